Source: an optimization exercise on an open RTL-to-GDS flow (aim: small area, a short achievable clock period and few clock cycles per item). Production flows keep margins and buffers that such runs may drop. At most, simulation tests tie the RTL to the original design; equivalence was not proved. The runs stand in the order in which they began. Some may have run side by side, so a run need not build on the results above it, and the first need not be the original design. Some runs may be left out. An edit can pass the tests and still lose a function that they never use. No functional check of the RTL was part of runs 5 to 7, 9 and 10. Power and IR drop assume default switching activity.

==> design.v <==
`timescale 1ns / 1ps
package cdsw7_pkg;
  localparam int CountW = 19;
  localparam int SwW    = 10;
  localparam logic [CountW-1:0] FULL_COUNT     = 19'd360000;
  localparam logic [12:0]       CENTIS_PER_MIN = 13'd6000;
  localparam logic [6:0]        CENTIS_PER_SEC = 7'd100;
  localparam logic OP_TICK = 1'b0;
  localparam logic OP_KEY  = 1'b1;
  localparam logic [3:0] KEY_RUN     = 4'b0001;
  localparam logic [3:0] KEY_SET_CS  = 4'b0010;
  localparam logic [3:0] KEY_SET_SEC = 4'b0100;
  localparam logic [3:0] KEY_SET_MIN = 4'b1000;
  localparam logic [7:0]  SEG_ZERO       = 8'b00111111;
  localparam logic [31:0] HEX_LOW_RESET  = {4{SEG_ZERO}};
  localparam logic [15:0] HEX_HIGH_RESET = {2{SEG_ZERO}};
  typedef struct packed {
    logic            operation;
    logic [3:0]      key_edges;
    logic [SwW-1:0]  switches;
  } cmd_t;
  typedef struct packed {
    logic [31:0] hex_low;
    logic [15:0] hex_high;
    logic        running;
  } res_t;
  typedef struct packed {
    logic              refresh;
    logic              running;
    logic [CountW-1:0] count;
  } conv_req_t;
endpackage
`timescale 1ns / 1ps
import cdsw7_pkg::*;
module cdsw7_ctrl
(
  input  logic      clk,
  input  logic      rst,
  input  logic      cmd_valid,
  output logic      cmd_stall,
  input  cdsw7_pkg::cmd_t      cmd,
  output logic      conv_valid,
  input  logic      conv_stall,
  output cdsw7_pkg::conv_req_t conv
);
  logic [CountW-1:0] count;
  logic [SwW-1:0]    set_cs;
  logic [SwW-1:0]    set_sec;
  logic [SwW-1:0]    set_min;
  logic              run;
  logic [CountW-1:0] count_next;
  logic [SwW-1:0]    set_cs_next;
  logic [SwW-1:0]    set_sec_next;
  logic [SwW-1:0]    set_min_next;
  logic              run_next;
  logic              refresh;
  logic [22:0]       sum;
  logic              load;
  logic              accept;
  assign load      = !conv_valid || !conv_stall;
  assign cmd_stall = !load;
  assign accept    = cmd_valid && load;
  always_comb begin
    count_next   = count;
    set_cs_next  = set_cs;
    set_sec_next = set_sec;
    set_min_next = set_min;
    run_next     = run;
    refresh      = 1'b0;
    if (cmd.operation == OP_TICK) begin
      if (run) begin
        count_next = (count <= 19'd1) ? FULL_COUNT : count - 19'd1;
        refresh    = 1'b1;
      end
    end else begin
      case (cmd.key_edges)
        KEY_RUN: begin
          run_next = !run;
          refresh  = 1'b1;
        end
        KEY_SET_CS:  set_cs_next  = cmd.switches;
        KEY_SET_SEC: set_sec_next = cmd.switches;
        KEY_SET_MIN: set_min_next = cmd.switches;
        default: ;
      endcase
    end
    sum = 23'(set_min_next) * 23'(CENTIS_PER_MIN)
        + 23'(set_sec_next) * 23'(CENTIS_PER_SEC)
        + 23'(set_cs_next);
    if (cmd.operation == OP_KEY &&
        (cmd.key_edges == KEY_SET_CS || cmd.key_edges == KEY_SET_SEC ||
         cmd.key_edges == KEY_SET_MIN)) begin
      count_next = (sum > 23'(FULL_COUNT)) ? FULL_COUNT : sum[CountW-1:0];
    end
  end
  always_ff @(posedge clk) begin
    if (rst) begin
      count      <= FULL_COUNT;
      set_cs     <= '0;
      set_sec    <= '0;
      set_min    <= '0;
      run        <= 1'b0;
      conv_valid <= 1'b0;
    end else if (load) begin
      conv_valid <= cmd_valid;
      if (accept) begin
        count        <= count_next;
        set_cs       <= set_cs_next;
        set_sec      <= set_sec_next;
        set_min      <= set_min_next;
        run          <= run_next;
        conv.refresh <= refresh;
        conv.running <= run_next;
        conv.count   <= count_next;
      end
    end
  end
endmodule
`timescale 1ns / 1ps
import cdsw7_pkg::*;
module cdsw7_conv
(
  input  logic      clk,
  input  logic      rst,
  input  logic      conv_valid,
  output logic      conv_stall,
  input  cdsw7_pkg::conv_req_t conv,
  output logic      res_valid,
  input  logic      res_stall,
  output cdsw7_pkg::res_t      res
);
  function automatic logic [7:0] seg_of(input logic [3:0] digit);
    logic [7:0] seg;
    case (digit)
      4'd0:    seg = 8'h3F;
      4'd1:    seg = 8'h06;
      4'd2:    seg = 8'h5B;
      4'd3:    seg = 8'h4F;
      4'd4:    seg = 8'h66;
      4'd5:    seg = 8'h6D;
      4'd6:    seg = 8'h7D;
      4'd7:    seg = 8'h07;
      4'd8:    seg = 8'h7F;
      4'd9:    seg = 8'h6F;
      default: seg = 8'h00;
    endcase
    seg_of = seg;
  endfunction
  function automatic logic [15:0] seg_pair(input logic [6:0] v);
    logic [14:0] prod;
    logic [3:0]  tens;
    logic [6:0]  ones;
    prod = 15'(v) * 15'd205;
    tens = prod[14:11];
    ones = v - 7'(tens) * 7'd10;
    seg_pair = {seg_of(tens), seg_of(ones[3:0])};
  endfunction
  logic              s2_valid, s2_refresh, s2_run;
  logic [CountW-1:0] s2_count;
  logic [11:0]       s2_q;
  logic              s3_valid, s3_refresh, s3_run;
  logic [6:0]        s3_cs;
  logic [11:0]       s3_sect;
  logic              s4_valid, s4_refresh, s4_run;
  logic [6:0]        s4_cs;
  logic [11:0]       s4_sect;
  logic [5:0]        s4_mest;
  logic              s5_valid, s5_refresh, s5_run;
  logic [6:0]        s5_cs;
  logic [5:0]        s5_sec;
  logic [5:0]        s5_min;
  logic out_ready, s5_ready, s4_ready, s3_ready, s2_ready;
  logic [34:0]       prod1;
  logic [CountW-1:0] rem1;
  logic [22:0]       prod2;
  logic [11:0]       rem2;
  logic [6:0]        cs_next;
  logic [11:0]       sect_next;
  logic [5:0]        sec_next;
  logic [5:0]        min_next;
  logic [31:0]       hex_low_next;
  logic [15:0]       hex_high_next;
  assign hex_low_next  = {seg_pair({1'b0, s5_sec}), seg_pair(s5_cs)};
  assign hex_high_next = seg_pair({1'b0, s5_min});
  assign out_ready  = !res_valid || !res_stall;
  assign s5_ready   = !s5_valid || out_ready;
  assign s4_ready   = !s4_valid || s5_ready;
  assign s3_ready   = !s4_valid || s4_ready ? (!s3_valid || s4_ready) : !s3_valid;
  assign s2_ready   = !s2_valid || s3_ready;
  assign conv_stall = !s2_ready;
  always_comb begin
    prod1 = 35'(conv.count) * 35'd41943;
    rem1  = s2_count - 19'(s2_q) * 19'(CENTIS_PER_SEC);
    if (rem1 >= 19'(CENTIS_PER_SEC)) begin
      cs_next   = 7'(rem1 - 19'(CENTIS_PER_SEC));
      sect_next = s2_q + 12'd1;
    end else begin
      cs_next   = rem1[6:0];
      sect_next = s2_q;
    end
    prod2 = 23'(s3_sect) * 23'd1092;
    rem2  = s4_sect - 12'(s4_mest) * 12'd60;
    if (rem2 >= 12'd60) begin
      sec_next = 6'(rem2 - 12'd60);
      min_next = s4_mest + 6'd1;
    end else begin
      sec_next = rem2[5:0];
      min_next = s4_mest;
    end
  end
  always_ff @(posedge clk) begin
    if (rst) begin
      s2_valid     <= 1'b0;
      s3_valid     <= 1'b0;
      s4_valid     <= 1'b0;
      s5_valid     <= 1'b0;
      res_valid    <= 1'b0;
      res.hex_low  <= HEX_LOW_RESET;
      res.hex_high <= HEX_HIGH_RESET;
      res.running  <= 1'b0;
    end else begin
      if (s2_ready) begin
        s2_valid   <= conv_valid;
        s2_refresh <= conv.refresh;
        s2_run     <= conv.running;
        s2_count   <= conv.count;
        s2_q       <= prod1[33:22];
      end
      if (s3_ready) begin
        s3_valid   <= s2_valid;
        s3_refresh <= s2_refresh;
        s3_run     <= s2_run;
        s3_cs      <= cs_next;
        s3_sect    <= sect_next;
      end
      if (s4_ready) begin
        s4_valid   <= s3_valid;
        s4_refresh <= s3_refresh;
        s4_run     <= s3_run;
        s4_cs      <= s3_cs;
        s4_sect    <= s3_sect;
        s4_mest    <= prod2[21:16];
      end
      if (s5_ready) begin
        s5_valid   <= s4_valid;
        s5_refresh <= s4_refresh;
        s5_run     <= s4_run;
        s5_cs      <= s4_cs;
        s5_sec     <= sec_next;
        s5_min     <= min_next;
      end
      if (out_ready) begin
        res_valid <= s5_valid;
        if (s5_valid) begin
          res.running <= s5_run;
          if (s5_refresh) begin
            res.hex_low  <= hex_low_next;
            res.hex_high <= hex_high_next;
          end
        end
      end
    end
  end
endmodule
`timescale 1ns / 1ps
import cdsw7_pkg::*;
module countdown_stopwatch_7seg
(
  input  logic clk,
  input  logic rst,
  input  logic cmd_valid,
  output logic cmd_stall,
  input  logic [14:0] cmd,
  output logic res_valid,
  input  logic res_stall,
  output logic [48:0] res
);
  cdsw7_pkg::cmd_t cmd_s;
  cdsw7_pkg::res_t res_s;
  assign cmd_s = cmd;
  assign res   = res_s;
  logic      conv_valid;
  logic      conv_stall;
  cdsw7_pkg::conv_req_t conv;
  cdsw7_ctrl u_ctrl (
    .clk        (clk),
    .rst        (rst),
    .cmd_valid  (cmd_valid),
    .cmd_stall  (cmd_stall),
    .cmd        (cmd_s),
    .conv_valid (conv_valid),
    .conv_stall (conv_stall),
    .conv       (conv)
  );
  cdsw7_conv u_conv (
    .clk        (clk),
    .rst        (rst),
    .conv_valid (conv_valid),
    .conv_stall (conv_stall),
    .conv       (conv),
    .res_valid  (res_valid),
    .res_stall  (res_stall),
    .res        (res_s)
  );
endmodule
==> run.sh <==
#!/bin/bash
# synth_recipe.tcl (not shown) runs the flow's synth.tcl, then flattens the netlist and writes it again
# the make line also repeats each setting of config.mk as NAME=value (left out here)
make -C /OpenROAD-flow-scripts/flow DESIGN_CONFIG=/design/flow/config.mk WORK_HOME=/design/flow/orfs CLKGATE_MAP_FILE= SYNTH_SCRIPT=/design/flow/synth_recipe.tcl finish
==> config.mk <==
export PLATFORM = sky130hd
export DESIGN_NAME = countdown_stopwatch_7seg
export DESIGN_NICKNAME = countdown_stopwatch_7seg
export VERILOG_FILES = /design/flow/design.v
export SDC_FILE = /design/flow/constraint.sdc
export NUM_CORES = 4
export LEC_CHECK = 0
export CAP_MARGIN = 20
export CORE_MARGIN = 2
export CORE_UTILIZATION = 40
export SLEW_MARGIN = 20
==> constraint.sdc <==
create_clock -name core_clock -period 10.0 [get_ports {clk}]
set_input_delay 2.0000 -clock core_clock [delete_from_list [all_inputs] [get_ports {clk}]]
set_output_delay 2.0000 -clock core_clock [all_outputs]
set_load 0.01 [all_outputs]
==> results of run 1 <==
## area by class of cell
cell class	instances	area, µm²	share of cell area, %
Clock inverter	18	229	0.833
Tap cell	837	1050	3.81
Inverter	406	1520	5.55
Clock buffer	30	676	2.46
Multi-Input combinational cell	1822	17600	63.9
Sequential cell	222	5680	20.7
Timing Repair Buffer	78	758	2.76
## layout by cell type (no fill, tap or decap), types with 10 or more instances in the layout
cell,instances
a21o_1,34
a31oi_1,11
nand2_1,135
fa_1,209
nand4_1,11
buf_4,14
mux2i_1,16
clkbuf_16,26
o21bai_1,13
inv_1,404
a211oi_1,26
or3_1,14
mux2_2,27
edfxtp_1,123
dfxtp_1,99
a21oi_1,153
xor2_1,50
clkdlybuf4s50_1,62
nand2b_1,21
nand3_1,27
o211ai_1,20
nor2_1,113
nor4_1,11
o21ai_0,72
xnor2_1,101
nor2b_1,12
and3_1,18
o21a_1,26
nor3_1,30
ha_1,503
o31ai_1,10
## flip-flops by register name, indices dropped and copies added, names as in the netlist, 6 cells and up
signal and cells:
u_conv.s4_sect 12, u_conv.s3_cs 7, u_ctrl.count 19, u_conv.res 43, u_conv.s4_mest 6, u_ctrl.set_cs 10, u_conv.s2_count 19, u_ctrl.set_min 10
u_conv.s3_sect 12, u_conv.s5_sec 6, u_conv.s5_cs 7, u_conv.s4_cs 7, u_conv.s5_min 6, u_ctrl.conv 21, u_conv.s2_q 12, u_ctrl.set_sec 10
## metrics by stage
step,cell area (µm²),setup slack (ns)
2_1_floorplan,25000,0.979
3_3_place_gp,26500,0.495
3_5_place_dp,26500,0.255
4_1_cts,27500,0.850
5_1_grt,27500,0.408
6_report,27500,0.844
## per-layer routing
metal  track usage [%]  part of all wire, %  vias up
met4              4.45                  2.4        0
met2              30.2                   48      228
met3              1.64                  2.9       68
met1              22.9                   46     8485
li1                  -                    -     8682
met5                 0                    0        -
## logic make-up after synthesis
kind of cell    count (synthesis)  synth area share (%)
fa+ha+maj                     712                  42.0
compound gates                465                  12.4
buf+inv                       450                  6.93
simple gates                  442                  8.52
flops                         222                  22.8
xor+xnor                      153                  5.46
mux                            44                  1.92
other cells                     1                0.0150
## worst register-to-register path: cells and delay by family, from the launching register on
kind                       cells  cell delay (ns)
buffers and inverters          4             0.59
muxes                          1             0.27
and+or+nand+nor                2             0.48
adders and majority gates      7             2.75
AOI/OAI and AO/OA              9             1.82
xor gates and xnor gates       3             0.58
DFF                            1             0.31
## worst max-delay path by stage
stage	start	to	slack (ns)	depth (start not counted)
after floorplan	cmd[14]	u_ctrl.count[10]$_SDFFE_PP1P_	0.98	30
after global routing	cmd[11]	u_ctrl.conv[2]$_DFFE_PP_	0.41	30
after detailed placement	cmd[11]	u_ctrl.count[13]$_SDFFE_PP1P_	0.25	30
after global placement	cmd[11]	u_ctrl.count[0]$_SDFFE_PP0P_	0.50	30
after CTS	cmd[11]	u_ctrl.count[13]$_SDFFE_PP1P_	0.85	30
final	cmd[11]	u_ctrl.count[13]$_SDFFE_PP1P_	0.84	30
==> summary.md, run 1 <==
| Metric | Value |
|---|---|
| Num Clock Sinks | ~220 |
| DP Wirelength | 44.4 mm |
| Status | finished clean |
| Worst hold path stage count | 0 |
| Reg2Reg Depth | 26 |
| Startpoint Class | primary input |
| Slowest cell delay on critical path | between 0.5 and 0.6 ns |
| Die W | 254 µm |
| Hold_ws | 0.398 ns |
| Initial antenna violation count | 0 |
| CP Class | primary input to flop |
| Critical Path RT | 10.46 ns |
| Synthesis-to-layout area growth | 10.2% |
| Vias in the first global route | about 18000 |
| Pins Over Slew Limit | 0 |
| Yosys warns | 2 |
| CTS Buf Count | 26 |
| Maximum buffer depth of the clock tree | 3 |
| Most common cell in the netlist | ha_1 |
| I/O pin cnt | 70 |
| Final cell count without fillers | 3413 |
| Hold crit path type | flop to flop |
| GRT Util Overall | 17.3% |
| 1st-iter DRT viols | 706 |
| RePlAce Congestion | 0.884 |
| CP Capture Type | flop |
| Util after Layout | between 40 and 50% |
| Via density | 5.12 |
| Slew HR | 27.9% |
| Largest net degree at the start of global routing | 61 |
| H-tree depth | 1 |
| Rows | 91 |
| Yosys cell types | 92 |
| Via count | 17500 |
| Share of cells above drive strength 1 | 4.81% |
| Input/output buffers | 63 |
| Detailed-router iteration count before antenna repair | 5 |
| Cells after Synth | 2489 |
| Layout Nets | approximately 3300 |
| Fin crit share | about nine tenths |
| CTS tree | done |
| # diodes | 0 |
| Synth area leaders | ha_1, fa_1, edfxtp_1, dfxtp_1, inv_1 |
| Avg Cell Area, Syn | 10.0 µm² |
| Final hold violations | 0 |
| Critical Path Most Common Cell | ha_1 |
| Largest area contributor in the netlist | ha_1 |
| Setup Skew | approximately 0.027 ns |
| Die height | 254 µm |
| Worst-path clk slew | 0.06 ns |
| Clock root cell | clkbuf_16 |
| Worst Hold Endpoint | u_conv.s5_cs[1]$_DFFE_PP_ |
| Cell family with most CP delay | adder cells |
| CP max stage cell | fa_1 |
| Post-CTS setup buffers | 0 |
| Core area | 61700 µm² |
| Main synth FF type | edfxtp_1 |
| Hold_sp | u_conv.s4_cs[1]$_DFFE_PP_ |
| Die area | 64400 µm² |
| Drc violations | 0 |
| Area share of the largest cell type after synthesis | 25.2% |
| Crit-path max FO | 14 |
| Antenna viol nets, final | 0 |
| Final min period | 9.16 ns |
| Global-route wire length before repair | 90.7 mm |
| Reg2Reg Setup Slack | just over 3 ns |
| FF-to-FF End | u_ctrl.count[13]$_SDFFE_PP1P_ |
| RSZ-0062 raised after global routing | no |
| Flops & latches, synth | 222 |
| Worst-Margin Slew | roughly 1.1 ns |
| Clk latency of the worst-skew pair | 0.57 ns |
| Final WL | 53.8 mm |
| Setup violators final | 0 |
| CP Buf/Inv Count | 6 |
| Starting Density | roughly two fifths |
| Seq/Total Area, Yosys | 22.8% |
| Cells after DPL | ~3400 |
| Mapped Area | 24900 µm² |
| Asr flop ratio synth | 0% |
| FMAX | 109 MHz |
| R2r startpoint | u_ctrl.set_min[6]$_SDFFE_PP0P_ |
| Number of synthesized flops with an enable pin | 123 |
| Fin Setup TNS | 0 ns |
| Cts hold-fix bufs | 0 |
| Total of max-cap violations | 0 |
| Routed len/inst | around 16 µm |
| Leading cell types by count after synthesis | ha_1, inv_1, fa_1, a21oi_1, nand2_1 |
| Resized Gates After CTS | 0 |
| Total global routing overflow | 0 |
| Layout fillers | between 5000 and 6000 |
| Arrival time worst endpoint | approximately 9.6 ns |
Testbench counts, summed over its fixed seeds: cycles 16,048, items 16,000.
Power of run 1 is not shown: default switching activity piles up to over one toggle a cycle in this logic, so the estimate is an artifact.
==> inputs of run 2 (changes only) <==
==> design.v (replaced) <==
`timescale 1ns / 1ps
package cdsw7_pkg;
  localparam logic [1:0] K_NONE   = 2'd0;
  localparam logic [1:0] K_TICK   = 2'd1;
  localparam logic [1:0] K_TOGGLE = 2'd2;
  localparam logic [1:0] K_SET    = 2'd3;
  localparam logic [21:0] DIGITS_FULL = {3'd6, 4'd0, 3'd0, 4'd0, 4'd0, 4'd0};
endpackage
`timescale 1ns / 1ps
import cdsw7_pkg::*;
module countdown_stopwatch_7seg
(
  input  logic clk,
  input  logic rst,
  input  logic cmd_valid,
  output logic cmd_stall,
  input  logic [14:0] cmd,
  output logic res_valid,
  input  logic res_stall,
  output logic [48:0] res
);
  function automatic logic [6:0] seg_of(input logic [3:0] d);
    case (d)
      4'd0:    seg_of = 7'h3F;
      4'd1:    seg_of = 7'h06;
      4'd2:    seg_of = 7'h5B;
      4'd3:    seg_of = 7'h4F;
      4'd4:    seg_of = 7'h66;
      4'd5:    seg_of = 7'h6D;
      4'd6:    seg_of = 7'h7D;
      4'd7:    seg_of = 7'h07;
      4'd8:    seg_of = 7'h7F;
      4'd9:    seg_of = 7'h6F;
      default: seg_of = 7'h00;
    endcase
  endfunction
  function automatic logic [21:0] dec_digits(input logic [21:0] c);
    logic [2:0] mt, st;
    logic [3:0] mo, so, ct, co;
    logic       b0, b1, b2, b3;
    {mt, mo, st, so, ct, co} = c;
    if (mt == 3'd0 && mo == 4'd0 && st == 3'd0 && so == 4'd0 && ct == 4'd0 &&
        co[3:1] == 3'd0) begin
      dec_digits = DIGITS_FULL;
    end else begin
      b0 = (co == 4'd0);
      b1 = b0 && (ct == 4'd0);
      b2 = b1 && (so == 4'd0);
      b3 = b2 && (st == 3'd0);
      dec_digits[3:0]   = b0 ? 4'd9 : co - 4'd1;
      dec_digits[7:4]   = !b0 ? ct : (b1 ? 4'd9 : ct - 4'd1);
      dec_digits[11:8]  = !b1 ? so : (b2 ? 4'd9 : so - 4'd1);
      dec_digits[14:12] = !b2 ? st : (b3 ? 3'd5 : st - 3'd1);
      dec_digits[18:15] = !b3 ? mo : ((mo == 4'd0) ? 4'd9 : mo - 4'd1);
      dec_digits[21:19] = (b3 && mo == 4'd0) ? mt - 3'd1 : mt;
    end
  endfunction
  function automatic logic [12:0] bcd10(input logic [9:0] v);
    logic [3:0] h, t, o;
    logic       th;
    {th, h, t, o} = '0;
    for (int i = 9; i >= 0; i--) begin
      if (o >= 4'd5) o = o + 4'd3;
      if (t >= 4'd5) t = t + 4'd3;
      if (h >= 4'd5) h = h + 4'd3;
      {th, h, t, o} = {h, t, o, v[i]};
    end
    bcd10 = {th, h, t, o};
  endfunction
  function automatic logic [11:0] min_sec10(input logic [9:0] v);
    logic [4:0] q;
    logic [2:0] t;
    logic [3:0] o;
    {q, t, o} = '0;
    for (int i = 9; i >= 0; i--) begin
      if (o >= 4'd5) o = o + 4'd3;
      if (t >= 3'd3) t = t + 3'd1;
      {q, t, o} = {q[3:0], t, o, v[i]};
    end
    min_sec10 = {q, t, o};
  endfunction
  function automatic logic [21:0] sum_digits(input logic [9:0] smin,
                                             input logic [9:0] ssec,
                                             input logic [9:0] scs);
    logic [12:0] cb;
    logic [11:0] sb;
    logic [4:0]  so1;
    logic [3:0]  so;
    logic        c1;
    logic [3:0]  st1;
    logic [2:0]  st;
    logic        c2;
    logic [10:0] m;
    logic [12:0] mb;
    cb  = bcd10(scs);           
    sb  = min_sec10(ssec);      
    so1 = {1'b0, sb[3:0]} + {1'b0, cb[11:8]};
    c1  = (so1 >= 5'd10);
    so  = c1 ? 4'(so1 - 5'd10) : so1[3:0];
    st1 = {1'b0, sb[6:4]} + {3'b0, cb[12]} + {3'b0, c1};
    c2  = (st1 >= 4'd6);
    st  = c2 ? 3'(st1 - 4'd6) : st1[2:0];
    m   = {1'b0, smin} + {6'b0, sb[11:7]} + {10'b0, c2};
    if (m > 11'd60 || (m == 11'd60 && ({st, so, cb[7:0]} != '0))) begin
      sum_digits = DIGITS_FULL;
    end else begin
      mb = bcd10({4'b0, m[5:0]});
      sum_digits = {mb[6:4], mb[3:0], st, so, cb[7:0]};
    end
  endfunction
  logic [9:0]  set_cs, set_sec, set_min;
  logic [21:0] sum_q;
  logic        q_full;
  logic [1:0]  q_kind;
  logic        p_valid;
  logic [1:0]  p_kind;
  logic [21:0] disp;
  logic        run, dirty, full;
  logic        accept, out_free, p_free;
  logic [1:0]  c_kind;
  logic        set_hold;
  assign cmd_stall = q_full;
  assign accept    = cmd_valid && !q_full;
  assign out_free  = !res_valid || !res_stall;
  assign p_free    = !p_valid || out_free;
  always_comb begin
    c_kind = K_NONE;
    if (!cmd[14]) c_kind = K_TICK;
    else case (cmd[13:10])
      4'b0001:                     c_kind = K_TOGGLE;
      4'b0010, 4'b0100, 4'b1000:   c_kind = K_SET;
      default:                     c_kind = K_NONE;
    endcase
  end
  assign set_hold = q_full && (q_kind == K_SET);
  always_ff @(posedge clk) begin
    if (!set_hold) sum_q <= sum_digits(set_min, set_sec, set_cs);
    if (rst) begin
      set_cs  <= '0;
      set_sec <= '0;
      set_min <= '0;
    end else if (accept && cmd[14]) begin
      if (cmd[13:10] == 4'b0010) set_cs  <= cmd[9:0];
      if (cmd[13:10] == 4'b0100) set_sec <= cmd[9:0];
      if (cmd[13:10] == 4'b1000) set_min <= cmd[9:0];
    end
  end
  always_ff @(posedge clk) begin
    if (rst) begin
      q_full  <= 1'b0;
      p_valid <= 1'b0;
    end else if (p_free) begin
      q_full  <= 1'b0;
      p_valid <= q_full || accept;
      p_kind  <= q_full ? q_kind : c_kind;
    end else if (accept) begin
      q_full <= 1'b1;
      q_kind <= c_kind;
    end
  end
  logic [21:0] cur;
  assign cur = dirty ? sum_q : (full ? DIGITS_FULL : disp);
  always_ff @(posedge clk) begin
    if (rst) begin
      res_valid <= 1'b0;
      run       <= 1'b0;
      dirty     <= 1'b0;
      full      <= 1'b1;
      disp      <= '0;
    end else if (out_free) begin
      res_valid <= p_valid;
      if (p_valid) begin
        case (p_kind)
          K_TICK: if (run) begin
            disp  <= dec_digits(cur);
            dirty <= 1'b0;
            full  <= 1'b0;
          end
          K_TOGGLE: begin
            run   <= !run;
            disp  <= cur;
            dirty <= 1'b0;
            full  <= 1'b0;
          end
          K_SET: begin
            dirty <= 1'b1;
            full  <= 1'b0;
          end
          default: ;
        endcase
      end
    end
  end
  assign res = {1'b0, seg_of({1'b0, disp[14:12]}), 1'b0, seg_of(disp[11:8]),
                1'b0, seg_of(disp[7:4]), 1'b0, seg_of(disp[3:0]),
                1'b0, seg_of({1'b0, disp[21:19]}), 1'b0, seg_of(disp[18:15]),
                run};
endmodule
==> run 2 against run 1 <==
The layout now fails its checks (setup timing). Area after synthesis fell by 59%. Sequential share of layout area shrank 0.76 points. Synthesized cell count shrank 51%. Non-clock buffer count is 240 higher. Largest cell class unchanged.
==> summary.md, run 2 <==
| Metric | Value |
|---|---|
| Leading cell types by count after synthesis | nor2_1, dfxtp_1, ha_1, a21oi_1, nand2_1 |
| Final Worst Setup Slack | -1.06 ns |
| Util after Layout | 56.0% |
| Total of max-cap violations | 0 |
| Flops & latches, synth | approximately 130 |
| Yosys warns | 1 |
| Largest area contributor in the netlist | dfxtp_1 |
| Clock root cell | clkbuf_16 |
| Cells after Synth | between 1000 and 1500 |
| CP max stage cell | dfxtp_4 |
| GRT Util Overall | about a fifth |
| Fin crit share | 111% |
| Clk latency of the worst-skew pair | 0.42 ns |
| Die W | 163 µm |
| Asr flop ratio synth | 0% |
| Cts hold-fix bufs | 0 |
| Status | finished with violations |
| Peak VDD IR | 0.0000864 V |
| Violated checks | setup timing |
| H-tree depth | 4 |
| Final cell count without fillers | about 1900 |
| Routed len/inst | around 14 µm |
| Core area | 25000 µm² |
| Final WL | 25.3 mm |
| Largest net degree at the start of global routing | 72 |
| Critical Path Most Common Cell | buf_4 |
| Area share of the largest cell type after synthesis | 19.7% |
| Reg2Reg Depth | 71 |
| Final min period | 11.06 ns |
| Main synth FF type | dfxtp_1 |
| Die height | 163 µm |
| Initial antenna violation count | 0 |
| CP Capture Type | flop |
| Layout fillers | 2282 |
| Global-route wire length before repair | 42.7 mm |
| Total global routing overflow | 0 |
| Synthesis-to-layout area growth | 37.8% |
| Critical Path RT | between 10 and 15 ns |
| Slowest cell delay on critical path | 0.36 ns |
| Antenna viol nets, final | 0 |
| Startpoint Class | flop |
| CP Class | flop to flop |
| Pins Over Slew Limit | 0 |
| Setup violators final | 22 |
| Via density | roughly 5.2 |
| DP Worst Slack | -1.28 ns |
| Worst-path clk slew | ~0.060 ns |
| Lkg Pwr | 6.36 nW |
| Most common cell in the netlist | nor2_1 |
| 1st-iter DRT viols | 535 |
| Worst-Margin Slew | 1.01 ns |
| Avg Cell Area, Syn | approximately 8.3 µm² |
| R2r startpoint | set_sec[7]$_SDFFE_PP0P_ |
| I/O pin cnt | 70 |
| CTS Buf Count | 17 |
| FF-to-FF End | sum_q[17]$_SDFFCE_PP0N_ |
| Number of synthesized flops with an enable pin | 26 |
| CP endpoint | sum_q[17]$_SDFFCE_PP0N_ |
| Seq/Total Area, Yosys | 27.4% |
| Die area | 26700 µm² |
| Start point of the critical path | set_sec[7]$_SDFFE_PP0P_ |
| Cells after DPL | 1795 |
| Layout Nets | 1642 |
| Crit-path max FO | 5 |
| Drc violations | 0 |
| DP Wirelength | roughly 19 mm |
| Hold crit path type | flop to flop |
| Pwr/cell area | about 94 nW/µm² |
| Synth area leaders | dfxtp_1, ha_1, edfxtp_1, mux2i_1, nor2_1 |
| Detailed-router iteration count before antenna repair | 5 |
| Starting Density | between 40% and 50% |
| Slew HR | approximately 33% |
| Input/output buffers | 63 |
| Yosys cell types | about 100 |
| RePlAce Congestion | 0.869 |
| Mapped Area | ~10000 µm² |
| Maximum buffer depth of the clock tree | 2 |
| Rows | 58 |
| # diodes | 0 |
| FMAX | 90.4 MHz |
| Final hold violations | 0 |
| RSZ-0062 raised after global routing | yes |
| Arrival time worst endpoint | 11.33 ns |
| Vias in the first global route | ~9200 |
| CTS tree | done |
| Setup Skew | 0.0158 ns |
| Via count | 9603 |
| Num Clock Sinks | ~130 |
| Reg2Reg Setup Slack | -1.06 ns |
-- run 2: changes by cell type after synthesis, sizes merged, moves of 17 or more --
| cell | change |
|---|---|
| ha | -405 |
| xor2 | -40 |
| inv | -326 |
| o21a | -17 |
| mux2i | +44 |
| a21oi | -54 |
| nor2 | +28 |
| fa | -205 |
| nand2 | -46 |
| edfxtp | -97 |
| xnor2 | -79 |
-- run 2: how the worst min path moves through the flow --
stage,startpoint,to,slack (ns),cells after the start
after CTS,disp[8]$_SDFFE_PP0P_,disp[8]$_SDFFE_PP0P_,0.48,2
after global placement,disp[20]$_SDFFE_PP0P_,disp[20]$_SDFFE_PP0P_,0.46,2
final,disp[8]$_SDFFE_PP0P_,disp[8]$_SDFFE_PP0P_,0.48,2
after floorplan,disp[15]$_SDFFE_PP0P_,disp[15]$_SDFFE_PP0P_,0.45,2
after detailed placement,disp[8]$_SDFFE_PP0P_,disp[8]$_SDFFE_PP0P_,0.47,2
after global routing,disp[8]$_SDFFE_PP0P_,disp[8]$_SDFFE_PP0P_,0.49,2
-- run 2: cell families after synthesis --
logic type / share of synthesized area (%)
and+or+nand+nor: 21.2
adders and majority gates: 12.8
other: 0.0369
muxes: 7.47
AOI/OAI and AO/OA: 22.8
DFF: 27.4
xor gates and xnor gates: 3.10
buffers and inverters: 5.12
-- run 2: what timing repair did --
action / CTS / global route
endpoints found under the setup margin: 22 / 22
resized for setup: 36 / 35
setup buffers: 26 / 15
pin swaps: 28 / 25
-- run 2: final cells by class --
class	count	area (µm²)	area share, %
well taps	330	413	2.95
inverters	80	310	2.21
flip-flops and latches	126	2790	19.9
clock inverters	13	116	0.830
multi-input cells	978	7380	52.7
clock buffers	18	429	3.06
repair buffers	318	2570	18.4
-- run 2: metrics by stage --
| stage | instance area, µm² | hold slack (ns) | power [mW] | TNS (ns) |
|---|---|---|---|---|
| 6_report | 14000 | 0.479 | 1.32 | -9.29 |
| 5_1_grt | 14000 | 0.488 | 1.38 | -21.29 |
| 4_1_cts | 13800 | 0.479 | 1.33 | -10.14 |
| 3_5_place_dp | 12900 | 0.468 | 0.739 | -14.71 |
| 3_3_place_gp | 12900 | 0.464 | 0.738 | -9.45 |
| 2_1_floorplan | 10500 | 0.450 | 0.666 | -18.47 |
-- run 2: worst max-delay path, delay by kind of cell, from the launching register on --
| kind | cells | cell delay [ns] |
|---|---|---|
| compound gates | 17 | 2.95 |
| xor+xnor | 6 | 0.84 |
| fa+ha+maj | 15 | 3.28 |
| buf+inv | 15 | 1.40 |
| flops | 1 | 0.36 |
| mux | 3 | 0.74 |
| simple gates | 15 | 1.34 |
-- run 2: layer usage --
layer / global-route usage [%] / wire (µm) / up-vias
met5: 0 / 0 / -
li1: - / - / 4991
met3: 3.25 / 689 / 25
met2: 35.2 / 12900 / 136
met1: 23.6 / 11500 / 4451
met4: 3.82 / 273 / 0
-- run 2: power breakdown --
part / switching [mW] / internal (mW)
sequential: 0.00965 / 0.537
clock: 0.236 / 0.341
combinational: 0.0984 / 0.0955
total: 0.344 / 0.974
Testbench counts for the RTL of run 2, summed over its fixed seeds: cycles 16,016, items 16,000.
==> inputs of run 3 (changes only) <==
==> design.v (replaced) <==
`timescale 1ns / 1ps
package cdsw7_pkg;
  localparam logic [1:0] K_NONE   = 2'd0;
  localparam logic [1:0] K_TICK   = 2'd1;
  localparam logic [1:0] K_TOGGLE = 2'd2;
  localparam logic [1:0] K_SET    = 2'd3;
  localparam logic [21:0] DIGITS_FULL = {3'd6, 4'd0, 3'd0, 4'd0, 4'd0, 4'd0};
endpackage
`timescale 1ns / 1ps
import cdsw7_pkg::*;
module countdown_stopwatch_7seg
(
  input  logic clk,
  input  logic rst,
  input  logic cmd_valid,
  output logic cmd_stall,
  input  logic [14:0] cmd,
  output logic res_valid,
  input  logic res_stall,
  output logic [48:0] res
);
  function automatic logic [6:0] seg10(input logic [3:0] d);
    seg10[0] = (~d[2] & ~d[0]) | d[1] | d[3] | (d[2] & d[0]);
    seg10[1] = ~d[2] | (~d[1] & ~d[0]) | (d[1] & d[0]);
    seg10[2] = ~d[1] | d[0] | d[2];
    seg10[3] = (~d[2] & ~d[0]) | d[3] | (~d[2] & d[1]) | (d[2] & ~d[1] & d[0]) | (d[1] & ~d[0]);
    seg10[4] = (~d[2] & ~d[0]) | (d[1] & ~d[0]);
    seg10[5] = (~d[1] & ~d[0]) | d[3] | (d[2] & ~d[1]) | (d[2] & ~d[0]);
    seg10[6] = (~d[2] & d[1]) | (d[2] & ~d[1]) | d[3] | (d[2] & ~d[0]);
  endfunction
  function automatic logic [6:0] seg6(input logic [2:0] d);
    seg6[0] = (~d[2] & ~d[0]) | d[1] | (d[2] & d[0]);
    seg6[1] = ~d[2] | ~d[0];
    seg6[2] = ~d[1] | d[0];
    seg6[3] = (~d[2] & ~d[0]) | d[1] | (d[2] & d[0]);
    seg6[4] = (~d[2] & ~d[0]);
    seg6[5] = (~d[1] & ~d[0]) | d[2];
    seg6[6] = d[1] | d[2];
  endfunction
  function automatic logic [6:0] seg7(input logic [2:0] d);
    seg7[0] = (~d[2] & ~d[0]) | d[1] | (d[2] & d[0]);
    seg7[1] = ~d[2] | (~d[1] & ~d[0]);
    seg7[2] = ~d[1] | d[0] | d[2];
    seg7[3] = (~d[2] & ~d[0]) | d[1] | (d[2] & d[0]);
    seg7[4] = (~d[2] & ~d[0]) | (d[2] & d[1]);
    seg7[5] = (~d[1] & ~d[0]) | d[2];
    seg7[6] = d[1] | d[2];
  endfunction
  function automatic logic [3:0] dec10(input logic [3:0] d);
    dec10[0] = ~d[0];
    dec10[1] = (d[3] & ~d[0]) | (d[1] & d[0]) | (d[2] & ~d[1] & ~d[0]);
    dec10[2] = (d[3] & ~d[0]) | (d[2] & d[0]) | (d[2] & d[1]);
    dec10[3] = (~d[3] & ~d[2] & ~d[1] & ~d[0]) | (d[3] & d[0]);
  endfunction
  function automatic logic [2:0] dec6(input logic [2:0] d);
    dec6[0] = ~d[0];
    dec6[1] = (d[1] & d[0]) | (d[2] & ~d[0]);
    dec6[2] = (~d[2] & ~d[1] & ~d[0]) | (d[2] & d[0]);
  endfunction
  function automatic logic [2:0] dec7(input logic [2:0] d);
    dec7[0] = (d[1] & ~d[0]) | (d[2] & ~d[0]);
    dec7[1] = (~d[1] & ~d[0]) | (d[1] & d[0]);
    dec7[2] = (~d[2] & ~d[1] & ~d[0]) | (d[2] & d[0]) | (d[2] & d[1]);
  endfunction
  function automatic logic [4:0] m5(input logic [4:0] i);
    m5[0] = (~i[4] & ~i[3] & ~i[1] & i[0]) | (~i[4] & ~i[3] & i[1] & ~i[0]) | (i[4] & ~i[1] & ~i[0]) | (i[3] & i[1] & i[0]) | (i[3] & i[2] & ~i[1] & ~i[0]);
    m5[1] = (~i[4] & ~i[3] & ~i[2] & i[1] & i[0]) | (i[4] & ~i[1] & ~i[0]) | (i[2] & ~i[1] & i[0]) | (i[3] & i[2] & i[1]) | (~i[3] & i[2] & ~i[0]);
    m5[2] = (i[3] & ~i[2] & ~i[1] & ~i[0]) | (i[4] & ~i[1] & i[0]) | (i[4] & i[1] & ~i[0]) | (~i[3] & i[2] & i[1] & i[0]);
    m5[3] = (i[3] & i[0]) | (i[3] & i[1]) | (i[4] & ~i[1]) | (i[4] & ~i[0]) | (i[3] & i[2]);
    m5[4] = (i[4] & i[1] & i[0]);
  endfunction
  function automatic logic [3:0] m3(input logic [3:0] i);
    m3[0] = (i[3] & ~i[1] & ~i[0]) | (~i[3] & ~i[2] & ~i[1] & i[0]) | (~i[3] & ~i[2] & i[1] & ~i[0]) | (i[2] & i[1] & i[0]);
    m3[1] = (i[3] & ~i[1] & i[0]) | (i[3] & i[1] & ~i[0]) | (~i[3] & ~i[2] & i[1] & i[0]) | (i[2] & ~i[1] & ~i[0]);
    m3[2] = (i[2] & i[0]) | (i[3] & ~i[1]) | (i[3] & ~i[0]) | (i[2] & i[1]);
    m3[3] = (i[3] & i[1] & i[0]);
  endfunction
  function automatic logic [4:0] fmt(input logic [4:0] i);
    fmt[0] = i[0];
    fmt[1] = (~i[2] & i[1]) | (i[2] & ~i[1]);
    fmt[2] = (~i[3] & i[2] & i[1]) | (i[3] & ~i[2]) | (i[3] & ~i[1]);
    fmt[3] = (~i[4] & i[3] & ~i[2] & i[1] & ~i[0]) | (i[3] & i[2] & ~i[1] & ~i[0]);
    fmt[4] = (i[3] & i[1] & i[0]) | (i[3] & i[2] & i[0]) | (i[3] & i[2] & i[1]) | i[4];
  endfunction
  function automatic logic [21:0] dec_digits(input logic [21:0] c);
    logic [2:0] mt, st;
    logic [3:0] mo, so, ct, co;
    logic       b0, b1, b2, b3, b4;
    {mt, mo, st, so, ct, co} = c;
    b0 = (co == 4'd0);
    b1 = b0 && (ct == 4'd0);
    b2 = b1 && (so == 4'd0);
    b3 = b2 && (st == 3'd0);
    b4 = b3 && (mo == 4'd0);
    if ({mt, mo, st, so, ct, co[3:1]} == '0) begin
      dec_digits = DIGITS_FULL;
    end else begin
      dec_digits[3:0]   = dec10(co);
      dec_digits[7:4]   = b0 ? dec10(ct) : ct;
      dec_digits[11:8]  = b1 ? dec10(so) : so;
      dec_digits[14:12] = b2 ? dec6(st) : st;
      dec_digits[18:15] = b3 ? dec10(mo) : mo;
      dec_digits[21:19] = b4 ? dec7(mt) : mt;
    end
  endfunction
  function automatic logic [21:0] step_digits(input logic [21:0] c,
                                              input logic mb, sb, cb);
    logic [2:0] mt, st;
    logic [3:0] mo, so, ct, co;
    logic [4:0] qco, qct, qso, qmo, tmt;
    logic [3:0] qst;
    logic       lso, hso, lmo, hmo;
    {mt, mo, st, so, ct, co} = c;
    qco = m5({co, 1'b0});
    qct = m5({ct, 1'b0});
    lso = qct[3] ^ sb;
    hso = qct[3] & sb;
    qso = m5({so, hso});
    qst = m3({st, qso[4]});
    lmo = qst[2] ^ mb;
    hmo = qst[3] | (qst[2] & mb);
    qmo = m5({mo, hmo});
    tmt = fmt({mt, qmo[4], qmo[3]});
    if (tmt[4] || (tmt[3] && {qmo[2:0], lmo, qst[1:0], qso[3], qso[2:0], lso,
                              qct[2:0], qco[3], qco[2:0], cb} != '0))
      step_digits = DIGITS_FULL;
    else
      step_digits = {tmt[2:0], qmo[2:0], lmo, qst[1:0], qso[3], qso[2:0], lso,
                     qct[2:0], qco[3], qco[2:0], cb};
  endfunction
  logic [9:0]  set_cs, set_sec;
  logic [5:0]  set_min;
  logic        q_full;
  logic [1:0]  q_kind;
  logic [21:0] disp;
  logic        run, dirty, full, busy;
  logic [3:0]  idx;
  logic        accept, out_free, src_valid, shows, need_conv, can, go, start;
  logic [1:0]  c_kind, src_kind;
  assign cmd_stall = q_full || busy;
  assign accept    = cmd_valid && !cmd_stall;
  assign out_free  = !res_valid || !res_stall;
  always_comb begin
    c_kind = K_NONE;
    if (!cmd[14]) c_kind = K_TICK;
    else case (cmd[13:10])
      4'b0001:                   c_kind = K_TOGGLE;
      4'b0010, 4'b0100, 4'b1000: c_kind = K_SET;
      default:                   c_kind = K_NONE;
    endcase
  end
  assign src_valid = q_full || accept;
  assign src_kind  = q_full ? q_kind : c_kind;
  assign shows     = (src_kind == K_TOGGLE) || (src_kind == K_TICK && run);
  assign need_conv = shows && (dirty || full);
  assign can       = src_valid && out_free && !busy;
  assign go        = can && !need_conv;
  assign start     = can && need_conv;
  always_ff @(posedge clk) begin
    if (rst) begin
      set_cs  <= '0;
      set_sec <= '0;
      set_min <= '0;
    end else if (accept && cmd[14]) begin
      if (cmd[13:10] == 4'b0010) set_cs  <= cmd[9:0];
      if (cmd[13:10] == 4'b0100) set_sec <= cmd[9:0];
      if (cmd[13:10] == 4'b1000) set_min <= (cmd[9:6] != 4'd0) ? 6'd61 : cmd[5:0];
    end
  end
  always_ff @(posedge clk) begin
    if (rst) q_full <= 1'b0;
    else     q_full <= src_valid && !go;
    if (!q_full) q_kind <= c_kind;
  end
  logic [3:0]  bit_idx;
  logic [21:0] step_in, step_out, dec_out;
  logic        min_bit;
  assign bit_idx  = start ? 4'd9 : idx;
  assign step_in  = start ? {full ? 3'd6 : 3'd0, 19'd0} : disp;
  assign min_bit  = (bit_idx < 4'd6) && set_min[bit_idx[2:0]];
  assign step_out = step_digits(step_in, min_bit, set_sec[bit_idx], set_cs[bit_idx]);
  assign dec_out  = dec_digits(disp);
  always_ff @(posedge clk) begin
    if (rst) begin
      res_valid <= 1'b0;
      run       <= 1'b0;
      dirty     <= 1'b0;
      full      <= 1'b1;
      busy      <= 1'b0;
      disp      <= '0;
    end else begin
      if (out_free) res_valid <= go;
      if (start || busy) begin
        disp <= step_out;
        idx  <= bit_idx - 4'd1;
        busy <= (bit_idx != 4'd0);
      end
      if (start) begin
        dirty <= 1'b0;
        full  <= 1'b0;
      end
      if (go) begin
        case (src_kind)
          K_TICK:   if (run) disp <= dec_out;
          K_TOGGLE: run <= !run;
          K_SET: begin
            dirty <= 1'b1;
            full  <= 1'b0;
          end
          default: ;
        endcase
      end
    end
  end
  assign res = {1'b0, seg6(disp[14:12]), 1'b0, seg10(disp[11:8]),
                1'b0, seg10(disp[7:4]), 1'b0, seg10(disp[3:0]),
                1'b0, seg7(disp[21:19]), 1'b0, seg10(disp[18:15]), run};
endmodule
==> run 3 against run 2 <==
Now clean on timing, DRC and antenna. Register-to-register slack improved by 5.2 ns. Area after synthesis decreased by 52%. Critical path depth decreased by 49. Worst setup slack improved by 3.3 ns. Die area decreased by 51%. Sequential power decreased by 54%. Via count decreased by 49%. Worst hold slack improved by 0.0011 ns. Global-route usage increased by 2.2 points. Count of clock-buffer cells in the layout decreased by 8. Synthesized cell count decreased by 45%. Critical path type is now primary input to flop. Critical endpoint is now disp[3]$_SDFF_PP0_. Highest routed layer unchanged.
==> summary.md, run 3 <==
| Metric | Value |
|---|---|
| Main synth FF type | dfxtp_1 |
| Input/output buffers | between 60 and 70 |
| Yosys warns | 1 |
| CP Class | primary input to flop |
| Layout fillers | ~1200 |
| Crit-path max FO | 21 |
| Total global routing overflow | 0 |
| 1st-iter DRT viols | ~410 |
| Rows | 40 |
| # diodes | 0 |
| Drc violations | 0 |
| Pwr/cell area | around 110 nW/µm² |
| Final Worst Setup Slack | 2.23 ns |
| Final Total Pwr | 0.628 mW |
| Startpoint Class | primary input |
| Peak VDD IR | between 0.00006 and 0.00007 V |
| H-tree depth | 3 |
| Area share of the largest cell type after synthesis | roughly 23% |
| Largest area contributor in the netlist | dfxtp_1 |
| Yosys cell types | 81 |
| Setup violators final | 0 |
| Seq/Total Area, Yosys | 25.2% |
| GRT Util Overall | between 20% and 30% |
| Share of cells above drive strength 1 | between 7 and 8% |
| I/O pin cnt | 70 |
| Antenna viol nets, final | 0 |
| Largest regs | disp: 22 flops, set_cs: 10 flops, set_sec: 10 flops |
| Avg Cell Area, Syn | 7.33 µm² |
| Via density | 5.80 |
| Starting Density | 40.9% |
| Maximum buffer depth of the clock tree | 2 |
| Slowest cell delay on critical path | 0.78 ns |
| Final hold violations | 0 |
| Flops & latches, synth | 60 |
| Critical Path RT | 10.17 ns |
| Final min period | a little under 8 ns |
| Mapped Area | 4920 µm² |
| Worst-Margin Slew | 0.963 ns |
| Core area | 12000 µm² |
| Die height | 115 µm |
| Clk latency of the worst-skew pair | ~0.33 ns |
| CTS tree | done |
| Routed len/inst | 16.3 µm |
| Most frequent cells in the layout | nor2_1, clkdlybuf4s50_1, dfxtp_1, nand2_1, a21oi_1 |
| CP Capture Type | flop |
| Cell family with most CP delay | simple AND/OR/NAND/NOR gates |
| Detailed-router iteration count before antenna repair | 5 |
| RSZ-0062 raised after global routing | no |
| Setup Skew | 0.00806 ns |
| Lkg Pwr | 2.18 nW |
| Hold crit path type | flop to flop |
| CP Buf/Inv Count | 1 |
| Synthesis-to-layout area growth | 18.5% |
| Via count | 4899 |
| DP Wirelength | 9.90 mm |
| Resized Gates After CTS | 0 |
| Leading cell types by count after synthesis | nor2_1, dfxtp_1, nand2_1, a21oi_1, o21ai_0 |
| Fin crit share | 77.7% |
| Largest net degree at the start of global routing | 50 |
| Cells after Synth | 671 |
| DP Worst Slack | 1.97 ns |
| Most common cell after layout, fill and taps aside | nor2_1 |
| CTS Buf Count | 9 |
| Post-CTS setup buffers | 0 |
| Max reg flops | 22 |
| Most common cell in the netlist | nor2_1 |
| Slew HR | 35.7% |
| Num Clock Sinks | 60 |
| Arrival time worst endpoint | ~7.9 ns |
| Cts hold-fix bufs | 0 |
| Status | finished clean |
| Asr flop ratio synth | 0% |
| Initial antenna violation count | 0 |
| Critical path, cell by cell | clkdlybuf4s50_1 > nor4b_4 > a21oi_2 > o21bai_4 > and2_1 > nor4_1 > nor3_1 > a21oi_1 > a21oi_1 > ha_1 > and3_1 > nor2_1 > a211oi_1 > ha_1 > and2_1 > a21o_1 > nand2_1 > or3_1 > o21ai_0 > nand4_1 > a41oi_2 > o21ai_0 |
| Area of the multi-input gates | 3320 µm² |
| RePlAce Congestion | between 0.9 and 1 |
| Global-route wire length before repair | 23.0 mm |
| Reg area | 1240 µm² |
| Final WL | 13.7 mm |
| Most flop-heavy register | disp |
| FMAX | 129 MHz |
| Number of synthesized flops with an enable pin | 4 |
| Clock root cell | clkbuf_16 |
| Total of max-cap violations | 0 |
| CP max stage cell | a41oi_2 |
| Die W | 115 µm |
| Vias in the first global route | roughly 4500 |
| Layout Nets | 733 |
| Worst-path clk slew | 0.05 ns |
| Synth area leaders | dfxtp_1, nor2_1, a21oi_1, ha_1, o21ai_0 |
| Fin Setup TNS | 0 ns |
| Die area | 13200 µm² |
| Pins Over Slew Limit | 0 |
==> run 3: per-stage QoR <==
stage / instances / instance area (µm²) / util (%) / hold WS, ns
detailed placement: 829 / 5510 / 45.9 / 0.468
global placement: 829 / 5510 / 45.9 / 0.460
global route: 845 / 5830 / 48.5 / 0.504
CTS: 845 / 5830 / 48.5 / 0.478
floorplan: 676 / 4930 / - / 0.447
finish: 845 / 5830 / 48.5 / 0.480
==> run 3: power breakdown <==
part / switching [mW] / internal, mW / leakage, nW / total (mW)
sequential: 0.00560 / 0.245 / 0.489 / 0.251
clock: 0.116 / 0.202 / 0.149 / 0.318
combinational: 0.0331 / 0.0255 / 1.54 / 0.0586
==> run 3: cell type report <==
class,instances,share of cell area (%)
clock buffers,10,4.10
clock inverters,6,1.25
inverters,26,1.68
multi-input cells,528,57.0
flip-flops and latches,60,21.3
well taps,147,3.16
repair buffers,68,11.5
==> run 3: tightest hold or removal path: stages (launching register included) <==
cell	delay, ns
dfxtp_1	0.31
nand2b_1	0.07
a21oi_1	0.05
==> run 3: per-layer routing <==
layer  global-route usage, %  wire, µm  up-vias
met5                       0         0        -
met4                    7.31       227        0
met3                    4.74       856       20
met2                    32.4      6120      144
met1                    30.1      6540     2287
li1                        -         -     2448
==> run 3: cells by family after synthesis <==
logic type               after synthesis  share of synthesized area [%]
AND/OR/NAND/NOR                      270                           27.6
AO/OA/AOI/OAI                        191                           25.6
buffers and inverters                 88                           7.79
flip-flops                            60                           25.2
multiplexers                          27                           6.03
adder cells (fa/ha/maj)               21                           5.34
XOR/XNOR                              13                           2.32
other                                  1                         0.0763
==> run 3: worst paths after layout <==
path | cells after the start | from | slack [ns] | to
worst min-delay path | 2 | set_min[1]$_SDFFE_PP0P_ | 0.48 | set_min[1]$_SDFFE_PP0P_
worst max register to register | 21 | q_full$_SDFF_PP0_ | 4.11 | disp[3]$_SDFF_PP0_
worst min register to register | 2 | set_min[1]$_SDFFE_PP0P_ | 0.48 | set_min[1]$_SDFFE_PP0P_
worst max-delay path | 22 | cmd[11] | 2.23 | disp[3]$_SDFF_PP0_
Testbench counts for the RTL of run 3, summed over its fixed seeds: cycles 22,918, items 16,000.
==> inputs of run 4 (changes only) <==
--- a/config.mk
+++ b/config.mk
@@ -5,6 +5,7 @@
 export SDC_FILE = /design/flow/constraint.sdc
 export NUM_CORES = 4
 export LEC_CHECK = 0
+export ABC_AREA = 1
 export CAP_MARGIN = 20
 export CORE_MARGIN = 2
 export CORE_UTILIZATION = 40
==> run 4 against run 3 <==
Still clean on timing, DRC and antenna. Wire length rose by 0.43%. Die area fell by 2.2%. Global-route usage rose by 0.29 points. Core utilization fell by 0.39 points. Largest cell class unchanged.
==> summary.md, run 4 <==
| Metric | Value |
|---|---|
| Via density | 5.25 |
| Util after Layout | 48.1% |
| Detailed-router iteration count before antenna repair | 5 |
| Hold crit path type | flop to flop |
| DP Worst Slack | ~2.5 ns |
| Via count | 5260 |
| H-tree depth | 3 |
| Cells after DPL | 986 |
| Layout fillers | 1249 |
| Flop pwr share | 37.8% |
| Total global routing overflow | 0 |
| Critical Path RT | 10.21 ns |
| Resized Gates After CTS | 0 |
| CP Capture Type | flop |
| Worst Hold Endpoint | set_cs[5]$_SDFFE_PP0P_ |
| Number of synthesized flops with an enable pin | 4 |
| Pins Over Slew Limit | 0 |
| Lkg Pwr | 2.51 nW |
| Flops & latches, synth | 60 |
| Avg Cell Area, Syn | 5.89 µm² |
| Pwr/cell area | 120 nW/µm² |
| Yosys cell types | 39 |
| Core area | 11900 µm² |
| RePlAce Congestion | between 0.9 and 1 |
| Most flop-heavy register | disp |
| GRT Util Overall | between 20% and 30% |
| Sw Share | 28.8% |
| Leading cell types by count after synthesis | nand2_1, nor2_1, inv_1, o21ai_0, a21oi_1 |
| CP max stage cell | clkdlybuf4s50_1 |
| Synth area leaders | dfxtp_1, nand2_1, o21ai_0, nor2_1, inv_1 |
| Worst-path clk slew | 0.05 ns |
| Hold_sp | set_cs[5]$_SDFFE_PP0P_ |
| # diodes | 0 |
| Input/output buffers | 63 |
| Met1 GRT Util | 26.6% |
| Setup violators final | 0 |
| Drc violations | 0 |
| FF-to-FF End | disp[13]$_SDFFE_PP0P_ |
| Critical Path Most Common Cell | nand2_1 |
| Peak VDD IR | approximately 0.000086 V |
| Seq/Total Area, Yosys | 25.8% |
| Most common cell after layout, fill and taps aside | nand2_1 |
| Combinational power share | 17.0% |
| Largest net degree at the start of global routing | 55 |
| Status | finished clean |
| Arrival time worst endpoint | 7.45 ns |
| Num Clock Sinks | 60 |
| Area share of the largest cell type after synthesis | 23.3% |
| Hold_ws | 0.462 ns |
| Area after DPL | 5410 µm² |
| Crit-path max FO | 54 |
| CP Class | primary input to flop |
| Max reg flops | 22 |
| CTS Buf Count | 9 |
| Cts hold-fix bufs | 0 |
| R2r startpoint | busy$_SDFFE_PP0N_ |
| Mapped Area | 4800 µm² |
| I/O pin cnt | 70 |
| Largest regs | disp: 22 flops, set_cs: 10 flops, set_sec: 10 flops |
| Reg2Reg Setup Slack | 4.71 ns |
| Most common cell in the netlist | nand2_1 |
| Final WL | 13.8 mm |
| Final Total Pwr | 0.684 mW |
| Rows | 40 |
| Synthesis-to-layout area growth | 18.8% |
| Global-route wire length before repair | roughly 23 mm |
| Main synth FF type | dfxtp_1 |
| Total of max-cap violations | 0 |
| 1st-iter DRT viols | a little over 400 |
| Maximum buffer depth of the clock tree | 2 |
| Startpoint Class | primary input |
| Fin Setup TNS | 0 ns |
| Worst hold path stage count | 2 |
| Yosys warns | 1 |
| Die area | about 13000 µm² |
| Vias in the first global route | 4798 |
| Gr busiest metal | met2 |
| Die W | approximately 110 µm |
| Initial antenna violation count | 0 |
| Final Worst Setup Slack | 2.76 ns |
| Antenna viol nets, final | 0 |
| Most frequent cells in the layout | nand2_1, nor2_1, inv_1, o21ai_0, clkdlybuf4s50_1 |
| Setup Skew | 0.00508 ns |
| Fin area | 5710 µm² |
| Layout Nets | 890 |
| Final cell count without fillers | 1002 |
| Clock share of power | between 40% and 50% |
| Final hold violations | 0 |
| Met2 global-route usage | 38.8% |
| Worst-Margin Slew | 0.920 ns |
| Starting Density | 40.5% |
| Largest area contributor in the netlist | dfxtp_1 |
| Slowest cell delay on critical path | ~0.50 ns |
| Die height | 114 µm |
| RSZ-0062 raised after global routing | no |
| Reg2Reg Depth | 31 |
| Cells after Synth | 815 |
| DP Wirelength | approximately 10 mm |
| Clk latency of the worst-skew pair | 0.34 ns |
| Psw | 0.197 mW |
| Internal power | 0.487 mW |
| FMAX | 138 MHz |
| Fin crit share | 72.4% |
| Routed len/inst | 13.8 µm |
| Clock root cell | clkbuf_16 |
| Slew HR | 38.6% |
| Post-CTS setup buffers | 0 |
| Share of cells above drive strength 1 | 3.04% |
| Final min period | 7.24 ns |
| Asr flop ratio synth | 0% |
| Met3 Resource Use GR | 3.40% |
| CTS tree | done |
## run 4: changes by cell type in the layout (fill, tap and decap cells not counted), sizes merged, moves of 12 or more
cell,before,now
mux2i,24,0
nand3,16,52
nor3,18,6
a211oi,13,0
nand2,56,183
nor2,104,124
or3,16,0
inv,26,105
o21ai,51,99
## run 4: metal layers
metal  part of all wire [%]  routed length [µm]
met3                    4.7                 642
met5                      0                   0
met4                    1.7                 236
met1                     44                6060
met2                     50                6870
## run 4: how the worst max path moves through the flow
stage,slack [ns],start,end,cells past startpoint
finish,2.76,cmd[11],disp[13]$_SDFFE_PP0P_,35
global route,1.89,cmd[13],disp[12]$_SDFFE_PP0P_,37
CTS,2.78,cmd[11],disp[13]$_SDFFE_PP0P_,35
detailed placement,2.49,cmd[11],disp[13]$_SDFFE_PP0P_,35
global placement,2.62,cmd[11],disp[12]$_SDFFE_PP0P_,35
floorplan,4.32,cmd[12],disp[4]$_SDFFE_PP0P_,35
## run 4: logic make-up after synthesis
| kind of cell | count (synthesis) | share of synthesized area (%) |
|---|---|---|
| AO/OA/AOI/OAI | 190 | 21.2 |
| other | 1 | 0.0781 |
| buffers and inverters | 152 | 13.2 |
| AND/OR/NAND/NOR | 388 | 33.7 |
| adder cells (fa/ha/maj) | 21 | 5.47 |
| XOR/XNOR | 3 | 0.547 |
| flip-flops | 60 | 25.8 |
## run 4: layout make-up
class                           instances  area, µm²  share of cell area, %
Tap cell                              147        184                   3.22
Timing Repair Buffer                   65        646                   11.3
Multi-Input combinational cell        608       2940                   51.6
Inverter                              106        398                   6.97
Clock inverter                          6       65.1                   1.14
Sequential cell                        60       1240                   21.7
Clock buffer                           10        229                   4.01
## run 4: worst max-delay path, delay by kind of cell
family          cells  cell delay (ns)
simple gates       20             2.93
buf+inv             6             1.02
fa+ha+maj           2             0.43
compound gates      7             1.02
## run 4: power groups by stage
| stage | combinational (mW) | clock, mW | sequential (mW) |
|---|---|---|---|
| floorplan | 0.0810 | 0 | 0.256 |
| global placement | 0.116 | 0 | 0.263 |
| detailed placement | 0.116 | 0 | 0.263 |
| CTS | 0.117 | 0.314 | 0.258 |
| global route | 0.131 | 0.325 | 0.259 |
| finish | 0.116 | 0.309 | 0.258 |
==> inputs of run 5 (changes only) <==
--- a/design.v
+++ b/design.v
@@ -82,7 +82,7 @@
     fmt[3] = (~i[4] & i[3] & ~i[2] & i[1] & ~i[0]) | (i[3] & i[2] & ~i[1] & ~i[0]);
     fmt[4] = (i[3] & i[1] & i[0]) | (i[3] & i[2] & i[0]) | (i[3] & i[2] & i[1]) | i[4];
   endfunction
-  function automatic logic [21:0] dec_digits(input logic [21:0] c);
+  function automatic logic [22:0] dec_digits(input logic [21:0] c);
     logic [2:0] mt, st;
     logic [3:0] mo, so, ct, co;
     logic       b0, b1, b2, b3, b4;
@@ -92,24 +92,22 @@
     b2 = b1 && (so == 4'd0);
     b3 = b2 && (st == 3'd0);
     b4 = b3 && (mo == 4'd0);
-    if ({mt, mo, st, so, ct, co[3:1]} == '0) begin
-      dec_digits = DIGITS_FULL;
-    end else begin
-      dec_digits[3:0]   = dec10(co);
-      dec_digits[7:4]   = b0 ? dec10(ct) : ct;
-      dec_digits[11:8]  = b1 ? dec10(so) : so;
-      dec_digits[14:12] = b2 ? dec6(st) : st;
-      dec_digits[18:15] = b3 ? dec10(mo) : mo;
-      dec_digits[21:19] = b4 ? dec7(mt) : mt;
-    end
-  endfunction
-  function automatic logic [21:0] step_digits(input logic [21:0] c,
+    dec_digits[22]    = ({mt, mo, st, so, ct, co[3:1]} == '0);
+    dec_digits[3:0]   = dec10(co);
+    dec_digits[7:4]   = b0 ? dec10(ct) : ct;
+    dec_digits[11:8]  = b1 ? dec10(so) : so;
+    dec_digits[14:12] = b2 ? dec6(st) : st;
+    dec_digits[18:15] = b3 ? dec10(mo) : mo;
+    dec_digits[21:19] = b4 ? dec7(mt) : mt;
+  endfunction
+  function automatic logic [22:0] step_digits(input logic [21:0] c,
                                               input logic mb, sb, cb);
     logic [2:0] mt, st;
     logic [3:0] mo, so, ct, co;
     logic [4:0] qco, qct, qso, qmo, tmt;
     logic [3:0] qst;
     logic       lso, hso, lmo, hmo;
+    logic [18:0] rest;
     {mt, mo, st, so, ct, co} = c;
     qco = m5({co, 1'b0});
     qct = m5({ct, 1'b0});
@@ -121,12 +119,9 @@
     hmo = qst[3] | (qst[2] & mb);
     qmo = m5({mo, hmo});
     tmt = fmt({mt, qmo[4], qmo[3]});
-    if (tmt[4] || (tmt[3] && {qmo[2:0], lmo, qst[1:0], qso[3], qso[2:0], lso,
-                              qct[2:0], qco[3], qco[2:0], cb} != '0))
-      step_digits = DIGITS_FULL;
-    else
-      step_digits = {tmt[2:0], qmo[2:0], lmo, qst[1:0], qso[3], qso[2:0], lso,
-                     qct[2:0], qco[3], qco[2:0], cb};
+    rest = {qmo[2:0], lmo, qst[1:0], qso[3], qso[2:0], lso, qct[2:0], qco[3],
+            qco[2:0], cb};
+    step_digits = {tmt[4] || (tmt[3] && rest != '0), tmt[2:0], rest};
   endfunction
   logic [9:0]  set_cs, set_sec;
   logic [5:0]  set_min;
@@ -172,14 +167,21 @@
     else     q_full <= src_valid && !go;
     if (!q_full) q_kind <= c_kind;
   end
-  logic [3:0]  bit_idx;
-  logic [21:0] step_in, step_out, dec_out;
-  logic        min_bit;
-  assign bit_idx  = start ? 4'd9 : idx;
-  assign step_in  = start ? {full ? 3'd6 : 3'd0, 19'd0} : disp;
-  assign min_bit  = (bit_idx < 4'd6) && set_min[bit_idx[2:0]];
-  assign step_out = step_digits(step_in, min_bit, set_sec[bit_idx], set_cs[bit_idx]);
+  logic [22:0] step_out, dec_out;
+  logic        min_bit, tick, to_full;
+  logic [21:0] next_disp;
+  assign min_bit  = (idx < 4'd6) && set_min[idx[2:0]];
+  assign step_out = step_digits(disp, min_bit, set_sec[idx], set_cs[idx]);
   assign dec_out  = dec_digits(disp);
+  assign tick     = go && src_kind == K_TICK && run;
+  assign to_full  = (start && full) || (busy && step_out[22]) || (tick && dec_out[22]);
+  always_comb begin
+    if (to_full)    next_disp = DIGITS_FULL;
+    else if (busy)  next_disp = step_out[21:0];
+    else if (start) next_disp = {11'd0, 3'd0, set_sec[9], 4'd0, 3'd0, set_cs[9]};
+    else if (tick)  next_disp = dec_out[21:0];
+    else            next_disp = disp;
+  end
   always_ff @(posedge clk) begin
     if (rst) begin
       res_valid <= 1'b0;
@@ -189,19 +191,19 @@
       busy      <= 1'b0;
       disp      <= '0;
     end else begin
+      disp <= next_disp;
       if (out_free) res_valid <= go;
-      if (start || busy) begin
-        disp <= step_out;
-        idx  <= bit_idx - 4'd1;
-        busy <= (bit_idx != 4'd0);
-      end
       if (start) begin
+        idx   <= 4'd8;
+        busy  <= 1'b1;
         dirty <= 1'b0;
         full  <= 1'b0;
+      end else if (busy) begin
+        idx  <= idx - 4'd1;
+        busy <= (idx != 4'd0);
       end
       if (go) begin
         case (src_kind)
-          K_TICK:   if (run) disp <= dec_out;
           K_TOGGLE: run <= !run;
           K_SET: begin
             dirty <= 1'b1;
--- a/config.mk
+++ b/config.mk
@@ -9,4 +9,5 @@
 export CAP_MARGIN = 20
 export CORE_MARGIN = 2
 export CORE_UTILIZATION = 40
+export SETUP_SLACK_MARGIN = 5
 export SLEW_MARGIN = 20
==> run 5 against run 4 <==
Area after synthesis down 5.5%. Non-clock buffer count down 1. Cell area down 4.3%. Critical path depth down 11. Sequential power up 3%. Largest power group unchanged.
==> summary.md, run 5 <==
| Metric | Value |
|---|---|
| Largest family of logic cells by synthesized area | simple AND/OR/NAND/NOR gates |
| # diodes | 0 |
| Layout fillers | 1114 |
| Via density | 5.12 |
| Routed len/inst | 13.6 µm |
| Status | finished clean |
| Starting Density | around two fifths |
| 1st-iter DRT viols | about 400 |
| Most flop-heavy register | disp |
| Critical Path RT | 10.25 ns |
| DP Worst Slack | 5.27 ns |
| Cells after Synth | approximately 730 |
| R2r startpoint | idx[0]$_SDFFCE_PP0P_ |
| XOR/XNOR Fraction of Synth Area | 0.386% |
| Arrival time worst endpoint | 4.73 ns |
| Clock root cell | clkbuf_16 |
| Post-synthesis mux area share | 0% |
| Vias in the first global route | about 4300 |
| Most common cell in the netlist | nand2_1 |
| Resized Gates After CTS | 0 |
| Num Clock Sinks | 60 |
| Met2 global-route usage | 33.9% |
| Final WL | 12.5 mm |
| Area share of the largest cell type after synthesis | 24.7% |
| Critical Path Most Common Cell | nand2_1 |
| Compound-Gate Fraction of Synth Area | about a fifth |
| Final Total Pwr | 0.750 mW |
| Core area | 10900 µm² |
| Antenna viol nets, final | 0 |
| Fin crit share | roughly 45% |
| Share of synthesized cell area in full adder, half adder and majority cells | roughly 6.1% |
| Mapped Area | approximately 4500 µm² |
| Met1 GRT Util | between 20% and 30% |
| Peak VDD IR | 0.0000804 V |
| Share of cells above drive strength 1 | under 10% |
| Slew HR | 47.2% |
| Final Worst Setup Slack | 5.52 ns |
| Initial antenna violation count | 0 |
| Area after DPL | between 5000 and 6000 µm² |
| Worst hold path stage count | 2 |
| H-tree depth | 3 |
| Max reg flops | 22 |
| GRT Util Overall | 19.7% |
| Most common cell after layout, fill and taps aside | nand2_1 |
| Gr busiest metal | met2 |
| Startpoint Class | flop |
| Input/output buffers | 63 |
| FMAX | around 220 MHz |
| Reg area | 1240 µm² |
| Final hold violations | 0 |
| Largest net degree at the start of global routing | 31 |
| Lkg Pwr | 2.47 nW |
| Critical path, cell by cell | inv_1 > o21ai_0 > o22ai_1 > nand2_1 > nand3_1 > ha_1 > inv_2 > nor2_8 > nand2_1 > o211ai_1 > ha_1 > nor2_1 > nand3_1 > nor2_1 > nand3_1 > nor2_1 > nand2_1 > o21bai_1 > nand2_1 > nand2_1 > nand2_1 > nor2_2 > nand2_2 > a21oi_2 |
| CP Capture Type | flop |
| RePlAce Congestion | 0.870 |
| Largest area contributor in the netlist | dfxtp_1 |
| Rows | 38 |
| Post-CTS setup buffers | 0 |
| Setup violators final | 0 |
| Worst-Margin Slew | 0.791 ns |
| Maximum buffer depth of the clock tree | 2 |
| Largest regs | disp: 22 flops, set_cs: 10 flops, set_sec: 10 flops |
| Met3 Resource Use GR | 4.17% |
| Layout Nets | 817 |
| Simple-Gate Fraction of Synth Area | 35.2% |
| Worst-path clk slew | 0.06 ns |
| I/O pin cnt | 70 |
| Leading cell types by count after synthesis | nand2_1, nor2_1, inv_1, o21ai_0, dfxtp_1 |
| Number of synthesized flops with an enable pin | 4 |
| Clk latency of the worst-skew pair | 0.33 ns |
| Hold crit path type | flop to flop |
| CTS tree | done |
| Pins Over Slew Limit | 0 |
| Synth area leaders | dfxtp_1, nand2_1, nor2_1, inv_1, o21ai_0 |
| Hold_ws | about 0.45 ns |
| DP Wirelength | between 9 and 10 mm |
| CTS Buf Count | 9 |
| Area of the multi-input gates | approximately 2800 µm² |
| Drc violations | 0 |
| Reg2Reg Setup Slack | ~5.5 ns |
| Pwr/cell area | approximately 140 nW/µm² |
| Via count | 4716 |
| Flops & latches, synth | 60 |
| Fin Setup TNS | 0 ns |
| Slowest cell delay on critical path | 0.54 ns |
| Cts hold-fix bufs | 0 |
| Final min period | approximately 4.5 ns |
| Most frequent cells in the layout | nand2_1, nor2_1, inv_1, clkdlybuf4s50_1, o21ai_0 |
| Cell family with most CP delay | simple AND/OR/NAND/NOR gates |
| Hold_sp | set_cs[4]$_SDFFE_PP0P_ |
| Detailed-router iteration count before antenna repair | 5 |
| Worst Hold Endpoint | set_cs[4]$_SDFFE_PP0P_ |
| FF-to-FF End | disp[15]$_SDFFE_PP0P_ |
| Global-route wire length before repair | about 20 mm |
| CP Buf/Inv Count | 2 |
| Total global routing overflow | 0 |
| Yosys cell types | 43 |
| CP Class | flop to flop |
| RSZ-0062 raised after global routing | no |
| Die area | 12200 µm² |
| Synthesis-to-layout area growth | 20.3% |
| Avg Cell Area, Syn | 6.20 µm² |
| Die height | 111 µm |
| Setup Skew | ~0.005 ns |
| Total of max-cap violations | 0 |
| Yosys warns | 1 |
| Seq/Total Area, Yosys | a little over a quarter |
| Crit-path max FO | 20 |
| Asr flop ratio synth | 0% |
| Main synth FF type | dfxtp_1 |
| Reg2Reg Depth | 24 |
| Fin area | approximately 5500 µm² |
| CP max stage cell | edfxtp_1 |
| Die W | 111 µm |
[run 5: cell count changes after synthesis, sizes merged, moves of 3 or more]
cell	previous run	this run
o22ai	5	9
o21ai	99	64
nand3b	0	3
nor3	6	3
inv	105	92
nand2	183	187
nor2	124	111
nand4	15	12
a31oi	5	1
clkbuf	25	13
[run 5: per-stage QoR]
step	utilization, %	std cells
finish	49.9	921
detailed placement	47.2	905
global placement	47.2	905
CTS	49.9	921
global route	49.9	921
floorplan	-	737
[run 5: final cells by class]
cell class | instances | share of cell area, %
Timing Repair Buffer | 64 | 11.7
Inverter | 93 | 6.44
Multi-Input combinational cell | 548 | 50.5
Sequential cell | 60 | 22.7
Clock inverter | 6 | 0.825
Clock buffer | 10 | 4.58
Tap cell | 140 | 3.21
[run 5: logic make-up (layout without fill, tap and decap cells)]
kind of cell,after synthesis,in the layout
fa+ha+maj,22,22
xor+xnor,2,2
buf+inv,129,173
other cells,1,6
flops,60,60
compound gates,145,145
simple gates,373,373
[run 5: how the worst max path moves through the flow]
stage | from | cells past startpoint | end
finish | idx[0]$_SDFFCE_PP0P_ | 24 | disp[15]$_SDFFE_PP0P_
global route | idx[0]$_SDFFCE_PP0P_ | 24 | disp[15]$_SDFFE_PP0P_
CTS | idx[0]$_SDFFCE_PP0P_ | 24 | disp[15]$_SDFFE_PP0P_
detailed placement | cmd[11] | 12 | idx[0]$_SDFFCE_PP0P_
global placement | cmd[11] | 12 | idx[0]$_SDFFCE_PP0P_
floorplan | cmd[11] | 12 | idx[0]$_SDFFCE_PP0P_
[run 5: report_power, final]
group	internal, mW	switching (mW)	total, mW
sequential	0.251	0.0145	0.265
combinational	0.0727	0.108	0.181
clock	0.184	0.120	0.304
total	0.507	0.243	0.750
[run 5: tightest hold or removal path: cells and delay by family (launching register included)]
kind / cells / cell delay, ns
buffers and inverters: 1 / 0.06
AO/OA/AOI/OAI: 1 / 0.05
flip-flops: 1 / 0.30
[run 5: layer usage]
metal / wire length [µm] / vias to the layer above
met5: 0 / -
met4: 256 / 0
met3: 533 / 18
met2: 6000 / 121
met1: 5710 / 2131
li1: - / 2446
==> inputs of run 6 (changes only) <==
--- a/design.v
+++ b/design.v
@@ -168,15 +168,19 @@
     if (!q_full) q_kind <= c_kind;
   end
   logic [22:0] step_out, dec_out;
-  logic        min_bit, tick, to_full;
+  logic        tick, cur_full;
   logic [21:0] next_disp;
-  assign min_bit  = (idx < 4'd6) && set_min[idx[2:0]];
-  assign step_out = step_digits(disp, min_bit, set_sec[idx], set_cs[idx]);
+  logic [3:0]  idx_dn;
+  logic [2:0]  nbits;
+  logic        sat;
+  assign idx_dn   = idx - 4'd1;
+  assign step_out = step_digits(disp, nbits[2], nbits[1], nbits[0]);
   assign dec_out  = dec_digits(disp);
   assign tick     = go && src_kind == K_TICK && run;
-  assign to_full  = (start && full) || (busy && step_out[22]) || (tick && dec_out[22]);
+  assign cur_full = sat || (tick && dec_out[22]);
   always_comb begin
-    if (to_full)    next_disp = DIGITS_FULL;
+    if (go && shows && cur_full)
+      next_disp = (tick && sat) ? {3'd5, 4'd9, 3'd5, 4'd9, 4'd9, 4'd9} : DIGITS_FULL;
     else if (busy)  next_disp = step_out[21:0];
     else if (start) next_disp = {11'd0, 3'd0, set_sec[9], 4'd0, 3'd0, set_cs[9]};
     else if (tick)  next_disp = dec_out[21:0];
@@ -189,6 +193,7 @@
       dirty     <= 1'b0;
       full      <= 1'b1;
       busy      <= 1'b0;
+      sat       <= 1'b0;
       disp      <= '0;
     end else begin
       disp <= next_disp;
@@ -196,13 +201,16 @@
       if (start) begin
         idx   <= 4'd8;
         busy  <= 1'b1;
+        sat   <= full;
         dirty <= 1'b0;
         full  <= 1'b0;
       end else if (busy) begin
-        idx  <= idx - 4'd1;
+        idx  <= idx_dn;
         busy <= (idx != 4'd0);
+        sat  <= sat || step_out[22];
       end
       if (go) begin
+        sat <= 1'b0;
         case (src_kind)
           K_TOGGLE: run <= !run;
           K_SET: begin
@@ -213,6 +221,8 @@
         endcase
       end
     end
+    nbits <= start ? {1'b0, set_sec[8], set_cs[8]}
+                   : {idx_dn < 4'd6 && set_min[idx_dn[2:0]], set_sec[idx_dn], set_cs[idx_dn]};
   end
   assign res = {1'b0, seg6(disp[14:12]), 1'b0, seg10(disp[11:8]),
                 1'b0, seg10(disp[7:4]), 1'b0, seg10(disp[3:0]),
==> run 6 against run 5 <==
Still clean. Via count up 4.1%. Synthesized cell count up 0.68%. Combinational power up 54%. Register-to-register slack better by 1.2 ns. Clock power up 4%. Worst setup slack better by 0.31 ns. Area after synthesis up 3.8%. Die area up 3.7%. Worst hold slack better by 0.0085 ns. Cell area up 4.2%. Critical path type is now primary input to flop. Highest routed layer unchanged.
==> summary.md, run 6 <==
| Metric | Value |
|---|---|
| Status | finished clean |
| Synthesis-to-layout area growth | 20.8% |
| Via count | ~5000 |
| Die W | about 110 µm |
| Largest net degree at the start of global routing | 37 |
| Lkg Pwr | 2.61 nW |
| Worst-path clk slew | approximately 0.060 ns |
| Yosys warns | 1 |
| # diodes | 0 |
| Clock share of power | 35.5% |
| Peak VDD IR | 0.0000884 V |
| Cells after Synth | 737 |
| Main synth FF type | dfxtp_1 |
| CTS tree | done |
| FMAX | 240 MHz |
| RePlAce Congestion | 0.877 |
| Fin crit share | 41.7% |
| Initial antenna violation count | 0 |
| Final WL | 13.2 mm |
| CTS Buf Count | 9 |
| Reg2Reg Setup Slack | 6.74 ns |
| Yosys cell types | 51 |
| Final Total Pwr | 0.890 mW |
| GRT Util Overall | 20.4% |
| Psw | 0.293 mW |
| Final hold violations | 0 |
| Most common cell in the netlist | nor2_1 |
| Seq/Total Area, Yosys | between 20% and 30% |
| Pwr/cell area | 156 nW/µm² |
| Critical Path RT | 10.22 ns |
| Hold_sp | dirty$_SDFF_PP0_ |
| Max reg flops | 22 |
| Resized Gates After CTS | 0 |
| CP Class | primary input to flop |
| Maximum buffer depth of the clock tree | 2 |
| Compound-Gate Fraction of Synth Area | about a fifth |
| Hold_ws | 0.461 ns |
| Crit-path max FO | 21 |
| Asr flop ratio synth | 0% |
| Flops & latches, synth | 64 |
| Worst hold path stage count | 2 |
| Setup violators final | 0 |
| Simple-Gate Fraction of Synth Area | 35.0% |
| Largest family of logic cells by synthesized area | simple AND/OR/NAND/NOR gates |
| Number of synthesized flops with an enable pin | 4 |
| Most common cell after layout, fill and taps aside | nor2_1 |
| Worst-Margin Slew | 0.812 ns |
| Leading cell types by count after synthesis | nor2_1, nand2_1, inv_1, o21ai_0, dfxtp_1 |
| Mapped Area | approximately 4700 µm² |
| Largest regs | disp: 22 flops, set_cs: 10 flops, set_sec: 10 flops |
| Reg2Reg Depth | 20 |
| Starting Density | 41.1% |
| Num Clock Sinks | 64 |
| Startpoint Class | primary input |
| Antenna viol nets, final | 0 |
| Most frequent cells in the layout | nor2_1, nand2_1, inv_1, o21ai_0, clkdlybuf4s50_1 |
| Total of max-cap violations | 0 |
| Die area | approximately 13000 µm² |
| Share of cells above drive strength 1 | 6.05% |
| Core area | 11500 µm² |
| Avg Cell Area, Syn | 6.39 µm² |
| Routed len/inst | between 10 and 15 µm |
| Final min period | between 4 and 5 ns |
| H-tree depth | 3 |
| XOR/XNOR Fraction of Synth Area | less than 1% |
| Arrival time worst endpoint | between 4 and 5 ns |
| Pins Over Slew Limit | 0 |
| I/O pin cnt | 70 |
| 1st-iter DRT viols | 402 |
| Hold crit path type | flop to flop |
| Largest area contributor in the netlist | dfxtp_1 |
| Clk latency of the worst-skew pair | roughly 0.33 ns |
| Die height | 113 µm |
| Drc violations | 0 |
| Flop pwr share | 33.1% |
| Util after Layout | 49.6% |
| Internal power | 0.597 mW |
| R2r startpoint | disp[6]$_SDFFE_PP0P_ |
| Combinational power share | approximately a third |
| RSZ-0062 raised after global routing | no |
| FF-to-FF End | sat$_SDFFE_PP0N_ |
| Setup Skew | ~0.0073 ns |
| Share of synthesized cell area in full adder, half adder and majority cells | under 10% |
| Detailed-router iteration count before antenna repair | 5 |
| Vias in the first global route | 4459 |
| Clock root cell | clkbuf_16 |
| Total global routing overflow | 0 |
| Layout Nets | 829 |
| Post-synthesis mux area share | 0.425% |
| Slew HR | 45.7% |
| Via density | 5.24 |
| Global-route wire length before repair | 21.3 mm |
| Fin Setup TNS | 0 ns |
| Worst Hold Endpoint | dirty$_SDFF_PP0_ |
| Rows | 39 |
| Post-CTS setup buffers | 0 |
| CP Capture Type | flop |
| Most flop-heavy register | disp |
| Synth area leaders | dfxtp_1, nor2_1, nand2_1, o21ai_0, inv_1 |
| Sw Share | between 30% and 40% |
| Area share of the largest cell type after synthesis | between 20% and 30% |
| Input/output buffers | 63 |
| DP Wirelength | between 9 and 10 mm |
| Cts hold-fix bufs | 0 |
## run 6: routing by layer
| layer | up-vias | GRT usage, % | routed length [µm] |
|---|---|---|---|
| li1 | 2507 | - | - |
| met1 | 2264 | 25.8 | 5890 |
| met2 | 127 | 36.2 | 6590 |
| met3 | 11 | 2.97 | 555 |
| met4 | 0 | 5.28 | 174 |
| met5 | - | 0 | 0 |
## run 6: area by class of cell
class                      count  area, µm²
clock buffer                  13        260
clock inverter                 3       40.0
timing repair buffer          65        666
multi-input combinational    560       2890
sequential                    64       1320
tap                          143        179
fill                        1196       5780
inverter                      88        338
## run 6: kinds of logic (layout without fill, tap and decap cells)
logic type | Yosys count | count (layout)
simple gates | 369 | 369
compound gates | 159 | 159
buf+inv | 118 | 169
flops | 64 | 64
fa+ha+maj | 22 | 22
xor+xnor | 2 | 2
mux | 2 | 2
other cells | 1 | 6
## run 6: metrics by stage
stage / cells / setup slack (ns) / area, µm²
detailed placement: 919 / 5.50 / 5360
floorplan: 742 / 6.51 / 4730
global placement: 919 / 5.60 / 5360
global route: 936 / 5.53 / 5690
CTS: 935 / 5.84 / 5660
finish: 936 / 5.83 / 5690
## run 6: critical path, stage by stage
cell and delay [ns]:
clkdlybuf4s50_1 0.51, nor2_1 0.07, nand2_1 0.11, nand4_1 0.12
a21oi_1 0.25, nand2_4 0.11, nand2_4 0.10, nand3_4 0.19
nand2_4 0.31, inv_4 0.10, nand2_1 0.13, nand2_1 0.10
nand2_2 0.11, nand2_1 0.06, nor2_1 0.09, nor2_1 0.05
## run 6: worst max-delay path by stage
stage | startpoint | endpoint | slack [ns] | cells past startpoint
after floorplan | cmd[13] | disp[21]$_SDFFE_PP0P_ | 6.51 | 16
after CTS | cmd[11] | disp[19]$_SDFFE_PP0P_ | 5.84 | 16
after global routing | cmd[11] | disp[19]$_SDFFE_PP0P_ | 5.53 | 16
after detailed placement | cmd[11] | disp[19]$_SDFFE_PP0P_ | 5.50 | 16
after global placement | cmd[11] | disp[19]$_SDFFE_PP0P_ | 5.60 | 16
final | cmd[11] | disp[19]$_SDFFE_PP0P_ | 5.83 | 16
## run 6: power by group through the flow
stage / Sequential [mW] / Clock (mW) / Combinational, mW
after global placement: 0.299 / 0 / 0.274
after CTS: 0.294 / 0.320 / 0.278
after floorplan: 0.288 / 0 / 0.183
after detailed placement: 0.299 / 0 / 0.276
final: 0.294 / 0.316 / 0.279
after global routing: 0.297 / 0.333 / 0.307
==> inputs of run 7 (changes only) <==
==> flow/run.sh (new file) <==
#!/bin/bash
# Standard layout, with the port buffers made of buf_1 cells instead of the
# default delay buffers.
set -euo pipefail
cd "$(dirname "$0")/.."
export BUFFER_PORTS_ARGS="-buffer_cell sky130_fd_sc_hd__buf_1"
bash standard.sh > standard.log 2>&1
==> standard.sh (new file) <==
#!/bin/bash
# synth_recipe.tcl (not shown) runs the flow's synth.tcl, then flattens the netlist and writes it again
# the make line also repeats each setting of config.mk as NAME=value (left out here)
make -C /OpenROAD-flow-scripts/flow DESIGN_CONFIG=/design/flow/config.mk WORK_HOME=/design/flow/orfs CLKGATE_MAP_FILE= SYNTH_SCRIPT=/design/flow/synth_recipe.tcl "${@:-finish}"
removed: run.sh
==> run 7 against run 6 <==
Register-to-register slack better by 0.04 ns. Sequential power hardly changed. Sequential share of layout area is 2.0 points higher. Clock skew is 0.0047 ns lower. Wire length hardly changed. Combinational power is 14% lower. Largest power group unchanged.
==> summary.md, run 7 <==
| Metric | Value |
|---|---|
| Final min period | 3.83 ns |
| GRT Util Overall | 21.4% |
| Worst-Margin Slew | 1.04 ns |
| CTS Buf Count | 9 |
| FF-to-FF End | sat$_SDFFE_PP0N_ |
| Global-route wire length before repair | 22.3 mm |
| RSZ-0062 raised after global routing | no |
| Worst-path clk slew | ~0.050 ns |
| Final hold violations | 0 |
| Antenna viol nets, final | 0 |
| Cells after Synth | 737 |
| Largest regs | disp: 22 flops, set_cs: 10 flops, set_sec: 10 flops |
| Routed len/inst | 14.1 µm |
| Max reg flops | 22 |
| Hold crit path type | flop to flop |
| Hold_sp | dirty$_SDFF_PP0_ |
| Most common cell in the netlist | nor2_1 |
| Total of max-cap violations | 0 |
| Crit-path max FO | 21 |
| Via count | 4952 |
| Die height | 113 µm |
| CP Capture Type | flop |
| Worst hold path stage count | 2 |
| Layout Nets | about 830 |
| CP Class | primary input to flop |
| Slew HR | about 30% |
| Core area | 11500 µm² |
| Mapped Area | around 4700 µm² |
| Main synth FF type | dfxtp_1 |
| Clock root cell | clkbuf_16 |
| Reg2Reg Setup Slack | just under 7 ns |
| Flop pwr share | 35.1% |
| Arrival time worst endpoint | 4.05 ns |
| Fin area | 5240 µm² |
| Maximum buffer depth of the clock tree | 2 |
| Reg2Reg Depth | 20 |
| Drc violations | 0 |
| Input/output buffers | 63 |
| Psw | a little under 0.3 mW |
| Die area | 12700 µm² |
| Synth area leaders | dfxtp_1, nor2_1, nand2_1, o21ai_0, inv_1 |
| Most frequent cells in the layout | nor2_1, nand2_1, inv_1, o21ai_0, buf_1 |
| Most flop-heavy register | disp |
| Rows | 39 |
| I/O pin cnt | 70 |
| Startpoint Class | primary input |
| Area share of the largest cell type after synthesis | 25.5% |
| Yosys warns | 1 |
| Seq/Total Area, Yosys | roughly 28% |
| Synthesis-to-layout area growth | 11.3% |
| Asr flop ratio synth | 0% |
| Number of synthesized flops with an enable pin | 4 |
| Via density | ~5.3 |
| Die W | around 110 µm |
| FMAX | about 260 MHz |
| Avg Cell Area, Syn | between 6 and 7 µm² |
| Pins Over Slew Limit | 0 |
| Area after DPL | 4960 µm² |
| Detailed-router iteration count before antenna repair | 5 |
| Lkg Pwr | 2.39 nW |
| Fin Setup TNS | 0 ns |
| Post-CTS setup buffers | 0 |
| Starting Density | 41.1% |
| DP Wirelength | 9.84 mm |
| Vias in the first global route | between 4000 and 5000 |
| Layout fillers | 1215 |
| Total global routing overflow | 0 |
| # diodes | 0 |
| Internal power | between 0.5 and 0.6 mW |
| Largest area contributor in the netlist | dfxtp_1 |
| RePlAce Congestion | 0.833 |
| Final WL | approximately 13 mm |
| Resized Gates After CTS | 0 |
| Status | finished clean |
| Flops & latches, synth | 64 |
| R2r startpoint | disp[6]$_SDFFE_PP0P_ |
| Setup Skew | 0.00266 ns |
| H-tree depth | 3 |
| Num Clock Sinks | 64 |
| Setup violators final | 0 |
| Initial antenna violation count | 0 |
| CTS tree | done |
| 1st-iter DRT viols | ~350 |
| Clk latency of the worst-skew pair | around 0.33 ns |
| Fin crit share | about two fifths |
| Yosys cell types | between 50 and 60 |
| Worst Hold Endpoint | dirty$_SDFF_PP0_ |
| Cts hold-fix bufs | 0 |
| Critical Path RT | 10.22 ns |
| Peak VDD IR | 0.0000870 V |
| Leading cell types by count after synthesis | nor2_1, nand2_1, inv_1, o21ai_0, dfxtp_1 |
| Combinational power share | 28.6% |
| Share of cells above drive strength 1 | 5.56% |
| Clock share of power | 36.3% |
| Largest net degree at the start of global routing | 37 |
| Pwr/cell area | 160 nW/µm² |
| Sw Share | approximately 35% |
| Most common cell after layout, fill and taps aside | nor2_1 |
| Hold_ws | 0.467 ns |
[run 7: changes by cell type in the layout (fill, tap and decap cells not counted), sizes merged]
cell and change:
clkdlybuf4s50 -63, buf +61, clkbuf -2, clkinv +2
[run 7: final cells by class]
class                           count  area, µm²  area share (%)
Timing Repair Buffer               63        236            4.51
Inverter                           88        338            6.44
Tap cell                          143        179            3.41
Clock buffer                       11        233            4.44
Multi-Input combinational cell    560       2890            55.1
Sequential cell                    64       1320            25.2
Clock inverter                      5       47.5           0.907
[run 7: kinds of logic (layout without fill, tap and decap cells)]
family	count (synthesis)	count (layout)	synth area share, %
multiplexers	2	2	0.425
buffers and inverters	118	167	11.0
other	1	6	0.0796
flip-flops	64	64	28.0
AND/OR/NAND/NOR	369	369	35.0
XOR/XNOR	2	2	0.372
AO/OA/AOI/OAI	159	159	19.2
adder cells (fa/ha/maj)	22	22	5.84
[run 7: power by group through the flow]
stage | logic, mW | clock network [mW] | registers [mW]
floorplan | 0.183 | 0 | 0.288
global placement | 0.235 | 0 | 0.299
detailed placement | 0.238 | 0 | 0.299
CTS | 0.240 | 0.307 | 0.293
global route | 0.271 | 0.319 | 0.297
finish | 0.240 | 0.304 | 0.294
[run 7: through the flow]
step	util, %	total power [mW]	std cells	setup slack [ns]
after CTS	45.7	0.840	934	6.19
after global placement	43.3	0.534	918	5.99
after detailed placement	43.3	0.537	918	5.85
after floorplan	-	0.471	742	6.51
final	45.7	0.838	934	6.17
after global routing	45.7	0.887	934	5.91
[run 7: worst max path at each step]
stage	endpoint	start	slack (ns)	cells past startpoint
after global routing	disp[19]$_SDFFE_PP0P_	cmd[12]	5.91	15
after global placement	idx[0]$_SDFFCE_PP0P_	cmd[11]	5.99	11
final	disp[19]$_SDFFE_PP0P_	cmd[11]	6.17	16
after CTS	disp[19]$_SDFFE_PP0P_	cmd[11]	6.19	16
after detailed placement	disp[19]$_SDFFE_PP0P_	cmd[11]	5.85	16
after floorplan	disp[21]$_SDFFE_PP0P_	cmd[13]	6.51	16
[run 7: critical path, cell delays in order]
cell	delay, ns
buf_1	0.11
nor2_1	0.07
nand2_1	0.12
nand4_1	0.13
a21oi_1	0.26
nand2_4	0.11
nand2_4	0.10
nand3_4	0.19
nand2_4	0.31
inv_4	0.10
nand2_1	0.14
nand2_1	0.10
nand2_2	0.11
nand2_1	0.06
nor2_1	0.08
nor2_1	0.05
[run 7: per-layer routing]
| metal | share of wire [%] | GRT usage [%] | up-vias |
|---|---|---|---|
| li1 | - | - | 2499 |
| met1 | 44 | 26.8 | 2283 |
| met2 | 49 | 37.1 | 145 |
| met3 | 4.5 | 2.97 | 25 |
| met4 | 2.7 | 8.94 | 0 |
| met5 | 0 | 0 | - |
==> inputs of run 8 (changes only) <==
--- a/design.v
+++ b/design.v
@@ -125,16 +125,18 @@
   endfunction
   logic [9:0]  set_cs, set_sec;
   logic [5:0]  set_min;
-  logic        q_full;
-  logic [1:0]  q_kind;
+  logic        q_full, p_valid;
+  logic [1:0]  q_kind, p_kind;
   logic [21:0] disp;
-  logic        run, dirty, full, busy;
+  logic        run, dirty, full, busy, sat;
   logic [3:0]  idx;
-  logic        accept, out_free, src_valid, shows, need_conv, can, go, start;
-  logic [1:0]  c_kind, src_kind;
-  assign cmd_stall = q_full || busy;
-  assign accept    = cmd_valid && !cmd_stall;
-  assign out_free  = !res_valid || !res_stall;
+  logic [2:0]  nbits;
+  logic        accept, out_free, shows, need_conv, can, go, start, p_free, tick;
+  logic [1:0]  c_kind;
+  logic        q_full_n, p_valid_n, run_n, dirty_n, full_n, busy_n;
+  logic [1:0]  p_kind_n;
+  assign accept   = cmd_valid && !cmd_stall;
+  assign out_free = !res_valid || !res_stall;
   always_comb begin
     c_kind = K_NONE;
     if (!cmd[14]) c_kind = K_TICK;
@@ -144,13 +146,29 @@
       default:                   c_kind = K_NONE;
     endcase
   end
-  assign src_valid = q_full || accept;
-  assign src_kind  = q_full ? q_kind : c_kind;
-  assign shows     = (src_kind == K_TOGGLE) || (src_kind == K_TICK && run);
+  assign shows     = (p_kind == K_TOGGLE) || (p_kind == K_TICK && run);
   assign need_conv = shows && (dirty || full);
-  assign can       = src_valid && out_free && !busy;
+  assign can       = p_valid && out_free && !busy;
   assign go        = can && !need_conv;
   assign start     = can && need_conv;
+  assign p_free    = !p_valid || go;
+  assign tick      = go && p_kind == K_TICK && run;
+  always_comb begin
+    q_full_n  = q_full;
+    p_valid_n = p_valid;
+    p_kind_n  = p_kind;
+    if (p_free) begin
+      q_full_n  = 1'b0;
+      p_valid_n = q_full || accept;
+      p_kind_n  = q_full ? q_kind : c_kind;
+    end else if (accept) begin
+      q_full_n  = 1'b1;
+    end
+    busy_n  = start || (busy && idx != 4'd0);
+    run_n   = (go && p_kind == K_TOGGLE) ? !run : run;
+    dirty_n = !start && (dirty || (go && p_kind == K_SET));
+    full_n  = !start && !(go && p_kind == K_SET) && full;
+  end
   always_ff @(posedge clk) begin
     if (rst) begin
       set_cs  <= '0;
@@ -163,20 +181,27 @@
     end
   end
   always_ff @(posedge clk) begin
-    if (rst) q_full <= 1'b0;
-    else     q_full <= src_valid && !go;
+    if (rst) begin
+      q_full    <= 1'b0;
+      p_valid   <= 1'b0;
+      cmd_stall <= 1'b0;
+    end else begin
+      q_full    <= q_full_n;
+      p_valid   <= p_valid_n;
+      cmd_stall <= q_full_n || busy_n ||
+                   (p_valid_n && (dirty_n || full_n) &&
+                    (p_kind_n == K_TOGGLE || (p_kind_n == K_TICK && run_n)));
+    end
+    p_kind <= p_kind_n;
     if (!q_full) q_kind <= c_kind;
   end
   logic [22:0] step_out, dec_out;
-  logic        tick, cur_full;
+  logic        cur_full;
   logic [21:0] next_disp;
   logic [3:0]  idx_dn;
-  logic [2:0]  nbits;
-  logic        sat;
   assign idx_dn   = idx - 4'd1;
   assign step_out = step_digits(disp, nbits[2], nbits[1], nbits[0]);
   assign dec_out  = dec_digits(disp);
-  assign tick     = go && src_kind == K_TICK && run;
   assign cur_full = sat || (tick && dec_out[22]);
   always_comb begin
     if (go && shows && cur_full)
@@ -196,31 +221,17 @@
       sat       <= 1'b0;
       disp      <= '0;
     end else begin
-      disp <= next_disp;
+      disp  <= next_disp;
+      run   <= run_n;
+      dirty <= dirty_n;
+      full  <= full_n;
+      busy  <= busy_n;
       if (out_free) res_valid <= go;
-      if (start) begin
-        idx   <= 4'd8;
-        busy  <= 1'b1;
-        sat   <= full;
-        dirty <= 1'b0;
-        full  <= 1'b0;
-      end else if (busy) begin
-        idx  <= idx_dn;
-        busy <= (idx != 4'd0);
-        sat  <= sat || step_out[22];
-      end
-      if (go) begin
-        sat <= 1'b0;
-        case (src_kind)
-          K_TOGGLE: run <= !run;
-          K_SET: begin
-            dirty <= 1'b1;
-            full  <= 1'b0;
-          end
-          default: ;
-        endcase
-      end
-    end
+      if (start)     sat <= full;
+      else if (busy) sat <= sat || step_out[22];
+      else if (go)   sat <= 1'b0;
+    end
+    idx   <= start ? 4'd8 : idx_dn;
     nbits <= start ? {1'b0, set_sec[8], set_cs[8]}
                    : {idx_dn < 4'd6 && set_min[idx_dn[2:0]], set_sec[idx_dn], set_cs[idx_dn]};
   end
==> flow/run.sh (replaced) <==
#!/bin/bash
# Standard layout, with the port buffers made of buf_1 cells instead of the
# default delay buffers, and timing repair aimed at 7 ns of setup slack.
set -euo pipefail
cd "$(dirname "$0")/.."
export BUFFER_PORTS_ARGS="-buffer_cell sky130_fd_sc_hd__buf_1"
bash standard.sh SETUP_SLACK_MARGIN=7 finish > standard.log 2>&1
==> run 8 against run 7 <==
First-iteration DRC count up 36%. Cell count up 16%. Sequential power up 27%. Core utilization up 15 points. Non-clock buffer count up 94. Global-route usage up 3.7 points. Worst setup slack better by 0.50 ns. Area after synthesis up 2.4%. Clock skew up 0.0034 ns. Synthesized cell count up 7.2%. Largest cell class unchanged. Highest routed layer unchanged.
==> summary.md, run 8 <==
| Metric | Value |
|---|---|
| Critical Path RT | 8.00 ns |
| RSZ-0062 raised after global routing | yes |
| CTS tree | done |
| Die W | roughly 110 µm |
| Peak VDD IR | 0.000118 V |
| DP Worst Slack | a little under 6 ns |
| Maximum buffer depth of the clock tree | 2 |
| Setup Skew | 0.00609 ns |
| Lkg Pwr | 3.29 nW |
| Final cell count without fillers | 1083 |
| Routed len/inst | approximately 16 µm |
| Max reg flops | 22 |
| Pwr/cell area | about 200 nW/µm² |
| Global-route wire length before repair | about 26 mm |
| Detailed-router iteration count before antenna repair | 7 |
| Flops & latches, synth | 68 |
| Die area | about 13000 µm² |
| Hold_ws | 0.456 ns |
| Mapped Area | 4820 µm² |
| Slowest cell delay on critical path | 0.39 ns |
| Largest area contributor in the netlist | dfxtp_1 |
| Leading cell types by count after synthesis | nand2_1, nor2_1, inv_1, o21ai_0, dfxtp_1 |
| Input/output buffers | 63 |
| Final min period | 3.34 ns |
| Total of max-cap violations | 0 |
| Share of cells above drive strength 1 | about 37% |
| Num Clock Sinks | 68 |
| Hold_sp | q_kind[1]$_DFF_P_ |
| Largest regs | disp: 22 flops, set_cs: 10 flops, set_sec: 10 flops |
| DP Wirelength | 10.5 mm |
| Synth area leaders | dfxtp_1, nand2_1, nor2_1, o21ai_0, inv_1 |
| Drc violations | 0 |
| CTS Buf Count | 9 |
| Hold crit path type | flop to flop |
| Worst hold path stage count | 2 |
| Fin area | between 7000 and 8000 µm² |
| Clock root cell | clkbuf_16 |
| Vias in the first global route | about 5500 |
| Most flop-heavy register | disp |
| Reg2Reg Depth | 19 |
| Cells after Synth | 790 |
| Most frequent cells in the layout | nand2_1, nor2_1, buf_4, inv_1, o21ai_0 |
| Arrival time worst endpoint | approximately 1.3 ns |
| Pins Over Slew Limit | 0 |
| R2r startpoint | disp[5]$_SDFFE_PP0P_ |
| Status | finished clean |
| Yosys cell types | 41 |
| RePlAce Congestion | 0.902 |
| Cell family with most CP delay | flip-flops |
| GRT Util Overall | about a quarter |
| Synthesis-to-layout area growth | 50.4% |
| Number of synthesized flops with an enable pin | 0 |
| Slew HR | a little over two fifths |
| Clk latency of the worst-skew pair | 0.33 ns |
| Largest net degree at the start of global routing | 22 |
| Initial antenna violation count | 0 |
| Layout Nets | 972 |
| Seq/Total Area, Yosys | 28.2% |
| Rows | 40 |
| CP Buf/Inv Count | 2 |
| Final Worst Setup Slack | 6.66 ns |
| Fin Setup TNS | 0 ns |
| CP max stage cell | dfxtp_4 |
| Final hold violations | 0 |
| Final WL | 17.1 mm |
| Most common cell after layout, fill and taps aside | nand2_1 |
| Area share of the largest cell type after synthesis | 28.2% |
| Startpoint Class | flop |
| Main synth FF type | dfxtp_1 |
| H-tree depth | 3 |
| Asr flop ratio synth | 0% |
| Most common cell in the netlist | nand2_1 |
| Die height | 114 µm |
| Setup violators final | 0 |
| Fin crit share | between 30% and 40% |
| FMAX | approximately 300 MHz |
| Area after DPL | a little over 5000 µm² |
| Critical path, cell by cell | inv_4 > ha_2 > a21oi_2 > o211ai_1 > buf_2 |
| Total global routing overflow | 0 |
| Starting Density | 40.5% |
| Via density | 5.44 |
| Worst-Margin Slew | 0.848 ns |
| Worst-path clk slew | 0.06 ns |
| 1st-iter DRT viols | 473 |
| Via count | 5890 |
| Worst Hold Endpoint | q_kind[1]$_DFF_P_ |
| CP Class | flop to output pin |
| Yosys warns | 1 |
| I/O pin cnt | 70 |
| Avg Cell Area, Syn | around 6 µm² |
| CP Capture Type | output pin |
| Final Total Pwr | between 1 and 1.5 mW |
| # diodes | 0 |
| FF-to-FF End | sat$_SDFFE_PP0P_ |
| Util after Layout | 60.9% |
| Core area | 11900 µm² |
| Crit-path max FO | 4 |
| Antenna viol nets, final | 0 |
| Reg2Reg Setup Slack | between 7 and 8 ns |
| Cells after DPL | 969 |
==> run 8: changes by cell type after synthesis, moves of 5 or more <==
cell / change
a31oi_1: +5
a21oi_1: -5
inv_1: +13
nand3_1: +26
dfxtp_1: +8
nor2_1: -5
nand2_1: +42
==> run 8: metal layers <==
layer	up-vias	track usage, %	wire (µm)
li1	2849	-	-
met1	2750	31.6	7090
met2	241	42.8	8470
met3	50	3.77	1030
met4	0	11.3	555
met5	-	0	0
==> run 8: area by class of cell <==
class	instances	area, µm²
clock buffer	11	253
clock inverter	5	60.1
fill	1059	4660
inverter	97	432
multi-input combinational	595	3650
sequential	68	1430
tap	147	184
timing repair buffer	157	1220
timing repair inverter	3	22.5
==> run 8: worst max-delay path by stage <==
stage / from / slack, ns / cells after the start / to
floorplan: res_stall / 6.81 / 13 / disp[12]$_SDFFE_PP0P_
global placement: res_stall / 5.89 / 11 / disp[14]$_SDFFE_PP0P_
detailed placement: rst / 5.83 / 6 / cmd_stall$_SDFF_PP0_
CTS: disp[10]$_SDFFE_PP0P_ / 6.71 / 5 / res[39]
global route: disp[1]$_SDFFE_PP0P_ / 6.62 / 5 / res[20]
finish: disp[2]$_SDFFE_PP0P_ / 6.66 / 5 / res[20]
==> run 8: worst reg2reg max path: stages (launching register included) <==
cell,delay (ns)
dfxtp_4,0.41
buf_6,0.13
ha_2,0.19
inv_2,0.06
nand3_4,0.10
ha_4,0.17
nand3_4,0.10
nand2_1,0.08
o211ai_1,0.10
ha_1,0.35
nor2_1,0.12
nand2_1,0.07
nor2_1,0.12
nand3_1,0.10
nor2_2,0.16
nand3_1,0.10
o21bai_1,0.14
nand2_1,0.08
nand2_1,0.09
a21oi_1,0.08
==> run 8: cells by family (layout without fill, tap and decap cells) <==
group / count (synthesis) / in the layout / synth area share (%)
and+or+nand+nor: 415 / 416 / 36.4
AOI/OAI and AO/OA: 148 / 148 / 17.1
buffers and inverters: 133 / 273 / 12.0
DFF: 68 / 68 / 28.2
adders and majority gates: 22 / 22 / 5.71
xor gates and xnor gates: 3 / 3 / 0.545
other: 1 / 6 / 0.0777
==> run 8: timing repair <==
| item | 4_1_cts | 5_1_grt |
|---|---|---|
| gates resized for setup | 260 | 100 |
| endpoints found under the setup margin | 95 | 90 |
| gates cloned | 3 | 1 |
| pin swaps | 51 | 59 |
| hold buffers | 0 | 0 |
| setup buffers | 61 | 33 |
==> run 8: report_power, final <==
| group | switching, mW | total [mW] | internal [mW] |
|---|---|---|---|
| registers | 0.0606 | 0.372 | 0.312 |
| clock network | 0.125 | 0.332 | 0.207 |
| logic | 0.434 | 0.746 | 0.312 |
Testbench counts for the RTL of run 8, summed over its fixed seeds: cycles 22,746, items 16,000.
==> inputs of run 9 (changes only) <==
--- a/design.v
+++ b/design.v
@@ -131,7 +131,8 @@
   logic        run, dirty, full, busy, sat;
   logic [3:0]  idx;
   logic [2:0]  nbits;
-  logic        accept, out_free, shows, need_conv, can, go, start, p_free, tick;
+  logic        accept, out_free, shows, need_conv, can0, go0, start0, tick0;
+  logic        go, start, p_free;
   logic [1:0]  c_kind;
   logic        q_full_n, p_valid_n, run_n, dirty_n, full_n, busy_n;
   logic [1:0]  p_kind_n;
@@ -148,11 +149,13 @@
   end
   assign shows     = (p_kind == K_TOGGLE) || (p_kind == K_TICK && run);
   assign need_conv = shows && (dirty || full);
-  assign can       = p_valid && out_free && !busy;
-  assign go        = can && !need_conv;
-  assign start     = can && need_conv;
+  assign can0      = p_valid && !busy;
+  assign go0       = can0 && !need_conv;
+  assign start0    = can0 && need_conv;
+  assign tick0     = go0 && p_kind == K_TICK && run;
+  assign go        = go0 && out_free;
+  assign start     = start0 && out_free;
   assign p_free    = !p_valid || go;
-  assign tick      = go && p_kind == K_TICK && run;
   always_comb begin
     q_full_n  = q_full;
     p_valid_n = p_valid;
@@ -197,19 +200,21 @@
   end
   logic [22:0] step_out, dec_out;
   logic        cur_full;
-  logic [21:0] next_disp;
+  logic [21:0] next_disp, free_disp;
   logic [3:0]  idx_dn;
   assign idx_dn   = idx - 4'd1;
   assign step_out = step_digits(disp, nbits[2], nbits[1], nbits[0]);
   assign dec_out  = dec_digits(disp);
-  assign cur_full = sat || (tick && dec_out[22]);
+  assign cur_full = sat || (tick0 && dec_out[22]);
   always_comb begin
-    if (go && shows && cur_full)
-      next_disp = (tick && sat) ? {3'd5, 4'd9, 3'd5, 4'd9, 4'd9, 4'd9} : DIGITS_FULL;
-    else if (busy)  next_disp = step_out[21:0];
-    else if (start) next_disp = {11'd0, 3'd0, set_sec[9], 4'd0, 3'd0, set_cs[9]};
-    else if (tick)  next_disp = dec_out[21:0];
-    else            next_disp = disp;
+    if (go0 && shows && cur_full)
+      free_disp = (tick0 && sat) ? {3'd5, 4'd9, 3'd5, 4'd9, 4'd9, 4'd9} : DIGITS_FULL;
+    else if (start0) free_disp = {11'd0, 3'd0, set_sec[9], 4'd0, 3'd0, set_cs[9]};
+    else if (tick0)  free_disp = dec_out[21:0];
+    else             free_disp = disp;
+    if (busy)          next_disp = step_out[21:0];
+    else if (out_free) next_disp = free_disp;
+    else               next_disp = disp;
   end
   always_ff @(posedge clk) begin
     if (rst) begin
==> flow/run.sh (replaced) <==
#!/bin/bash
# Standard layout, with the port buffers made of buf_1 cells instead of the
# default delay buffers.
set -euo pipefail
cd "$(dirname "$0")/.."
export BUFFER_PORTS_ARGS="-buffer_cell sky130_fd_sc_hd__buf_1"
bash standard.sh > standard.log 2>&1
==> run 9 against run 8 <==
Count of clock-buffer cells in the layout is 2 lower. Clock skew is 0.0042 ns higher. Global-route usage is 4.3 points lower. Critical path depth stayed put. Cell count is 7.7% lower. Via count is 13% lower. Worst setup slack worse by 0.34 ns. Sequential cell count stayed put. Area after synthesis is 1.9% higher. Worst hold slack worse by 0.0065 ns. Largest cell class unchanged. Largest power group unchanged.
==> summary.md, run 9 <==
| Metric | Value |
|---|---|
| Layout fillers | 1302 |
| Rows | 40 |
| Crit-path max FO | 11 |
| Drc violations | 0 |
| Cts hold-fix bufs | 0 |
| Layout Nets | 890 |
| Hold crit path type | flop to flop |
| I/O pin cnt | 70 |
| Cells after DPL | 985 |
| DP Worst Slack | 6.37 ns |
| CP Class | flop to output pin |
| Fin Setup TNS | 0 ns |
| RSZ-0062 raised after global routing | no |
| RePlAce Congestion | 0.863 |
| CP max stage cell | dfxtp_1 |
| Largest net degree at the start of global routing | 47 |
| Seq/Total Area, Yosys | 27.7% |
| Via density | around 5.1 |
| Most frequent cells in the layout | nand2_1, nor2_1, inv_1, dfxtp_1, buf_1 |
| Setup Skew | between 0.01 and 0.015 ns |
| Main synth FF type | dfxtp_1 |
| Yosys cell types | 44 |
| Setup violators final | 0 |
| WL met2 | 6.41 mm |
| Post-CTS setup buffers | 0 |
| DP Wirelength | 9.99 mm |
| Maximum buffer depth of the clock tree | 2 |
| FMAX | ~270 MHz |
| Final cell count without fillers | 1000 |
| Fin crit share | 36.8% |
| Post-synthesis mux area share | 0% |
| Critical Path RT | 8.00 ns |
| H-tree depth | 3 |
| Initial antenna violation count | 0 |
| Input/output buffers | 63 |
| Avg Cell Area, Syn | 6.13 µm² |
| Via count | 5144 |
| Simple-Gate Fraction of Synth Area | 39.6% |
| Slowest cell delay on critical path | 0.55 ns |
| Core area | 12000 µm² |
| Final hold violations | 0 |
| 1st-iter DRT viols | 330 |
| Antenna viol nets, final | 0 |
| Clk latency of the worst-skew pair | 0.33 ns |
| Final Total Pwr | 1.22 mW |
| Cells after Synth | 802 |
| Detailed-router iteration count before antenna repair | 5 |
| Critical path, cell by cell | inv_1 > nand2_1 > o21ai_0 > nand3b_1 > buf_1 |
| Number of synthesized flops with an enable pin | 0 |
| Leading cell types by count after synthesis | nand2_1, nor2_1, inv_1, dfxtp_1, o21ai_0 |
| Compound-Gate Fraction of Synth Area | 14.8% |
| Asr flop ratio synth | 0% |
| Slew HR | 56.9% |
| Status | finished clean |
| Met3 routed WL | 671 µm |
| Die height | 115 µm |
| Arrival time worst endpoint | 1.68 ns |
| Vias in the first global route | 4670 |
| Yosys warns | 1 |
| Worst-path clk slew | 0.06 ns |
| Global-route wire length before repair | 22.5 mm |
| Share of synthesized cell area in full adder, half adder and majority cells | 5.60% |
| Pwr/cell area | 222 nW/µm² |
| Starting Density | 40.9% |
| Synthesis-to-layout area growth | 11.2% |
| Startpoint Class | flop |
| Mapped Area | 4910 µm² |
| Largest regs | disp: 22 flops, set_cs: 10 flops, set_sec: 10 flops |
| Most common cell in the netlist | nand2_1 |
| Die W | 115 µm |
| Synth area leaders | dfxtp_1, nand2_1, nor2_1, inv_1, o21ai_0 |
| Lkg Pwr | about 2.7 nW |
| Largest family of logic cells by synthesized area | simple AND/OR/NAND/NOR gates |
| GRT Util Overall | 20.9% |
| Area share of the largest cell type after synthesis | 27.7% |
| Num Clock Sinks | 68 |
| Routed met1 length | 6.31 mm |
| Final WL | 13.6 mm |
| XOR/XNOR Fraction of Synth Area | 0.535% |
| Clock root cell | clkbuf_16 |
| Pins Over Slew Limit | 0 |
| Most common cell after layout, fill and taps aside | nand2_1 |
| # diodes | 0 |
| CTS Buf Count | 9 |
| Total global routing overflow | 0 |
| Most flop-heavy register | disp |
| Die area | roughly 13000 µm² |
| Share of cells above drive strength 1 | 5.51% |
| Max reg flops | 22 |
| Top Layer Used | met4 |
| CTS tree | done |
| Routed len/inst | 13.6 µm |
| Peak VDD IR | 0.000121 V |
| Final min period | roughly 3.7 ns |
| Flops & latches, synth | 68 |
| CP Capture Type | output pin |
| Total of max-cap violations | 0 |
| Largest area contributor in the netlist | dfxtp_1 |
| Worst-Margin Slew | 0.645 ns |
| Final Worst Setup Slack | roughly 6.3 ns |
| Resized Gates After CTS | 0 |
[run 9: cell count changes after synthesis, sizes merged, moves of 2 or more]
cell    change
clkbuf      -6
o22ai       +3
buf         +4
nor2       +26
nand3       -7
o211ai      -2
o21ai      -18
nor3        +3
inv         +3
nor3b       +4
nand3b      +2
[run 9: cell families (layout without fill, tap and decap cells)]
kind of cell               count (synthesis)  count (layout)
buffers and inverters                    135             181
DFF                                       68              68
xor gates and xnor gates                   3               3
and+or+nand+nor                          445             445
AOI/OAI and AO/OA                        128             128
adders and majority gates                 22              22
other                                      1               6
[run 9: critical path: cells and delay by family (launching register included)]
kind | cells | cell delay, ns
AO/OA/AOI/OAI | 1 | 0.10
buffers and inverters | 2 | 0.42
flip-flops | 1 | 0.55
AND/OR/NAND/NOR | 2 | 0.27
[run 9: through the flow]
stage | util (%) | cell area [µm²] | hold slack, ns
2_1_floorplan | - | 4930 | 0.423
3_3_place_gp | 43.1 | 5170 | 0.434
3_5_place_dp | 43.1 | 5170 | 0.440
4_1_cts | 45.5 | 5460 | 0.454
5_1_grt | 45.5 | 5460 | 0.489
6_report | 45.5 | 5460 | 0.450
[run 9: routing by layer]
layer | GRT usage, % | up-vias
met3 | 2.06 | 16
li1 | - | 2655
met5 | 0 | -
met1 | 28.2 | 2341
met2 | 35.7 | 132
met4 | 5.78 | 0
[run 9: path summary, 6_finish.rpt]
| kind | cells after the start | slack [ns] | endpoint | from |
|---|---|---|---|---|
| setup reg to reg | 18 | 6.78 | sat$_SDFFE_PP0P_ | disp[4]$_SDFFE_PP0P_ |
| hold / removal | 2 | 0.45 | q_kind[1]$_DFF_P_ | q_kind[1]$_DFF_P_ |
| hold reg to reg | 2 | 0.45 | q_kind[1]$_DFF_P_ | q_kind[1]$_DFF_P_ |
| setup / recovery | 5 | 6.32 | res[36] | disp[8]$_SDFFE_PP0P_ |
[run 9: area by class of cell]
class                      count  area (µm²)  area share [%]
sequential                    68        1360            24.9
timing repair buffer          65         251            4.60
clock buffer                   9         225            4.12
clock inverter                 6        65.1            1.19
multi-input combinational    604        3000            54.8
inverter                     101         382            6.98
tap                          147         184            3.37
[run 9: where the power goes]
| part | internal [mW] | switching [mW] |
|---|---|---|
| Combinational | 0.189 | 0.352 |
| Clock | 0.192 | 0.125 |
| Sequential | 0.306 | 0.0508 |
| Total | 0.687 | 0.528 |
==> inputs of run 10 (changes only) <==
--- a/design.v
+++ b/design.v
@@ -167,7 +167,7 @@
     end else if (accept) begin
       q_full_n  = 1'b1;
     end
-    busy_n  = start || (busy && idx != 4'd0);
+    busy_n  = (start && top != 4'd0) || (busy && idx != 4'd0);
     run_n   = (go && p_kind == K_TOGGLE) ? !run : run;
     dirty_n = !start && (dirty || (go && p_kind == K_SET));
     full_n  = !start && !(go && p_kind == K_SET) && full;
@@ -201,15 +201,31 @@
   logic [22:0] step_out, dec_out;
   logic        cur_full;
   logic [21:0] next_disp, free_disp;
-  logic [3:0]  idx_dn;
+  logic [3:0]  idx_dn, top, top_dn, nb_idx;
+  logic [9:0]  any_bit;
+  function automatic logic [2:0] bits_at(input logic [3:0] i, input logic [5:0] m,
+                                         input logic [9:0] s, input logic [9:0] c);
+    bits_at = {i < 4'd6 && m[i[2:0]], i < 4'd10 && s[i], i < 4'd10 && c[i]};
+  endfunction
+  assign any_bit = set_cs | set_sec | {4'd0, set_min};
+  always_comb begin
+    top = 4'd0;
+    for (int i = 1; i < 10; i++)
+      if (any_bit[i]) top = 4'(i);
+  end
+  assign top_dn = top - 4'd1;
+  logic [2:0] start_bits;
+  assign start_bits = bits_at(top, set_min, set_sec, set_cs);
   assign idx_dn   = idx - 4'd1;
+  assign nb_idx   = start ? top_dn : idx_dn;
   assign step_out = step_digits(disp, nbits[2], nbits[1], nbits[0]);
   assign dec_out  = dec_digits(disp);
   assign cur_full = sat || (tick0 && dec_out[22]);
   always_comb begin
     if (go0 && shows && cur_full)
       free_disp = (tick0 && sat) ? {3'd5, 4'd9, 3'd5, 4'd9, 4'd9, 4'd9} : DIGITS_FULL;
-    else if (start0) free_disp = {11'd0, 3'd0, set_sec[9], 4'd0, 3'd0, set_cs[9]};
+    else if (start0) free_disp = {3'd0, 3'd0, start_bits[2], 3'd0, 3'd0, start_bits[1],
+                                  4'd0, 3'd0, start_bits[0]};
     else if (tick0)  free_disp = dec_out[21:0];
     else             free_disp = disp;
     if (busy)          next_disp = step_out[21:0];
@@ -236,9 +252,8 @@
       else if (busy) sat <= sat || step_out[22];
       else if (go)   sat <= 1'b0;
     end
-    idx   <= start ? 4'd8 : idx_dn;
-    nbits <= start ? {1'b0, set_sec[8], set_cs[8]}
-                   : {idx_dn < 4'd6 && set_min[idx_dn[2:0]], set_sec[idx_dn], set_cs[idx_dn]};
+    idx   <= nb_idx;
+    nbits <= bits_at(nb_idx, set_min, set_sec, set_cs);
   end
   assign res = {1'b0, seg6(disp[14:12]), 1'b0, seg10(disp[11:8]),
                 1'b0, seg10(disp[7:4]), 1'b0, seg10(disp[3:0]),
==> run 10 against run 9 <==
Total power decreased by 8.1%. Synthesized cell count increased by 0.50%. Worst hold slack improved by 0.011 ns. Still clean. Cell area increased by 2.7%. Global-route usage increased by 0.95 points. Largest cell class unchanged. Worst setup slack got worse by 0.22 ns. Sequential cell count unchanged. Via count increased by 3.3%.
==> summary.md, run 10 <==
| Metric | Value |
|---|---|
| Status | finished clean |
| Sw Share | around two fifths |
| Cts hold-fix bufs | 0 |
| Combinational power share | 42.9% |
| # diodes | 0 |
| Largest area contributor in the netlist | dfxtp_1 |
| Mapped Area | between 5000 and 6000 µm² |
| Final WL | 14.0 mm |
| I/O pin cnt | 70 |
| 1st-iter DRT viols | ~480 |
| R2r startpoint | disp[6]$_SDFFE_PP0P_ |
| Pwr/cell area | 199 nW/µm² |
| Lkg Pwr | 2.51 nW |
| CP Class | primary input to flop |
| FF-to-FF End | sat$_SDFFE_PP0P_ |
| Die W | 116 µm |
| Hold crit path type | flop to flop |
| Final Total Pwr | 1.12 mW |
| Via count | about 5300 |
| Yosys cell types | 51 |
| Share of cells above drive strength 1 | under 10% |
| Fin crit share | 38.9% |
| Starting Density | 41.4% |
| Reg2Reg Setup Slack | 6.61 ns |
| Most flop-heavy register | disp |
| CP endpoint | nbits[1]$_DFF_P_ |
| Synthesis-to-layout area growth | 11.5% |
| Die area | 13500 µm² |
| Largest net degree at the start of global routing | 34 |
| Global-route wire length before repair | 23.5 mm |
| Psw | 0.467 mW |
| Hold_ws | 0.461 ns |
| Slew HR | approximately a quarter |
| Largest regs | disp: 22 flops, set_cs: 10 flops, set_sec: 10 flops |
| Critical Path RT | 10.23 ns |
| Leading cell types by count after synthesis | nand2_1, nor2_1, inv_1, dfxtp_1, nand3_1 |
| Final hold violations | 0 |
| Most common cell after layout, fill and taps aside | nand2_1 |
| Resized Gates After CTS | 0 |
| RePlAce Congestion | approximately 0.9 |
| Detailed-router iteration count before antenna repair | 5 |
| Start point of the critical path | res_stall |
| Num Clock Sinks | 68 |
| Fin area | 5610 µm² |
| Clk latency of the worst-skew pair | 0.33 ns |
| Clock root cell | clkbuf_16 |
| CP Capture Type | flop |
| Worst-path clk slew | roughly 0.05 ns |
| Vias in the first global route | 4894 |
| Flop pwr share | 30.3% |
| Area share of the largest cell type after synthesis | 27.1% |
| Total global routing overflow | 0 |
| Total of max-cap violations | 0 |
| Cells after Synth | between 800 and 900 |
| Setup violators final | 0 |
| Die height | between 100 and 150 µm |
| Seq/Total Area, Yosys | between 20 and 30% |
| Core area | 12200 µm² |
| CTS tree | done |
| Peak VDD IR | 0.0000799 V |
| Area after DPL | 5330 µm² |
| Fin Setup TNS | 0 ns |
| Initial antenna violation count | 0 |
| RSZ-0062 raised after global routing | no |
| Main synth FF type | dfxtp_1 |
| Worst-Margin Slew | between 1 and 1.5 ns |
| Flops & latches, synth | 68 |
| Arrival time worst endpoint | 4.12 ns |
| FMAX | 257 MHz |
| Post-CTS setup buffers | 0 |
| Yosys warns | 1 |
| Avg Cell Area, Syn | 6.24 µm² |
| Via density | 5.18 |
| DP Wirelength | about 10 mm |
| Antenna viol nets, final | 0 |
| Number of synthesized flops with an enable pin | 0 |
| Setup Skew | 0.00775 ns |
| Most common cell in the netlist | nand2_1 |
| Max reg flops | 22 |
| Pins Over Slew Limit | 0 |
| Most frequent cells in the layout | nand2_1, nor2_1, inv_1, dfxtp_1, nand3_1 |
| Crit-path max FO | 22 |
| H-tree depth | 3 |
| Reg2Reg Depth | 18 |
| Internal power | ~0.65 mW |
| Asr flop ratio synth | 0% |
| Drc violations | 0 |
| Final min period | 3.89 ns |
| Synth area leaders | dfxtp_1, nand2_1, nor2_1, inv_1, nand3_1 |
| Layout Nets | 894 |
| Routed len/inst | 13.6 µm |
| Clock share of power | around a quarter |
| GRT Util Overall | 21.8% |
| Startpoint Class | primary input |
| Input/output buffers | 63 |
| CTS Buf Count | 9 |
| Rows | 40 |
| Maximum buffer depth of the clock tree | 2 |
-- run 10: cell types whose count changed after synthesis, moves of 7 or more --
| cell | delta |
|---|---|
| o21ai_1 | +18 |
| inv_2 | +13 |
| a21oi_1 | +17 |
| nand2_1 | -29 |
| buf_2 | -7 |
| inv_1 | -8 |
| nand3_1 | +14 |
| nor2_1 | -49 |
| nor3_1 | +12 |
-- run 10: worst min path at each step --
| stage | depth (start not counted) | endpoint | slack, ns | start |
|---|---|---|---|---|
| after CTS | 2 | q_kind[1]$_DFF_P_ | 0.46 | q_kind[1]$_DFF_P_ |
| after global routing | 2 | q_kind[1]$_DFF_P_ | 0.49 | q_kind[1]$_DFF_P_ |
| after floorplan | 2 | q_kind[1]$_DFF_P_ | 0.42 | q_kind[1]$_DFF_P_ |
| after detailed placement | 2 | q_kind[1]$_DFF_P_ | 0.45 | q_kind[1]$_DFF_P_ |
| after global placement | 2 | q_kind[1]$_DFF_P_ | 0.45 | q_kind[1]$_DFF_P_ |
| final | 2 | q_kind[1]$_DFF_P_ | 0.46 | q_kind[1]$_DFF_P_ |
-- run 10: routing by layer --
metal  wire [µm]  GRT usage, %
met5           0             0
met4         233          7.94
met3         582          3.17
met2        6490          35.8
met1        6680          29.3
-- run 10: worst max-delay path, stage by stage --
cell and delay (ns):
buf_1 0.07, nand2_1 0.17, nand3_4 0.14, o21ai_2 0.67, ha_1 0.40, inv_1 0.14, a21oi_1 0.14, o21ai_1 0.08
nand3_1 0.12, nand3_1 0.07, nand2_1 0.08, inv_1 0.04
-- run 10: cell type report --
| cell class | instances | area, µm² |
|---|---|---|
| tap | 168 | 210 |
| sequential | 68 | 1360 |
| clock inverter | 4 | 23.8 |
| inverter | 106 | 400 |
| clock buffer | 12 | 256 |
| timing repair buffer | 65 | 251 |
| fill | 1347 | 6550 |
| multi-input combinational | 603 | 3110 |
-- run 10: cells by family (layout without fill, tap and decap cells) --
kind of cell / after synthesis / count (layout) / synth area share (%)
xor gates and xnor gates: 3 / 3 / 0.821
and+or+nand+nor: 390 / 390 / 33.9
buffers and inverters: 140 / 187 / 11.6
other: 1 / 6 / 0.0745
adders and majority gates: 22 / 22 / 5.47
AOI/OAI and AO/OA: 182 / 182 / 21.1
DFF: 68 / 68 / 27.1
-- run 10: through the flow --
| stage | worst slack (ns) | utilization, % | cells |
|---|---|---|---|
| 2_1_floorplan | 6.17 | - | 811 |
| 3_3_place_gp | 5.82 | 43.8 | 1010 |
| 3_5_place_dp | 5.76 | 43.8 | 1010 |
| 4_1_cts | 6.10 | 46.1 | 1026 |
| 5_1_grt | 5.87 | 46.1 | 1026 |
| 6_report | 6.11 | 46.1 | 1026 |
-- run 10: power groups by stage --
stage	combinational [mW]	sequential [mW]	clock, mW
finish	0.480	0.339	0.299
global route	0.550	0.345	0.317
CTS	0.478	0.339	0.304
detailed placement	0.476	0.344	0
global placement	0.473	0.345	0
floorplan	0.383	0.329	0
==> inputs of run 11 (changes only) <==
==> design.v: back to that of run 8 <==
==> run 11 against run 10 <==
Worst hold slack lost 0.0074 ns. Wire length is 5.7% lower. Worst setup slack better by 0.18 ns. Via count shrank 3.7%. Count of clock-buffer cells in the layout shrank 2. Critical path depth shrank 7. Sequential power rose by 5.9%. Sequential cell count did not move. Die area down 4.0%.
==> summary.md, run 11 <==
| Metric | Value |
|---|---|
| RePlAce Congestion | between 0.8 and 0.9 |
| Clk latency of the worst-skew pair | 0.33 ns |
| Cts hold-fix bufs | 0 |
| Largest net degree at the start of global routing | 40 |
| I/O pin cnt | 70 |
| CTS tree | done |
| Number of synthesized flops with an enable pin | 0 |
| Avg Cell Area, Syn | 6.11 µm² |
| Final hold violations | 0 |
| FMAX | roughly 270 MHz |
| Asr flop ratio synth | 0% |
| H-tree depth | 3 |
| Most frequent cells in the layout | nand2_1, nor2_1, inv_1, o21ai_0, dfxtp_1 |
| Mapped Area | roughly 4800 µm² |
| Post-CTS setup buffers | 0 |
| DP Worst Slack | 6.02 ns |
| Pins Over Slew Limit | 0 |
| Share of cells above drive strength 1 | approximately 4.4% |
| Most common cell in the netlist | nand2_1 |
| Synthesis-to-layout area growth | 11.1% |
| CTS Buf Count | 9 |
| CP Class | flop to output pin |
| Resized Gates After CTS | 0 |
| Core area | 11900 µm² |
| Util after Layout | 45.0% |
| Final Total Pwr | between 1 and 1.5 mW |
| Rows | 40 |
| CP Capture Type | output pin |
| Most flop-heavy register | disp |
| Hold crit path type | flop to flop |
| Num Clock Sinks | between 60 and 70 |
| Crit-path max FO | 9 |
| Global-route wire length before repair | 21.6 mm |
| Leading cell types by count after synthesis | nand2_1, nor2_1, inv_1, o21ai_0, dfxtp_1 |
| Detailed-router iteration count before antenna repair | 5 |
| Largest area contributor in the netlist | dfxtp_1 |
| Total global routing overflow | 0 |
| Layout Nets | 876 |
| Setup violators final | 0 |
| Slew HR | between 40% and 50% |
| Worst hold path stage count | 2 |
| Setup Skew | between 0.009 and 0.01 ns |
| Yosys cell types | 41 |
| Drc violations | 0 |
| DP Wirelength | roughly 9.7 mm |
| Reg2Reg Depth | 17 |
| Cells after Synth | 790 |
| Yosys warns | 1 |
| Critical Path RT | 8.00 ns |
| Fin area | about 5400 µm² |
| Final min period | between 3 and 4 ns |
| Total of max-cap violations | 0 |
| Fin crit share | around 37% |
| Final WL | 13.2 mm |
| Area after DPL | 5060 µm² |
| Input/output buffers | 63 |
| Die area | 13000 µm² |
| Max reg flops | 22 |
| Routed len/inst | 13.4 µm |
| Worst-path clk slew | 0.06 ns |
| GRT Util Overall | 20.5% |
| Arrival time worst endpoint | 1.72 ns |
| Worst-Margin Slew | 0.806 ns |
| Pwr/cell area | 218 nW/µm² |
| Maximum buffer depth of the clock tree | 2 |
| Synth area leaders | dfxtp_1, nand2_1, nor2_1, o21ai_0, inv_1 |
| # diodes | 0 |
| Die height | 114 µm |
| Main synth FF type | dfxtp_1 |
| Lkg Pwr | 2.47 nW |
| RSZ-0062 raised after global routing | no |
| Startpoint Class | flop |
| Clock root cell | clkbuf_16 |
| Seq/Total Area, Yosys | 28.2% |
| Peak VDD IR | 0.000129 V |
| Fin Setup TNS | 0 ns |
| 1st-iter DRT viols | 368 |
| Final Worst Setup Slack | between 6 and 7 ns |
| Die W | 114 µm |
| Largest regs | disp: 22 flops, set_cs: 10 flops, set_sec: 10 flops |
| Layout fillers | 1334 |
| Antenna viol nets, final | 0 |
| Area share of the largest cell type after synthesis | 28.2% |
| Status | finished clean |
| Most common cell after layout, fill and taps aside | nand2_1 |
| Initial antenna violation count | 0 |
| Via density | 5.18 |
| Starting Density | 40.5% |
| Via count | 5117 |
| Vias in the first global route | 4478 |
| Flops & latches, synth | 68 |
-- run 11: final timing paths --
| check | start | endpoint | slack [ns] |
|---|---|---|---|
| setup / recovery | disp[9]$_SDFFE_PP0P_ | res[36] | 6.28 |
| hold / removal | q_kind[1]$_DFF_P_ | q_kind[1]$_DFF_P_ | 0.45 |
| setup reg to reg | disp[6]$_SDFFE_PP0P_ | sat$_SDFFE_PP0P_ | 6.80 |
| hold reg to reg | q_kind[1]$_DFF_P_ | q_kind[1]$_DFF_P_ | 0.45 |
-- run 11: worst max-delay path: stages (launching register included) --
cell and delay, ns:
dfxtp_1 0.52, inv_1 0.19, ha_1 0.27, a21oi_1 0.15, o211ai_1 0.10, buf_1 0.15
-- run 11: where the power goes --
group | internal [mW] | switching, mW | leakage [nW]
registers | 0.308 | 0.0517 | 0.554
logic | 0.169 | 0.329 | 1.77
clock network | 0.193 | 0.119 | 0.142
-- run 11: layout make-up --
cell class	instances	area, µm²	share of cell area (%)
Multi-Input combinational cell	594	2900	54.2
Sequential cell	68	1360	25.4
Inverter	97	364	6.80
Timing Repair Buffer	65	251	4.69
Clock buffer	10	229	4.27
Tap cell	147	184	3.43
Clock inverter	6	65.1	1.21
-- run 11: cells by family (layout without fill, tap and decap cells) --
| logic type | after synthesis | in the layout | share of synthesized area [%] |
|---|---|---|---|
| adder cells (fa/ha/maj) | 22 | 22 | 5.71 |
| flip-flops | 68 | 68 | 28.2 |
| AND/OR/NAND/NOR | 415 | 415 | 36.4 |
| XOR/XNOR | 3 | 3 | 0.545 |
| AO/OA/AOI/OAI | 148 | 148 | 17.1 |
| buffers and inverters | 133 | 178 | 12.0 |
| other | 1 | 6 | 0.0777 |
-- run 11: per-stage QoR --
step                      hold WS (ns)  instances
after global routing             0.492        987
after global placement           0.440        971
after detailed placement         0.442        971
after floorplan                  0.423        795
after CTS                        0.459        987
final                            0.453        987
-- run 11: metal layers --
metal	share of wire (%)	global-route usage [%]	wire, µm	vias to the layer above
li1	-	-	-	2642
met2	47	34.7	6260	135
met1	47	27.2	6190	2324
met5	0	0	0	-
met3	4.1	2.60	535	16
met4	1.6	6.83	207	0
Testbench counts for the RTL of run 11, summed over its fixed seeds: cycles 22,746, items 16,000.
==> inputs of run 12 (changes only) <==
--- a/design.v
+++ b/design.v
@@ -131,7 +131,8 @@
   logic        run, dirty, full, busy, sat;
   logic [3:0]  idx;
   logic [2:0]  nbits;
-  logic        accept, out_free, shows, need_conv, can, go, start, p_free, tick;
+  logic        accept, out_free, shows, need_conv, can0, go0, start0, tick0;
+  logic        go, start, p_free;
   logic [1:0]  c_kind;
   logic        q_full_n, p_valid_n, run_n, dirty_n, full_n, busy_n;
   logic [1:0]  p_kind_n;
@@ -148,11 +149,13 @@
   end
   assign shows     = (p_kind == K_TOGGLE) || (p_kind == K_TICK && run);
   assign need_conv = shows && (dirty || full);
-  assign can       = p_valid && out_free && !busy;
-  assign go        = can && !need_conv;
-  assign start     = can && need_conv;
+  assign can0      = p_valid && !busy;
+  assign go0       = can0 && !need_conv;
+  assign start0    = can0 && need_conv;
+  assign tick0     = go0 && p_kind == K_TICK && run;
+  assign go        = go0 && out_free;
+  assign start     = start0 && out_free;
   assign p_free    = !p_valid || go;
-  assign tick      = go && p_kind == K_TICK && run;
   always_comb begin
     q_full_n  = q_full;
     p_valid_n = p_valid;
@@ -164,7 +167,7 @@
     end else if (accept) begin
       q_full_n  = 1'b1;
     end
-    busy_n  = start || (busy && idx != 4'd0);
+    busy_n  = (start && top != 4'd0) || (busy && idx != 4'd0);
     run_n   = (go && p_kind == K_TOGGLE) ? !run : run;
     dirty_n = !start && (dirty || (go && p_kind == K_SET));
     full_n  = !start && !(go && p_kind == K_SET) && full;
@@ -197,19 +200,37 @@
   end
   logic [22:0] step_out, dec_out;
   logic        cur_full;
-  logic [21:0] next_disp;
-  logic [3:0]  idx_dn;
+  logic [21:0] next_disp, free_disp;
+  logic [3:0]  idx_dn, top, top_dn, nb_idx;
+  logic [9:0]  any_bit;
+  function automatic logic [2:0] bits_at(input logic [3:0] i, input logic [5:0] m,
+                                         input logic [9:0] s, input logic [9:0] c);
+    bits_at = {i < 4'd6 && m[i[2:0]], i < 4'd10 && s[i], i < 4'd10 && c[i]};
+  endfunction
+  assign any_bit = set_cs | set_sec | {4'd0, set_min};
+  always_comb begin
+    top = 4'd0;
+    for (int i = 1; i < 10; i++)
+      if (any_bit[i]) top = 4'(i);
+  end
+  assign top_dn = top - 4'd1;
+  logic [2:0] start_bits;
+  assign start_bits = bits_at(top, set_min, set_sec, set_cs);
   assign idx_dn   = idx - 4'd1;
+  assign nb_idx   = start0 ? top_dn : idx_dn;
   assign step_out = step_digits(disp, nbits[2], nbits[1], nbits[0]);
   assign dec_out  = dec_digits(disp);
-  assign cur_full = sat || (tick && dec_out[22]);
-  always_comb begin
-    if (go && shows && cur_full)
-      next_disp = (tick && sat) ? {3'd5, 4'd9, 3'd5, 4'd9, 4'd9, 4'd9} : DIGITS_FULL;
-    else if (busy)  next_disp = step_out[21:0];
-    else if (start) next_disp = {11'd0, 3'd0, set_sec[9], 4'd0, 3'd0, set_cs[9]};
-    else if (tick)  next_disp = dec_out[21:0];
-    else            next_disp = disp;
+  assign cur_full = sat || (tick0 && dec_out[22]);
+  always_comb begin
+    if (go0 && shows && cur_full)
+      free_disp = (tick0 && sat) ? {3'd5, 4'd9, 3'd5, 4'd9, 4'd9, 4'd9} : DIGITS_FULL;
+    else if (start0) free_disp = {3'd0, 3'd0, start_bits[2], 3'd0, 3'd0, start_bits[1],
+                                  4'd0, 3'd0, start_bits[0]};
+    else if (tick0)  free_disp = dec_out[21:0];
+    else             free_disp = disp;
+    if (busy)          next_disp = step_out[21:0];
+    else if (out_free) next_disp = free_disp;
+    else               next_disp = disp;
   end
   always_ff @(posedge clk) begin
     if (rst) begin
@@ -231,9 +252,8 @@
       else if (busy) sat <= sat || step_out[22];
       else if (go)   sat <= 1'b0;
     end
-    idx   <= start ? 4'd8 : idx_dn;
-    nbits <= start ? {1'b0, set_sec[8], set_cs[8]}
-                   : {idx_dn < 4'd6 && set_min[idx_dn[2:0]], set_sec[idx_dn], set_cs[idx_dn]};
+    idx   <= nb_idx;
+    nbits <= bits_at(nb_idx, set_min, set_sec, set_cs);
   end
   assign res = {1'b0, seg6(disp[14:12]), 1'b0, seg10(disp[11:8]),
                 1'b0, seg10(disp[7:4]), 1'b0, seg10(disp[3:0]),
--- a/config.mk
+++ b/config.mk
@@ -8,6 +8,6 @@
 export ABC_AREA = 1
 export CAP_MARGIN = 20
 export CORE_MARGIN = 2
-export CORE_UTILIZATION = 40
+export CORE_UTILIZATION = 65
 export SETUP_SLACK_MARGIN = 5
 export SLEW_MARGIN = 20
==> run 12 against run 11 <==
Sequential cell count is the same. Count of clock-buffer cells in the layout shrank 1. Critical path depth did not move. Combinational power shrank 5.8%. Global-route usage grew 14 points. Area after synthesis grew 6.5%. Clock skew rose by 0.0027 ns. Critical path type unchanged. Largest cell class unchanged. Highest routed layer unchanged.
==> summary.md, run 12 <==
| Metric | Value |
|---|---|
| Status | finished clean |
| Largest regs | disp: 22 flops, set_cs: 10 flops, set_sec: 10 flops |
| Post-CTS setup buffers | 0 |
| Clock root cell | clkbuf_8 |
| Yosys warns | 1 |
| Layout Nets | 909 |
| FF-to-FF End | sat$_SDFFE_PP0P_ |
| Cells after Synth | 819 |
| Total global routing overflow | 0 |
| Setup violators final | 0 |
| Worst Hold Endpoint | q_kind[1]$_DFF_P_ |
| Global-route wire length before repair | approximately 24 mm |
| 1st-iter DRT viols | 522 |
| Die area | 8630 µm² |
| Fin area | 5610 µm² |
| Asr flop ratio synth | 0% |
| Synthesis-to-layout area growth | 9.28% |
| Die height | around 93 µm |
| Fin crit share | 36.6% |
| DP Wirelength | 10.9 mm |
| Max reg flops | 22 |
| Slew HR | 31.7% |
| Final WL | roughly 15 mm |
| RSZ-0062 raised after global routing | no |
| I/O pin cnt | 70 |
| Cells after DPL | 959 |
| Peak VDD IR | 0.000122 V |
| Flops & latches, synth | 68 |
| Total of max-cap violations | 0 |
| Clk latency of the worst-skew pair | 0.35 ns |
| Setup Skew | 0.0123 ns |
| Seq/Total Area, Yosys | 26.5% |
| Cts hold-fix bufs | 0 |
| Final min period | ~3.7 ns |
| # diodes | 0 |
| Reg area | about 1400 µm² |
| Maximum buffer depth of the clock tree | 2 |
| Via density | 5.79 |
| Final cell count without fillers | 975 |
| Most frequent cells in the layout | nand2_1, inv_1, nor2_1, nand3_1, dfxtp_1 |
| Critical Path RT | 8.00 ns |
| Lkg Pwr | 2.49 nW |
| Most common cell in the netlist | nand2_1 |
| Fin Setup TNS | 0 ns |
| Area share of the largest cell type after synthesis | 26.5% |
| Most common cell after layout, fill and taps aside | nand2_1 |
| Final hold violations | 0 |
| CTS Buf Count | 9 |
| Main synth FF type | dfxtp_1 |
| Share of cells above drive strength 1 | just over 8% |
| Mapped Area | 5130 µm² |
| Antenna viol nets, final | 0 |
| CP Class | flop to output pin |
| Avg Cell Area, Syn | 6.27 µm² |
| CP Buf/Inv Count | 2 |
| Worst-path clk slew | 0.08 ns |
| Startpoint Class | flop |
| Slowest cell delay on critical path | around 0.50 ns |
| FMAX | around 270 MHz |
| Worst-Margin Slew | 1.02 ns |
| Cell family with most CP delay | flip-flops |
| Most flop-heavy register | disp |
| Pins Over Slew Limit | 0 |
| Area after DPL | between 5000 and 6000 µm² |
| Layout fillers | 670 |
| Crit-path max FO | 9 |
| Input/output buffers | between 60 and 70 |
| Resized Gates After CTS | 0 |
| Largest net degree at the start of global routing | 36 |
| Routed len/inst | 14.9 µm |
| Die W | a little over 90 µm |
| Number of synthesized flops with an enable pin | 0 |
| Reg2Reg Setup Slack | 6.39 ns |
| Initial antenna violation count | 0 |
| Yosys cell types | between 40 and 50 |
| Num Clock Sinks | between 60 and 70 |
| Detailed-router iteration count before antenna repair | 5 |
| Pwr/cell area | 194 nW/µm² |
| Hold_sp | q_kind[1]$_DFF_P_ |
| H-tree depth | 3 |
| CP Capture Type | output pin |
| Leading cell types by count after synthesis | nand2_1, inv_1, nor2_1, dfxtp_1, nand3_1 |
| CTS tree | done |
| Area of the multi-input gates | 3220 µm² |
| Largest area contributor in the netlist | dfxtp_1 |
| Rows | 32 |
| Critical path, cell by cell | inv_1 > ha_1 > nor2_1 > nand2_1 > buf_1 |
| RePlAce Congestion | 0.935 |
| CP max stage cell | dfxtp_1 |
| Via count | about 5600 |
| GRT Util Overall | between 30% and 40% |
| R2r startpoint | disp[6]$_SDFFE_PP0P_ |
| Starting Density | about two thirds |
| Worst hold path stage count | 2 |
| Reg2Reg Depth | 18 |
| Core area | 7690 µm² |
| Drc violations | 0 |
| Vias in the first global route | 5258 |
| Synth area leaders | dfxtp_1, nand2_1, inv_1, nor2_1, nand3_1 |
| Arrival time worst endpoint | around 1.7 ns |
| Hold crit path type | flop to flop |
-- run 12: cell types whose count changed after synthesis, sizes merged, moves of 3 or more --
cell,delta
nor2,-33
nand2,+8
a211oi,+4
inv,+12
or2,+3
buf,-5
nor3,+13
a21oi,+18
-- run 12: final cells by class --
type	instances	area share, %
tap	102	2.27
timing repair buffer	64	4.35
clock inverter	7	2.21
inverter	108	7.36
clock buffer	9	2.21
multi-input combinational	617	57.3
sequential	68	24.3
-- run 12: logic make-up after synthesis --
family,after synthesis,synth area share [%]
DFF,68,26.5
buffers and inverters,139,11.2
adders and majority gates,22,5.36
and+or+nand+nor,409,35.3
xor gates and xnor gates,3,1.24
other,1,0.0730
AOI/OAI and AO/OA,177,20.3
-- run 12: metrics by stage --
| stage | setup WS [ns] | hold slack [ns] | total power [mW] | utilization [%] |
|---|---|---|---|---|
| global route | 6.19 | 0.492 | 1.17 | 73.0 |
| floorplan | 6.79 | 0.418 | 0.698 | - |
| global placement | 6.56 | 0.444 | 0.792 | 69.8 |
| detailed placement | 6.41 | 0.451 | 0.800 | 69.8 |
| finish | 6.34 | 0.469 | 1.09 | 73.0 |
| CTS | 6.35 | 0.473 | 1.08 | 73.0 |
-- run 12: how the worst max path moves through the flow --
stage,start,end,slack (ns),depth (start not counted)
finish,disp[10]$_SDFFE_PP0P_,res[39],6.34,5
global route,disp[6]$_SDFFE_PP0P_,sat$_SDFFE_PP0P_,6.19,18
CTS,disp[10]$_SDFFE_PP0P_,res[39],6.35,5
detailed placement,cmd[11],cmd_stall$_SDFF_PP0_,6.41,15
global placement,rst,disp[2]$_SDFFE_PP0P_,6.56,5
floorplan,cmd[11],cmd_stall$_SDFF_PP0_,6.79,14
-- run 12: routing by layer --
layer / track usage (%) / wire [µm] / share of wire, %
met1: 41.9 / 6000 / 41
met2: 61.1 / 7080 / 49
met3: 5.29 / 868 / 6.0
met4: 16.3 / 561 / 3.9
met5: 0 / 0 / 0
-- run 12: power breakdown --
group | switching (mW) | leakage [nW] | internal (mW) | total [mW]
registers | 0.0335 | 0.553 | 0.302 | 0.336
logic | 0.309 | 1.81 | 0.160 | 0.470
clock network | 0.116 | 0.120 | 0.167 | 0.283
-- run 12: worst min-delay path, cell delays in order, from the launching register on --
cell	delay [ns]
dfxtp_1	0.32
nand2_1	0.05
nand2_1	0.07
Testbench counts for the RTL of run 12, summed over its fixed seeds: cycles 20,882, items 16,000.
==> inputs of run 13 (changes only) <==
--- a/config.mk
+++ b/config.mk
@@ -5,9 +5,10 @@
 export SDC_FILE = /design/flow/constraint.sdc
 export NUM_CORES = 4
 export LEC_CHECK = 0
-export ABC_AREA = 1
+export ABC_AREA = 0
+export ABC_CLOCK_PERIOD_IN_PS = 2500
 export CAP_MARGIN = 20
 export CORE_MARGIN = 2
-export CORE_UTILIZATION = 65
+export CORE_UTILIZATION = 40
 export SETUP_SLACK_MARGIN = 5
 export SLEW_MARGIN = 20
==> run 13 against run 12 <==
Critical path type unchanged. Sequential share of layout area decreased by 0.94 points. Clock power increased by 14%. Combinational power decreased by 28%. Sequential cell count unchanged. First-iteration DRC count decreased by 25%. Highest routed layer unchanged. Sequential power about the same. Die area increased by 65%. Worst setup slack got worse by 0.20 ns. Synthesized cell count decreased by 14%. Area after synthesis increased by 3.5%.
==> summary.md, run 13 <==
| Metric | Value |
|---|---|
| Synthesis-to-layout area growth | 9.87% |
| Core area | 13100 µm² |
| Die height | about 120 µm |
| Fin crit share | roughly two fifths |
| 1st-iter DRT viols | 390 |
| Global-route wire length before repair | 24.6 mm |
| Final min period | 3.86 ns |
| Input/output buffers | 63 |
| Number of synthesized flops with an enable pin | 0 |
| Most common cell in the netlist | nor2_1 |
| Synth area leaders | dfxtp_1, nor2_1, mux2i_1, a21oi_1, ha_1 |
| Final hold violations | 0 |
| R2r startpoint | disp[6]$_SDFFE_PP0P_ |
| CP Class | flop to output pin |
| Drc violations | 0 |
| Psw | roughly 0.37 mW |
| Clock root cell | clkbuf_16 |
| Total of max-cap violations | 0 |
| Clock share of power | 32.5% |
| Resized Gates After CTS | 0 |
| Cells after DPL | 898 |
| Post-CTS setup buffers | 0 |
| Seq/Total Area, Yosys | between 20% and 30% |
| Leading cell types by count after synthesis | nor2_1, dfxtp_1, a21oi_1, nand2_1, mux2i_1 |
| Fin area | 5840 µm² |
| Setup Skew | 0.00685 ns |
| Via density | 5.74 |
| Main synth FF type | dfxtp_1 |
| CTS Buf Count | 9 |
| Starting Density | 40.6% |
| CTS tree | done |
| Lkg Pwr | 2.29 nW |
| Pwr/cell area | 171 nW/µm² |
| Internal power | 0.624 mW |
| Area share of the largest cell type after synthesis | 25.6% |
| Initial antenna violation count | 0 |
| Detailed-router iteration count before antenna repair | 5 |
| Yosys cell types | 81 |
| Flops & latches, synth | between 60 and 70 |
| Final cell count without fillers | between 900 and 1000 |
| Final Worst Setup Slack | 6.14 ns |
| DP Worst Slack | 6.24 ns |
| Hold crit path type | flop to flop |
| Layout Nets | about 770 |
| Sw Share | 37.5% |
| Mapped Area | 5310 µm² |
| Asr flop ratio synth | 0% |
| Hold_sp | q_kind[1]$_DFF_P_ |
| Crit-path max FO | 8 |
| Antenna viol nets, final | 0 |
| Most flop-heavy register | disp |
| Pins Over Slew Limit | 0 |
| Most frequent cells in the layout | nor2_1, dfxtp_1, buf_1, a21oi_1, nand2_1 |
| I/O pin cnt | 70 |
| Combinational power share | 33.8% |
| Arrival time worst endpoint | 1.86 ns |
| Critical Path RT | 8.00 ns |
| Flop pwr share | between 30 and 40% |
| Share of cells above drive strength 1 | under 10% |
| Die area | 14200 µm² |
| H-tree depth | 3 |
| Clk latency of the worst-skew pair | 0.34 ns |
| Yosys warns | 1 |
| DP Wirelength | 10.9 mm |
| Slew HR | 45.2% |
| Startpoint Class | flop |
| CP Capture Type | output pin |
| Final WL | 14.8 mm |
| Via count | 5250 |
| Cells after Synth | 706 |
| Worst-Margin Slew | 0.821 ns |
| FMAX | between 200 and 300 MHz |
| RePlAce Congestion | between 0.8 and 0.9 |
| Largest regs | disp: 22 flops, set_cs: 10 flops, set_sec: 10 flops |
| Max reg flops | 22 |
| Largest area contributor in the netlist | dfxtp_1 |
| Cts hold-fix bufs | 0 |
| Total global routing overflow | 0 |
| Routed len/inst | approximately 16 µm |
| RSZ-0062 raised after global routing | no |
| Vias in the first global route | approximately 5000 |
| Rows | 42 |
| Num Clock Sinks | 68 |
| Start point of the critical path | disp[16]$_SDFFE_PP0P_ |
| Status | finished clean |
| Area after DPL | 5540 µm² |
| Most common cell after layout, fill and taps aside | nor2_1 |
| GRT Util Overall | 20.9% |
| Worst-path clk slew | 0.06 ns |
| # diodes | 0 |
| Maximum buffer depth of the clock tree | 2 |
| Peak VDD IR | 0.000129 V |
| Avg Cell Area, Syn | 7.53 µm² |
| Fin Setup TNS | 0 ns |
| Largest net degree at the start of global routing | 54 |
| Die W | between 100 and 150 µm |
| Setup violators final | 0 |
==> run 13: kinds of logic after synthesis <==
kind of cell	share of synthesized area [%]
AND/OR/NAND/NOR	24.5
AO/OA/AOI/OAI	25.9
buffers and inverters	7.32
flip-flops	25.6
multiplexers	8.19
adder cells (fa/ha/maj)	5.18
XOR/XNOR	3.27
other	0.0706
==> run 13: final cells by class <==
type                    count  area, µm²
clock buffers               9        225
clock inverters             7       75.1
fillers                  1343       7250
inverters                  30        114
multi-input cells         558       3580
flip-flops and latches     68       1360
well taps                 176        220
repair buffers             66        260
==> run 13: metal layers <==
layer / track usage (%) / share of wire [%]
met5: 0 / 0
met4: 5.73 / 1.6
met2: 35.0 / 48
met1: 27.4 / 46
met3: 3.98 / 5.0
==> run 13: power by group through the flow <==
stage | combinational (mW) | sequential (mW) | clock [mW]
after detailed placement | 0.335 | 0.342 | 0
after floorplan | 0.280 | 0.318 | 0
after global placement | 0.332 | 0.341 | 0
final | 0.337 | 0.337 | 0.324
after CTS | 0.337 | 0.336 | 0.330
after global routing | 0.375 | 0.342 | 0.340
==> run 13: worst max-delay path, stage by stage, from the launching register on <==
cell     delay, ns
dfxtp_1       0.49
inv_1         0.17
ha_1          0.27
inv_1         0.08
a21oi_1       0.07
or3_1         0.32
buf_1         0.13
==> run 13: per-stage QoR <==
| stage | utilization [%] | hold slack, ns | power [mW] |
|---|---|---|---|
| 2_1_floorplan | - | 0.415 | 0.598 |
| 4_1_cts | 44.6 | 0.455 | 1.00 |
| 3_3_place_gp | 42.3 | 0.436 | 0.672 |
| 5_1_grt | 44.6 | 0.500 | 1.06 |
| 6_report | 44.6 | 0.456 | 0.998 |
| 3_5_place_dp | 42.3 | 0.442 | 0.677 |
==> run 13: path summary, 6_finish.rpt <==
path,cells past startpoint,endpoint,slack (ns)
hold / removal,2,q_kind[1]$_DFF_P_,0.46
setup / recovery,6,res[4],6.14
setup reg to reg,14,disp[21]$_SDFFE_PP0P_,6.18
hold reg to reg,2,q_kind[1]$_DFF_P_,0.46
==> inputs of run 14 (changes only) <==
--- a/config.mk
+++ b/config.mk
@@ -5,8 +5,7 @@
 export SDC_FILE = /design/flow/constraint.sdc
 export NUM_CORES = 4
 export LEC_CHECK = 0
-export ABC_AREA = 0
-export ABC_CLOCK_PERIOD_IN_PS = 2500
+export ABC_AREA = 1
 export CAP_MARGIN = 20
 export CORE_MARGIN = 2
 export CORE_UTILIZATION = 40
==> run 14 against run 13 <==
Fmax rose by 6.8%. Synthesized cell count rose by 16%. Sequential share of layout area is 0.065 points higher. Wire length decreased by 0.93%. First-iteration DRC count shrank 13%. Worst setup slack better by 0.24 ns. Cell count increased by 14%. Total power grew 18%. Clock skew is 0.0015 ns higher. Area after synthesis is 3.4% lower. Combinational power rose by 38%. Largest power group is now combinational logic. Highest routed layer unchanged.
==> summary.md, run 14 <==
| Metric | Value |
|---|---|
| Initial antenna violation count | 0 |
| Most frequent cells in the layout | nand2_1, inv_1, nor2_1, nand3_1, dfxtp_1 |
| FF-to-FF End | sat$_SDFFE_PP0P_ |
| Largest regs | disp: 22 flops, set_cs: 10 flops, set_sec: 10 flops |
| Most common cell after layout, fill and taps aside | nand2_1 |
| Area after DPL | about 5500 µm² |
| CP Class | flop to output pin |
| Fin Setup TNS | 0 ns |
| Asr flop ratio synth | 0% |
| Clock root cell | clkbuf_16 |
| Setup Skew | 0.00838 ns |
| Pins Over Slew Limit | 0 |
| Fin area | 5820 µm² |
| Share of cells above drive strength 1 | 8.35% |
| Post-CTS setup buffers | 0 |
| Lkg Pwr | 2.54 nW |
| Via count | 5423 |
| Reg2Reg Depth | 18 |
| Via density | 5.18 |
| Rows | 41 |
| Fin crit share | approximately 36% |
| Number of synthesized flops with an enable pin | 0 |
| Most flop-heavy register | disp |
| CP Capture Type | output pin |
| Final WL | about 15 mm |
| RSZ-0062 raised after global routing | no |
| CTS tree | done |
| I/O pin cnt | 70 |
| Worst-path clk slew | about 0.060 ns |
| Status | finished clean |
| Leading cell types by count after synthesis | nand2_1, inv_1, nor2_1, dfxtp_1, nand3_1 |
| Clk latency of the worst-skew pair | between 0.3 and 0.4 ns |
| Input/output buffers | 63 |
| Most common cell in the netlist | nand2_1 |
| Drc violations | 0 |
| Arrival time worst endpoint | 1.61 ns |
| Layout Nets | 910 |
| Seq/Total Area, Yosys | 26.5% |
| Yosys cell types | around 50 |
| Largest area contributor in the netlist | dfxtp_1 |
| Slew HR | 52.3% |
| Final min period | 3.61 ns |
| Mapped Area | 5130 µm² |
| Max reg flops | 22 |
| Worst-Margin Slew | 0.715 ns |
| Core area | 12600 µm² |
| Synthesis-to-layout area growth | 13.4% |
| Final hold violations | 0 |
| Flops & latches, synth | 68 |
| Starting Density | 40.9% |
| FMAX | 277 MHz |
| CTS Buf Count | 9 |
| Synth area leaders | dfxtp_1, nand2_1, inv_1, nor2_1, nand3_1 |
| Global-route wire length before repair | 24.6 mm |
| Peak VDD IR | between 0.00009 and 0.0001 V |
| # diodes | 0 |
| Yosys warns | 1 |
| Antenna viol nets, final | 0 |
| Maximum buffer depth of the clock tree | 2 |
| Cts hold-fix bufs | 0 |
| Largest net degree at the start of global routing | 36 |
| Reg2Reg Setup Slack | 6.50 ns |
| Vias in the first global route | around 5000 |
| R2r startpoint | disp[6]$_SDFFE_PP0P_ |
| Die area | between 10000 and 15000 µm² |
| DP Wirelength | 11.1 mm |
| Critical Path RT | about 8 ns |
| Worst Hold Endpoint | q_kind[1]$_DFF_P_ |
| Die W | between 100 and 150 µm |
| Total of max-cap violations | 0 |
| Pwr/cell area | 203 nW/µm² |
| Hold_sp | q_kind[1]$_DFF_P_ |
| Final Total Pwr | roughly 1.2 mW |
| RePlAce Congestion | 0.890 |
| Resized Gates After CTS | 0 |
| 1st-iter DRT viols | 340 |
| Routed len/inst | 14.0 µm |
| Crit-path max FO | 8 |
| Hold crit path type | flop to flop |
| Setup violators final | 0 |
| Num Clock Sinks | between 60 and 70 |
| Area share of the largest cell type after synthesis | around a quarter |
| H-tree depth | 3 |
| Main synth FF type | dfxtp_1 |
| GRT Util Overall | 21.7% |
| Total global routing overflow | 0 |
| Worst hold path stage count | 2 |
| Cells after Synth | 819 |
| Startpoint Class | flop |
| Detailed-router iteration count before antenna repair | 7 |
| Die height | 117 µm |
| Avg Cell Area, Syn | 6.27 µm² |
==> run 14: layer usage <==
layer,GRT usage [%],up-vias,wire [µm]
met1,29.0,2423,6860
met2,35.1,180,6570
li1,-,2795,-
met3,3.84,25,940
met5,0,-,0
met4,7.61,0,308
==> run 14: cell families (layout without fill, tap and decap cells) <==
family,after synthesis,in the layout,synth area share [%]
and+or+nand+nor,409,409,35.3
AOI/OAI and AO/OA,177,177,20.3
buffers and inverters,139,189,11.2
DFF,68,68,26.5
adders and majority gates,22,22,5.36
xor gates and xnor gates,3,3,1.24
other,1,6,0.0730
==> run 14: cell type report <==
| class | instances | area [µm²] |
|---|---|---|
| clock buffers | 9 | 225 |
| clock inverters | 7 | 124 |
| fillers | 1359 | 6750 |
| inverters | 108 | 413 |
| multi-input cells | 617 | 3220 |
| flip-flops and latches | 68 | 1360 |
| well taps | 172 | 215 |
| repair buffers | 65 | 259 |
==> run 14: power by group <==
part / internal, mW / switching, mW
sequential: 0.303 / 0.0335
clock: 0.245 / 0.134
combinational: 0.161 / 0.304
==> run 14: worst max path at each step <==
| stage | to | start | cells past startpoint |
|---|---|---|---|
| 2_1_floorplan | cmd_stall$_SDFF_PP0_ | cmd[11] | 14 |
| 3_3_place_gp | disp[2]$_SDFFE_PP0P_ | rst | 5 |
| 3_5_place_dp | disp[2]$_SDFFE_PP0P_ | rst | 5 |
| 4_1_cts | res[28] | disp[5]$_SDFFE_PP0P_ | 5 |
| 5_1_grt | sat$_SDFFE_PP0P_ | disp[6]$_SDFFE_PP0P_ | 18 |
| 6_report | res[44] | disp[12]$_SDFFE_PP0P_ | 5 |
==> run 14: worst max-delay path, cell delays in order (launching register included) <==
cell	delay (ns)
dfxtp_1	0.49
inv_1	0.15
nand2_1	0.13
nand2_1	0.08
or2_2	0.30
buf_1	0.13
==> run 14: stage by stage <==
| stage | worst slack [ns] | util, % | instances | hold WS [ns] |
|---|---|---|---|---|
| after floorplan | 6.79 | - | 824 | 0.418 |
| after CTS | 6.41 | 46.2 | 1045 | 0.450 |
| final | 6.39 | 46.3 | 1046 | 0.445 |
| after global routing | 6.04 | 46.3 | 1046 | 0.479 |
| after detailed placement | 6.37 | 43.4 | 1029 | 0.436 |
| after global placement | 6.39 | 43.4 | 1029 | 0.439 |
==> inputs of run 15 (changes only) <==
--- a/design.v
+++ b/design.v
@@ -100,7 +100,7 @@
     dec_digits[18:15] = b3 ? dec10(mo) : mo;
     dec_digits[21:19] = b4 ? dec7(mt) : mt;
   endfunction
-  function automatic logic [22:0] step_digits(input logic [21:0] c,
+  function automatic logic [23:0] step_digits(input logic [21:0] c,
                                               input logic mb, sb, cb);
     logic [2:0] mt, st;
     logic [3:0] mo, so, ct, co;
@@ -121,7 +121,7 @@
     tmt = fmt({mt, qmo[4], qmo[3]});
     rest = {qmo[2:0], lmo, qst[1:0], qso[3], qso[2:0], lso, qct[2:0], qco[3],
             qco[2:0], cb};
-    step_digits = {tmt[4] || (tmt[3] && rest != '0), tmt[2:0], rest};
+    step_digits = {tmt[4], tmt[3], tmt[2:0], rest};
   endfunction
   logic [9:0]  set_cs, set_sec;
   logic [5:0]  set_min;
@@ -198,7 +198,9 @@
     p_kind <= p_kind_n;
     if (!q_full) q_kind <= c_kind;
   end
-  logic [22:0] step_out, dec_out;
+  logic [23:0] step_out;
+  logic [22:0] dec_out;
+  logic        hi_q, eq6_q, over;
   logic        cur_full;
   logic [21:0] next_disp, free_disp;
   logic [3:0]  idx_dn, top, top_dn, nb_idx;
@@ -214,18 +216,17 @@
       if (any_bit[i]) top = 4'(i);
   end
   assign top_dn = top - 4'd1;
-  logic [2:0] start_bits;
-  assign start_bits = bits_at(top, set_min, set_sec, set_cs);
   assign idx_dn   = idx - 4'd1;
-  assign nb_idx   = start0 ? top_dn : idx_dn;
+  assign nb_idx   = start0 ? top_dn : (busy ? idx_dn : top);
   assign step_out = step_digits(disp, nbits[2], nbits[1], nbits[0]);
   assign dec_out  = dec_digits(disp);
-  assign cur_full = sat || (tick0 && dec_out[22]);
+  assign over     = sat || hi_q || (eq6_q && disp[18:0] != '0);
+  assign cur_full = over || (tick0 && dec_out[22]);
   always_comb begin
     if (go0 && shows && cur_full)
-      free_disp = (tick0 && sat) ? {3'd5, 4'd9, 3'd5, 4'd9, 4'd9, 4'd9} : DIGITS_FULL;
-    else if (start0) free_disp = {3'd0, 3'd0, start_bits[2], 3'd0, 3'd0, start_bits[1],
-                                  4'd0, 3'd0, start_bits[0]};
+      free_disp = (tick0 && over) ? {3'd5, 4'd9, 3'd5, 4'd9, 4'd9, 4'd9} : DIGITS_FULL;
+    else if (start0) free_disp = {3'd0, 3'd0, nbits[2], 3'd0, 3'd0, nbits[1],
+                                  4'd0, 3'd0, nbits[0]};
     else if (tick0)  free_disp = dec_out[21:0];
     else             free_disp = disp;
     if (busy)          next_disp = step_out[21:0];
@@ -240,6 +241,8 @@
       full      <= 1'b1;
       busy      <= 1'b0;
       sat       <= 1'b0;
+      hi_q      <= 1'b0;
+      eq6_q     <= 1'b0;
       disp      <= '0;
     end else begin
       disp  <= next_disp;
@@ -248,12 +251,14 @@
       full  <= full_n;
       busy  <= busy_n;
       if (out_free) res_valid <= go;
+      hi_q  <= busy && step_out[23];
+      eq6_q <= busy && step_out[22];
       if (start)     sat <= full;
-      else if (busy) sat <= sat || step_out[22];
+      else if (busy) sat <= over;
       else if (go)   sat <= 1'b0;
     end
     idx   <= nb_idx;
-    nbits <= bits_at(nb_idx, set_min, set_sec, set_cs);
+    if (!(start0 && !out_free)) nbits <= bits_at(nb_idx, set_min, set_sec, set_cs);
   end
   assign res = {1'b0, seg6(disp[14:12]), 1'b0, seg10(disp[11:8]),
                 1'b0, seg10(disp[7:4]), 1'b0, seg10(disp[3:0]),
==> run 15 against run 14 <==
Fmax is 1.1% lower. Synthesized cell count shrank 0.98%. Combinational power shrank about 30%. Largest cell class unchanged. First-iteration DRC count grew 30%. Cell count shrank 0.96%. Via count shrank 2.2%. Sequential cell count increased by 2. Still clean on timing, DRC and antenna. Total power shrank 13%. Cell area is 0.62% lower. Worst hold slack improved by 0.016 ns. Critical endpoint is now res[36]. Core utilization decreased by 0.29 points. Sequential share of layout area rose by 1.4 points.
==> summary.md, run 15 <==
| Metric | Value |
|---|---|
| Status | finished clean |
| Fin Setup TNS | 0 ns |
| GRT Util Overall | 20.3% |
| H-tree depth | 3 |
| Clk latency of the worst-skew pair | 0.33 ns |
| CP Buf/Inv Count | 2 |
| CTS tree | done |
| Number of synthesized flops with an enable pin | 3 |
| Num Clock Sinks | 70 |
| Layout fillers | around 1400 |
| Most common cell in the netlist | nand2_1 |
| Rows | ~40 |
| Met3 Resource Use GR | 3.60% |
| Leading cell types by count after synthesis | nand2_1, nor2_1, inv_1, dfxtp_1, nand3_1 |
| CP Class | flop to output pin |
| Cts hold-fix bufs | 0 |
| Total of max-cap violations | 0 |
| Core area | approximately 13000 µm² |
| Final hold violations | 0 |
| Vias in the first global route | roughly 5000 |
| RePlAce Congestion | 0.866 |
| CP Capture Type | output pin |
| Hold crit path type | flop to flop |
| Fin crit share | 36.5% |
| Largest family of logic cells by synthesized area | simple AND/OR/NAND/NOR gates |
| Cells after DPL | about 1000 |
| Reg2Reg Setup Slack | 6.44 ns |
| DP Wirelength | 10.3 mm |
| Asr flop ratio synth | 0% |
| CP max stage cell | dfxtp_1 |
| Largest net degree at the start of global routing | 28 |
| Share of cells above drive strength 1 | 8.22% |
| Startpoint Class | flop |
| Avg Cell Area, Syn | ~6.3 µm² |
| Die area | 13800 µm² |
| FMAX | between 200 and 300 MHz |
| Hold_ws | 0.461 ns |
| Largest area contributor in the netlist | dfxtp_1 |
| Worst-Margin Slew | 0.946 ns |
| Die W | ~120 µm |
| RSZ-0062 raised after global routing | no |
| Die height | ~120 µm |
| Mapped Area | 5140 µm² |
| 1st-iter DRT viols | 443 |
| Final min period | 3.65 ns |
| Simple-Gate Fraction of Synth Area | a little over a third |
| Lkg Pwr | 2.55 nW |
| Gr busiest metal | met2 |
| Util after Layout | 46.0% |
| Via density | between 5 and 6 |
| Synthesis-to-layout area growth | 12.6% |
| Largest regs | disp: 20 flops, set_cs: 10 flops, set_sec: 10 flops |
| Pins Over Slew Limit | 0 |
| Share of synthesized cell area in full adder, half adder and majority cells | 5.85% |
| Met2 global-route usage | between 30% and 40% |
| Starting Density | 40.9% |
| Yosys warns | 1 |
| Detailed-router iteration count before antenna repair | 5 |
| Setup Skew | approximately 0.0077 ns |
| Most flop-heavy register | disp |
| XOR/XNOR Fraction of Synth Area | 0.512% |
| Via count | 5303 |
| Critical path, cell by cell | inv_2 > nand2_1 > o21ai_0 > nand3_1 > buf_1 |
| Flops & latches, synth | 70 |
| Setup violators final | 0 |
| Global-route wire length before repair | 23.5 mm |
| Total global routing overflow | 0 |
| CTS Buf Count | 9 |
| Pwr/cell area | roughly 180 nW/µm² |
| Input/output buffers | 63 |
| Routed len/inst | 13.4 µm |
| Final Total Pwr | 1.02 mW |
| Crit-path max FO | 14 |
| Final cell count without fillers | between 1000 and 1500 |
| Seq/Total Area, Yosys | 27.9% |
| Final WL | 13.9 mm |
| Main synth FF type | dfxtp_1 |
| Critical Path RT | 8.00 ns |
| Initial antenna violation count | 0 |
| Cells after Synth | around 810 |
| Synth area leaders | dfxtp_1, nand2_1, nor2_1, inv_1, ha_1 |
| Post-CTS setup buffers | 0 |
| Antenna viol nets, final | 0 |
| I/O pin cnt | 70 |
| Clock root cell | clkbuf_16 |
| Worst-path clk slew | 0.06 ns |
| # diodes | 0 |
| Resized Gates After CTS | 0 |
| Most common cell after layout, fill and taps aside | nand2_1 |
| Cell family with most CP delay | flip-flops |
| Maximum buffer depth of the clock tree | 2 |
| Compound-Gate Fraction of Synth Area | 19.4% |
| Max reg flops | 20 |
| Most frequent cells in the layout | nand2_1, nor2_1, inv_1, dfxtp_1, buf_1 |
| Met1 GRT Util | 25.9% |
| Layout Nets | 902 |
| Drc violations | 0 |
| Slowest cell delay on critical path | 0.67 ns |
| Post-synthesis mux area share | 0% |
| Arrival time worst endpoint | between 1.5 and 2 ns |
| Slew HR | 36.8% |
| Area share of the largest cell type after synthesis | 26.1% |
| Yosys cell types | 50 |
| Peak VDD IR | 0.0000951 V |
[run 15: worst paths after layout]
path / from / to / cells past startpoint
setup / recovery: disp[8]$_SDFFE_PP0P_ / res[36] / 5
hold / removal: q_kind[1]$_DFF_P_ / q_kind[1]$_DFF_P_ / 2
setup reg to reg: busy$_SDFF_PP0_ / nbits[2]$_DFFE_PN_ / 13
hold reg to reg: q_kind[1]$_DFF_P_ / q_kind[1]$_DFF_P_ / 2
[run 15: per-layer routing]
layer | up-vias | part of all wire [%]
li1 | 2748 | -
met1 | 2427 | 47
met2 | 110 | 47
met3 | 18 | 3.9
met4 | 0 | 1.5
met5 | - | 0
[run 15: worst register-to-register path, stage by stage, from the launching register on]
cell      delay (ns)
dfxtp_1         0.94
inv_2           0.44
nand2_1         0.25
inv_1           0.07
nand3_2         0.27
clkinv_1        0.35
nand3_2         0.29
nand2_2         0.24
inv_1           0.17
nand2_1         0.07
nand3_1         0.06
nand3_1         0.06
nand2_1         0.06
inv_1           0.04
[run 15: area by class of cell]
cell class	count	area (µm²)	area share [%]
clock buffers	11	264	4.56
multi-input cells	617	3180	55.0
inverters	96	360	6.23
clock inverters	5	78.8	1.36
well taps	172	215	3.72
repair buffers	65	251	4.35
flip-flops and latches	70	1430	24.7
[run 15: cell families after synthesis]
family | after synthesis
flops | 70
buf+inv | 129
simple gates | 417
fa+ha+maj | 24
xor+xnor | 3
other cells | 1
compound gates | 167
[run 15: power breakdown]
part	switching (mW)	total, mW	internal (mW)
clock	0.122	0.362	0.240
combinational	0.216	0.324	0.108
sequential	0.0321	0.338	0.306
[run 15: stage by stage]
stage,setup slack [ns],instance area (µm²)
6_report,6.35,5790
5_1_grt,6.03,5790
4_1_cts,6.34,5790
3_5_place_dp,6.49,5440
3_3_place_gp,6.49,5440
2_1_floorplan,6.86,5150
Testbench counts for the RTL of run 15, summed over its fixed seeds: cycles 20,882, items 16,000.

==> what the ideal ports hide <==
How much do the figures lean on ideal ports? The routed layouts below were timed once more, with nothing changed but the port constraints. Step 1, drivers: a clkbuf_16 drives clk and a buf_2 each remaining input, both assumed. Step 2, shift: input delay + t, output delay - t, t = (earliest + latest rising clock arrival at the registers) / 2. This alone moves slack from input paths to output paths. Three values: no drivers, after step 1, after step 2; two values: the first two.
run	t (ns)	slack for setup (ns)	latest minus earliest clock arrival (ns)
run 1	0.613	0.844 / 0.881 / 0.268	0.028 / 0.027
run 3	0.364	2.230 / 2.248 / 1.883	0.010 / 0.009
run 4	0.372	2.765 / 2.778 / 2.405	0.006 / 0.005
run 5	0.364	5.520 / 5.520 / 5.238	0.005 / 0.005
run 6	0.360	5.831 / 5.825 / 5.464	0.007 / 0.007
run 7	0.366	6.165 / 6.179 / 5.812	0.004 / 0.003
run 8	0.367	6.664 / 6.626 / 6.478	0.007 / 0.006
run 9	0.365	6.325 / 6.288 / 6.385	0.010 / 0.010
run 10	0.369	6.107 / 6.128 / 5.759	0.008 / 0.008
run 11	0.364	6.284 / 6.247 / 6.033	0.009 / 0.009
run 12	0.381	6.339 / 6.305 / 6.368	0.013 / 0.013
run 13	0.373	6.142 / 6.103 / 6.182	0.007 / 0.007
run 14	0.377	6.386 / 6.347 / 6.415	0.009 / 0.008
run 15	0.365	6.348 / 6.307 / 6.445	0.008 / 0.007
After both steps every run listed still meets setup and hold. The setup slack of run 1, which loses most, moves by +0.037 ns with the drivers and by -0.576 ns with both steps.
